Context: an optimization exercise on an open-source flow, tuned for small area, a short achievable clock period and few clock cycles. The choices shown serve that exercise and are no tape-out recipe.
Where RTL was checked, it was by simulation tests only, not by an equivalence proof against the original.
The runs stand in the order in which they began. Some may have run side by side, so a run need not build on the results above it, and the first need not be the original design.
Not every run is shown, and edits may drop behaviour that the tests do not exercise.
For runs 10, 11 and 27, only the layout was checked, not whether the RTL still works.

**run.sh**
```bash
#!/bin/bash
# synth_recipe.tcl (not shown) runs the flow's synth.tcl, then flattens the netlist and writes it again
# the make line also repeats each setting of config.mk as NAME=value (left out here)
make -C /OpenROAD-flow-scripts/flow DESIGN_CONFIG=/design/flow/config.mk WORK_HOME=/design/flow/orfs CLKGATE_MAP_FILE= SYNTH_SCRIPT=/design/flow/synth_recipe.tcl finish
```
**config.mk**
```make
export PLATFORM = sky130hd
export DESIGN_NAME = idct_top
export DESIGN_NICKNAME = idct_top
export VERILOG_FILES = /design/flow/design.v
export SDC_FILE = /design/flow/constraint.sdc
export NUM_CORES = 4
export LEC_CHECK = 0
export CAP_MARGIN = 20
export CORE_MARGIN = 2
export CORE_UTILIZATION = 40
export SLEW_MARGIN = 20
```
**constraint.sdc**
```tcl
create_clock -name core_clock -period 13.0 [get_ports {clock}]
set_input_delay 2.6000 -clock core_clock [delete_from_list [all_inputs] [get_ports {clock}]]
set_output_delay 2.6000 -clock core_clock [all_outputs]
set_load 0.01 [all_outputs]
```
**design.v**
```verilog
`default_nettype none
package sram_pkg;
	typedef logic [17:0] sram_addr_t;
	typedef logic [15:0] sram_data_t;
	typedef logic [4:0]  buf_addr_t;    
	typedef logic [31:0] buf_word_t;    
endpackage
`default_nettype wire
`default_nettype none
package idct_pkg;
	typedef logic signed [15:0] sample_t;     
	typedef logic signed [15:0] coeff_t;      
	typedef logic signed [31:0] product_t;
	typedef logic signed [31:0] acc_t;        
	typedef logic [5:0]         coeff_idx_t;  
endpackage
`default_nettype wire
`timescale 1ns/1ps
`default_nettype none
module idct_controller (
	input  logic                 clock,
	input  logic                 resetn,
	input  logic                 start_i,
	input  logic                 fetch_done_i,
	input  logic                 compute_done_i,
	input  sram_pkg::sram_addr_t fetch_addr_i,
	input  sram_pkg::sram_addr_t wr_addr_i,
	input  sram_pkg::sram_data_t wr_data_i,
	input  logic                 wr_valid_i,
	output logic                 fetch_start_o,
	output logic                 compute_start_o,
	output sram_pkg::sram_addr_t sram_address_o,
	output sram_pkg::sram_data_t sram_write_data_o,
	output logic                 sram_we_n_o,
	output logic                 done_o
);
	typedef enum logic [1:0] {ST_IDLE, ST_FETCH, ST_COMPUTE} state_t;
	state_t state;
	always_ff @(posedge clock or negedge resetn) begin
		if (!resetn) begin
			state           <= ST_IDLE;
			fetch_start_o   <= 1'b0;
			compute_start_o <= 1'b0;
			done_o          <= 1'b0;
		end else begin
			fetch_start_o   <= 1'b0;
			compute_start_o <= 1'b0;
			case (state)
				ST_IDLE: begin
					if (start_i) begin
						fetch_start_o <= 1'b1;
						done_o        <= 1'b0;  
						state         <= ST_FETCH;
					end
				end
				ST_FETCH: begin
					if (fetch_done_i) begin
						compute_start_o <= 1'b1;
						state           <= ST_COMPUTE;
					end
				end
				ST_COMPUTE: begin
					if (compute_done_i) begin
						done_o <= 1'b1;
						state  <= ST_IDLE;
					end
				end
				default: state <= ST_IDLE;
			endcase
		end
	end
	assign sram_address_o    = (state == ST_COMPUTE) ? wr_addr_i : fetch_addr_i;
	assign sram_write_data_o = wr_data_i;
	assign sram_we_n_o       = !((state == ST_COMPUTE) && wr_valid_i);
endmodule
`default_nettype wire
`timescale 1ns/1ps
`default_nettype none
module block_fetch (
	input  logic                 clock,
	input  logic                 resetn,
	input  logic                 start_i,
	input  logic [4:0]           block_row_i,
	input  logic [5:0]           block_col_i,
	input  sram_pkg::sram_data_t sram_read_data_i,
	output sram_pkg::sram_addr_t sram_addr_o,
	output sram_pkg::buf_addr_t  buf_addr_o,
	output sram_pkg::buf_word_t  buf_wdata_o,
	output logic                 buf_we_o,
	output logic                 fetch_done_o
);
	logic                     active;
	logic [2:0]               off_i, off_j;
	sram_pkg::sram_addr_t               row_base;    
	logic [2-1:0] vld_pipe;
	logic                     rd_valid;
	logic [5:0]               rd_cnt;      
	sram_pkg::sram_data_t               even_q;
	assign sram_addr_o = row_base + sram_pkg::sram_addr_t'(off_j);
	assign rd_valid    = vld_pipe[2-1];
	always_ff @(posedge clock or negedge resetn) begin
		if (!resetn) begin
			active       <= 1'b0;
			off_i        <= '0;
			off_j        <= '0;
			row_base     <= '0;
			vld_pipe     <= '0;
			rd_cnt       <= '0;
			buf_we_o     <= 1'b0;
			fetch_done_o <= 1'b0;
		end else begin
			vld_pipe     <= {vld_pipe[2-2:0], active};
			buf_we_o     <= rd_valid && rd_cnt[0];
			fetch_done_o <= buf_we_o && (buf_addr_o == 5'd31);
			if (start_i) begin
				active <= 1'b1;
				off_i  <= '0;
				off_j  <= '0;
				rd_cnt <= '0;
				row_base <= sram_pkg::sram_addr_t'(76800)
					+ (sram_pkg::sram_addr_t'(block_row_i) << 11)
					+ (sram_pkg::sram_addr_t'(block_row_i) << 9)
					+ (sram_pkg::sram_addr_t'(block_col_i) << 3);
			end else if (active) begin
				off_j <= off_j + 3'd1;
				if (off_j == 3'(8 - 1)) begin
					off_i    <= off_i + 3'd1;
					row_base <= row_base + sram_pkg::sram_addr_t'(320);  
					if (off_i == 3'(8 - 1))
						active <= 1'b0;
				end
			end
			if (rd_valid)
				rd_cnt <= rd_cnt + 6'd1;
		end
	end
	always_ff @(posedge clock) begin
		if (rd_valid && !rd_cnt[0])
			even_q <= sram_read_data_i;
		if (rd_valid && rd_cnt[0]) begin
			buf_wdata_o <= {even_q, sram_read_data_i};
			buf_addr_o  <= rd_cnt[5:1];
		end
	end
endmodule
`default_nettype wire
`timescale 1ns/1ps
`default_nettype none
module sample_buffer (
	input  logic                clock,
	input  sram_pkg::buf_addr_t addr_a_i,
	input  sram_pkg::buf_word_t wdata_a_i,
	input  logic                we_a_i,
	input  sram_pkg::buf_addr_t addr_b_i,
	output sram_pkg::buf_word_t rdata_a_o,
	output sram_pkg::buf_word_t rdata_b_o
);
	sram_pkg::buf_word_t mem [32];  
	always_ff @(posedge clock) begin
		if (we_a_i)
			mem[addr_a_i] <= wdata_a_i;
		rdata_a_o <= mem[addr_a_i];  
		rdata_b_o <= mem[addr_b_i];
	end
endmodule
`default_nettype wire
`timescale 1ns/1ps
`default_nettype none
module dct_coeff_rom (
	input  idct_pkg::coeff_idx_t idx_i,
	output idct_pkg::coeff_t     coeff_o
);
	logic [2:0] k, j;
	logic [6:0] prod_kj;
	logic [4:0] angle;    
	logic [2:0] fold;
	logic       neg;
	idct_pkg::coeff_t     mag;
	always_comb begin
		k       = idx_i[5:3];
		j       = idx_i[2:0];
		prod_kj = {3'b000, j, 1'b1} * {4'b0000, k};
		angle   = prod_kj[4:0];
		neg     = angle[4] ^ angle[3];
		fold    = angle[3] ? 3'd0 - angle[2:0] : angle[2:0];
		case (fold)
			3'd0:    mag = 16'sd1448;  
			3'd1:    mag = 16'sd2008;
			3'd2:    mag = 16'sd1892;
			3'd3:    mag = 16'sd1702;
			3'd4:    mag = 16'sd1448;
			3'd5:    mag = 16'sd1137;
			3'd6:    mag = 16'sd783;
			default: mag = 16'sd399;
		endcase
		coeff_o = neg ? -mag : mag;
	end
endmodule
`default_nettype wire
`timescale 1ns/1ps
`default_nettype none
module t_compute (
	input  logic                 clock,
	input  logic                 resetn,
	input  logic                 start_i,
	input  sram_pkg::buf_word_t  buf_rdata_a_i,
	input  sram_pkg::buf_word_t  buf_rdata_b_i,
	input  idct_pkg::coeff_t     coeff0_i,
	input  idct_pkg::coeff_t     coeff1_i,
	input  idct_pkg::coeff_t     coeff2_i,
	output sram_pkg::buf_addr_t  buf_addr_a_o,
	output sram_pkg::buf_addr_t  buf_addr_b_o,
	output idct_pkg::coeff_idx_t coeff_idx0_o,
	output idct_pkg::coeff_idx_t coeff_idx1_o,
	output idct_pkg::coeff_idx_t coeff_idx2_o,
	output idct_pkg::acc_t       t_value_o,
	output logic                 t_valid_o,
	output logic                 compute_done_o
);
	logic       running;   
	logic       pend;      
	logic       last_q;
	logic [1:0] ph;
	logic [5:0] ij;        
	logic [2:0] row, col;
	logic [2:0] j_prev;
	idct_pkg::sample_t    s3_q;
	idct_pkg::acc_t       acc;
	idct_pkg::acc_t       psum;
	idct_pkg::sample_t    op_s [3];
	idct_pkg::coeff_t     op_c [3];
	idct_pkg::product_t   prod [3];
	assign row = ij[5:3];
	assign col = ij[2:0];
	always_comb begin
		case (ph)
			2'd0: begin
				op_s[0]      = idct_pkg::sample_t'(buf_rdata_b_i[31:16]);   
				op_s[1]      = idct_pkg::sample_t'(buf_rdata_b_i[15:0]);    
				op_s[2]      = '0;
				coeff_idx0_o = {3'd6, j_prev};
				coeff_idx1_o = {3'd7, j_prev};
				coeff_idx2_o = {3'd0, col};
				buf_addr_a_o = {row, 2'b00};
				buf_addr_b_o = {row, 2'b01};
			end
			2'd1: begin
				op_s[0]      = idct_pkg::sample_t'(buf_rdata_a_i[31:16]);
				op_s[1]      = idct_pkg::sample_t'(buf_rdata_a_i[15:0]);
				op_s[2]      = idct_pkg::sample_t'(buf_rdata_b_i[31:16]);
				coeff_idx0_o = {3'd0, col};
				coeff_idx1_o = {3'd1, col};
				coeff_idx2_o = {3'd2, col};
				buf_addr_a_o = {row, 2'b10};
				buf_addr_b_o = {row, 2'b11};
			end
			default: begin
				op_s[0]      = s3_q;                              
				op_s[1]      = idct_pkg::sample_t'(buf_rdata_a_i[31:16]);
				op_s[2]      = idct_pkg::sample_t'(buf_rdata_a_i[15:0]);
				coeff_idx0_o = {3'd3, col};
				coeff_idx1_o = {3'd4, col};
				coeff_idx2_o = {3'd5, col};
				buf_addr_a_o = {row, 2'b10};   
				buf_addr_b_o = {row, 2'b11};
			end
		endcase
	end
	always_comb begin
		op_c[0] = coeff0_i;
		op_c[1] = coeff1_i;
		op_c[2] = coeff2_i;
		psum    = '0;
		for (int n = 0; n < 3; n++) begin
			prod[n] = idct_pkg::product_t'(op_s[n]) * idct_pkg::product_t'(op_c[n]);
			psum    = psum + idct_pkg::acc_t'(prod[n]);
		end
	end
	always_ff @(posedge clock or negedge resetn) begin
		if (!resetn) begin
			running        <= 1'b0;
			pend           <= 1'b0;
			last_q         <= 1'b0;
			ph             <= '0;
			ij             <= '0;
			t_valid_o      <= 1'b0;
			compute_done_o <= 1'b0;
		end else begin
			t_valid_o      <= 1'b0;
			compute_done_o <= t_valid_o && last_q;
			if (start_i) begin
				running <= 1'b1;
				pend    <= 1'b0;
				ph      <= '0;
				ij      <= '0;
			end else if (running || pend) begin
				ph <= (ph == 2'd2) ? 2'd0 : ph + 2'd1;
				if (ph == 2'd0 && pend) begin
					t_valid_o <= 1'b1;
					pend      <= 1'b0;
					last_q    <= !running;
				end
				if (ph == 2'd2) begin
					pend <= 1'b1;
					ij   <= ij + 6'd1;
					if (ij == 6'd63)
						running <= 1'b0;
				end
			end
		end
	end
	always_ff @(posedge clock) begin
		case (ph)
			2'd0: begin
				if (pend)
					t_value_o <= acc + psum;
			end
			2'd1: begin
				acc  <= psum;
				s3_q <= idct_pkg::sample_t'(buf_rdata_b_i[15:0]);  
			end
			default: begin
				acc    <= acc + psum;
				j_prev <= col;
			end
		endcase
	end
endmodule
`default_nettype wire
`timescale 1ns/1ps
`default_nettype none
module result_writer (
	input  logic                 clock,
	input  logic                 resetn,
	input  logic                 start_i,
	input  idct_pkg::acc_t       t_value_i,
	input  logic                 t_valid_i,
	output sram_pkg::sram_addr_t wr_addr_o,
	output sram_pkg::sram_data_t wr_data_o,
	output logic                 wr_valid_o
);
	idct_pkg::acc_t       scaled;
	sram_pkg::sram_addr_t next_addr;  
	assign scaled = t_value_i >>> 8;  
	always_ff @(posedge clock or negedge resetn) begin
		if (!resetn) begin
			wr_valid_o <= 1'b0;
			wr_addr_o  <= sram_pkg::sram_addr_t'(0);
			next_addr  <= sram_pkg::sram_addr_t'(0);
		end else begin
			wr_valid_o <= t_valid_i;
			if (start_i)
				next_addr <= sram_pkg::sram_addr_t'(0);
			else if (t_valid_i) begin
				wr_addr_o <= next_addr;
				next_addr <= next_addr + 18'd1;
			end
		end
	end
	always_ff @(posedge clock) begin
		if (t_valid_i)
			wr_data_o <= scaled[15:0];  
	end
endmodule
`default_nettype wire
`timescale 1ns/1ps
`default_nettype none
module idct_top (
	input  logic                 clock,
	input  logic                 resetn,
	input  logic                 start_i,
	input  logic [4:0]           block_row_i,
	input  logic [5:0]           block_col_i,
	input  sram_pkg::sram_data_t sram_read_data_i,
	output sram_pkg::sram_addr_t sram_address_o,
	output sram_pkg::sram_data_t sram_write_data_o,
	output logic                 sram_we_n_o,
	output logic                 done_o
);
	logic       fetch_start, compute_start;
	logic       fetch_done, compute_done;
	sram_pkg::sram_addr_t fetch_addr, wr_addr;
	sram_pkg::sram_data_t wr_data;
	logic       wr_valid;
	sram_pkg::buf_addr_t  fetch_buf_addr, comp_addr_a, comp_addr_b, buf_addr_a;
	sram_pkg::buf_word_t  fetch_wdata, rdata_a, rdata_b;
	logic       fetch_we;
	idct_pkg::coeff_idx_t rom_idx [3];
	idct_pkg::coeff_t     rom_coeff [3];
	idct_pkg::acc_t       t_value;
	logic       t_valid;
	idct_controller u_ctrl (
		.clock             (clock),
		.resetn            (resetn),
		.start_i           (start_i),
		.fetch_done_i      (fetch_done),
		.compute_done_i    (compute_done),
		.fetch_addr_i      (fetch_addr),
		.wr_addr_i         (wr_addr),
		.wr_data_i         (wr_data),
		.wr_valid_i        (wr_valid),
		.fetch_start_o     (fetch_start),
		.compute_start_o   (compute_start),
		.sram_address_o    (sram_address_o),
		.sram_write_data_o (sram_write_data_o),
		.sram_we_n_o       (sram_we_n_o),
		.done_o            (done_o)
	);
	block_fetch u_fetch (
		.clock            (clock),
		.resetn           (resetn),
		.start_i          (fetch_start),
		.block_row_i      (block_row_i),
		.block_col_i      (block_col_i),
		.sram_read_data_i (sram_read_data_i),
		.sram_addr_o      (fetch_addr),
		.buf_addr_o       (fetch_buf_addr),
		.buf_wdata_o      (fetch_wdata),
		.buf_we_o         (fetch_we),
		.fetch_done_o     (fetch_done)
	);
	assign buf_addr_a = fetch_we ? fetch_buf_addr : comp_addr_a;
	sample_buffer u_buf (
		.clock     (clock),
		.addr_a_i  (buf_addr_a),
		.wdata_a_i (fetch_wdata),
		.we_a_i    (fetch_we),
		.addr_b_i  (comp_addr_b),
		.rdata_a_o (rdata_a),
		.rdata_b_o (rdata_b)
	);
	for (genvar g = 0; g < 3; g++) begin : g_rom
		dct_coeff_rom u_rom (
			.idx_i   (rom_idx[g]),
			.coeff_o (rom_coeff[g])
		);
	end
	t_compute u_comp (
		.clock          (clock),
		.resetn         (resetn),
		.start_i        (compute_start),
		.buf_rdata_a_i  (rdata_a),
		.buf_rdata_b_i  (rdata_b),
		.coeff0_i       (rom_coeff[0]),
		.coeff1_i       (rom_coeff[1]),
		.coeff2_i       (rom_coeff[2]),
		.buf_addr_a_o   (comp_addr_a),
		.buf_addr_b_o   (comp_addr_b),
		.coeff_idx0_o   (rom_idx[0]),
		.coeff_idx1_o   (rom_idx[1]),
		.coeff_idx2_o   (rom_idx[2]),
		.t_value_o      (t_value),
		.t_valid_o      (t_valid),
		.compute_done_o (compute_done)
	);
	result_writer u_wr (
		.clock      (clock),
		.resetn     (resetn),
		.start_i    (compute_start),
		.t_value_i  (t_value),
		.t_valid_i  (t_valid),
		.wr_addr_o  (wr_addr),
		.wr_data_o  (wr_data),
		.wr_valid_o (wr_valid)
	);
endmodule
`default_nettype wire
```
==> reports/metrics.yaml, run 1 <==
status: "no timing/DRC/antenna violations"
drc: 0
rows: 159
ys_seq_area_share_pct: 50.1
io_pins: 66
relSlewSlack_pct: 19.8
die_x_um: 440
wl_um: 229000
clock_path_buffers: 3
async_flop_share_pct: 6.68
place_congestion: 0.988
drtIter0Drc: 7451
hold_buffers: 0
wire_per_inst_um: 26.7
setup_viol: 0
synth-seq-cells: 1303
netlist-cell-type-count: 81
cp_data_required_time_ns: 13.53
die_y_um: 440
n_fill_cell: 17100
grt_pass1_vias: 50000
synth_edf_count: 1152
critPathKind: "reg -> reg"
syn_nets: 6830
num_vias: 49200
cts_root_buf: "clkbuf_16"
grt_overflow: 0
first_pass_iters: 9
area_growth_pct: 11.4
critPathCaptureType: "flip-flop"
cts_sinks: 1303
core_um2: 188000
maxSlewViolCount: 0
regArea_um2: 38100
grt_start_max_net_pins: 180
syn_area_um2: 76000
post-dp-hpwl_um: 151000
yosys_most_used_dff: "edfxtp_1"
yosys_warnings: 12
h-tree-depth: 4
initial_core_util_pct: 40.4
fin_crit_ns: 12.35
clk_latency_ns: 0.78
cp.arrival_ns: 12.87
cts_tree: "done"
slowest_stage: "xnor2_1"
hold_violations: 0
cp_common_cell: "fa_1"
skew_ns: 0.0397
setup_tns_ns: 0
cts-buffers-inserted: 135
drv_cap: 0
crit_path_start_kind: "flip-flop"
max_stage_delay_ns: 0.68
rsz0062_at_grt: "false"
crit_fanout: 14
grt_first_pass_wirelength_um: 336000
hp-class: "reg -> reg"
tightest_slew_ns: 1.19
postLayoutCoreUtil_pct: 45.0
layout-drive-gt1-share_pct: 10.7
ant_nets: 0
nNetsFinal: 6899
synth_cells: 5921
path_clk_slew_ns: 0.06
avgSynthCellArea_um2: 12.8
via_per_inst: 5.72
antenna_found_initial: 10
grt_usage_pct: 23.6
die-area_um2: 193000
fmax_mhz: 81.0
port_buffers: 65
multi_input_area_um2: 34100
period_share_pct: 95.0
## synth_stat cells (all sizes together), types with 3 or more instances
cell,count,area [µm²]
nand3,30,150
nor2,373,1410
a21oi,324,1620
a222oi,256,2560
ha,228,2850
dfrtp,87,2180
and3,10,62.6
o21ai,97,512
mux4,160,3600
o31ai,4,30.0
inv,821,3080
buf,50,221
or3,5,31.3
xor2,52,482
a211oi,7,52.6
and2,31,194
o22ai,9,56.3
nor3b,3,22.5
nand2b,38,238
nand2,763,2860
a21o,24,180
mux2i,39,403
o21a,30,225
nand3b,3,22.5
dfxtp,64,1280
a22oi,9,72.6
or2,4,25.0
nor2b,21,131
nor3,11,55.1
fa,651,13000
xnor2,150,1380
edfxtp,1152,34600
o32ai,3,26.3
nand4,8,50.1
a31oi,7,43.8
and4,3,26.3
mux2,48,541
nor4,64,400
a22o,5,43.8
clkbuf,242,910
o21bai,7,52.6
o211ai,3,22.5
## cell type report
class                      instances  area share, %
clock inverter                    64          0.797
timing repair buffer             224           2.24
inverter                         822           3.66
multi-input combinational       3504           40.3
antenna                            2        0.00591
clock buffer                     181           4.37
sequential                      1303           45.0
tap                             2495           3.69
## flip-flops by register name, indices dropped and copies added, names as in the netlist, 15 cells and up
signal and flops:
u_buf.mem 1024, u_buf.rdata_a_o 32, u_buf.rdata_b_o 32, u_comp.acc 24
u_comp.s3_q 16, u_comp.t_value_o 16, u_fetch.buf_wdata_o 32, u_fetch.even_q 16
u_fetch.row_base 15, u_wr.next_addr 18, u_wr.wr_addr_o 18, u_wr.wr_data_o 16
## per-layer routing
layer | GRT usage, % | vias to the layer above | wire [µm]
li1 | - | 20800 | -
met1 | 32.4 | 25200 | 91400
met2 | 37.8 | 2699 | 107000
met3 | 4.40 | 454 | 22500
met4 | 8.18 | 2 | 8060
met5 | 0 | - | 13
## worst paths after layout
| path | startpoint | endpoint | slack (ns) | depth (start not counted) |
|---|---|---|---|---|
| max in group asynchronous | resetn | u_comp.ph[1] | 10.04 | 2 |
| setup / recovery | u_comp.ph[1] | u_comp.acc[22] | 0.65 | 44 |
| min in group asynchronous | resetn | u_fetch.row_base[17] | 1.81 | 1 |
| setup reg to reg | u_comp.ph[1] | u_comp.acc[22] | 0.65 | 44 |
| hold / removal | u_fetch.vld_pipe[0] | u_fetch.vld_pipe[1] | 0.33 | 0 |
| hold reg to reg | u_fetch.vld_pipe[0] | u_fetch.vld_pipe[1] | 0.33 | 0 |
## worst max-delay path, delay by kind of cell (launching register included)
kind	cells	cell delay, ns
xor gates and xnor gates	6	1.51
adders and majority gates	14	6.22
buffers and inverters	9	1.00
DFF	1	0.56
and+or+nand+nor	6	0.74
AOI/OAI and AO/OA	8	1.78
muxes	1	0.27
## layout by cell type, fill, tap and decap left out, types with 154 or more instances in the layout
master	instances
nor2_1	338
ha_1	228
fa_1	650
buf_4	154
a222oi_1	256
a21oi_1	323
mux4_2	160
edfxtp_1	1152
nand2_1	755
inv_1	816
## through the flow
| stage | cell area (µm²) | hold slack (ns) | worst slack (ns) | cells |
|---|---|---|---|---|
| after floorplan | 76000 | 0.331 | 0.111 | 5921 |
| after global placement | 80100 | 0.348 | 0.462 | 8342 |
| after detailed placement | 80100 | 0.344 | 0.301 | 8342 |
| after CTS | 84500 | 0.328 | 0.307 | 8587 |
| after global routing | 84700 | 0.348 | 0.0335 | 8593 |
| final | 84700 | 0.331 | 0.653 | 8595 |
## cells by family after synthesis
logic type      Yosys count  synth area share [%]
xor+xnor                203                  2.48
flops                  1303                  50.1
simple gates           1369                  7.50
compound gates          805                  7.48
fa+ha+maj               879                  20.9
buf+inv                1114                  5.55
other cells               1               0.00494
mux                     247                  5.98
## what timing repair did
| item | in CTS | in global routing |
|---|---|---|
| endpoints found under the setup margin | 0 | 8 |
| setup buffers | 0 | 6 |
| resized for setup | 0 | 13 |
Testbench counts, summed over its fixed seeds: cycles 68,096.
Power of run 1 is not shown: default switching activity piles up to over one toggle a cycle in this logic, so the estimate is an artifact.
==> run 2, diff against run 1 <==
==> design.v (replaced) <==
`default_nettype none
package sram_pkg;
	typedef logic [17:0] sram_addr_t;
	typedef logic [15:0] sram_data_t;
	typedef logic [4:0]  buf_addr_t;    
	typedef logic [31:0] buf_word_t;    
endpackage
`default_nettype wire
`default_nettype none
package idct_pkg;
	typedef logic signed [15:0] sample_t;     
	typedef logic signed [15:0] coeff_t;      
	typedef logic signed [31:0] product_t;
	typedef logic signed [31:0] acc_t;        
	typedef logic [5:0]         coeff_idx_t;  
endpackage
`default_nettype wire
`timescale 1ns/1ps
`default_nettype none
module idct_top (
	input  logic                 clock,
	input  logic                 resetn,
	input  logic                 start_i,
	input  logic [4:0]           block_row_i,
	input  logic [5:0]           block_col_i,
	input  sram_pkg::sram_data_t sram_read_data_i,
	output sram_pkg::sram_addr_t sram_address_o,
	output sram_pkg::sram_data_t sram_write_data_o,
	output logic                 sram_we_n_o,
	output logic                 done_o
);
	logic       busy;
	logic [7:0] slot;
	logic [7:0] ns;       
	logic       go;       
	logic [14:0] lp;      
	logic [14:0] base;
	assign go   = start_i && !busy;
	assign ns   = busy ? slot + 8'd1 : 8'd0;
	assign base = {(9'd150 + {4'd0, block_row_i} + {2'd0, block_row_i, 2'b00}), block_col_i};
	logic ns_rd, ns_wdir, ns_wbuf;
	logic [2:0] ns_wrow, ns_wj;
	always_comb begin
		ns_rd   = !ns[7] && (ns[3] == 1'b0);
		ns_wdir = !ns[7] && (ns[3:0] >= 4'd11);
		ns_wbuf = (!ns[7] && ns[3:0] >= 4'd8 && ns[3:0] <= 4'd10 && ns[6:4] != 3'd0)
		       || (ns[7] && ns[6:0] <= 7'd2);
		if (ns_wdir) begin
			ns_wrow = ns[6:4];
			ns_wj   = 3'(ns[3:0] - 4'd11);
		end else begin
			ns_wrow = ns[6:4] - 3'd1;                        
			ns_wj   = ns[7] ? 3'd5 + ns[2:0] : 3'(ns[3:0] - 4'd3);
		end
	end
	function automatic logic [2:0] k_of(input logic [2:0] step);
		case (step)
			3'd0: k_of = 3'd1;
			3'd1: k_of = 3'd3;
			3'd2: k_of = 3'd7;
			3'd3: k_of = 3'd5;
			3'd4: k_of = 3'd2;
			3'd5: k_of = 3'd6;
			3'd6: k_of = 3'd0;
			default: k_of = 3'd4;
		endcase
	endfunction
	logic [17:0] addr_q;
	logic        we_q;    
	logic        done_q;
	always_ff @(posedge clock or negedge resetn) begin
		if (!resetn) begin
			busy   <= 1'b0;
			slot   <= '0;
			done_q <= 1'b0;
			we_q   <= 1'b0;
		end else begin
			if (go) begin
				busy   <= 1'b1;
				slot   <= '0;
				done_q <= 1'b0;
			end else if (busy) begin
				slot <= ns;
				if (slot == 8'd130) begin
					busy   <= 1'b0;
					done_q <= 1'b1;
				end
			end
			we_q   <= (busy || go) && (ns_wdir || ns_wbuf);
		end
	end
	always_ff @(posedge clock) begin
		if (go)
			lp <= base;
		else if (busy && slot[3:0] == 4'd7)
			lp <= lp + 15'd40;    
		if (go)
			addr_q <= {base, k_of(3'd0)};
		else if (ns_rd)
			addr_q <= {lp, k_of(ns[2:0])};
		else
			addr_q <= {12'd0, ns_wrow, ns_wj};
	end
	assign sram_address_o = addr_q;
	assign sram_we_n_o    = !we_q;
	assign done_o         = done_q;
	logic signed [15:0] s_q;
	always_ff @(posedge clock)
		s_q <= sram_read_data_i;
	logic       proc, first;
	logic [2:0] step;
	assign proc  = busy && !slot[7] && slot[3:0] >= 4'd3 && slot[3:0] <= 4'd10;
	assign step  = 3'(slot[3:0] - 4'd3);
	assign first = (step == 3'd0);
	logic [23:0] sx, t3, t5;
	logic [23:0] p2008, p1892, p1448, p1702, p1137, p783, p399;
	always_comb begin
		sx    = {{8{s_q[15]}}, s_q};
		t3    = sx + (sx << 1);
		t5    = sx + (sx << 2);
		p2008 = (sx << 11) - (t5 << 3);
		p1892 = (sx << 11) - (t5 << 5) + (sx << 2);
		p1448 = (sx << 11) - (t5 << 7) + (t5 << 3);
		p1702 = (t3 << 9) + (t5 << 5) + (t3 << 1);
		p1137 = (sx << 10) + (sx << 7) - (sx << 4) + sx;
		p783  = (t3 << 8) + (sx << 4) - sx;
		p399  = (t3 << 7) + (t3 << 2) + t3;
	end
	logic [23:0] lane0, lane1, lane2, lane3;
	always_comb begin
		case (step[2:1])
			2'b10: begin
				lane0 = p1892; lane1 = p783; lane2 = p783; lane3 = p1892;
			end
			2'b11: begin
				lane0 = p1448; lane1 = p1448; lane2 = p1448; lane3 = p1448;
			end
			default: begin
				lane0 = p2008; lane1 = p1702; lane2 = p1137; lane3 = p399;
			end
		endcase
	end
	logic [23:0] pp0, pp1, pp2, pp3, pm0, pm1, pm2, pm3;
	logic [23:0] pp0_n, pp1_n, pp2_n, pp3_n, pm0_n, pm1_n, pm2_n, pm3_n;
	pair_acc #(.NEG_P(8'h36), .NEG_M(8'h39)) u_a0 (.first_i(first), .step_i(step), .lane_i(lane2),
		.p_i(pp2), .m_i(pm2), .p_o(pp0_n), .m_o(pm0_n));
	pair_acc #(.NEG_P(8'h8E), .NEG_M(8'h81)) u_a1 (.first_i(first), .step_i(step), .lane_i(lane0),
		.p_i(pp0), .m_i(pm0), .p_o(pp1_n), .m_o(pm1_n));
	pair_acc #(.NEG_P(8'hB2), .NEG_M(8'hBD)) u_a2 (.first_i(first), .step_i(step), .lane_i(lane3),
		.p_i(pp3), .m_i(pm3), .p_o(pp2_n), .m_o(pm2_n));
	pair_acc #(.NEG_P(8'h00), .NEG_M(8'h0F)) u_a3 (.first_i(first), .step_i(step), .lane_i(lane1),
		.p_i(pp1), .m_i(pm1), .p_o(pp3_n), .m_o(pm3_n));
	always_ff @(posedge clock) begin
		if (proc) begin
			pp0 <= pp0_n; pp1 <= pp1_n; pp2 <= pp2_n; pp3 <= pp3_n;
			pm0 <= pm0_n; pm1 <= pm1_n; pm2 <= pm2_n; pm3 <= pm3_n;
		end
	end
	logic [15:0] buf0, buf1, buf2;
	always_ff @(posedge clock) begin
		if (busy && !slot[7] && slot[3:0] == 4'd11) begin
			buf0 <= pm2[23:8];
			buf1 <= pm1[23:8];
			buf2 <= pm0[23:8];
		end
	end
	logic [15:0] wd_q;
	always_ff @(posedge clock) begin
		if (ns_wdir) begin
			case (ns[2:0])
				3'd3:    wd_q <= pp0_n[23:8];    
				3'd4:    wd_q <= pp1[23:8];
				3'd5:    wd_q <= pp2[23:8];
				3'd6:    wd_q <= pp3[23:8];
				default: wd_q <= pm3[23:8];      
			endcase
		end else begin
			case (ns_wj)
				3'd5:    wd_q <= buf0;
				3'd6:    wd_q <= buf1;
				default: wd_q <= buf2;
			endcase
		end
	end
	assign sram_write_data_o = wd_q;
endmodule
module pair_acc #(
	parameter logic [7:0] NEG_P = 8'h00,
	parameter logic [7:0] NEG_M = 8'h00
) (
	input  logic        first_i,
	input  logic [2:0]  step_i,
	input  logic [23:0] lane_i,
	input  logic [23:0] p_i,
	input  logic [23:0] m_i,
	output logic [23:0] p_o,
	output logic [23:0] m_o
);
	logic np, nm;
	assign np  = NEG_P[step_i];
	assign nm  = NEG_M[step_i];
	assign p_o = (first_i ? 24'd0 : p_i) + (lane_i ^ {24{np}}) + {23'd0, np};
	assign m_o = (first_i ? 24'd0 : m_i) + (lane_i ^ {24{nm}}) + {23'd0, nm};
endmodule
`default_nettype wire
==> reports/metrics.yaml, run 2 <==
status: "no timing/DRC/antenna violations"
port_buffers: 65
muxShareOfSynthArea_pct: 0.431
core_um2: 83600
netlist-cell-type-count: 102
synth_compound_area_share_pct: 20.9
ys_top_cells_by_count: "ha_1, xnor2_1, a21oi_1"
place_congestion: 0.949
cp_common_cell: "a21oi_1"
placed_cells: 4839
syn_area_um2: 33700
skew_ns: 0.0382
use_met1_pct: 33.8
synthXorXnorAreaFrac_pct: 12.6
wl_um: 107000
area_growth_pct: 10.1
mostFrequentLayoutCells: "ha_1, xnor2_1, a21oi_1, nand2_1, edfxtp_1"
crit_path_start_kind: "flip-flop"
cts-buffers-inserted: 42
final_common_cell: "ha_1"
rsz0062_at_grt: "false"
ys_seq_area_share_pct: 26.5
grt_overflow: 0
period_share_pct: 66.8
synth-seq-cells: 316
synth_cells: 3768
use_met3_pct: 5.10
n_antenna_cell: 0
die-area_um2: 86600
layout-drive-gt1-share_pct: 4.48
synth_most_common_cell: "ha_1"
grt_pass1_vias: 27400
slowest_stage: "a21oi_1"
tightest_slew_ns: 1.12
antenna_found_initial: 2
synth_top_cell_area_share_pct: 22.7
relSlewSlack_pct: 24.9
async_flop_share_pct: 3.48
post-dp-hpwl_um: 84200
clk_latency_ns: 0.60
cts-resized-gates: 0
rows: 106
cts_tree: "done"
path_clk_slew_ns: 0.06
cp.arrival_ns: 9.04
via_per_inst: 5.67
avgSynthCellArea_um2: 8.95
wire_per_inst_um: 21.8
setup_viol: 0
final_cells: 4916
post_cts_buffers: 0
hold_buffers: 0
synth.area.top_cells: "edfxtp_1, ha_1, xnor2_1"
cts_root_buf: "clkbuf_16"
synth_comb_area_leader: "compound AO/OA/AOI/OAI gates"
pre_cts_slack_ns: 4.56
synthAdderAreaFrac_pct: 20.4
synth_simple_gate_area_share_pct: 15.1
drtIter0Drc: 2292
cts_sinks: 316
first_pass_iters: 7
setup_slack_ns: 4.31
grt_usage_pct: 24.6
initial_core_util_pct: 40.3
hold_violations: 0
yosys_warnings: 1
setup_tns_ns: 0
grt.busiest_layer: "met2"
grt_start_max_net_pins: 152
die_x_um: 294
critPathKind: "reg -> reg"
ant_nets: 0
synth_edf_count: 255
grtUsageMet2_pct: 38.7
hp-class: "reg -> reg"
h-tree-depth: 2
max_stage_delay_ns: 0.83
critPathCaptureType: "flip-flop"
fin_crit_ns: 8.69
cp_data_required_time_ns: 13.35
yosys_most_used_dff: "edfxtp_1"
crit_fanout: 17
io_pins: 66
synth_area_leader_cell: "edfxtp_1"
syn_nets: 4292
drv_cap: 0
clock_path_buffers: 3
num_vias: 27900
grt_first_pass_wirelength_um: 162000
fmax_mhz: 115
die_y_um: 294
maxSlewViolCount: 0
nNetsFinal: 4327
drc: 0
[run 2: cells by family (layout without fill, tap and decap cells)]
logic type / Yosys count / count (layout)
AOI/OAI and AO/OA: 1083 / 1083
and+or+nand+nor: 1018 / 1018
adders and majority gates: 499 / 499
xor gates and xnor gates: 480 / 480
buffers and inverters: 358 / 426
DFF: 316 / 316
muxes: 14 / 14
[run 2: path summary, 6_finish.rpt]
kind	from	slack (ns)	cells past startpoint	to
setup / recovery	s_q[3]	4.31	28	pm2[22]
hold / removal	pm2[16]	0.44	0	buf0[8]
setup reg to reg	s_q[3]	4.31	28	pm2[22]
hold reg to reg	pm2[16]	0.44	0	buf0[8]
max in group asynchronous	resetn	10.30	1	slot[2]
min in group asynchronous	resetn	2.36	1	we_q
[run 2: routing by layer]
| layer | part of all wire [%] | vias up |
|---|---|---|
| li1 | - | 13600 |
| met1 | 45 | 13300 |
| met2 | 44 | 872 |
| met3 | 7.9 | 137 |
| met4 | 3.0 | 4 |
| met5 | 0.025 | - |
[run 2: through the flow]
step	cell area, µm²	util [%]	hold slack [ns]
4_1_cts	37100	44.4	0.419
5_1_grt	37100	44.4	0.427
3_5_place_dp	35700	42.7	0.425
6_report	37100	44.4	0.441
3_3_place_gp	35700	42.7	0.423
2_1_floorplan	33700	-	0.418
[run 2: area by class of cell]
class,count,area (µm²)
timing repair buffer,106,991
inverter,243,912
clock inverter,21,184
multi-input combinational,3094,23500
tap,1080,1350
sequential,316,8930
clock buffer,56,1250
fill,8189,46400
[run 2: critical path, delay by kind of cell, from the launching register on]
| kind | cells | cell delay, ns |
|---|---|---|
| buf+inv | 2 | 0.65 |
| compound gates | 15 | 4.66 |
| fa+ha+maj | 4 | 1.79 |
| flops | 1 | 0.31 |
| xor+xnor | 3 | 0.39 |
| simple gates | 4 | 0.63 |
Testbench counts for the RTL of run 2, summed over its fixed seeds: cycles 33,792.
Power of run 2 is left out for the same reason.
==> run 3, diff against run 2 <==
--- a/config.mk
+++ b/config.mk
@@ -5,7 +5,9 @@
 export SDC_FILE = /design/flow/constraint.sdc
 export NUM_CORES = 4
 export LEC_CHECK = 0
+export ABC_CLOCK_PERIOD_IN_PS = 5000
 export CAP_MARGIN = 20
 export CORE_MARGIN = 2
-export CORE_UTILIZATION = 40
+export CORE_UTILIZATION = 65
+export SETUP_SLACK_MARGIN = 5
 export SLEW_MARGIN = 20
==> reports/metrics.yaml, run 3 <==
synth-seq-cells: 316
setup_viol: 0
grt_overflow: 0
synth.area.top_cells: "edfxtp_1, ha_1, xnor2_1"
cts_sinks: 316
critPathKind: "reg -> reg"
grt_pass1_vias: 29400
cp_data_required_time_ns: 13.33
min_path_cells: 0
tightest_slew_ns: 1.25
critPathCaptureType: "flip-flop"
rsz0062_at_grt: "true"
place_congestion: 1.03
fin_crit_ns: 7.83
reg2reg_depth: 30
synth_top_cell_area_share_pct: 22.7
initial_core_util_pct: 65.7
final_cells: 4526
post-dp-hpwl_um: 86100
area_growth_pct: 8.88
synth_edf_count: 255
status: "no timing/DRC/antenna violations"
die_y_um: 232
num_vias: 30100
first_pass_iters: 9
final_common_cell: "ha_1"
cts_root_buf: "clkbuf_16"
max_stage_delay_ns: 0.67
ant_nets: 0
via_per_inst: 6.64
async_flop_share_pct: 3.48
relSlewSlack_pct: 15.7
synth_area_leader_cell: "edfxtp_1"
ys_seq_area_share_pct: 26.5
skew_ns: 0.0239
drv_cap: 0
maxSlewViolCount: 0
hp-class: "reg -> reg"
io_pins: 66
crit_path_start_kind: "flip-flop"
postLayoutCoreUtil_pct: 71.5
layout-drive-gt1-share_pct: 5.67
syn_nets: 4292
h-tree-depth: 2
synth_cells: 3768
drtIter0Drc: 4033
placed_cells: 4437
cts-buffers-inserted: 39
setup_tns_ns: 0
grt_start_max_net_pins: 82
port_buffers: 65
clock_path_buffers: 3
syn_area_um2: 33700
drc: 0
setup_slack_ns: 5.17
wl_um: 111000
die_x_um: 232
die-area_um2: 53700
grt_first_pass_wirelength_um: 167000
wire_per_inst_um: 24.6
clk_latency_ns: 0.58
mostFrequentLayoutCells: "ha_1, xnor2_1, a21oi_1, nand2_1, edfxtp_1"
path_clk_slew_ns: 0.06
core_um2: 51300
antenna_found_initial: 1
cp.arrival_ns: 8.16
rows: 83
slowest_stage: "o21ai_0"
yosys_warnings: 1
netlist-cell-type-count: 102
synth_most_common_cell: "ha_1"
fmax_mhz: 128
grt_usage_pct: 40.6
cts_tree: "done"
nNetsFinal: 4338
avgSynthCellArea_um2: 8.95
pre_cts_slack_ns: 3.92
ys_top_cells_by_count: "ha_1, xnor2_1, a21oi_1"
period_share_pct: 60.2
hold_violations: 0
yosys_most_used_dff: "edfxtp_1"
crit_fanout: 17
## run 3: kinds of logic after synthesis
kind of cell               after synthesis  synth area share [%]
AOI/OAI and AO/OA                     1083                  20.9
and+or+nand+nor                       1018                  15.1
adders and majority gates              499                  20.4
xor gates and xnor gates               480                  12.6
buffers and inverters                  358                  4.02
DFF                                    316                  26.5
muxes                                   14                 0.431
## run 3: stage by stage
| stage | hold slack [ns] | cell area [µm²] |
|---|---|---|
| floorplan | 0.418 | 33700 |
| global placement | 0.426 | 35100 |
| detailed placement | 0.427 | 35100 |
| CTS | 0.428 | 36500 |
| global route | 0.444 | 36700 |
| finish | 0.431 | 36700 |
## run 3: path summary, 6_finish.rpt
kind,startpoint,slack [ns],endpoint
worst min-delay path,pm1[10],0.43,buf1[2]
worst max-delay path,s_q[3],5.17,pm2[23]
worst max register to register,s_q[3],5.17,pm2[23]
max in group asynchronous,resetn,10.28,we_q
worst min register to register,pm1[10],0.43,buf1[2]
min in group asynchronous,resetn,2.37,done_q
## run 3: worst max-delay path, delay by kind of cell (launching register included)
kind / cells / cell delay [ns]
buf+inv: 3 / 0.67
compound gates: 12 / 2.81
xor+xnor: 3 / 0.50
fa+ha+maj: 4 / 1.55
simple gates: 8 / 1.68
flops: 1 / 0.33
## run 3: area by class of cell
class	count	area [µm²]
clock buffer	48	1060
clock inverter	23	193
tap	680	851
sequential	316	8950
timing repair buffer	120	1090
multi-input combinational	3094	23600
antenna	2	5.00
inverter	243	923
fill	3903	14600
## run 3: layer usage
layer	up-vias	wire (µm)	share of wire [%]	GRT usage [%]
li1	13600	-	-	-
met1	14300	41800	38	51.2
met2	1807	51800	47	67.5
met3	359	11500	10	6.54
met4	0	6110	5.5	20.6
met5	-	0	0	0
## run 3: timing repair
action | CTS | global route
gates resized for setup | 21 | 35
pin swaps | 0 | 3
setup buffers | 2 | 13
endpoints found under the hold margin | 0 | 0
hold buffers | 0 | 0
setup endpoints to repair | 38 | 25
Power of run 3 is left out for the same reason.
==> run 4, diff against run 3 <==
==> design.v (replaced) <==
`default_nettype none
package sram_pkg;
	typedef logic [17:0] sram_addr_t;
	typedef logic [15:0] sram_data_t;
	typedef logic [4:0]  buf_addr_t;    
	typedef logic [31:0] buf_word_t;    
endpackage
`default_nettype wire
`default_nettype none
package idct_pkg;
	typedef logic signed [15:0] sample_t;     
	typedef logic signed [15:0] coeff_t;      
	typedef logic signed [31:0] product_t;
	typedef logic signed [31:0] acc_t;        
	typedef logic [5:0]         coeff_idx_t;  
endpackage
`default_nettype wire
`timescale 1ns/1ps
`default_nettype none
module idct_top (
	input  logic                 clock,
	input  logic                 resetn,
	input  logic                 start_i,
	input  logic [4:0]           block_row_i,
	input  logic [5:0]           block_col_i,
	input  sram_pkg::sram_data_t sram_read_data_i,
	output sram_pkg::sram_addr_t sram_address_o,
	output sram_pkg::sram_data_t sram_write_data_o,
	output logic                 sram_we_n_o,
	output logic                 done_o
);
	logic        busy;
	logic [7:0]  slot;
	logic [7:0]  ns;       
	logic        go;       
	logic [14:0] lp;       
	logic [14:0] base;
	assign go   = start_i && !busy;
	assign ns   = busy ? slot + 8'd1 : 8'd0;
	assign base = {(9'd150 + {4'd0, block_row_i} + {2'd0, block_row_i, 2'b00}), block_col_i};
	logic       ns_rd, ns_wdir, ns_wbuf;
	logic [2:0] ns_wrow, ns_wj;
	always_comb begin
		ns_rd   = !ns[7] && !ns[3];
		ns_wdir = !ns[7] && ns[3] && ns[2:0] >= 3'd5;
		ns_wbuf = ((!ns[7] && ns[3] && ns[6:4] != 3'd0) || (ns[7] && ns[6:3] == 4'd0))
		       && ns[2:0] <= 3'd4;
		ns_wrow = ns_wdir ? ns[6:4] : ns[6:4] - 3'd1;    
		case ({ns_wdir, ns[2:0]})
			4'b1101: ns_wj = 3'd0;
			4'b1110: ns_wj = 3'd7;
			4'b1111: ns_wj = 3'd2;
			4'b0000: ns_wj = 3'd1;
			4'b0001: ns_wj = 3'd6;
			4'b0010: ns_wj = 3'd5;
			4'b0011: ns_wj = 3'd4;
			default: ns_wj = 3'd3;
		endcase
	end
	function automatic logic [2:0] k_of(input logic [2:0] step);
		case (step)
			3'd0:    k_of = 3'd1;
			3'd1:    k_of = 3'd3;
			3'd2:    k_of = 3'd7;
			3'd3:    k_of = 3'd5;
			3'd4:    k_of = 3'd2;
			3'd5:    k_of = 3'd6;
			3'd6:    k_of = 3'd0;
			default: k_of = 3'd4;
		endcase
	endfunction
	logic [17:0] addr_q;
	logic        we_q;     
	logic        done_q;
	always_ff @(posedge clock or negedge resetn) begin
		if (!resetn) begin
			busy   <= 1'b0;
			slot   <= '0;
			done_q <= 1'b0;
			we_q   <= 1'b0;
		end else begin
			if (go) begin
				busy   <= 1'b1;
				slot   <= '0;
				done_q <= 1'b0;
			end else if (busy) begin
				slot <= ns;
				if (slot == 8'd132) begin
					busy   <= 1'b0;
					done_q <= 1'b1;
				end
			end
			we_q <= (busy || go) && (ns_wdir || ns_wbuf);
		end
	end
	always_ff @(posedge clock) begin
		if (go)
			lp <= base;
		else if (busy && slot[3:0] == 4'd7)
			lp <= lp + 15'd40;    
		if (go)
			addr_q <= {base, k_of(3'd0)};
		else if (ns_rd)
			addr_q <= {lp, k_of(ns[2:0])};
		else
			addr_q <= {12'd0, ns_wrow, ns_wj};
	end
	assign sram_address_o = addr_q;
	assign sram_we_n_o    = !we_q;
	assign done_o         = done_q;
	logic arrive;
	assign arrive = busy && slot[3:0] >= 4'd2 && slot[3:0] <= 4'd9 && slot <= 8'd129;
	logic signed [15:0] s_q;
	always_ff @(posedge clock)
		s_q <= arrive ? sram_read_data_i : 16'd0;
	logic [15:0] s2;
	logic [17:0] t3q;
	logic [18:0] t5q;
	always_ff @(posedge clock) begin
		s2  <= s_q;
		t3q <= {{2{s_q[15]}}, s_q} + {s_q[15], s_q, 1'b0};
		t5q <= {{3{s_q[15]}}, s_q} + {s_q[15], s_q, 2'b00};
	end
	logic [2:0] ns_stepl, ns_step;
	logic       ns_proc;
	assign ns_stepl = 3'(ns[3:0] - 4'd4);
	assign ns_step  = 3'(ns[3:0] - 4'd5);
	assign ns_proc  = (busy || go) && ns[3:0] >= 4'd5 && ns[3:0] <= 4'd12 && !ns[7];
	localparam logic [31:0] NEG_P = {8'hB2, 8'h36, 8'h00, 8'h8E};   
	localparam logic [31:0] NEG_M = {8'hBD, 8'h39, 8'h0F, 8'h81};
	logic [1:0] lsel;      
	logic       first;     
	logic [3:0] np, nm;    
	always_ff @(posedge clock) begin
		lsel  <= ns_stepl[2:1];
		first <= ns_proc && ns_step == 3'd0;
		for (int x = 0; x < 4; x++) begin
			np[x] <= ns_proc && NEG_P[8*x + ns_step];
			nm[x] <= ns_proc && NEG_M[8*x + ns_step];
		end
	end
	logic [23:0] sx, t3, t5;
	logic [23:0] p2008, p1892, p1448, p1702, p1137, p783, p399;
	always_comb begin
		sx    = {{8{s2[15]}}, s2};
		t3    = {{6{t3q[17]}}, t3q};
		t5    = {{5{t5q[18]}}, t5q};
		p2008 = (sx << 11) - (t5 << 3);
		p1892 = (sx << 11) - (t5 << 5) + (sx << 2);
		p1448 = (sx << 11) - (t5 << 7) + (t5 << 3);
		p1702 = (t3 << 9) + (t5 << 5) + (t3 << 1);
		p1137 = (sx << 10) + (sx << 7) - (sx << 4) + sx;
		p783  = (t3 << 8) + (sx << 4) - sx;
		p399  = (t3 << 7) + (t3 << 2) + t3;
	end
	logic [23:0] lane0, lane1, lane2, lane3;
	always_ff @(posedge clock) begin
		case (lsel)
			2'b10: begin
				lane0 <= p1892; lane1 <= p783; lane2 <= p783; lane3 <= p1892;
			end
			2'b11: begin
				lane0 <= p1448; lane1 <= p1448; lane2 <= p1448; lane3 <= p1448;
			end
			default: begin
				lane0 <= p2008; lane1 <= p1702; lane2 <= p1137; lane3 <= p399;
			end
		endcase
	end
	logic [23:0] pp0, pp1, pp2, pp3, pm0, pm1, pm2, pm3;
	logic [23:0] pp0_n, pp1_n, pp2_n, pp3_n, pm0_n, pm1_n, pm2_n, pm3_n;
	pair_acc u_a0 (.first_i(first), .np_i(np[2]), .nm_i(nm[2]),
		.lane_i(lane2), .p_i(pp2), .m_i(pm2), .p_o(pp0_n), .m_o(pm0_n));
	pair_acc u_a1 (.first_i(first), .np_i(np[0]), .nm_i(nm[0]),
		.lane_i(lane0), .p_i(pp0), .m_i(pm0), .p_o(pp1_n), .m_o(pm1_n));
	pair_acc u_a2 (.first_i(first), .np_i(np[3]), .nm_i(nm[3]),
		.lane_i(lane3), .p_i(pp3), .m_i(pm3), .p_o(pp2_n), .m_o(pm2_n));
	pair_acc u_a3 (.first_i(first), .np_i(np[1]), .nm_i(nm[1]),
		.lane_i(lane1), .p_i(pp1), .m_i(pm1), .p_o(pp3_n), .m_o(pm3_n));
	always_ff @(posedge clock) begin
		pp0 <= pp0_n; pp1 <= pp1_n; pp2 <= pp2_n; pp3 <= pp3_n;
		pm0 <= pm0_n; pm1 <= pm1_n; pm2 <= pm2_n; pm3 <= pm3_n;
	end
	logic [15:0] buf0, buf1, buf2, buf3, buf4;
	always_ff @(posedge clock) begin
		if (slot[3:0] == 4'd13) begin
			buf0 <= pp1[23:8];
			buf1 <= pm1[23:8];
			buf2 <= pm2[23:8];
			buf3 <= pm3[23:8];
			buf4 <= pp3[23:8];
		end
	end
	logic [15:0] wd_q;
	always_ff @(posedge clock) begin
		case ({ns_wdir, ns[2:0]})
			4'b1101: wd_q <= pp0_n[23:8];   
			4'b1110: wd_q <= pm0[23:8];     
			4'b1111: wd_q <= pp0[23:8];     
			4'b0000: wd_q <= buf0;
			4'b0001: wd_q <= buf1;
			4'b0010: wd_q <= buf2;
			4'b0011: wd_q <= buf3;
			default: wd_q <= buf4;
		endcase
	end
	assign sram_write_data_o = wd_q;
endmodule
module pair_acc (
	input  logic        first_i,
	input  logic        np_i,
	input  logic        nm_i,
	input  logic [23:0] lane_i,
	input  logic [23:0] p_i,
	input  logic [23:0] m_i,
	output logic [23:0] p_o,
	output logic [23:0] m_o
);
	assign p_o = (first_i ? 24'd0 : p_i) + (lane_i ^ {24{np_i}}) + {23'd0, np_i};
	assign m_o = (first_i ? 24'd0 : m_i) + (lane_i ^ {24{nm_i}}) + {23'd0, nm_i};
endmodule
`default_nettype wire
--- a/config.mk
+++ b/config.mk
@@ -5,7 +5,6 @@
 export SDC_FILE = /design/flow/constraint.sdc
 export NUM_CORES = 4
 export LEC_CHECK = 0
-export ABC_CLOCK_PERIOD_IN_PS = 5000
 export CAP_MARGIN = 20
 export CORE_MARGIN = 2
 export CORE_UTILIZATION = 65
==> reports/metrics.yaml, run 4 <==
syn_area_um2: 36100
min_path_cells: 0
nNetsFinal: 4558
crit_path_start_kind: "flip-flop"
cp.arrival_ns: 5.43
netlist-cell-type-count: 99
muxShareOfSynthArea_pct: 0.322
h-tree-depth: 2
drv_cap: 0
crit_fanout: 80
mostFrequentLayoutCells: "ha_1, dfxtp_1, inv_1, nor2_1, xnor2_1"
num_vias: 30300
drtIter0Drc: 2577
synth_compound_area_share_pct: 17.7
rows: 86
hold_buffers: 0
syn_nets: 4508
io_pins: 66
clock_path_buffers: 3
setup_tns_ns: 0
die_y_um: 240
critPathCaptureType: "flip-flop"
synth_simple_gate_area_share_pct: 16.1
wire_per_inst_um: 22.6
multi_input_area_um2: 23700
ant_nets: 0
hold_violations: 0
cts-buffers-inserted: 54
grt_first_pass_wirelength_um: 168000
cts_root_buf: "clkbuf_16"
wl_um: 109000
avgSynthCellArea_um2: 9.09
grt_overflow: 0
cts-resized-gates: 0
fin_crit_ns: 4.93
ys_seq_area_share_pct: 30.5
period_share_pct: 37.9
relSlewSlack_pct: 23.1
cts_sinks: 499
synthAdderAreaFrac_pct: 19.7
async_flop_share_pct: 2.20
status: "no timing/DRC/antenna violations"
synth.area.top_cells: "dfxtp_1, ha_1, edfxtp_1"
grt_usage_pct: 37.8
hold_start: "s_q[0]"
cts_tree: "done"
area_growth_pct: 9.45
final_common_cell: "ha_1"
yosys_warnings: 1
die-area_um2: 57400
fmax_mhz: 203
rsz0062_at_grt: "false"
synth_cells: 3971
tightest_slew_ns: 1.14
ys_top_cells_by_count: "ha_1, dfxtp_1, inv_1"
synthXorXnorAreaFrac_pct: 12.0
synth_comb_area_leader: "adder cells"
first_pass_iters: 6
core_um2: 55000
clk_latency_ns: 0.62
layout-drive-gt1-share_pct: 4.57
regToRegSetupSlack_ns: 8.07
r2r_end: "wd_q[15]"
drc: 0
yosys_most_used_dff: "dfxtp_1"
skew_ns: 0.0239
synth_most_common_cell: "ha_1"
synth_area_leader_cell: "dfxtp_1"
n_antenna_cell: 0
reg2reg_depth: 13
post_cts_buffers: 0
grt_start_max_net_pins: 81
post-dp-hpwl_um: 85500
synth_top_cell_area_share_pct: 21.8
maxSlewViolCount: 0
via_per_inst: 6.30
path_clk_slew_ns: 0.06
setup_viol: 0
regArea_um2: 11000
place_congestion: 1.00
synth-seq-cells: 499
initial_core_util_pct: 65.6
hold_end: "t5q[0]"
hp-class: "reg -> reg"
port_buffers: 65
die_x_um: 240
synth_edf_count: 95
grt_pass1_vias: 30600
r2r_start: "first"
n_fill_cell: 4075
cp_data_required_time_ns: 13.50
antenna_found_initial: 1
critPathKind: "reg -> reg"
[run 4: changes by cell type after synthesis, sizes merged, moves of 40 or more]
cell | before | now
a21oi | 303 | 225
dfxtp | 50 | 393
xor2 | 154 | 245
edfxtp | 255 | 95
nand2 | 265 | 225
xnor2 | 325 | 248
[run 4: through the flow]
step	setup slack [ns]	util [%]	std cells	instance area [µm²]	hold slack (ns)
after floorplan	8.74	-	3971	36100	0.358
after global placement	8.08	68.2	4713	37500	0.364
after detailed placement	8.05	68.2	4713	37500	0.379
after CTS	8.19	71.8	4815	39500	0.387
after global routing	7.87	71.8	4815	39500	0.396
final	8.07	71.8	4815	39500	0.387
[run 4: area by class of cell]
class | count | share of cell area [%]
flip-flops and latches | 499 | 27.9
clock buffers | 73 | 3.93
inverters | 264 | 2.51
clock inverters | 29 | 1.11
multi-input cells | 3111 | 60.1
repair buffers | 91 | 2.14
well taps | 748 | 2.37
[run 4: logic make-up (layout without fill, tap and decap cells)]
kind of cell | Yosys count | in the layout
compound gates | 965 | 965
flops | 499 | 499
xor+xnor | 493 | 493
simple gates | 1135 | 1135
fa+ha+maj | 507 | 507
mux | 11 | 11
buf+inv | 361 | 457
[run 4: metal layers]
metal	track usage (%)	vias up	part of all wire (%)
li1	-	14100	-
met1	46.6	14500	39
met2	65.1	1382	48
met3	6.22	327	8.5
met4	16.5	0	4.7
met5	0	-	0
[run 4: worst max-delay path by stage]
stage | from | endpoint | cells after the start
floorplan | block_row_i[0] | lp[12] | 11
global placement | block_row_i[0] | lp[12] | 12
detailed placement | block_row_i[0] | lp[12] | 12
CTS | first | pp1[23] | 12
global route | first | wd_q[15] | 13
finish | first | wd_q[15] | 13
[run 4: worst max-delay path: stages (launching register included)]
cell       delay (ns)
dfxtp_4          0.71
buf_4            0.79
buf_4            0.69
nor2b_1          0.14
ha_1             0.41
nand2_1          0.11
nand2_1          0.05
a21oi_1          0.21
a2bb2oi_1        0.35
a21boi_0         0.29
a21oi_1          0.17
a31oi_1          0.27
xnor2_1          0.19
a221o_1          0.33
Testbench counts for the RTL of run 4, summed over its fixed seeds: cycles 34,304.
Power of run 4 is left out for the same reason.
==> run 5, diff against run 4 <==
==> design.v (replaced) <==
`default_nettype none
package sram_pkg;
	typedef logic [17:0] sram_addr_t;
	typedef logic [15:0] sram_data_t;
	typedef logic [4:0]  buf_addr_t;    
	typedef logic [31:0] buf_word_t;    
endpackage
`default_nettype wire
`default_nettype none
package idct_pkg;
	typedef logic signed [15:0] sample_t;     
	typedef logic signed [15:0] coeff_t;      
	typedef logic signed [31:0] product_t;
	typedef logic signed [31:0] acc_t;        
	typedef logic [5:0]         coeff_idx_t;  
endpackage
`default_nettype wire
`timescale 1ns/1ps
`default_nettype none
module idct_top (
	input  logic                 clock,
	input  logic                 resetn,
	input  logic                 start_i,
	input  logic [4:0]           block_row_i,
	input  logic [5:0]           block_col_i,
	input  sram_pkg::sram_data_t sram_read_data_i,
	output sram_pkg::sram_addr_t sram_address_o,
	output sram_pkg::sram_data_t sram_write_data_o,
	output logic                 sram_we_n_o,
	output logic                 done_o
);
	logic        busy;
	logic [7:0]  slot;
	logic [7:0]  ns;       
	logic        go;       
	logic [14:0] lp;       
	logic [14:0] base;
	assign go   = start_i && !busy;
	assign ns   = busy ? slot + 8'd1 : 8'd0;
	assign base = {(9'd150 + {4'd0, block_row_i} + {2'd0, block_row_i, 2'b00}), block_col_i};
	logic       ns_rd, ns_wdir, ns_wbuf, ns_wlast;
	logic [2:0] ns_wrow, ns_wj;
	always_comb begin
		ns_rd    = !ns[7] && !ns[3];
		ns_wdir  = !ns[7] && ns[3:1] == 3'b111;
		ns_wlast = ns[7] && ns[6:0] <= 7'd5;
		ns_wbuf  = !ns[7] && ns[3] && ns[2:0] <= 3'd5 && ns[6:4] != 3'd0;
		ns_wrow  = ns_wdir ? ns[6:4] : ns[6:4] - 3'd1;    
		case ({ns_wdir, ns[2:0]})
			4'b1110: ns_wj = 3'd0;
			4'b1111: ns_wj = 3'd7;
			4'b0000: ns_wj = 3'd2;
			4'b0001: ns_wj = 3'd5;
			4'b0010: ns_wj = 3'd3;
			4'b0011: ns_wj = 3'd4;
			4'b0100: ns_wj = 3'd1;
			default: ns_wj = 3'd6;
		endcase
	end
	function automatic logic [2:0] k_of(input logic [2:0] step);
		case (step)
			3'd0:    k_of = 3'd1;
			3'd1:    k_of = 3'd2;
			3'd2:    k_of = 3'd3;
			3'd3:    k_of = 3'd6;
			3'd4:    k_of = 3'd7;
			3'd5:    k_of = 3'd0;
			3'd6:    k_of = 3'd5;
			default: k_of = 3'd4;
		endcase
	endfunction
	logic [17:0] addr_q;
	logic        we_q;     
	logic        done_q;
	always_ff @(posedge clock or negedge resetn) begin
		if (!resetn) begin
			busy   <= 1'b0;
			slot   <= '0;
			done_q <= 1'b0;
			we_q   <= 1'b0;
		end else begin
			if (go) begin
				busy   <= 1'b1;
				slot   <= '0;
				done_q <= 1'b0;
			end else if (busy) begin
				slot <= ns;
				if (slot == 8'd133) begin
					busy   <= 1'b0;
					done_q <= 1'b1;
				end
			end
			we_q <= (busy || go) && (ns_wdir || ns_wbuf || ns_wlast);
		end
	end
	always_ff @(posedge clock) begin
		if (go)
			lp <= base;
		else if (busy && slot[3:0] == 4'd7)
			lp <= lp + 15'd40;    
		if (go)
			addr_q <= {base, k_of(3'd0)};
		else if (ns_rd)
			addr_q <= {lp, k_of(ns[2:0])};
		else
			addr_q <= {12'd0, ns_wrow, ns_wj};
	end
	assign sram_address_o = addr_q;
	assign sram_we_n_o    = !we_q;
	assign done_o         = done_q;
	logic arrive;
	assign arrive = busy && slot[3:0] >= 4'd2 && slot[3:0] <= 4'd9 && slot <= 8'd129;
	logic signed [15:0] s_q;
	always_ff @(posedge clock)
		s_q <= arrive ? sram_read_data_i : 16'd0;
	logic [15:0] s2;
	logic [17:0] t3q;
	logic [18:0] t5q;
	always_ff @(posedge clock) begin
		s2  <= s_q;
		t3q <= {{2{s_q[15]}}, s_q} + {s_q[15], s_q, 1'b0};
		t5q <= {{3{s_q[15]}}, s_q} + {s_q[15], s_q, 2'b00};
	end
	logic [2:0] ns_stepl, ns_step;
	logic       ns_proc;
	assign ns_stepl = 3'(ns[3:0] - 4'd4);
	assign ns_step  = 3'(ns[3:0] - 4'd5);
	assign ns_proc  = (busy || go) && ns[3:0] >= 4'd5 && ns[3:0] <= 4'd12 && !ns[7];
	localparam logic [31:0] NEG = {8'h8E, 8'h1E, 8'h00, 8'hD4};   
	logic [1:0] lsel;      
	logic       first;     
	logic [3:0] neg;
	logic       cv_sub;    
	logic       bshift;    
	always_ff @(posedge clock) begin
		case (ns_stepl)
			3'd1, 3'd3: lsel <= 2'b10;    
			3'd5, 3'd7: lsel <= 2'b11;    
			default:    lsel <= 2'b00;    
		endcase
		first <= ns_proc && ns_step[2:1] == 2'd0;
		for (int x = 0; x < 4; x++)
			neg[x] <= ns_proc && NEG[8*x + ns_step];
		cv_sub <= ns[3:0] == 4'd14 || ns[3:0] == 4'd0 || ns[3:0] == 4'd2 || ns[3:0] == 4'd4;
		bshift <= !(ns[3:0] == 4'd5 || ns[3:0] == 4'd6 || ns[3:0] == 4'd13 || ns[3:0] == 4'd14);
	end
	logic [23:0] sx, t3, t5;
	logic [23:0] p2008, p1892, p1448, p1702, p1137, p783, p399;
	always_comb begin
		sx    = {{8{s2[15]}}, s2};
		t3    = {{6{t3q[17]}}, t3q};
		t5    = {{5{t5q[18]}}, t5q};
		p2008 = (sx << 11) - (t5 << 3);
		p1892 = (sx << 11) - (t5 << 5) + (sx << 2);
		p1448 = (sx << 11) - (t5 << 7) + (t5 << 3);
		p1702 = (t3 << 9) + (t5 << 5) + (t3 << 1);
		p1137 = (sx << 10) + (sx << 7) - (sx << 4) + sx;
		p783  = (t3 << 8) + (sx << 4) - sx;
		p399  = (t3 << 7) + (t3 << 2) + t3;
	end
	logic [23:0] lane0, lane1, lane2, lane3;
	always_ff @(posedge clock) begin
		case (lsel)
			2'b10: begin
				lane0 <= p1892; lane1 <= p783; lane2 <= p783; lane3 <= p1892;
			end
			2'b11: begin
				lane0 <= p1448; lane1 <= p1448; lane2 <= p1448; lane3 <= p1448;
			end
			default: begin
				lane0 <= p2008; lane1 <= p1702; lane2 <= p1137; lane3 <= p399;
			end
		endcase
	end
	logic [23:0] r0, r1, r2, r3, r4, r5, r6, r7;
	logic [23:0] a0, a1, a2, a3;
	always_comb begin
		a0 = (first ? 24'd0 : r0) + (lane0 ^ {24{neg[0]}}) + {23'd0, neg[0]};
		a1 = (first ? 24'd0 : r1) + (lane1 ^ {24{neg[1]}}) + {23'd0, neg[1]};
		a2 = (first ? 24'd0 : r2) + (lane2 ^ {24{neg[2]}}) + {23'd0, neg[2]};
		a3 = (first ? 24'd0 : r3) + (lane3 ^ {24{neg[3]}}) + {23'd0, neg[3]};
	end
	always_ff @(posedge clock) begin
		r0 <= r6; r1 <= r4; r2 <= r7; r3 <= r5;
		r4 <= a0; r5 <= a1; r6 <= a2; r7 <= a3;
	end
	logic [23:0] cv_b, cv;
	assign cv_b = cv_sub ? ~r4 : r6;
	assign cv   = r0 + cv_b + {23'd0, cv_sub};
	logic [15:0] bq0, bq1, bq2, bq3, bq4, bq5;
	always_ff @(posedge clock) begin
		if (bshift) begin
			bq0 <= bq1; bq1 <= bq2; bq2 <= bq3; bq3 <= bq4; bq4 <= bq5;
			bq5 <= cv[23:8];
		end
	end
	logic [15:0] wd_q;
	always_ff @(posedge clock)
		wd_q <= (ns_wdir || ns[7]) ? cv[23:8] : bq0;
	assign sram_write_data_o = wd_q;
endmodule
`default_nettype wire
==> reports/metrics.yaml, run 5 <==
status: "no timing/DRC/antenna violations"
async_flop_share_pct: 2.14
r2r_start: "s2[6]"
post-dp-hpwl_um: 61500
final_common_cell: "dfxtp_1"
drv_cap: 0
cp.arrival_ns: 5.04
regArea_um2: 11400
die_y_um: 222
path_clk_slew_ns: 0.07
grt_usage_pct: 32.2
die-area_um2: 49300
ys_seq_area_share_pct: 37.0
hold_end: "r3[11]"
clock_path_buffers: 3
setup_tns_ns: 0
cts_sinks: 513
hold_buffers: 0
synth_edf_count: 111
period_share_pct: 35.2
n_antenna_cell: 0
fin_crit_ns: 4.58
via_per_inst: 6.06
tightest_slew_ns: 0.992
avgSynthCellArea_um2: 9.77
fin_hold_ws_ns: 0.299
setup_viol: 0
post_cts_buffers: 0
port_buffers: 65
regToRegSetupSlack_ns: 8.42
first_pass_iters: 7
rsz0062_at_grt: "false"
drtIter0Drc: 1926
synth_most_common_cell: "dfxtp_1"
clk_latency_ns: 0.64
r2r_end: "lane2[22]"
reg2reg_depth: 12
cts-resized-gates: 0
maxSlewViolCount: 0
syn_nets: 3627
grt_start_max_net_pins: 83
n_fill_cell: 3424
synth_area_leader_cell: "dfxtp_1"
netlist-cell-type-count: 90
synth-seq-cells: 513
synth.area.top_cells: "dfxtp_1, ha_1, edfxtp_1"
setup_slack_ns: 8.42
mostFrequentLayoutCells: "dfxtp_1, ha_1, inv_1, a21oi_1, nor2_1"
cts_root_buf: "clkbuf_16"
cts_tree: "done"
antenna_found_initial: 2
fmax_mhz: 218
min_path_cells: 0
skew_ns: 0.0403
die_x_um: 222
initial_core_util_pct: 66.1
cp_data_required_time_ns: 13.46
syn_area_um2: 30900
multi_input_area_um2: 18300
hold_violations: 0
num_vias: 23600
rows: 79
synth_cells: 3161
drc: 0
grt_first_pass_wirelength_um: 125000
critPathKind: "reg -> reg"
nNetsFinal: 3705
yosys_warnings: 1
place_congestion: 1.04
cts-buffers-inserted: 51
critPathCaptureType: "flip-flop"
hp-class: "reg -> reg"
wire_per_inst_um: 20.6
layout-drive-gt1-share_pct: 4.79
synth_top_cell_area_share_pct: 25.3
hold_start: "r5[11]"
area_growth_pct: 9.79
io_pins: 66
ys_top_cells_by_count: "dfxtp_1, ha_1, inv_1"
h-tree-depth: 2
wl_um: 80000
grt_pass1_vias: 23500
relSlewSlack_pct: 33.2
pre_cts_slack_ns: 7.97
core_um2: 46800
crit_fanout: 6
ant_nets: 0
yosys_most_used_dff: "dfxtp_1"
crit_path_start_kind: "flip-flop"
grt_overflow: 0
-- run 5: cell count changes after synthesis, moves of 26 or more --
| cell | delta |
|---|---|
| a22oi_1 | -49 |
| nand3_1 | -30 |
| o21ai_0 | -40 |
| nor2_1 | -76 |
| nor2b_1 | -98 |
| a21o_1 | -26 |
| xor2_1 | -80 |
| nand2_1 | -55 |
| nand2b_1 | -41 |
| xnor2_1 | -72 |
| ha_1 | -67 |
| clkbuf_1 | -29 |
-- run 5: logic make-up (layout without fill, tap and decap cells) --
family | Yosys count | count (layout) | synth area share [%]
flip-flops | 513 | 513 | 37.0
AND/OR/NAND/NOR | 772 | 772 | 12.6
AO/OA/AOI/OAI | 761 | 761 | 16.0
adder cells (fa/ha/maj) | 436 | 436 | 20.0
buffers and inverters | 316 | 435 | 3.87
multiplexers | 22 | 22 | 0.782
XOR/XNOR | 341 | 341 | 9.67
-- run 5: layer usage --
metal / share of wire [%] / global-route usage (%) / up-vias / wire length [µm]
met3: 7.0 / 5.01 / 209 / 5580
met5: 0 / 0 / - / 0
met4: 3.6 / 11.9 / 0 / 2900
met2: 46 / 53.9 / 822 / 37000
met1: 43 / 42.4 / 11300 / 34500
li1: - / - / 11200 / -
-- run 5: critical path, stage by stage, from the launching register on --
cell and delay [ns]:
dfxtp_1 0.58, inv_1 0.32, fa_1 0.62, fa_1 0.43, ha_1 0.39, a21o_1 0.21
a21o_1 0.22, and2_1 0.20, a211oi_1 0.50, o211ai_1 0.35, a31o_2 0.33, xnor2_1 0.14
o221ai_1 0.13
-- run 5: worst max path at each step --
stage,from,endpoint,slack (ns),cells past startpoint
after floorplan,s2[15],lane2[23],8.52,13
after global routing,s2[3],lane2[23],8.29,12
after detailed placement,start_i,addr_q[3],7.97,5
after global placement,start_i,addr_q[3],8.05,5
after CTS,s2[6],lane2[22],8.51,12
final,s2[6],lane2[22],8.42,12
-- run 5: area by class of cell --
cell class	instances	share of cell area (%)
clock buffer	74	4.29
tap	607	2.24
multi-input combinational	2332	53.8
sequential	513	33.8
inverter	257	2.85
clock inverter	20	0.694
timing repair buffer	84	2.34
-- run 5: through the flow --
step           utilization, %  cells  instance area, µm²
2_1_floorplan               -   3161               30900
3_3_place_gp             68.9   3793               32200
3_5_place_dp             68.9   3793               32200
4_1_cts                  72.5   3887               33900
5_1_grt                  72.5   3887               33900
6_report                 72.5   3887               33900
Testbench counts for the RTL of run 5, summed over its fixed seeds: cycles 34,560.
Power of run 5 is left out for the same reason.
==> run 6, diff against run 5 <==
--- a/config.mk
+++ b/config.mk
@@ -5,8 +5,8 @@
 export SDC_FILE = /design/flow/constraint.sdc
 export NUM_CORES = 4
 export LEC_CHECK = 0
-export CAP_MARGIN = 20
+export CAP_MARGIN = 80
 export CORE_MARGIN = 2
 export CORE_UTILIZATION = 65
 export SETUP_SLACK_MARGIN = 5
-export SLEW_MARGIN = 20
+export SLEW_MARGIN = 80
==> reports/metrics.yaml, run 6 <==
status: "no timing/DRC/antenna violations"
synth_top_cell_area_share_pct: 25.3
grt_usage_pct: 32.9
synth_edf_count: 111
grt_first_pass_wirelength_um: 128000
n_antenna_cell: 0
synth.area.top_cells: "dfxtp_1, ha_1, edfxtp_1"
crit_path_start_kind: "flip-flop"
area_growth_pct: 17.3
io_pins: 66
r2r_start: "first"
fin_hold_ws_ns: 0.322
hold_buffers: 0
cts_root_buf: "clkbuf_16"
muxShareOfSynthArea_pct: 0.782
relSlewSlack_pct: 75.5
hp-class: "reg -> reg"
path_clk_slew_ns: 0.06
hold_violations: 0
critPathKind: "reg -> reg"
synth_cells: 3161
nNetsFinal: 3756
initial_core_util_pct: 66.1
synth_area_leader_cell: "dfxtp_1"
critPathCaptureType: "flip-flop"
final_area_um2: 36200
hold_start: "r5[17]"
netlist-cell-type-count: 90
rsz0062_at_grt: "false"
drv_cap: 0
rows: 79
yosys_warnings: 1
place_congestion: 1.04
tightest_slew_ns: 0.363
yosys_most_used_dff: "dfxtp_1"
synth_comb_area_leader: "adder cells"
setup_viol: 0
clock_path_buffers: 3
post_cts_buffers: 0
cts-buffers-inserted: 52
h-tree-depth: 2
grt_overflow: 0
synthAdderAreaFrac_pct: 20.0
synth_compound_area_share_pct: 16.0
ant_nets: 0
cts_sinks: 513
die_x_um: 222
via_per_inst: 6.12
setup_tns_ns: 0
post-dp-hpwl_um: 63500
antenna_found_initial: 1
first_pass_iters: 5
port_buffers: 65
wire_per_inst_um: 21.0
async_flop_share_pct: 2.14
placed_cell_area_um2: 33700
cp_data_required_time_ns: 13.53
drc: 0
synth_most_common_cell: "dfxtp_1"
maxSlewViolCount: 0
avgSynthCellArea_um2: 9.77
period_share_pct: 35.2
die-area_um2: 49300
grt_start_max_net_pins: 50
critical_path.startpoint: "first"
skew_ns: 0.0197
synth_simple_gate_area_share_pct: 12.6
cp.arrival_ns: 5.11
syn_nets: 3627
ys_seq_area_share_pct: 37.0
fmax_mhz: 219
cts_tree: "done"
layout-drive-gt1-share_pct: 14.1
fin_crit_ns: 4.57
syn_area_um2: 30900
final_common_cell: "dfxtp_1"
ys_top_cells_by_count: "dfxtp_1, ha_1, inv_1"
crit_fanout: 29
wl_um: 82600
drtIter0Drc: 1778
die_y_um: 222
clk_latency_ns: 0.62
synthXorXnorAreaFrac_pct: 9.67
n_fill_cell: 3049
synth-seq-cells: 513
mostFrequentLayoutCells: "dfxtp_1, ha_1, inv_1, a21oi_1, nand2_1"
grt_pass1_vias: 24400
num_vias: 24100
cts-resized-gates: 0
core_um2: 46800
==> run 6: changes by cell type in the layout (fill, tap and decap cells not counted), sizes merged <==
| cell | change |
|---|---|
| buf | +26 |
| clkbuf | -1 |
| inv | -1 |
| clkinv | +11 |
| clkdlybuf4s15 | +2 |
| bufinv | +1 |
| clkdlybuf4s25 | +5 |
| clkinvlp | -1 |
| clkdlybuf4s50 | +10 |
==> run 6: worst max-delay path: stages, from the launching register on <==
cell,delay [ns]
dfxtp_4,0.48
buf_8,0.19
buf_12,0.20
nor2b_1,0.07
ha_1,0.36
a21o_1,0.26
o41ai_4,0.29
clkdlybuf4s25_1,0.36
buf_1,0.15
o31a_1,0.23
a31oi_4,0.17
a2111oi_4,0.31
clkdlybuf4s50_1,0.54
clkdlybuf4s50_1,0.49
o21bai_1,0.07
a21oi_1,0.17
xnor2_1,0.14
==> run 6: metrics by stage <==
stage                     worst slack, ns  util [%]  std cells
after floorplan                      8.52         -       3161
after global placement               8.05      68.9       3793
after detailed placement             8.12      72.2       3835
after CTS                            8.70      75.8       3931
after global routing                 8.27      77.5       3939
final                                8.43      77.5       3939
==> run 6: worst paths after layout <==
check | end | slack [ns] | cells after the start
setup / recovery | r6[20] | 8.43 | 16
hold / removal | r3[17] | 0.32 | 0
setup reg to reg | r6[20] | 8.43 | 16
hold reg to reg | r3[17] | 0.32 | 0
max in group asynchronous | busy | 11.04 | 1
min in group asynchronous | busy | 1.80 | 1
==> run 6: kinds of logic (layout without fill, tap and decap cells) <==
logic type / Yosys count / count (layout)
AOI/OAI and AO/OA: 761 / 761
xor gates and xnor gates: 341 / 341
adders and majority gates: 436 / 436
buffers and inverters: 316 / 487
DFF: 513 / 513
muxes: 22 / 22
and+or+nand+nor: 772 / 772
==> run 6: area by class of cell <==
type / instances / area, µm² / share of cell area [%]
multi-input combinational: 2332 / 19800 / 54.7
timing repair buffer: 134 / 1400 / 3.87
tap: 607 / 759 / 2.10
clock buffer: 66 / 1420 / 3.91
sequential: 513 / 11500 / 31.9
clock inverter: 30 / 299 / 0.826
inverter: 257 / 985 / 2.72
==> run 6: routing by layer <==
metal / vias up / GRT usage (%) / share of wire, %
met4: 0 / 11.0 / 3.2
met5: - / 0 / 0
met2: 918 / 55.3 / 47
met1: 11700 / 43.3 / 42
met3: 189 / 5.42 / 7.8
li1: 11300 / - / -
Power of run 6 is left out for the same reason.
==> run 7, diff against run 6 <==
==> flow/run.sh (new file) <==
#!/bin/bash
# Standard layout, with timing repair aiming well below the clock period.
bash standard.sh SETUP_SLACK_MARGIN=9.5 finish > standard.log 2>&1
==> standard.sh (new file) <==
#!/bin/bash
# synth_recipe.tcl (not shown) runs the flow's synth.tcl, then flattens the netlist and writes it again
# the make line also repeats each setting of config.mk as NAME=value (left out here)
make -C /OpenROAD-flow-scripts/flow DESIGN_CONFIG=/design/flow/config.mk WORK_HOME=/design/flow/orfs CLKGATE_MAP_FILE= SYNTH_SCRIPT=/design/flow/synth_recipe.tcl "${@:-finish}"
--- a/config.mk
+++ b/config.mk
@@ -5,8 +5,8 @@
 export SDC_FILE = /design/flow/constraint.sdc
 export NUM_CORES = 4
 export LEC_CHECK = 0
-export CAP_MARGIN = 80
+export CAP_MARGIN = 20
 export CORE_MARGIN = 2
 export CORE_UTILIZATION = 65
 export SETUP_SLACK_MARGIN = 5
-export SLEW_MARGIN = 80
+export SLEW_MARGIN = 20
removed: run.sh
==> reports/metrics.yaml, run 7 <==
r2r_start: "s2[3]"
critPathKind: "reg -> out"
fin_crit_ns: 3.74
critical_path.cell_chain: "buf_2"
synth_edf_count: 111
tightest_slew_ns: 0.997
timing.critical_path.buf_inv: 1
relSlewSlack_pct: 33.4
antenna_found_initial: 1
cp.arrival_ns: 1.14
wire_per_inst_um: 20.9
cts-buffers-inserted: 52
die-area_um2: 49300
r2r_end: "lane2[19]"
status: "no timing/DRC/antenna violations"
port_buffers: 65
period_share_pct: 28.7
hold_start: "r5[21]"
critPathCaptureType: "output pin"
drtIter0Drc: 1892
placed_cell_area_um2: 32300
yosys_most_used_dff: "dfxtp_1"
cts_root_buf: "clkbuf_16"
synth.area.top_cells: "dfxtp_1, ha_1, edfxtp_1"
netlist-cell-type-count: 90
post-dp-hpwl_um: 60600
grt_overflow: 0
syn_nets: 3627
regArea_um2: 11600
n_antenna_cell: 0
drc: 0
maxSlewViolCount: 0
async_flop_share_pct: 2.14
rsz0062_at_grt: "true"
synth_area_leader_cell: "dfxtp_1"
setup_slack_ns: 9.26
area_growth_pct: 16.1
core_um2: 46800
h-tree-depth: 2
synth_most_common_cell: "dfxtp_1"
hp-class: "reg -> reg"
path_clk_slew_ns: 0.06
multi_input_area_um2: 19100
grt_pass1_vias: 24200
min_path_cells: 0
io_pins: 66
clk_latency_ns: 0.62
ant_nets: 0
n_fill_cell: 3224
initial_core_util_pct: 66.1
cts_sinks: 513
grt_usage_pct: 32.9
avgSynthCellArea_um2: 9.77
wl_um: 83200
crit_fanout: 2
reg2reg_depth: 13
via_per_inst: 6.10
place_congestion: 1.05
layout-drive-gt1-share_pct: 14.6
ys_seq_area_share_pct: 37.0
crit_cells: 1
slowest_stage: "dfrtp_1"
setup_tns_ns: 0
regToRegSetupSlack_ns: 9.37
cts_tree: "done"
final_common_cell: "dfxtp_1"
crit_path_start_kind: "flip-flop"
grt_start_max_net_pins: 92
die_x_um: 222
critPathTopFamily: "flip-flops"
hold_violations: 0
synth_top_cell_area_share_pct: 25.3
synth-seq-cells: 513
synth_cells: 3161
num_vias: 24300
yosys_warnings: 1
mostFrequentLayoutCells: "dfxtp_1, ha_1, inv_1, a21oi_1, nor2_1"
ys_top_cells_by_count: "dfxtp_1, ha_1, inv_1"
hold_buffers: 0
rows: 79
final_area_um2: 35900
fmax_mhz: 268
max_stage_delay_ns: 0.38
critical_path.startpoint: "done_q"
syn_area_um2: 30900
setup_viol: 0
pre_cts_slack_ns: 7.95
clock_path_buffers: 3
drv_cap: 0
postLayoutCoreUtil_pct: 76.7
die_y_um: 222
nNetsFinal: 3795
grt_first_pass_wirelength_um: 128000
cp_data_required_time_ns: 10.40
first_pass_iters: 6
skew_ns: 0.0128
worstSetupEndpoint: "done_o"
[run 7: cell counts after synthesis]
No cell type changed its count.
[run 7: what timing repair did]
action | 4_1_cts | 5_1_grt
setup buffers | 48 | 40
gates resized for setup | 307 | 146
hold endpoints to repair | 0 | 0
setup endpoints to repair | 172 | 117
gates cloned | 4 | 2
pin swaps | 24 | 53
[run 7: logic make-up after synthesis]
group,synth area share (%)
simple gates,12.6
compound gates,16.0
flops,37.0
fa+ha+maj,20.0
xor+xnor,9.67
buf+inv,3.87
mux,0.782
[run 7: worst min path at each step]
stage / endpoint / slack, ns
2_1_floorplan: r2[0] / 0.31
3_3_place_gp: r2[15] / 0.31
3_5_place_dp: r2[18] / 0.31
4_1_cts: r3[3] / 0.32
5_1_grt: r2[23] / 0.33
6_report: r3[21] / 0.33
[run 7: cell type report]
cell class | instances | area share [%]
sequential | 513 | 32.2
inverter | 257 | 2.97
tap | 607 | 2.12
timing repair buffer | 170 | 4.35
clock buffer | 67 | 4.10
multi-input combinational | 2333 | 53.2
clock inverter | 31 | 0.959
timing repair inverter | 2 | 0.0419
[run 7: routing by layer]
layer	vias to the layer above	GRT usage, %	part of all wire, %
met1	11700	42.6	41
met3	255	4.78	7.4
met2	958	54.6	46
met4	2	15.0	5.0
met5	-	0	0.061
li1	11400	-	-
[run 7: per-stage QoR]
stage	instances	hold slack [ns]
after detailed placement	3788	0.312
after global placement	3788	0.310
after floorplan	3161	0.310
after CTS	3938	0.325
final	3980	0.325
after global routing	3980	0.329
Power of run 7 is left out for the same reason.
==> run 8, diff against run 7 <==
==> design.v (replaced) <==
`default_nettype none
package sram_pkg;
	typedef logic [17:0] sram_addr_t;
	typedef logic [15:0] sram_data_t;
	typedef logic [4:0]  buf_addr_t;    
	typedef logic [31:0] buf_word_t;    
endpackage
`default_nettype wire
`default_nettype none
package idct_pkg;
	typedef logic signed [15:0] sample_t;     
	typedef logic signed [15:0] coeff_t;      
	typedef logic signed [31:0] product_t;
	typedef logic signed [31:0] acc_t;        
	typedef logic [5:0]         coeff_idx_t;  
endpackage
`default_nettype wire
`timescale 1ns/1ps
`default_nettype none
module idct_top (
	input  logic                 clock,
	input  logic                 resetn,
	input  logic                 start_i,
	input  logic [4:0]           block_row_i,
	input  logic [5:0]           block_col_i,
	input  sram_pkg::sram_data_t sram_read_data_i,
	output sram_pkg::sram_addr_t sram_address_o,
	output sram_pkg::sram_data_t sram_write_data_o,
	output logic                 sram_we_n_o,
	output logic                 done_o
);
	logic        busy;
	logic [7:0]  slot;
	logic [7:0]  ns;       
	logic        go;       
	logic [14:0] lp;       
	logic [14:0] base;
	assign go   = start_i && !busy;
	assign ns   = busy ? slot + 8'd1 : 8'd0;
	logic [8:0] line_hi;
	always_comb begin
		case (block_row_i)
			5'd0: line_hi = 9'd150;
			5'd1: line_hi = 9'd155;
			5'd2: line_hi = 9'd160;
			5'd3: line_hi = 9'd165;
			5'd4: line_hi = 9'd170;
			5'd5: line_hi = 9'd175;
			5'd6: line_hi = 9'd180;
			5'd7: line_hi = 9'd185;
			5'd8: line_hi = 9'd190;
			5'd9: line_hi = 9'd195;
			5'd10: line_hi = 9'd200;
			5'd11: line_hi = 9'd205;
			5'd12: line_hi = 9'd210;
			5'd13: line_hi = 9'd215;
			5'd14: line_hi = 9'd220;
			5'd15: line_hi = 9'd225;
			5'd16: line_hi = 9'd230;
			5'd17: line_hi = 9'd235;
			5'd18: line_hi = 9'd240;
			5'd19: line_hi = 9'd245;
			5'd20: line_hi = 9'd250;
			5'd21: line_hi = 9'd255;
			5'd22: line_hi = 9'd260;
			5'd23: line_hi = 9'd265;
			5'd24: line_hi = 9'd270;
			5'd25: line_hi = 9'd275;
			5'd26: line_hi = 9'd280;
			5'd27: line_hi = 9'd285;
			5'd28: line_hi = 9'd290;
			5'd29: line_hi = 9'd295;
			5'd30: line_hi = 9'd300;
			default: line_hi = 9'd305;
		endcase
	end
	assign base = {line_hi, block_col_i};
	logic       ns_rd, ns_wdir, ns_wbuf, ns_wlast;
	logic [2:0] ns_wrow, ns_wj;
	always_comb begin
		ns_rd    = !ns[7] && !ns[3];
		ns_wdir  = !ns[7] && ns[3] && ns[2:0] >= 3'd5;
		ns_wlast = ns[7] && ns[6:0] <= 7'd4;
		ns_wbuf  = !ns[7] && ns[3] && ns[2:0] <= 3'd4 && ns[6:4] != 3'd0;
		ns_wrow  = ns_wdir ? ns[6:4] : ns[6:4] - 3'd1;    
		case ({ns_wdir, ns[2:0]})
			4'b1101: ns_wj = 3'd0;
			4'b1110: ns_wj = 3'd7;
			4'b1111: ns_wj = 3'd2;
			4'b0000: ns_wj = 3'd5;
			4'b0001: ns_wj = 3'd3;
			4'b0010: ns_wj = 3'd4;
			4'b0011: ns_wj = 3'd1;
			default: ns_wj = 3'd6;
		endcase
	end
	function automatic logic [2:0] k_of(input logic [2:0] step);
		case (step)
			3'd0:    k_of = 3'd1;
			3'd1:    k_of = 3'd2;
			3'd2:    k_of = 3'd3;
			3'd3:    k_of = 3'd6;
			3'd4:    k_of = 3'd7;
			3'd5:    k_of = 3'd0;
			3'd6:    k_of = 3'd5;
			default: k_of = 3'd4;
		endcase
	endfunction
	logic [17:0] addr_q;
	logic        we_q;     
	logic        done_q;
	always_ff @(posedge clock or negedge resetn) begin
		if (!resetn) begin
			busy   <= 1'b0;
			slot   <= '0;
			done_q <= 1'b0;
			we_q   <= 1'b0;
		end else begin
			if (go) begin
				busy   <= 1'b1;
				slot   <= '0;
				done_q <= 1'b0;
			end else if (busy) begin
				slot <= ns;
				if (slot == 8'd132) begin
					busy   <= 1'b0;
					done_q <= 1'b1;
				end
			end
			we_q <= (busy || go) && (ns_wdir || ns_wbuf || ns_wlast);
		end
	end
	always_ff @(posedge clock) begin
		if (go)
			lp <= base;
		else if (busy && slot[3:0] == 4'd7)
			lp <= lp + 15'd40;    
		if (go)
			addr_q <= {base, k_of(3'd0)};
		else if (ns_rd)
			addr_q <= {lp, k_of(ns[2:0])};
		else
			addr_q <= {12'd0, ns_wrow, ns_wj};
	end
	assign sram_address_o = addr_q;
	assign sram_we_n_o    = !we_q;
	assign done_o         = done_q;
	logic arrive;
	assign arrive = busy && slot[3:0] >= 4'd2 && slot[3:0] <= 4'd9 && slot <= 8'd129;
	logic signed [15:0] s_q;
	always_ff @(posedge clock)
		s_q <= arrive ? sram_read_data_i : 16'd0;
	logic [2:0] ns_stepl, ns_step;
	logic       ns_proc;
	assign ns_stepl = 3'(ns[3:0] - 4'd3);
	assign ns_step  = 3'(ns[3:0] - 4'd4);
	assign ns_proc  = (busy || go) && ns[3:0] >= 4'd4 && ns[3:0] <= 4'd11 && !ns[7];
	localparam logic [31:0] NEG = {8'h8E, 8'h1E, 8'h00, 8'hD4};   
	logic [1:0] lsel;      
	logic       first;     
	logic [3:0] neg;
	logic       cv_sub;    
	logic       bshift;    
	always_ff @(posedge clock) begin
		case (ns_stepl)
			3'd1, 3'd3: lsel <= 2'b01;    
			3'd5, 3'd7: lsel <= 2'b10;    
			default:    lsel <= 2'b00;    
		endcase
		first <= ns_proc && ns_step[2:1] == 2'd0;
		for (int x = 0; x < 4; x++)
			neg[x] <= ns_proc && NEG[8*x + ns_step];
		cv_sub <= ns[3:0] == 4'd13 || ns[3:0] == 4'd15 || ns[3:0] == 4'd1 || ns[3:0] == 4'd3;
		bshift <= !(ns[3:0] >= 4'd4 && ns[3:0] <= 4'd6 || ns[3:0] >= 4'd12 && ns[3:0] <= 4'd14);
	end
	logic [23:0] sx, t3, t5;
	always_comb begin
		sx = {{8{s_q[15]}}, s_q};
		t3 = sx + (sx << 1);
		t5 = sx + (sx << 2);
	end
	logic [23:0] x0, y0, z0, x1, y1, z1, x2, y2, z2, w2, x3, y3, z3;
	logic [1:0]  m3;
	always_comb begin
		x0 = sx << 11;
		case (lsel)
			2'b00:   begin y0 = ~(t5 << 3); z0 = 24'd0;   end
			2'b01:   begin y0 = ~(t5 << 5); z0 = sx << 2; end
			default: begin y0 = ~(t5 << 7); z0 = t5 << 3; end
		endcase
		case (lsel)
			2'b00:   begin x1 = t3 << 9; y1 = t5 << 5; z1 = t3 << 1; end
			2'b01:   begin x1 = t3 << 8; y1 = t5 << 1; z1 = t5;      end
			default: begin x1 = t3 << 8; y1 = t5 << 7; z1 = t5 << 3; end
		endcase
		case (lsel)
			2'b00:   begin x2 = sx << 10; y2 = t3 << 5; z2 = sx << 4; w2 = sx;    end
			2'b01:   begin x2 = t3 << 8;  y2 = t5 << 1; z2 = t5;      w2 = 24'd0; end
			default: begin x2 = sx << 10; y2 = t3 << 7; z2 = t5 << 3; w2 = 24'd0; end
		endcase
		case (lsel)
			2'b00:   begin x3 = t3 << 7;  y3 = t5 << 1; z3 = t5;         m3 = 2'd0; end
			2'b01:   begin x3 = sx << 11; y3 = sx << 2; z3 = ~(t5 << 5); m3 = 2'd1; end
			default: begin x3 = t3 << 8;  y3 = t5 << 7; z3 = t5 << 3;    m3 = 2'd0; end
		endcase
	end
	logic [23:0] ls0, lc0, ls1, lc1, ls2, lc2, ls3, lc3;
	logic [1:0]  lm3;
	logic [23:0] u2, v2;
	always_comb begin
		u2 = x2 ^ y2 ^ z2;
		v2 = ((x2 & y2) | (x2 & z2) | (y2 & z2)) << 1;
	end
	always_ff @(posedge clock) begin
		ls0 <= x0 ^ y0 ^ z0;
		lc0 <= ((x0 & y0) | (x0 & z0) | (y0 & z0)) << 1;
		ls1 <= x1 ^ y1 ^ z1;
		lc1 <= ((x1 & y1) | (x1 & z1) | (y1 & z1)) << 1;
		ls2 <= u2 ^ v2 ^ w2;
		lc2 <= ((u2 & v2) | (u2 & w2) | (v2 & w2)) << 1;
		ls3 <= x3 ^ y3 ^ z3;
		lc3 <= ((x3 & y3) | (x3 & z3) | (y3 & z3)) << 1;
		lm3 <= m3;
	end
	logic [23:0] r0, r1, r2, r3, r4, r5, r6, r7;
	logic [23:0] a0, a1, a2, a3;
	logic [1:0]  k0, k1, k2, k3;
	always_comb begin
		k0 = 2'd1;
		k1 = {neg[1], 1'b0};
		k2 = {neg[2], 1'b0};
		k3 = neg[3] ? 2'd2 - lm3 : lm3;
	end
	ring_add u_a0 (.first_i(first), .n_i(neg[0]), .k_i(k0), .r_i(r0), .s_i(ls0), .c_i(lc0), .a_o(a0));
	ring_add u_a1 (.first_i(first), .n_i(neg[1]), .k_i(k1), .r_i(r1), .s_i(ls1), .c_i(lc1), .a_o(a1));
	ring_add u_a2 (.first_i(first), .n_i(neg[2]), .k_i(k2), .r_i(r2), .s_i(ls2), .c_i(lc2), .a_o(a2));
	ring_add u_a3 (.first_i(first), .n_i(neg[3]), .k_i(k3), .r_i(r3), .s_i(ls3), .c_i(lc3), .a_o(a3));
	always_ff @(posedge clock) begin
		r0 <= r6; r1 <= r4; r2 <= r7; r3 <= r5;
		r4 <= a0; r5 <= a1; r6 <= a2; r7 <= a3;
	end
	logic [23:0] cv_b, cv;
	assign cv_b = cv_sub ? ~r4 : r6;
	assign cv   = r0 + cv_b + {23'd0, cv_sub};
	logic [15:0] bq0, bq1, bq2, bq3, bq4;
	always_ff @(posedge clock) begin
		if (bshift) begin
			bq0 <= bq1; bq1 <= bq2; bq2 <= bq3; bq3 <= bq4;
			bq4 <= cv[23:8];
		end
	end
	logic [15:0] wd_q;
	always_ff @(posedge clock)
		wd_q <= (ns_wdir || ns[7]) ? cv[23:8] : bq0;
	assign sram_write_data_o = wd_q;
endmodule
module ring_add (
	input  logic        first_i,
	input  logic        n_i,
	input  logic [1:0]  k_i,
	input  logic [23:0] r_i,
	input  logic [23:0] s_i,
	input  logic [23:0] c_i,
	output logic [23:0] a_o
);
	logic [23:0] rr, ss, cc, u, v, mj;
	assign rr  = first_i ? 24'd0 : r_i;
	assign ss  = s_i ^ {24{n_i}};
	assign cc  = c_i ^ {24{n_i}};
	assign u   = rr ^ ss ^ cc;
	assign mj  = (rr & ss) | (rr & cc) | (ss & cc);
	assign v   = {mj[22:0], k_i[1]};
	assign a_o = u + v + {23'd0, k_i[1] | k_i[0]};
endmodule
`default_nettype wire
==> flow/run.sh (replaced) <==
#!/bin/bash
# The standard layout (standard.sh: ORFS from synthesis to the final
# layout), with timing repair aiming for a setup slack well above zero so
# that the layout reaches a shorter period than the 13 ns it is signed off at.
bash standard.sh SETUP_SLACK_MARGIN=9.5 finish > standard.log 2>&1
==> reports/metrics.yaml, run 8 <==
status: "no timing/DRC/antenna violations"
rows: 76
fin_crit_ns: 4.24
wl_um: 99500
ant_nets: 0
h-tree-depth: 2
die_y_um: 214
final_common_cell: "dfxtp_1"
fmax_mhz: 236
grt_first_pass_wirelength_um: 131000
drc: 0
grt_usage_pct: 38.3
syn_area_um2: 28600
cts-buffers-inserted: 54
port_buffers: 65
setup_tns_ns: 0
synth_cells: 2825
place_congestion: 1.01
grt_start_max_net_pins: 81
core_um2: 43300
ys_top_cells_by_count: "dfxtp_1, nand2_1, inv_1"
tightest_slew_ns: 1.02
cp.arrival_ns: 4.79
hold_buffers: 0
avgSynthCellArea_um2: 10.1
die-area_um2: 45600
crit_path_start_kind: "flip-flop"
area_growth_pct: 21.8
antenna_found_initial: 13
cts_tree: "done"
critPathCaptureType: "flip-flop"
crit_fanout: 7
critPathKind: "reg -> reg"
initial_core_util_pct: 66.0
grt_overflow: 0
maxSlewViolCount: 0
drtIter0Drc: 2882
synth_most_common_cell: "dfxtp_1"
hold_start: "r5[22]"
num_vias: 23500
io_pins: 66
r2r_start: "first"
wire_per_inst_um: 27.4
synth_top_cell_area_share_pct: 30.3
synth-seq-cells: 538
min_path_cells: 0
rsz0062_at_grt: "true"
clk_latency_ns: 0.65
netlist-cell-type-count: 81
post-dp-hpwl_um: 57000
period_share_pct: 32.6
regToRegSetupSlack_ns: 8.76
synth.area.top_cells: "dfxtp_1, fa_1, edfxtp_1"
yosys_most_used_dff: "dfxtp_1"
nNetsFinal: 3390
cts_root_buf: "clkbuf_16"
hold_end: "r3[22]"
mostFrequentLayoutCells: "dfxtp_1, nand2_1, inv_1, a21oi_1, fa_1"
path_clk_slew_ns: 0.07
hold_violations: 0
yosys_warnings: 1
relSlewSlack_pct: 31.8
r2r_end: "r4[12]"
hp-class: "reg -> reg"
reg2reg_depth: 13
async_flop_share_pct: 2.04
cp_data_required_time_ns: 13.56
layout-drive-gt1-share_pct: 20.3
synth_area_leader_cell: "dfxtp_1"
first_pass_iters: 6
skew_ns: 0.0419
via_per_inst: 6.47
ys_seq_area_share_pct: 41.2
syn_nets: 3214
clock_path_buffers: 3
setup_viol: 0
cts_sinks: 538
drv_cap: 0
die_x_um: 214
synth_edf_count: 95
grt_pass1_vias: 22400
-- run 8: kinds of logic after synthesis --
group | share of synthesized area, %
AND/OR/NAND/NOR | 11.6
AO/OA/AOI/OAI | 12.7
flip-flops | 41.2
adder cells (fa/ha/maj) | 20.1
buffers and inverters | 4.28
XOR/XNOR | 8.89
multiplexers | 1.15
-- run 8: per-stage QoR --
step | cell area (µm²) | setup slack [ns] | hold WS (ns) | cells | util, %
2_1_floorplan | 28800 | 9.38 | 0.310 | 2825 | -
3_5_place_dp | 29900 | 8.37 | 0.312 | 3396 | 69.1
6_report | 34800 | 8.76 | 0.296 | 3633 | 80.4
5_1_grt | 34800 | 8.83 | 0.319 | 3631 | 80.4
3_3_place_gp | 29900 | 8.49 | 0.310 | 3396 | 69.1
4_1_cts | 33600 | 9.20 | 0.306 | 3581 | 77.6
-- run 8: layer usage --
metal  up-vias  part of all wire (%)  global-route usage [%]
li1       9815                     -                       -
met1     11400                    37                    50.0
met2      1766                    45                    62.2
met3       528                    11                    8.11
met4        10                   6.7                    16.1
met5         -                 0.066                       0
-- run 8: how the worst max path moves through the flow --
| stage | from | end | slack [ns] | depth (start not counted) |
|---|---|---|---|---|
| finish | first | r4[12] | 8.76 | 13 |
| global route | first | r4[12] | 8.83 | 13 |
| CTS | s_q[1] | ls2[20] | 9.20 | 15 |
| detailed placement | block_row_i[0] | lp[10] | 8.37 | 7 |
| global placement | block_row_i[0] | lp[10] | 8.49 | 8 |
| floorplan | block_row_i[2] | lp[10] | 9.38 | 6 |
-- run 8: cell type report --
cell class / instances / area, µm²
fillers: 2305 / 8480
multi-input cells: 1962 / 17300
inverters: 234 / 918
clock inverters: 24 / 319
flip-flops and latches: 538 / 11900
diodes: 2 / 5.00
repair buffers: 211 / 2010
well taps: 585 / 732
clock buffers: 77 / 1680
-- run 8: timing repair --
item / CTS / global route
setup buffers: 78 / 50
gates cloned: 6 / 0
pin swaps: 64 / 99
resized for setup: 359 / 176
endpoints found under the setup margin: 176 / 142
-- run 8: worst max-delay path: stages (launching register included) --
cell and delay, ns:
dfxtp_4 0.36, buf_4 0.19, nand2b_1 0.19, fa_1 0.49
inv_1 0.05, ha_1 0.40, a2111oi_0 0.70, a21o_1 0.51
buf_4 0.24, o21bai_1 0.07, a21o_1 0.21, a21o_1 0.29
a21oi_1 0.29, xnor2_1 0.16
Testbench counts for the RTL of run 8, summed over its fixed seeds: cycles 34,304.
Power of run 8 is left out for the same reason.
==> run 9, diff against run 8 <==
==> flow/run.sh (replaced) <==
#!/bin/bash
# The standard layout (standard.sh: ORFS from synthesis to the final
# layout), with timing repair aiming for a setup slack well above zero so
# that the layout reaches a shorter period than the 13 ns it is signed off at.
bash standard.sh SETUP_SLACK_MARGIN=9.0 finish > standard.log 2>&1
==> reports/metrics.yaml, run 9 <==
grt_usage_pct: 35.0
drtIter0Drc: 1947
netlist-cell-type-count: 81
area_growth_pct: 13.3
status: "no timing/DRC/antenna violations"
cts-buffers-inserted: 56
period_share_pct: 30.2
avgSynthCellArea_um2: 10.1
die_y_um: 214
grt_start_max_net_pins: 81
via_per_inst: 5.96
nNetsFinal: 3295
grt_first_pass_wirelength_um: 120000
rsz0062_at_grt: "true"
die-area_um2: 45600
syn_area_um2: 28600
synth_most_common_cell: "dfxtp_1"
multi_input_area_um2: 15900
hp-class: "reg -> reg"
final_common_cell: "dfxtp_1"
r2r_start: "s_q[5]"
crit_path_start_kind: "flip-flop"
ys_top_cells_by_count: "dfxtp_1, nand2_1, inv_1"
initial_core_util_pct: 66.0
hold_end: "r3[12]"
io_pins: 66
ys_seq_area_share_pct: 41.2
r2r_end: "ls2[13]"
cts_sinks: 538
yosys_most_used_dff: "dfxtp_1"
async_flop_share_pct: 2.04
first_pass_iters: 8
min_path_cells: 0
mostFrequentLayoutCells: "dfxtp_1, nand2_1, inv_1, a21oi_1, ha_1"
synth.area.top_cells: "dfxtp_1, fa_1, edfxtp_1"
grt_overflow: 0
drv_cap: 0
maxSlewViolCount: 0
antenna_found_initial: 2
regArea_um2: 11800
cts_tree: "done"
grt_pass1_vias: 21100
place_congestion: 0.992
regToRegSetupSlack_ns: 9.07
layout-drive-gt1-share_pct: 9.00
cts_root_buf: "clkbuf_16"
hold_start: "r5[12]"
n_fill_cell: 2872
core_um2: 43300
port_buffers: 65
cp_data_required_time_ns: 13.50
synth_top_cell_area_share_pct: 30.3
clock_path_buffers: 3
synth_area_leader_cell: "dfxtp_1"
h-tree-depth: 2
die_x_um: 214
drc: 0
num_vias: 21100
ant_nets: 0
fmax_mhz: 254
setup_tns_ns: 0
hold_buffers: 0
cp.arrival_ns: 4.43
critPathKind: "reg -> reg"
syn_nets: 3214
rows: 76
reg2reg_depth: 11
wl_um: 79700
fin_crit_ns: 3.93
relSlewSlack_pct: 31.4
tightest_slew_ns: 1.03
post-dp-hpwl_um: 57000
skew_ns: 0.0221
synth_cells: 2825
crit_fanout: 9
clk_latency_ns: 0.64
synth_edf_count: 95
synth-seq-cells: 538
path_clk_slew_ns: 0.07
yosys_warnings: 1
setup_viol: 0
hold_violations: 0
wire_per_inst_um: 22.5
critPathCaptureType: "flip-flop"
## run 9: worst max path at each step
stage                        from   endpoint  depth (start not counted)
final                      s_q[5]    ls2[13]                         11
after global routing       s_q[1]    ls2[12]                         13
after CTS                  s_q[6]    ls2[17]                         13
after detailed placement  start_i  addr_q[7]                          5
after global placement    start_i  addr_q[3]                          6
after floorplan           start_i      lp[5]                          6
## run 9: routing by layer
layer | share of wire (%) | GRT usage (%) | vias to the layer above
li1 | - | - | 9621
met1 | 42 | 48.6 | 10300
met2 | 46 | 55.7 | 1021
met3 | 8.7 | 5.79 | 167
met4 | 3.2 | 12.6 | 2
met5 | 0.016 | 0 | -
## run 9: metrics by stage
stage	utilization [%]	instances	instance area [µm²]	hold slack (ns)	worst slack, ns
2_1_floorplan	-	2825	28600	0.310	9.08
3_3_place_gp	68.7	3396	29700	0.310	8.23
3_5_place_dp	68.7	3396	29700	0.312	8.13
4_1_cts	73.8	3521	31900	0.320	9.00
5_1_grt	74.8	3539	32400	0.313	8.94
6_report	74.8	3541	32400	0.313	9.07
## run 9: repair_timing
| item | 4_1_cts | 5_1_grt |
|---|---|---|
| setup endpoints to repair | 115 | 42 |
| gates resized for setup | 85 | 54 |
| setup buffers | 17 | 17 |
| pin swaps | 6 | 18 |
| cloned | 2 | 1 |
## run 9: cell families (layout without fill, tap and decap cells)
logic type / Yosys count / count (layout) / synth area share (%)
AOI/OAI and AO/OA: 585 / 585 / 12.7
xor gates and xnor gates: 289 / 289 / 8.89
adders and majority gates: 359 / 359 / 20.1
buffers and inverters: 325 / 454 / 4.28
DFF: 538 / 538 / 41.2
muxes: 29 / 29 / 1.15
other: 0 / 2 / 0
and+or+nand+nor: 700 / 700 / 11.6
## run 9: final cells by class
class                   instances  area share (%)
well taps                     585            2.26
flip-flops and latches        538            36.6
inverters                     234            2.72
repair buffers                113            3.35
clock buffers                  85            5.21
repair inverters                1          0.0155
multi-input cells            1962            49.1
clock inverters                21           0.723
diodes                          2          0.0155
## run 9: critical path, stage by stage (launching register included)
cell and delay (ns):
dfxtp_2 0.54, ha_2 0.31, o21ai_0 0.11, o21a_1 0.22, nor2_1 0.11, nor2_1 0.06, xnor2_1 0.69, nor2_1 0.28
or2_2 0.40, fa_1 0.51, inv_1 0.06, fa_1 0.50
Power of run 9 is left out for the same reason.
==> run 10, diff against run 9 <==
--- a/design.v
+++ b/design.v
@@ -35,8 +35,8 @@
 	logic        go;       
 	logic [14:0] lp;       
 	logic [14:0] base;
-	assign go   = start_i && !busy;
-	assign ns   = busy ? slot + 8'd1 : 8'd0;
+	assign go = start_i && !busy;
+	assign ns = busy ? slot + 8'd1 : 8'd0;
 	logic [8:0] line_hi;
 	always_comb begin
 		case (block_row_i)
@@ -79,18 +79,18 @@
 	logic [2:0] ns_wrow, ns_wj;
 	always_comb begin
 		ns_rd    = !ns[7] && !ns[3];
-		ns_wdir  = !ns[7] && ns[3] && ns[2:0] >= 3'd5;
-		ns_wlast = ns[7] && ns[6:0] <= 7'd4;
-		ns_wbuf  = !ns[7] && ns[3] && ns[2:0] <= 3'd4 && ns[6:4] != 3'd0;
+		ns_wdir  = !ns[7] && ns[3:2] == 2'b11;
+		ns_wlast = ns[7] && ns[6:0] <= 7'd3;
+		ns_wbuf  = !ns[7] && ns[3:2] == 2'b10 && ns[6:4] != 3'd0;
 		ns_wrow  = ns_wdir ? ns[6:4] : ns[6:4] - 3'd1;    
-		case ({ns_wdir, ns[2:0]})
-			4'b1101: ns_wj = 3'd0;
-			4'b1110: ns_wj = 3'd7;
-			4'b1111: ns_wj = 3'd2;
-			4'b0000: ns_wj = 3'd5;
-			4'b0001: ns_wj = 3'd3;
-			4'b0010: ns_wj = 3'd4;
-			4'b0011: ns_wj = 3'd1;
+		case ({ns_wdir, ns[1:0]})
+			3'b100:  ns_wj = 3'd0;
+			3'b101:  ns_wj = 3'd7;
+			3'b110:  ns_wj = 3'd2;
+			3'b111:  ns_wj = 3'd5;
+			3'b000:  ns_wj = 3'd3;
+			3'b001:  ns_wj = 3'd4;
+			3'b010:  ns_wj = 3'd1;
 			default: ns_wj = 3'd6;
 		endcase
 	end
@@ -122,7 +122,7 @@
 				done_q <= 1'b0;
 			end else if (busy) begin
 				slot <= ns;
-				if (slot == 8'd132) begin
+				if (slot == 8'd131) begin
 					busy   <= 1'b0;
 					done_q <= 1'b1;
 				end
@@ -147,22 +147,32 @@
 	assign done_o         = done_q;
 	logic arrive;
 	assign arrive = busy && slot[3:0] >= 4'd2 && slot[3:0] <= 4'd9 && slot <= 8'd129;
-	logic signed [15:0] s_q;
-	always_ff @(posedge clock)
-		s_q <= arrive ? sram_read_data_i : 16'd0;
-	logic [2:0] ns_stepl, ns_step;
+	logic [15:0] sg;
+	logic [15:0] sin;
+	logic [17:0] t3q;
+	logic [18:0] t5q;
+	logic [23:0] sx, t3, t5;
+	assign sg = arrive ? sram_read_data_i : 16'd0;
+	always_ff @(posedge clock) begin
+		sin <= sg;
+		t3q <= {{2{sg[15]}}, sg} + {sg[15], sg, 1'b0};
+		t5q <= {{3{sg[15]}}, sg} + {sg[15], sg, 2'b00};
+	end
+	assign sx = {{8{sin[15]}}, sin};
+	assign t3 = {{6{t3q[17]}}, t3q};
+	assign t5 = {{5{t5q[18]}}, t5q};
+	logic [2:0] ns_step;
 	logic       ns_proc;
-	assign ns_stepl = 3'(ns[3:0] - 4'd3);
-	assign ns_step  = 3'(ns[3:0] - 4'd4);
-	assign ns_proc  = (busy || go) && ns[3:0] >= 4'd4 && ns[3:0] <= 4'd11 && !ns[7];
+	assign ns_step = 3'(ns[3:0] - 4'd3);
+	assign ns_proc = (busy || go) && ns[3:0] >= 4'd3 && ns[3:0] <= 4'd10 && !ns[7];
 	localparam logic [31:0] NEG = {8'h8E, 8'h1E, 8'h00, 8'hD4};   
 	logic [1:0] lsel;      
-	logic       first;     
+	logic       first;
 	logic [3:0] neg;
 	logic       cv_sub;    
 	logic       bshift;    
 	always_ff @(posedge clock) begin
-		case (ns_stepl)
+		case (ns_step)
 			3'd1, 3'd3: lsel <= 2'b01;    
 			3'd5, 3'd7: lsel <= 2'b10;    
 			default:    lsel <= 2'b00;    
@@ -170,17 +180,11 @@
 		first <= ns_proc && ns_step[2:1] == 2'd0;
 		for (int x = 0; x < 4; x++)
 			neg[x] <= ns_proc && NEG[8*x + ns_step];
-		cv_sub <= ns[3:0] == 4'd13 || ns[3:0] == 4'd15 || ns[3:0] == 4'd1 || ns[3:0] == 4'd3;
-		bshift <= !(ns[3:0] >= 4'd4 && ns[3:0] <= 4'd6 || ns[3:0] >= 4'd12 && ns[3:0] <= 4'd14);
-	end
-	logic [23:0] sx, t3, t5;
-	always_comb begin
-		sx = {{8{s_q[15]}}, s_q};
-		t3 = sx + (sx << 1);
-		t5 = sx + (sx << 2);
+		cv_sub <= ns[3:0] == 4'd12 || ns[3:0] == 4'd14 || ns[3:0] == 4'd0 || ns[3:0] == 4'd2;
+		bshift <= ns[3:0] == 4'd15 || ns[3:0] <= 4'd2 || (ns[3:0] >= 4'd7 && ns[3:0] <= 4'd10);
 	end
 	logic [23:0] x0, y0, z0, x1, y1, z1, x2, y2, z2, w2, x3, y3, z3;
-	logic [1:0]  m3;
+	logic        m3;
 	always_comb begin
 		x0 = sx << 11;
 		case (lsel)
@@ -199,42 +203,25 @@
 			default: begin x2 = sx << 10; y2 = t3 << 7; z2 = t5 << 3; w2 = 24'd0; end
 		endcase
 		case (lsel)
-			2'b00:   begin x3 = t3 << 7;  y3 = t5 << 1; z3 = t5;         m3 = 2'd0; end
-			2'b01:   begin x3 = sx << 11; y3 = sx << 2; z3 = ~(t5 << 5); m3 = 2'd1; end
-			default: begin x3 = t3 << 8;  y3 = t5 << 7; z3 = t5 << 3;    m3 = 2'd0; end
-		endcase
-	end
-	logic [23:0] ls0, lc0, ls1, lc1, ls2, lc2, ls3, lc3;
-	logic [1:0]  lm3;
-	logic [23:0] u2, v2;
-	always_comb begin
-		u2 = x2 ^ y2 ^ z2;
-		v2 = ((x2 & y2) | (x2 & z2) | (y2 & z2)) << 1;
-	end
-	always_ff @(posedge clock) begin
-		ls0 <= x0 ^ y0 ^ z0;
-		lc0 <= ((x0 & y0) | (x0 & z0) | (y0 & z0)) << 1;
-		ls1 <= x1 ^ y1 ^ z1;
-		lc1 <= ((x1 & y1) | (x1 & z1) | (y1 & z1)) << 1;
-		ls2 <= u2 ^ v2 ^ w2;
-		lc2 <= ((u2 & v2) | (u2 & w2) | (v2 & w2)) << 1;
-		ls3 <= x3 ^ y3 ^ z3;
-		lc3 <= ((x3 & y3) | (x3 & z3) | (y3 & z3)) << 1;
-		lm3 <= m3;
+			2'b00:   begin x3 = t3 << 7;  y3 = t5 << 1; z3 = t5;         m3 = 1'b0; end
+			2'b01:   begin x3 = sx << 11; y3 = sx << 2; z3 = ~(t5 << 5); m3 = 1'b1; end
+			default: begin x3 = t3 << 8;  y3 = t5 << 7; z3 = t5 << 3;    m3 = 1'b0; end
+		endcase
 	end
 	logic [23:0] r0, r1, r2, r3, r4, r5, r6, r7;
 	logic [23:0] a0, a1, a2, a3;
-	logic [1:0]  k0, k1, k2, k3;
-	always_comb begin
-		k0 = 2'd1;
-		k1 = {neg[1], 1'b0};
-		k2 = {neg[2], 1'b0};
-		k3 = neg[3] ? 2'd2 - lm3 : lm3;
-	end
-	ring_add u_a0 (.first_i(first), .n_i(neg[0]), .k_i(k0), .r_i(r0), .s_i(ls0), .c_i(lc0), .a_o(a0));
-	ring_add u_a1 (.first_i(first), .n_i(neg[1]), .k_i(k1), .r_i(r1), .s_i(ls1), .c_i(lc1), .a_o(a1));
-	ring_add u_a2 (.first_i(first), .n_i(neg[2]), .k_i(k2), .r_i(r2), .s_i(ls2), .c_i(lc2), .a_o(a2));
-	ring_add u_a3 (.first_i(first), .n_i(neg[3]), .k_i(k3), .r_i(r3), .s_i(ls3), .c_i(lc3), .a_o(a3));
+	logic [2:0]  k0, k1, k2, k3;
+	always_comb begin
+		k0 = neg[0] ? 3'd2 : 3'd1;
+		k1 = neg[1] ? 3'd3 : 3'd0;
+		k2 = neg[2] ? 3'd4 : 3'd0;
+		k3 = neg[3] ? 3'd3 - {2'd0, m3} : {2'd0, m3};
+		a0 = (first ? 24'd0 : r0) + (x0 ^ {24{neg[0]}}) + (y0 ^ {24{neg[0]}}) + (z0 ^ {24{neg[0]}}) + 24'(k0);
+		a1 = (first ? 24'd0 : r1) + (x1 ^ {24{neg[1]}}) + (y1 ^ {24{neg[1]}}) + (z1 ^ {24{neg[1]}}) + 24'(k1);
+		a2 = (first ? 24'd0 : r2) + (x2 ^ {24{neg[2]}}) + (y2 ^ {24{neg[2]}}) + (z2 ^ {24{neg[2]}})
+		   + (w2 ^ {24{neg[2]}}) + 24'(k2);
+		a3 = (first ? 24'd0 : r3) + (x3 ^ {24{neg[3]}}) + (y3 ^ {24{neg[3]}}) + (z3 ^ {24{neg[3]}}) + 24'(k3);
+	end
 	always_ff @(posedge clock) begin
 		r0 <= r6; r1 <= r4; r2 <= r7; r3 <= r5;
 		r4 <= a0; r5 <= a1; r6 <= a2; r7 <= a3;
@@ -242,11 +229,11 @@
 	logic [23:0] cv_b, cv;
 	assign cv_b = cv_sub ? ~r4 : r6;
 	assign cv   = r0 + cv_b + {23'd0, cv_sub};
-	logic [15:0] bq0, bq1, bq2, bq3, bq4;
+	logic [15:0] bq0, bq1, bq2, bq3;
 	always_ff @(posedge clock) begin
 		if (bshift) begin
-			bq0 <= bq1; bq1 <= bq2; bq2 <= bq3; bq3 <= bq4;
-			bq4 <= cv[23:8];
+			bq0 <= bq1; bq1 <= bq2; bq2 <= bq3;
+			bq3 <= cv[23:8];
 		end
 	end
 	logic [15:0] wd_q;
@@ -254,22 +241,4 @@
 		wd_q <= (ns_wdir || ns[7]) ? cv[23:8] : bq0;
 	assign sram_write_data_o = wd_q;
 endmodule
-module ring_add (
-	input  logic        first_i,
-	input  logic        n_i,
-	input  logic [1:0]  k_i,
-	input  logic [23:0] r_i,
-	input  logic [23:0] s_i,
-	input  logic [23:0] c_i,
-	output logic [23:0] a_o
-);
-	logic [23:0] rr, ss, cc, u, v, mj;
-	assign rr  = first_i ? 24'd0 : r_i;
-	assign ss  = s_i ^ {24{n_i}};
-	assign cc  = c_i ^ {24{n_i}};
-	assign u   = rr ^ ss ^ cc;
-	assign mj  = (rr & ss) | (rr & cc) | (ss & cc);
-	assign v   = {mj[22:0], k_i[1]};
-	assign a_o = u + v + {23'd0, k_i[1] | k_i[0]};
-endmodule
 `default_nettype wire
==> reports/metrics.yaml, run 10 <==
wl_um: 80800
n_antenna_cell: 0
clock_path_buffers: 3
synth.area.top_cells: "dfxtp_1, fa_1, ha_1"
fin_crit_ns: 5.44
hp-class: "reg -> reg"
max_stage_delay_ns: 0.58
setup_slack_ns: 7.56
grt_overflow: 0
relSlewSlack_pct: 44.4
grt_pass1_vias: 21100
mostFrequentLayoutCells: "dfxtp_1, inv_1, ha_1, nand2_1, xnor2_1"
final_common_cell: "dfxtp_1"
slowest_stage: "fa_1"
drtIter0Drc: 1942
maxSlewViolCount: 0
cts_root_buf: "clkbuf_16"
grt_first_pass_wirelength_um: 117000
netlist-cell-type-count: 78
cts_tree: "done"
antenna_found_initial: 0
grt_start_max_net_pins: 65
synth_most_common_cell: "dfxtp_1"
grt_usage_pct: 36.8
synth_cells: 2719
io_pins: 66
num_vias: 21100
post-dp-hpwl_um: 52900
first_pass_iters: 9
critPathKind: "reg -> reg"
cp.arrival_ns: 5.90
cp_data_required_time_ns: 13.46
critPathTopFamily: "adder cells"
ys_seq_area_share_pct: 31.8
async_flop_share_pct: 2.96
critPathCaptureType: "flip-flop"
grt.busiest_layer: "met2"
wire_per_inst_um: 23.3
core_um2: 39600
cts_sinks: 372
place_congestion: 0.994
pre_cts_slack_ns: 6.30
synth-seq-cells: 372
tightest_slew_ns: 0.834
synth_edf_count: 79
cts-buffers-inserted: 41
layout-drive-gt1-share_pct: 19.5
ys_top_cells_by_count: "dfxtp_1, inv_1, ha_1"
period_share_pct: 41.9
path_clk_slew_ns: 0.06
status: "no timing/DRC/antenna violations"
synth_top_cell_area_share_pct: 21.7
synth_area_leader_cell: "dfxtp_1"
critical_path.cell_chain: "buf_12 -> buf_8 -> nor2_4 -> nand2_2 -> xor2_2 -> fa_1 -> inv_1 -> fa_1 -> inv_1 -> fa_1 -> inv_1 -> ha_2 -> inv_2 -> fa_2 -> nand2b_4 -> a21oi_4 -> o31ai_4 -> o22ai_2 -> a41o_1 -> o31a_1 -> a2111o_1 -> a2111oi_4 -> nor3_2"
rows: 73
timing.critical_path.buf_inv: 6
port_buffers: 65
ant_nets: 0
hold_violations: 0
die_y_um: 204
crit_fanout: 6
via_per_inst: 6.09
clk_latency_ns: 0.59
h-tree-depth: 2
yosys_warnings: 1
setup_tns_ns: 0
hold_buffers: 0
syn_area_um2: 26100
avgSynthCellArea_um2: 9.59
yosys_most_used_dff: "dfxtp_1"
crit_path_start_kind: "flip-flop"
rsz0062_at_grt: "true"
use_met3_pct: 6.66
placed_cell_area_um2: 27500
use_met1_pct: 45.1
area_growth_pct: 22.8
syn_nets: 3183
die_x_um: 204
die-area_um2: 41700
grtUsageMet2_pct: 60.8
setup_viol: 0
drv_cap: 0
final_area_um2: 32000
drc: 0
skew_ns: 0.0188
fmax_mhz: 184
nNetsFinal: 3370
initial_core_util_pct: 65.8
run 10: changes by cell type after synthesis, sizes merged, moves of 14 or more:
cell and delta:
o21ai -43, nand2b -23, nor2b +18, a21o -14, edfxtp -16, ha +68, xnor2 +75, dfxtp -150
xor2 -30, inv +32
run 10: cell families after synthesis:
family | Yosys count | share of synthesized area (%)
and+or+nand+nor | 669 | 12.1
AOI/OAI and AO/OA | 508 | 12.0
DFF | 372 | 31.8
xor gates and xnor gates | 334 | 11.2
muxes | 43 | 1.83
buffers and inverters | 359 | 5.19
adders and majority gates | 434 | 25.9
run 10: final timing paths:
path                          from  endpoint  slack [ns]  cells after the start
hold / removal              r7[11]    r2[11]        0.33                      0
hold reg to reg             r7[11]    r2[11]        0.33                      0
min in group asynchronous   resetn   slot[1]        2.37                      1
setup reg to reg           lsel[0]    r6[23]        7.56                     23
max in group asynchronous   resetn   slot[2]       10.28                      1
setup / recovery           lsel[0]    r6[23]        7.56                     23
run 10: timing repair:
| action | in CTS | in global routing |
|---|---|---|
| setup endpoints to repair | 162 | 95 |
| gates resized for setup | 311 | 147 |
| setup buffers | 89 | 60 |
| pin swaps | 112 | 100 |
| gates cloned | 9 | 0 |
run 10: final cells by class:
| class | instances | area, µm² |
|---|---|---|
| Sequential cell | 372 | 8320 |
| Inverter | 267 | 1050 |
| Timing Repair Buffer | 235 | 2340 |
| Clock buffer | 52 | 1130 |
| Clock inverter | 24 | 214 |
| Tap cell | 525 | 657 |
| Timing Repair inverter | 1 | 7.51 |
| Multi-Input combinational cell | 1988 | 18300 |
| Fill cell | 2376 | 7630 |
run 10: stage by stage:
stage                     hold WS (ns)  utilization (%)  cells
after floorplan                  0.310                -   2719
after global placement           0.310             69.3   3230
after detailed placement         0.312             69.3   3230
after CTS                        0.326             77.8   3404
after global routing             0.331             80.7   3464
final                            0.326             80.7   3464
run 10: layer usage:
metal	vias up	share of wire [%]
met4	0	7.7
met3	391	7.8
met2	1027	47
met5	-	0
met1	10200	37
li1	9427	-
Power of run 10 is left out for the same reason.
==> run 11, diff against run 10 <==
==> flow/run.sh (replaced) <==
#!/bin/bash
# The standard layout (standard.sh: ORFS from synthesis to the final
# layout), with timing repair aiming for a setup slack well above zero so
# that the layout reaches a shorter period than the 13 ns it is signed off at.
bash standard.sh SETUP_SLACK_MARGIN=9.3 finish > standard.log 2>&1
==> reports/metrics.yaml, run 11 <==
status: "no timing/DRC/antenna violations"
rsz0062_at_grt: "true"
cp_data_required_time_ns: 13.45
cts-buffers-inserted: 40
path_clk_slew_ns: 0.08
drtIter0Drc: 1887
syn_nets: 3183
tightest_slew_ns: 0.818
synth_cells: 2719
cts_tree: "done"
wire_per_inst_um: 24.0
num_vias: 21200
cp.arrival_ns: 5.86
via_per_inst: 6.12
h-tree-depth: 2
synth-seq-cells: 372
critPathKind: "reg -> reg"
hold_violations: 0
skew_ns: 0.0390
ys_seq_area_share_pct: 31.8
relSlewSlack_pct: 45.3
layout-drive-gt1-share_pct: 21.9
post-dp-hpwl_um: 53500
fin_crit_ns: 5.42
setup_tns_ns: 0
crit_fanout: 8
area_growth_pct: 23.0
grt_pass1_vias: 21300
critical_path.startpoint: "lsel[0]"
synth_area_leader_cell: "dfxtp_1"
async_flop_share_pct: 2.96
clk_latency_ns: 0.59
nNetsFinal: 3373
hp-class: "reg -> reg"
pre_cts_slack_ns: 6.44
netlist-cell-type-count: 78
use_met1_pct: 46.2
syn_area_um2: 26100
antenna_found_initial: 1
wl_um: 83300
hold_start: "r7[8]"
first_pass_iters: 7
ant_nets: 0
port_buffers: 65
synth.area.top_cells: "dfxtp_1, fa_1, ha_1"
synth_compound_area_share_pct: 12.0
grt_overflow: 0
core_um2: 39600
cts_sinks: 372
cts_root_buf: "clkbuf_16"
die_x_um: 204
rows: 73
synth_simple_gate_area_share_pct: 12.1
synth_comb_area_leader: "adder cells"
place_congestion: 0.996
crit_path_start_kind: "flip-flop"
fmax_mhz: 185
io_pins: 66
period_share_pct: 41.7
grt_start_max_net_pins: 65
setup_viol: 0
yosys_most_used_dff: "dfxtp_1"
muxShareOfSynthArea_pct: 1.83
critPathCaptureType: "flip-flop"
hold_buffers: 0
mostFrequentLayoutCells: "dfxtp_1, inv_1, ha_1, xnor2_1, nand2_1"
clock_path_buffers: 3
postLayoutCoreUtil_pct: 80.9
final_common_cell: "dfxtp_1"
ys_top_cells_by_count: "dfxtp_1, inv_1, ha_1"
yosys_warnings: 1
use_met3_pct: 6.78
grtUsageMet2_pct: 61.2
grt_usage_pct: 37.3
initial_core_util_pct: 65.8
grt.busiest_layer: "met2"
n_fill_cell: 2305
drv_cap: 0
synthXorXnorAreaFrac_pct: 11.2
synth_edf_count: 79
grt_first_pass_wirelength_um: 119000
avgSynthCellArea_um2: 9.59
drc: 0
r2r_start: "lsel[0]"
synthAdderAreaFrac_pct: 25.9
maxSlewViolCount: 0
setup_slack_ns: 7.58
synth_top_cell_area_share_pct: 21.7
die_y_um: 204
die-area_um2: 41700
synth_most_common_cell: "dfxtp_1"
==> run 11: logic make-up after synthesis <==
| kind of cell | count (synthesis) |
|---|---|
| DFF | 372 |
| adders and majority gates | 434 |
| buffers and inverters | 359 |
| and+or+nand+nor | 669 |
| xor gates and xnor gates | 334 |
| muxes | 43 |
| AOI/OAI and AO/OA | 508 |
==> run 11: cell type report <==
class                      count  area (µm²)  share of cell area, %
timing repair buffer         238        2320                   7.24
timing repair inverter         1        7.51                 0.0234
multi-input combinational   1989       18400                   57.2
antenna                        1        2.50                0.00780
clock buffer                  51        1080                   3.37
sequential                   372        8320                   26.0
clock inverter                22         272                  0.846
inverter                     267        1060                   3.30
tap                          525         657                   2.05
==> run 11: critical path: stages, from the launching register on <==
cell,delay [ns]
dfxtp_4,0.36
buf_12,0.12
inv_8,0.03
buf_12,0.12
nor2_4,0.12
buf_12,0.15
buf_4,0.13
nand2_4,0.10
xor2_1,0.41
inv_1,0.15
fa_1,0.44
fa_1,0.46
ha_1,0.26
ha_4,0.17
inv_2,0.06
fa_2,0.20
nand2b_4,0.13
a21oi_4,0.07
o31ai_4,0.20
o22ai_2,0.13
a41o_1,0.22
o31a_1,0.34
a2111o_1,0.47
a2111oi_4,0.34
nor3_2,0.07
==> run 11: metal layers <==
layer	share of wire (%)	vias up	wire length, µm
li1	-	9426	-
met3	8.2	365	6840
met5	0.012	-	10
met2	47	1130	39300
met4	7.2	2	6040
met1	37	10300	31200
==> run 11: path summary, 6_finish.rpt <==
path,to,slack (ns),depth (start not counted)
max,r6[23],7.58,24
max reg2reg,r6[23],7.58,24
min in group asynchronous,done_q,2.38,1
min,r2[8],0.32,0
max in group asynchronous,slot[0],10.26,1
min reg2reg,r2[8],0.32,0
==> run 11: through the flow <==
step / instances / cell area [µm²] / hold slack, ns
floorplan: 2719 / 26500 / 0.310
global placement: 3230 / 27500 / 0.311
detailed placement: 3230 / 27500 / 0.312
CTS: 3408 / 30800 / 0.325
global route: 3465 / 32100 / 0.318
finish: 3466 / 32100 / 0.316
==> run 11: timing repair <==
| item | in CTS | in global routing |
|---|---|---|
| pin swaps | 104 | 109 |
| cloned | 10 | 1 |
| setup buffers | 95 | 56 |
| gates resized for setup | 427 | 201 |
| endpoints found under the setup margin | 185 | 115 |
Power of run 11 is left out for the same reason.
==> run 12, diff against run 11 <==
--- a/design.v
+++ b/design.v
@@ -146,7 +146,12 @@
 	assign sram_we_n_o    = !we_q;
 	assign done_o         = done_q;
 	logic arrive;
-	assign arrive = busy && slot[3:0] >= 4'd2 && slot[3:0] <= 4'd9 && slot <= 8'd129;
+	always_ff @(posedge clock or negedge resetn) begin
+		if (!resetn)
+			arrive <= 1'b0;
+		else
+			arrive <= (busy || go) && ns[3:0] >= 4'd2 && ns[3:0] <= 4'd9 && ns <= 8'd129;
+	end
 	logic [15:0] sg;
 	logic [15:0] sin;
 	logic [17:0] t3q;
@@ -208,27 +213,42 @@
 			default: begin x3 = t3 << 8;  y3 = t5 << 7; z3 = t5 << 3;    m3 = 1'b0; end
 		endcase
 	end
-	logic [23:0] r0, r1, r2, r3, r4, r5, r6, r7;
-	logic [23:0] a0, a1, a2, a3;
-	logic [2:0]  k0, k1, k2, k3;
+	logic [23:0] r0, r1, r2, r3;
+	logic [23:0] u4, u5, u6, u7, v4, v5, v6, v7;
+	logic        kc4, kc5, kc6, kc7;
+	logic [23:0] au0, au1, au2, au3, av0, av1, av2, av3;
+	logic        ak0, ak1, ak2, ak3;
+	ring_csa3 u_c0 (.first_i(first), .n_i(neg[0]), .ka_i(1'b1), .kb_i(neg[0]), .r_i(r0),
+		.x_i(x0), .y_i(y0), .z_i(z0), .u_o(au0), .v_o(av0));
+	ring_csa3 u_c1 (.first_i(first), .n_i(neg[1]), .ka_i(neg[1]), .kb_i(neg[1]), .r_i(r1),
+		.x_i(x1), .y_i(y1), .z_i(z1), .u_o(au1), .v_o(av1));
+	ring_csa4 u_c2 (.first_i(first), .n_i(neg[2]), .k_i(neg[2]), .r_i(r2),
+		.x_i(x2), .y_i(y2), .z_i(z2), .w_i(w2), .u_o(au2), .v_o(av2));
+	ring_csa3 u_c3 (.first_i(first), .n_i(neg[3]), .ka_i(neg[3] ^ m3), .kb_i(neg[3]), .r_i(r3),
+		.x_i(x3), .y_i(y3), .z_i(z3), .u_o(au3), .v_o(av3));
+	assign ak0 = 1'b0;
+	assign ak1 = neg[1];
+	assign ak2 = neg[2];
+	assign ak3 = neg[3];
+	always_ff @(posedge clock) begin
+		r0 <= u6 + v6 + {23'd0, kc6};
+		r1 <= u4 + v4 + {23'd0, kc4};
+		r2 <= u7 + v7 + {23'd0, kc7};
+		r3 <= u5 + v5 + {23'd0, kc5};
+		u4 <= au0; v4 <= av0; kc4 <= ak0;
+		u5 <= au1; v5 <= av1; kc5 <= ak1;
+		u6 <= au2; v6 <= av2; kc6 <= ak2;
+		u7 <= au3; v7 <= av3; kc7 <= ak3;
+	end
+	logic [23:0] cb_u, cb_v, cp, cq, cm, cv;
 	always_comb begin
-		k0 = neg[0] ? 3'd2 : 3'd1;
-		k1 = neg[1] ? 3'd3 : 3'd0;
-		k2 = neg[2] ? 3'd4 : 3'd0;
-		k3 = neg[3] ? 3'd3 - {2'd0, m3} : {2'd0, m3};
-		a0 = (first ? 24'd0 : r0) + (x0 ^ {24{neg[0]}}) + (y0 ^ {24{neg[0]}}) + (z0 ^ {24{neg[0]}}) + 24'(k0);
-		a1 = (first ? 24'd0 : r1) + (x1 ^ {24{neg[1]}}) + (y1 ^ {24{neg[1]}}) + (z1 ^ {24{neg[1]}}) + 24'(k1);
-		a2 = (first ? 24'd0 : r2) + (x2 ^ {24{neg[2]}}) + (y2 ^ {24{neg[2]}}) + (z2 ^ {24{neg[2]}})
-		   + (w2 ^ {24{neg[2]}}) + 24'(k2);
-		a3 = (first ? 24'd0 : r3) + (x3 ^ {24{neg[3]}}) + (y3 ^ {24{neg[3]}}) + (z3 ^ {24{neg[3]}}) + 24'(k3);
-	end
-	always_ff @(posedge clock) begin
-		r0 <= r6; r1 <= r4; r2 <= r7; r3 <= r5;
-		r4 <= a0; r5 <= a1; r6 <= a2; r7 <= a3;
-	end
-	logic [23:0] cv_b, cv;
-	assign cv_b = cv_sub ? ~r4 : r6;
-	assign cv   = r0 + cv_b + {23'd0, cv_sub};
+		cb_u = cv_sub ? ~u4 : u6;
+		cb_v = cv_sub ? ~v4 : v6;
+		cp   = r0 ^ cb_u ^ cb_v;
+		cm   = (r0 & cb_u) | (r0 & cb_v) | (cb_u & cb_v);
+		cq   = {cm[22:0], cv_sub | kc6};
+		cv   = cp + cq + {23'd0, cv_sub & !kc4};
+	end
 	logic [15:0] bq0, bq1, bq2, bq3;
 	always_ff @(posedge clock) begin
 		if (bshift) begin
@@ -241,4 +261,48 @@
 		wd_q <= (ns_wdir || ns[7]) ? cv[23:8] : bq0;
 	assign sram_write_data_o = wd_q;
 endmodule
+module ring_csa3 (
+	input  logic        first_i,
+	input  logic        n_i,
+	input  logic        ka_i,
+	input  logic        kb_i,
+	input  logic [23:0] r_i,
+	input  logic [23:0] x_i,
+	input  logic [23:0] y_i,
+	input  logic [23:0] z_i,
+	output logic [23:0] u_o,
+	output logic [23:0] v_o
+);
+	logic [23:0] rr, xx, yy, zz, s1, c1, m1, m2;
+	assign rr  = first_i ? 24'd0 : r_i;
+	assign xx  = x_i ^ {24{n_i}};
+	assign yy  = y_i ^ {24{n_i}};
+	assign zz  = z_i ^ {24{n_i}};
+	assign s1  = rr ^ xx ^ yy;
+	assign m1  = (rr & xx) | (rr & yy) | (xx & yy);
+	assign c1  = {m1[22:0], ka_i};
+	assign u_o = s1 ^ c1 ^ zz;
+	assign m2  = (s1 & c1) | (s1 & zz) | (c1 & zz);
+	assign v_o = {m2[22:0], kb_i};
+endmodule
+module ring_csa4 (
+	input  logic        first_i,
+	input  logic        n_i,
+	input  logic        k_i,
+	input  logic [23:0] r_i,
+	input  logic [23:0] x_i,
+	input  logic [23:0] y_i,
+	input  logic [23:0] z_i,
+	input  logic [23:0] w_i,
+	output logic [23:0] u_o,
+	output logic [23:0] v_o
+);
+	logic [23:0] u3, v3, ww, m3;
+	ring_csa3 u_c (.first_i(first_i), .n_i(n_i), .ka_i(k_i), .kb_i(k_i), .r_i(r_i),
+		.x_i(x_i), .y_i(y_i), .z_i(z_i), .u_o(u3), .v_o(v3));
+	assign ww  = w_i ^ {24{n_i}};
+	assign u_o = u3 ^ v3 ^ ww;
+	assign m3  = (u3 & v3) | (u3 & ww) | (v3 & ww);
+	assign v_o = {m3[22:0], k_i};
+endmodule
 `default_nettype wire
==> flow/run.sh (replaced) <==
#!/bin/bash
# The standard layout (standard.sh: ORFS from synthesis to the final
# layout), with timing repair aiming for a setup slack well above zero so
# that the layout reaches a shorter period than the 13 ns it is signed off at.
bash standard.sh SETUP_SLACK_MARGIN=9.0 finish > standard.log 2>&1
==> reports/metrics.yaml, run 12 <==
period_share_pct: 33.0
synth_edf_count: 79
met1Wirelength_um: 33600
status: "no timing/DRC/antenna violations"
fin_crit_ns: 4.29
wl_um: 79100
initial_core_util_pct: 66.1
hold_violations: 0
grt_usage_pct: 34.8
hp-class: "reg -> reg"
routed.top_layer: "met5"
drv_cap: 0
core_um2: 43300
synth_top_cell_area_share_pct: 26.4
setup_tns_ns: 0
die_y_um: 214
mostFrequentLayoutCells: "dfxtp_1, nand2_1, inv_1, xnor2_1, a21oi_1"
r2r_end: "u6[21]"
tightest_slew_ns: 1.20
crit_path_start_kind: "primary input"
cts_sinks: 468
synth.area.top_cells: "dfxtp_1, fa_1, edfxtp_1"
num_vias: 21800
die-area_um2: 45700
synth_area_leader_cell: "dfxtp_1"
regToRegSetupSlack_ns: 9.11
area_growth_pct: 13.5
avgSynthCellArea_um2: 9.65
netlist-cell-type-count: 71
drtIter0Drc: 2300
wire_per_inst_um: 21.6
via_per_inst: 5.95
clock_path_buffers: 3
h-tree-depth: 2
maxSlewViolCount: 0
critical_path.startpoint: "sram_read_data_i[1]"
grt_overflow: 0
final_common_cell: "dfxtp_1"
port_buffers: 65
path_clk_slew_ns: 0.06
ys_top_cells_by_count: "dfxtp_1, nand2_1, inv_1"
hold_buffers: 0
post-dp-hpwl_um: 57400
dr_wl_met3_um: 6750
dr_wl_met2_um: 36200
n_fill_cell: 2963
fmax_mhz: 233
rows: 76
cts_root_buf: "clkbuf_16"
synth_cells: 2964
syn_area_um2: 28600
nNetsFinal: 3444
die_x_um: 214
critPathCaptureType: "flip-flop"
setup_viol: 0
synth-seq-cells: 468
antenna_found_initial: 1
crit_fanout: 4
syn_nets: 3363
skew_ns: 0.0238
clk_latency_ns: 0.61
synth_most_common_cell: "dfxtp_1"
cp.arrival_ns: 4.81
first_pass_iters: 7
io_pins: 66
critPathKind: "in -> reg"
n_antenna_cell: 0
r2r_start: "lsel[0]"
grt_pass1_vias: 22000
grt_first_pass_wirelength_um: 122000
worstSetupEndpoint: "t5q[15]"
ant_nets: 0
rsz0062_at_grt: "true"
drc: 0
async_flop_share_pct: 2.56
reg2reg_depth: 9
grt_start_max_net_pins: 76
ys_seq_area_share_pct: 35.7
layout-drive-gt1-share_pct: 8.55
place_congestion: 0.971
cts_tree: "done"
yosys_warnings: 1
relSlewSlack_pct: 18.0
cts-buffers-inserted: 51
yosys_most_used_dff: "dfxtp_1"
cp_data_required_time_ns: 13.52
run 12: cell count changes after synthesis, sizes merged, moves of 10 or more:
| cell | previous run | this run |
|---|---|---|
| a21o | 46 | 75 |
| a21oi | 223 | 256 |
| a31oi | 15 | 25 |
| dfxtp | 282 | 377 |
| fa | 175 | 194 |
| ha | 259 | 175 |
| inv | 265 | 286 |
| mux2i | 23 | 68 |
| nand2 | 243 | 287 |
| nand2b | 46 | 67 |
| nor2 | 161 | 140 |
| nor2b | 95 | 60 |
| o21ai | 89 | 130 |
| xnor2 | 231 | 254 |
run 12: repair_timing:
item,in CTS,in global routing
gates resized for setup,121,31
setup buffers,38,11
endpoints found under the setup margin,75,44
pin swaps,38,31
run 12: logic make-up (layout without fill, tap and decap cells):
group	Yosys count	count (layout)	share of synthesized area, %
and+or+nand+nor	686	686	11.1
AOI/OAI and AO/OA	615	615	13.0
DFF	468	468	35.7
buffers and inverters	387	509	5.10
adders and majority gates	369	369	21.2
xor gates and xnor gates	357	357	10.9
muxes	82	82	2.93
run 12: critical path, stage by stage:
cell and delay, ns:
buf_8 0.11, nand2_8 0.08, inv_8 0.06, buf_12 0.12
ha_4 0.21, a21o_1 0.20, a21oi_4 0.15, nand2b_4 0.15
a21boi_2 0.06, o211a_1 0.26, o41a_1 0.45, a31oi_4 0.23
xnor2_2 0.14
run 12: worst min path at each step:
| stage | from | to | slack, ns | cells past startpoint |
|---|---|---|---|---|
| floorplan | u5[0] | r3[0] | 0.31 | 0 |
| detailed placement | u5[0] | r3[0] | 0.32 | 0 |
| CTS | u5[0] | r3[0] | 0.33 | 0 |
| global placement | u5[0] | r3[0] | 0.31 | 0 |
| global route | u5[0] | r3[0] | 0.34 | 0 |
| finish | u5[0] | r3[0] | 0.33 | 0 |
run 12: area by class of cell:
cell class	count	area, µm²	area share, %
clock buffer	73	1510	4.64
sequential	468	10200	31.5
inverter	286	1090	3.37
tap	585	732	2.25
timing repair buffer	129	1170	3.61
multi-input combinational	2109	17500	53.9
clock inverter	21	245	0.755
run 12: metal layers:
metal / vias up / track usage (%)
li1: 10000 / -
met1: 10600 / 47.7
met2: 1038 / 56.1
met3: 193 / 6.03
met4: 2 / 12.0
met5: - / 0
run 12: stage by stage:
stage               std cells  instance area [µm²]  hold WS, ns  util [%]  setup WS (ns)
floorplan                2964                28800        0.310         -           8.52
detailed placement       3528                30000        0.316      69.2           7.59
global route             3671                32500        0.343      75.1           8.65
finish                   3671                32500        0.330      75.1           8.71
CTS                      3660                32200        0.333      74.5           8.76
global placement         3528                30000        0.311      69.2           7.66
Testbench counts for the RTL of run 12, summed over its fixed seeds: cycles 34,048.
Power of run 12 is left out for the same reason.
==> run 13, diff against run 12 <==
==> flow/run.sh (replaced) <==
#!/bin/bash
# The standard layout (standard.sh: ORFS from synthesis to the final
# layout), with timing repair aiming for a setup slack well above zero so
# that the layout reaches a shorter period than the 13 ns it is signed off at.
bash standard.sh SETUP_SLACK_MARGIN=9.3 finish > standard.log 2>&1
==> reports/metrics.yaml, run 13 <==
avgSynthCellArea_um2: 9.65
yosys_warnings: 1
drc: 0
rows: 76
grt_overflow: 0
synth.area.top_cells: "dfxtp_1, fa_1, edfxtp_1"
crit_path_start_kind: "primary input"
antenna_found_initial: 2
place_congestion: 0.979
ys_top_cells_by_count: "dfxtp_1, nand2_1, inv_1"
grt_usage_pct: 35.5
rsz0062_at_grt: "true"
final_cells: 3669
cts_tree: "done"
skew_ns: 0.0281
ys_seq_area_share_pct: 35.7
critPathKind: "in -> reg"
ant_nets: 0
die_y_um: 214
fin_crit_ns: 4.21
reg2reg_depth: 14
wl_um: 80200
core_um2: 43300
async_flop_share_pct: 2.56
maxSlewViolCount: 0
grt_start_max_net_pins: 65
grt_pass1_vias: 22200
h-tree-depth: 2
timing.critical_path.buf_inv: 4
grt_first_pass_wirelength_um: 124000
cts-buffers-inserted: 50
synth_cells: 2964
relSlewSlack_pct: 26.2
port_buffers: 65
drtIter0Drc: 1915
hp-class: "reg -> reg"
setup_slack_ns: 8.79
placed_cell_area_um2: 30000
placed_cells: 3529
hold_violations: 0
clock_path_buffers: 3
syn_area_um2: 28600
critPathTopFamily: "compound AO/OA/AOI/OAI gates"
pre_cts_slack_ns: 7.61
synth-seq-cells: 468
synth_area_leader_cell: "dfxtp_1"
post-dp-hpwl_um: 57800
yosys_most_used_dff: "dfxtp_1"
clk_latency_ns: 0.62
wire_per_inst_um: 21.8
final_common_cell: "dfxtp_1"
initial_core_util_pct: 66.1
die-area_um2: 45700
synth_top_cell_area_share_pct: 26.4
drv_cap: 0
cts_sinks: 468
setup_tns_ns: 0
first_pass_iters: 8
n_antenna_cell: 0
period_share_pct: 32.4
critical_path.cell_chain: "buf_8 -> nand2_8 -> inv_8 -> buf_12 -> ha_4 -> inv_2 -> fa_2 -> nor2b_2 -> o21ai_2 -> a21boi_2 -> o2111ai_2 -> a31oi_2 -> a21o_1 -> a21oi_2 -> xnor2_1"
cts_root_buf: "clkbuf_16"
synth_edf_count: 79
syn_nets: 3363
cp_data_required_time_ns: 13.48
nNetsFinal: 3443
critPathCaptureType: "flip-flop"
netlist-cell-type-count: 71
crit_cells: 15
tightest_slew_ns: 1.11
slowest_stage: "fa_2"
num_vias: 21800
die_x_um: 214
layout-drive-gt1-share_pct: 10.5
min_path_cells: 0
io_pins: 66
crit_fanout: 3
fmax_mhz: 238
synth_most_common_cell: "dfxtp_1"
path_clk_slew_ns: 0.06
final_area_um2: 32300
cp.arrival_ns: 4.69
max_stage_delay_ns: 0.39
status: "no timing/DRC/antenna violations"
setup_viol: 0
via_per_inst: 5.95
area_growth_pct: 13.1
mostFrequentLayoutCells: "dfxtp_1, nand2_1, inv_1, xnor2_1, a21oi_1"
-- run 13: per-layer routing --
| layer | GRT usage, % | routed length, µm | part of all wire [%] |
|---|---|---|---|
| met1 | 47.8 | 33500 | 42 |
| met2 | 57.5 | 36900 | 46 |
| met3 | 7.37 | 6890 | 8.6 |
| met4 | 11.7 | 2830 | 3.5 |
| met5 | 0 | 26 | 0.032 |
-- run 13: what timing repair did --
action                                  CTS  global route
setup buffers                            38             8
pin swaps                                40            25
endpoints found under the setup margin  144            42
gates resized for setup                 247            51
cloned                                    2             0
hold buffers                              0             0
-- run 13: final timing paths --
kind                                     start  endpoint  slack, ns
max                        sram_read_data_i[2]   t5q[16]       8.79
min                                      u5[0]     r3[0]       0.35
max reg2reg                             cv_sub   wd_q[7]       9.34
min reg2reg                              u5[0]     r3[0]       0.35
max in group asynchronous               resetn   slot[7]      10.25
min in group asynchronous               resetn   slot[1]       2.37
-- run 13: cells by family (layout without fill, tap and decap cells) --
kind of cell | after synthesis | after routing | synth area share, %
compound gates | 615 | 615 | 13.0
xor+xnor | 357 | 357 | 10.9
fa+ha+maj | 369 | 369 | 21.2
buf+inv | 387 | 507 | 5.10
flops | 468 | 468 | 35.7
mux | 82 | 82 | 2.93
simple gates | 686 | 686 | 11.1
-- run 13: per-stage QoR --
stage | util [%] | hold slack [ns]
CTS | 74.1 | 0.344
detailed placement | 69.3 | 0.336
floorplan | - | 0.310
global placement | 69.3 | 0.314
global route | 74.8 | 0.353
finish | 74.8 | 0.354
-- run 13: worst reg2reg max path: cells and delay by family (launching register included) --
kind,cells,cell delay (ns)
flops,1,0.38
mux,1,0.31
compound gates,5,1.00
xor+xnor,1,0.20
buf+inv,2,0.35
simple gates,3,0.42
fa+ha+maj,2,0.89
-- run 13: area by class of cell --
class,instances,area [µm²]
clock buffers,72,1460
repair buffers,129,1080
multi-input cells,2109,17500
fillers,2972,10900
flip-flops and latches,468,10200
well taps,585,732
inverters,286,1100
clock inverters,20,183
Power of run 13 is left out for the same reason.
==> run 14, diff against run 13 <==
--- a/design.v
+++ b/design.v
@@ -79,18 +79,18 @@
 	logic [2:0] ns_wrow, ns_wj;
 	always_comb begin
 		ns_rd    = !ns[7] && !ns[3];
-		ns_wdir  = !ns[7] && ns[3:2] == 2'b11;
-		ns_wlast = ns[7] && ns[6:0] <= 7'd3;
-		ns_wbuf  = !ns[7] && ns[3:2] == 2'b10 && ns[6:4] != 3'd0;
+		ns_wdir  = !ns[7] && ns[3] && ns[2:0] >= 3'd5;
+		ns_wlast = ns[7] && ns[6:0] <= 7'd4;
+		ns_wbuf  = !ns[7] && ns[3] && ns[2:0] <= 3'd4 && ns[6:4] != 3'd0;
 		ns_wrow  = ns_wdir ? ns[6:4] : ns[6:4] - 3'd1;    
-		case ({ns_wdir, ns[1:0]})
-			3'b100:  ns_wj = 3'd0;
-			3'b101:  ns_wj = 3'd7;
-			3'b110:  ns_wj = 3'd2;
-			3'b111:  ns_wj = 3'd5;
-			3'b000:  ns_wj = 3'd3;
-			3'b001:  ns_wj = 3'd4;
-			3'b010:  ns_wj = 3'd1;
+		case ({ns_wdir, ns[2:0]})
+			4'b1101: ns_wj = 3'd0;
+			4'b1110: ns_wj = 3'd7;
+			4'b1111: ns_wj = 3'd2;
+			4'b0000: ns_wj = 3'd5;
+			4'b0001: ns_wj = 3'd3;
+			4'b0010: ns_wj = 3'd4;
+			4'b0011: ns_wj = 3'd1;
 			default: ns_wj = 3'd6;
 		endcase
 	end
@@ -122,7 +122,7 @@
 				done_q <= 1'b0;
 			end else if (busy) begin
 				slot <= ns;
-				if (slot == 8'd131) begin
+				if (slot == 8'd132) begin
 					busy   <= 1'b0;
 					done_q <= 1'b1;
 				end
@@ -152,12 +152,14 @@
 		else
 			arrive <= (busy || go) && ns[3:0] >= 4'd2 && ns[3:0] <= 4'd9 && ns <= 8'd129;
 	end
-	logic [15:0] sg;
+	logic [15:0] s_q, sg;
 	logic [15:0] sin;
 	logic [17:0] t3q;
 	logic [18:0] t5q;
 	logic [23:0] sx, t3, t5;
-	assign sg = arrive ? sram_read_data_i : 16'd0;
+	always_ff @(posedge clock)
+		s_q <= arrive ? sram_read_data_i : 16'd0;
+	assign sg = s_q;
 	always_ff @(posedge clock) begin
 		sin <= sg;
 		t3q <= {{2{sg[15]}}, sg} + {sg[15], sg, 1'b0};
@@ -168,8 +170,8 @@
 	assign t5 = {{5{t5q[18]}}, t5q};
 	logic [2:0] ns_step;
 	logic       ns_proc;
-	assign ns_step = 3'(ns[3:0] - 4'd3);
-	assign ns_proc = (busy || go) && ns[3:0] >= 4'd3 && ns[3:0] <= 4'd10 && !ns[7];
+	assign ns_step = 3'(ns[3:0] - 4'd4);
+	assign ns_proc = (busy || go) && ns[3:0] >= 4'd4 && ns[3:0] <= 4'd11 && !ns[7];
 	localparam logic [31:0] NEG = {8'h8E, 8'h1E, 8'h00, 8'hD4};   
 	logic [1:0] lsel;      
 	logic       first;
@@ -185,8 +187,8 @@
 		first <= ns_proc && ns_step[2:1] == 2'd0;
 		for (int x = 0; x < 4; x++)
 			neg[x] <= ns_proc && NEG[8*x + ns_step];
-		cv_sub <= ns[3:0] == 4'd12 || ns[3:0] == 4'd14 || ns[3:0] == 4'd0 || ns[3:0] == 4'd2;
-		bshift <= ns[3:0] == 4'd15 || ns[3:0] <= 4'd2 || (ns[3:0] >= 4'd7 && ns[3:0] <= 4'd10);
+		cv_sub <= ns[3:0] == 4'd13 || ns[3:0] == 4'd15 || ns[3:0] == 4'd1 || ns[3:0] == 4'd3;
+		bshift <= !(ns[3:0] >= 4'd4 && ns[3:0] <= 4'd6 || ns[3:0] >= 4'd12 && ns[3:0] <= 4'd14);
 	end
 	logic [23:0] x0, y0, z0, x1, y1, z1, x2, y2, z2, w2, x3, y3, z3;
 	logic        m3;
@@ -249,11 +251,11 @@
 		cq   = {cm[22:0], cv_sub | kc6};
 		cv   = cp + cq + {23'd0, cv_sub & !kc4};
 	end
-	logic [15:0] bq0, bq1, bq2, bq3;
+	logic [15:0] bq0, bq1, bq2, bq3, bq4;
 	always_ff @(posedge clock) begin
 		if (bshift) begin
-			bq0 <= bq1; bq1 <= bq2; bq2 <= bq3;
-			bq3 <= cv[23:8];
+			bq0 <= bq1; bq1 <= bq2; bq2 <= bq3; bq3 <= bq4;
+			bq4 <= cv[23:8];
 		end
 	end
 	logic [15:0] wd_q;
==> flow/run.sh (replaced) <==
#!/bin/bash
# The standard layout (standard.sh: ORFS from synthesis to the final
# layout), with timing repair aiming for a setup slack well above zero so
# that the layout reaches a shorter period than the 13 ns it is signed off at.
bash standard.sh SETUP_SLACK_MARGIN=9.0 finish > standard.log 2>&1
==> reports/metrics.yaml, run 14 <==
status: "no timing/DRC/antenna violations"
critical_path.cell_chain: "dlygate4sd2_1"
grt.busiest_layer: "met2"
synth_most_common_cell: "dfxtp_1"
synth_top_cell_area_share_pct: 26.6
synthXorXnorAreaFrac_pct: 10.3
ys_seq_area_share_pct: 37.2
setup_tns_ns: 0
muxShareOfSynthArea_pct: 2.50
multi_input_area_um2: 17200
die-area_um2: 47300
critPathCaptureType: "output pin"
synth_comb_area_leader: "adder cells"
grt_start_max_net_pins: 81
crit_fanout: 2
r2r_start: "cv_sub"
max_stage_delay_ns: 0.40
drv_cap: 0
timing.critical_path.buf_inv: 1
min_path_cells: 0
regToRegSetupSlack_ns: 9.17
hold_start: "u5[0]"
hold_buffers: 0
synth_cells: 3047
synth_edf_count: 95
grt_usage_pct: 35.5
avgSynthCellArea_um2: 9.72
wire_per_inst_um: 22.2
die_x_um: 217
setup_slack_ns: 9.09
h-tree-depth: 2
synth.area.top_cells: "dfxtp_1, fa_1, edfxtp_1"
synth_simple_gate_area_share_pct: 11.3
critPathKind: "reg -> out"
rsz0062_at_grt: "true"
area_growth_pct: 10.2
via_per_inst: 5.96
first_pass_iters: 5
critPathTopFamily: "flip-flops"
regArea_um2: 11000
relSlewSlack_pct: 27.5
grt_overflow: 0
drc: 0
n_fill_cell: 3316
post-dp-hpwl_um: 62100
synth-seq-cells: 500
hold_violations: 0
period_share_pct: 30.1
initial_core_util_pct: 65.6
grt_first_pass_wirelength_um: 128000
final_common_cell: "dfxtp_1"
drtIter0Drc: 1987
cp.arrival_ns: 1.31
num_vias: 22100
place_congestion: 0.974
synth_area_leader_cell: "dfxtp_1"
setup_viol: 0
die_y_um: 217
cts_root_buf: "clkbuf_16"
maxSlewViolCount: 0
synthAdderAreaFrac_pct: 20.3
cts-buffers-inserted: 52
yosys_warnings: 1
synth_compound_area_share_pct: 13.4
path_clk_slew_ns: 0.06
grt_pass1_vias: 22700
crit_path_start_kind: "flip-flop"
pre_cts_slack_ns: 7.93
rows: 78
clk_latency_ns: 0.62
io_pins: 66
async_flop_share_pct: 2.40
core_um2: 45200
port_buffers: 65
n_antenna_cell: 0
skew_ns: 0.0175
r2r_end: "wd_q[15]"
slowest_stage: "dfrtp_1"
cts_tree: "done"
ant_nets: 0
cp_data_required_time_ns: 10.40
fin_crit_ns: 3.91
layout-drive-gt1-share_pct: 4.43
antenna_found_initial: 1
hp-class: "reg -> reg"
wl_um: 82600
fin_hold_ws_ns: 0.327
yosys_most_used_dff: "dfxtp_1"
postLayoutCoreUtil_pct: 72.3
grtUsageMet2_pct: 58.2
fmax_mhz: 256
mostFrequentLayoutCells: "dfxtp_1, inv_1, nand2_1, a21oi_1, xnor2_1"
syn_area_um2: 29600
cts_sinks: 500
netlist-cell-type-count: 75
use_met1_pct: 46.9
ys_top_cells_by_count: "dfxtp_1, inv_1, nand2_1"
reg2reg_depth: 13
tightest_slew_ns: 1.08
hold_end: "r3[0]"
nNetsFinal: 3467
syn_nets: 3442
clock_path_buffers: 3
use_met3_pct: 4.39
==> run 14: cell families (layout without fill, tap and decap cells) <==
family	count (synthesis)	in the layout
muxes	72	72
DFF	500	500
xor gates and xnor gates	350	350
adders and majority gates	365	365
and+or+nand+nor	717	717
buffers and inverters	392	460
AOI/OAI and AO/OA	651	651
==> run 14: per-layer routing <==
metal	up-vias	part of all wire, %
met5	-	0
met4	0	5.0
met3	226	6.7
met2	902	47
met1	10800	41
li1	10200	-
==> run 14: timing repair <==
item / 4_1_cts / 5_1_grt
endpoints found under the setup margin: 70 / 24
cloned: 1 / 0
resized for setup: 42 / 7
setup buffers: 0 / 0
==> run 14: area by class of cell <==
cell class,instances,share of cell area (%)
Clock buffer,66,4.56
Clock inverter,31,1.23
Inverter,284,3.28
Multi-Input combinational cell,2155,52.6
Sequential cell,500,33.8
Tap cell,600,2.30
Timing Repair Buffer,78,2.21
Timing Repair inverter,1,0.0153
==> run 14: stage by stage <==
step,instance area (µm²),std cells
after CTS,32600,3715
final,32700,3715
after global routing,32700,3715
after floorplan,29600,3047
after detailed placement,30700,3617
after global placement,30700,3617
==> run 14: worst max path at each step <==
stage | end | from | cells past startpoint
after floorplan | lp[10] | start_i | 4
after global placement | addr_q[5] | start_i | 5
after detailed placement | addr_q[5] | start_i | 5
after CTS | wd_q[15] | cv_sub | 13
after global routing | wd_q[15] | cv_sub | 13
final | done_o | done_q | 1
Testbench counts for the RTL of run 14, summed over its fixed seeds: cycles 34,304.
Power of run 14 is left out for the same reason.
==> run 15, diff against run 14 <==
==> flow/run.sh (replaced) <==
#!/bin/bash
# The standard layout (standard.sh: ORFS from synthesis to the final
# layout), with timing repair aiming for a setup slack well above zero so
# that the layout reaches a shorter period than the 13 ns it is signed off at.
bash standard.sh SETUP_SLACK_MARGIN=9.3 finish > standard.log 2>&1
==> reports/metrics.yaml, run 15 <==
ant_nets: 0
relSlewSlack_pct: 25.8
grt_first_pass_wirelength_um: 123000
synth-seq-cells: 500
r2r_end: "wd_q[14]"
rows: 78
status: "no timing/DRC/antenna violations"
regArea_um2: 11100
grt_overflow: 0
period_share_pct: 28.8
timing.critical_path.buf_inv: 2
reg2reg_depth: 13
rsz0062_at_grt: "true"
syn_area_um2: 29600
die_y_um: 217
critical_path.cell_chain: "inv_1 -> buf_2"
setup_viol: 0
min_path_cells: 0
crit_path_start_kind: "flip-flop"
area_growth_pct: 10.7
layout-drive-gt1-share_pct: 6.79
maxSlewViolCount: 0
drtIter0Drc: 2009
setup_tns_ns: 0
clk_latency_ns: 0.63
num_vias: 22200
port_buffers: 65
slowest_stage: "dfrtp_1"
skew_ns: 0.0351
critPathTopFamily: "flip-flops"
ys_seq_area_share_pct: 37.2
wire_per_inst_um: 21.8
wl_um: 81000
n_antenna_cell: 0
drv_cap: 0
hold_violations: 0
core_um2: 45200
max_stage_delay_ns: 0.37
cp.arrival_ns: 1.15
clock_path_buffers: 3
antenna_found_initial: 0
grt_start_max_net_pins: 81
post-dp-hpwl_um: 60000
crit_fanout: 1
synth_top_cell_area_share_pct: 26.6
avgSynthCellArea_um2: 9.72
yosys_most_used_dff: "dfxtp_1"
hold_start: "u5[0]"
synth_edf_count: 95
fin_crit_ns: 3.75
critPathCaptureType: "output pin"
fmax_mhz: 267
place_congestion: 1.03
synth_most_common_cell: "dfxtp_1"
first_pass_iters: 6
final_common_cell: "dfxtp_1"
grt_pass1_vias: 22300
synth_cells: 3047
synth.area.top_cells: "dfxtp_1, fa_1, edfxtp_1"
ys_top_cells_by_count: "dfxtp_1, inv_1, nand2_1"
hp-class: "reg -> reg"
die-area_um2: 47300
tightest_slew_ns: 1.11
h-tree-depth: 2
multi_input_area_um2: 17300
async_flop_share_pct: 2.40
mostFrequentLayoutCells: "dfxtp_1, inv_1, nand2_1, a21oi_1, xnor2_1"
nNetsFinal: 3476
regToRegSetupSlack_ns: 9.28
syn_nets: 3442
hold_end: "r3[0]"
postLayoutCoreUtil_pct: 72.6
cts_tree: "done"
cp_data_required_time_ns: 10.40
cts_sinks: 500
r2r_start: "cv_sub"
netlist-cell-type-count: 75
critPathKind: "reg -> out"
die_x_um: 217
drc: 0
cts-buffers-inserted: 51
path_clk_slew_ns: 0.06
yosys_warnings: 1
via_per_inst: 5.96
synth_area_leader_cell: "dfxtp_1"
grt_usage_pct: 34.0
io_pins: 66
n_fill_cell: 3319
initial_core_util_pct: 65.6
cts_root_buf: "clkbuf_16"
run 15: area by class of cell:
class                           instances  area share [%]
Sequential cell                       500            33.7
Clock buffer                           74            4.62
Tap cell                              600            2.29
Timing Repair Buffer                   88            2.59
Timing Repair inverter                  1          0.0229
Multi-Input combinational cell       2155            52.7
Inverter                              284            3.27
Clock inverter                         20           0.752
run 15: kinds of logic (layout without fill, tap and decap cells):
family | Yosys count | in the layout | synth area share (%)
simple gates | 717 | 717 | 11.3
compound gates | 651 | 651 | 13.4
buf+inv | 392 | 467 | 5.00
fa+ha+maj | 365 | 365 | 20.3
flops | 500 | 500 | 37.2
xor+xnor | 350 | 350 | 10.3
mux | 72 | 72 | 2.50
run 15: how the worst max path moves through the flow:
stage,from,endpoint,slack (ns),cells past startpoint
detailed placement,start_i,addr_q[5],8.00,5
CTS,we_q,sram_we_n_o,9.21,2
global placement,start_i,addr_q[5],8.02,5
global route,cv_sub,wd_q[9],9.15,13
finish,we_q,sram_we_n_o,9.25,2
floorplan,block_row_i[2],lp[10],9.30,8
run 15: layer usage:
| layer | vias to the layer above | share of wire, % | global-route usage, % |
|---|---|---|---|
| met5 | - | 0 | 0 |
| met4 | 0 | 5.2 | 16.5 |
| met3 | 242 | 7.9 | 7.10 |
| met2 | 911 | 48 | 56.1 |
| met1 | 10800 | 39 | 42.8 |
| li1 | 10200 | - | - |
run 15: repair_timing:
item | in CTS | in global routing
pin swaps | 1 | 7
gates cloned | 2 | 4
setup buffers | 3 | 2
hold buffers | 0 | 0
resized for setup | 192 | 39
setup endpoints to repair | 167 | 75
run 15: worst register-to-register path, stage by stage, from the launching register on:
cell,delay (ns)
dfxtp_4,0.40
buf_12,0.17
o21ai_0,0.42
fa_1,0.51
inv_1,0.08
ha_1,0.30
and3_1,0.26
and3_1,0.22
and2_1,0.17
a22oi_2,0.34
buf_4,0.19
a211oi_2,0.06
a2bb2oi_1,0.18
mux2_4,0.29
run 15: stage by stage:
step	worst slack [ns]	hold WS [ns]	cells	area (µm²)
2_1_floorplan	9.30	0.310	3047	29600
3_3_place_gp	8.02	0.313	3617	30700
3_5_place_dp	8.00	0.330	3617	30700
4_1_cts	9.21	0.347	3716	32500
5_1_grt	9.15	0.356	3722	32800
6_report	9.25	0.346	3722	32800
Power of run 15 is left out for the same reason.
==> run 16, diff against run 15 <==
--- a/config.mk
+++ b/config.mk
@@ -8,5 +8,7 @@
 export CAP_MARGIN = 20
 export CORE_MARGIN = 2
 export CORE_UTILIZATION = 65
+export CTS_CLUSTER_DIAMETER = 100
+export CTS_CLUSTER_SIZE = 30
 export SETUP_SLACK_MARGIN = 5
 export SLEW_MARGIN = 20
==> reports/metrics.yaml, run 16 <==
drtIter0Drc: 2094
clk_latency_ns: 0.59
fmax_mhz: 268
regToRegSetupSlack_ns: 9.39
die-area_um2: 47300
port_buffers: 65
wire_per_inst_um: 21.7
drv_cap: 0
fin_crit_ns: 3.73
cp.arrival_ns: 1.13
cts_root_buf: "clkbuf_16"
mostFrequentLayoutCells: "dfxtp_1, inv_1, nand2_1, a21oi_1, xnor2_1"
hold_buffers: 0
antenna_found_initial: 0
hp-class: "reg -> reg"
num_vias: 21800
netlist-cell-type-count: 75
post-dp-hpwl_um: 60000
grt_pass1_vias: 21800
multi_input_area_um2: 17300
die_x_um: 217
critPathCaptureType: "output pin"
wl_um: 79400
yosys_most_used_dff: "dfxtp_1"
grt_first_pass_wirelength_um: 121000
period_share_pct: 28.7
ys_top_cells_by_count: "dfxtp_1, inv_1, nand2_1"
core_um2: 45200
regArea_um2: 11100
rows: 78
cts_tree: "done"
synth_area_leader_cell: "dfxtp_1"
setup_viol: 0
synth_cells: 3047
rsz0062_at_grt: "true"
drc: 0
avgSynthCellArea_um2: 9.72
place_congestion: 1.03
h-tree-depth: 1
io_pins: 66
syn_area_um2: 29600
clock_path_buffers: 3
path_clk_slew_ns: 0.11
layout-drive-gt1-share_pct: 5.19
grt_overflow: 0
status: "no timing/DRC/antenna violations"
synth-seq-cells: 500
tightest_slew_ns: 1.09
crit_fanout: 1
async_flop_share_pct: 2.40
synth_top_cell_area_share_pct: 26.6
cts_sinks: 500
die_y_um: 217
ant_nets: 0
cts-buffers-inserted: 21
hold_violations: 0
ys_seq_area_share_pct: 37.2
setup_tns_ns: 0
synth.area.top_cells: "dfxtp_1, fa_1, edfxtp_1"
initial_core_util_pct: 65.6
critPathKind: "reg -> out"
yosys_warnings: 1
syn_nets: 3442
synth_most_common_cell: "dfxtp_1"
relSlewSlack_pct: 27.3
area_growth_pct: 6.78
grt_start_max_net_pins: 81
grt_usage_pct: 33.2
cp_data_required_time_ns: 10.40
crit_path_start_kind: "flip-flop"
skew_ns: 0.0318
maxSlewViolCount: 0
via_per_inst: 5.94
synth_edf_count: 95
nNetsFinal: 3448
first_pass_iters: 8
n_fill_cell: 3504
final_common_cell: "dfxtp_1"
run 16: through the flow:
| stage | worst slack [ns] | std cells | area, µm² | hold slack [ns] | utilization [%] |
|---|---|---|---|---|---|
| 3_5_place_dp | 8.00 | 3617 | 30700 | 0.330 | 68.0 |
| 3_3_place_gp | 8.02 | 3617 | 30700 | 0.313 | 68.0 |
| 5_1_grt | 9.24 | 3661 | 31600 | 0.364 | 70.0 |
| 6_report | 9.27 | 3662 | 31600 | 0.361 | 70.0 |
| 4_1_cts | 9.24 | 3654 | 31400 | 0.362 | 69.5 |
| 2_1_floorplan | 9.30 | 3047 | 29600 | 0.310 | - |
run 16: final timing paths:
kind                                to    from  depth (start not counted)
hold reg to reg                  r3[0]   u5[0]                          0
setup / recovery           sram_we_n_o    we_q                          2
setup reg to reg              wd_q[12]  cv_sub                         13
hold / removal                   r3[0]   u5[0]                          0
min in group asynchronous      slot[0]  resetn                          1
max in group asynchronous      slot[3]  resetn                          1
run 16: cell type report:
| class | count | area share [%] |
|---|---|---|
| Multi-Input combinational cell | 2155 | 54.6 |
| Sequential cell | 500 | 35.0 |
| Inverter | 284 | 3.39 |
| Timing Repair Buffer | 90 | 2.63 |
| Tap cell | 600 | 2.37 |
| Clock buffer | 28 | 1.88 |
| Clock inverter | 3 | 0.142 |
| Timing Repair inverter | 1 | 0.0237 |
| Antenna cell | 1 | 0.00791 |
run 16: what timing repair did:
item                       4_1_cts  5_1_grt
gates cloned                     2        5
setup buffers                    4        2
setup endpoints to repair      177       52
pin swaps                        2        6
resized for setup              192       34
hold endpoints to repair         0        0
run 16: cell families after synthesis:
| group | Yosys count | share of synthesized area [%] |
|---|---|---|
| simple gates | 717 | 11.3 |
| compound gates | 651 | 13.4 |
| flops | 500 | 37.2 |
| buf+inv | 392 | 5.00 |
| fa+ha+maj | 365 | 20.3 |
| xor+xnor | 350 | 10.3 |
| mux | 72 | 2.50 |
run 16: critical path, cell delays in order, from the launching register on:
cell     delay, ns
dfrtp_1       0.39
inv_1         0.05
buf_2         0.11
run 16: routing by layer:
metal / GRT usage (%) / part of all wire, %
met1: 42.9 / 40
met2: 55.1 / 47
met3: 5.22 / 7.5
met4: 14.9 / 5.1
met5: 0 / 0
Power of run 16 is left out for the same reason.
==> run 17, diff against run 16 <==
--- a/design.v
+++ b/design.v
@@ -160,10 +160,14 @@
 	always_ff @(posedge clock)
 		s_q <= arrive ? sram_read_data_i : 16'd0;
 	assign sg = s_q;
+	logic [17:0] t3n;
+	logic [18:0] t5n;
+	bk_add #(.W(18)) u_t3 (.a_i({{2{sg[15]}}, sg}), .b_i({sg[15], sg, 1'b0}), .c_i(1'b0), .s_o(t3n));
+	bk_add #(.W(19)) u_t5 (.a_i({{3{sg[15]}}, sg}), .b_i({sg[15], sg, 2'b00}), .c_i(1'b0), .s_o(t5n));
 	always_ff @(posedge clock) begin
 		sin <= sg;
-		t3q <= {{2{sg[15]}}, sg} + {sg[15], sg, 1'b0};
-		t5q <= {{3{sg[15]}}, sg} + {sg[15], sg, 2'b00};
+		t3q <= t3n;
+		t5q <= t5n;
 	end
 	assign sx = {{8{sin[15]}}, sin};
 	assign t3 = {{6{t3q[17]}}, t3q};
@@ -232,11 +236,16 @@
 	assign ak1 = neg[1];
 	assign ak2 = neg[2];
 	assign ak3 = neg[3];
+	logic [23:0] rs4, rs5, rs6, rs7;
+	bk_add #(.W(24)) u_m4 (.a_i(u4), .b_i(v4), .c_i(kc4), .s_o(rs4));
+	bk_add #(.W(24)) u_m5 (.a_i(u5), .b_i(v5), .c_i(kc5), .s_o(rs5));
+	bk_add #(.W(24)) u_m6 (.a_i(u6), .b_i(v6), .c_i(kc6), .s_o(rs6));
+	bk_add #(.W(24)) u_m7 (.a_i(u7), .b_i(v7), .c_i(kc7), .s_o(rs7));
 	always_ff @(posedge clock) begin
-		r0 <= u6 + v6 + {23'd0, kc6};
-		r1 <= u4 + v4 + {23'd0, kc4};
-		r2 <= u7 + v7 + {23'd0, kc7};
-		r3 <= u5 + v5 + {23'd0, kc5};
+		r0 <= rs6;
+		r1 <= rs4;
+		r2 <= rs7;
+		r3 <= rs5;
 		u4 <= au0; v4 <= av0; kc4 <= ak0;
 		u5 <= au1; v5 <= av1; kc5 <= ak1;
 		u6 <= au2; v6 <= av2; kc6 <= ak2;
@@ -263,6 +272,35 @@
 		wd_q <= (ns_wdir || ns[7]) ? cv[23:8] : bq0;
 	assign sram_write_data_o = wd_q;
 endmodule
+module bk_add #(
+	parameter int W = 16
+) (
+	input  logic [W-1:0] a_i,
+	input  logic [W-1:0] b_i,
+	input  logic         c_i,
+	output logic [W-1:0] s_o
+);
+	logic [W-1:0] p0, gg, pp;
+	always_comb begin
+		p0    = a_i ^ b_i;
+		gg    = a_i & b_i;
+		gg[0] = gg[0] | (p0[0] & c_i);
+		pp    = p0;
+		for (int d = 1; d < W; d = d * 2)
+			for (int i = 2 * d - 1; i < W; i += 2 * d) begin
+				gg[i] = gg[i] | (pp[i] & gg[i-d]);
+				pp[i] = pp[i] & pp[i-d];
+			end
+		for (int d = 16; d >= 1; d = d / 2)
+			for (int i = 3 * d - 1; i < W; i += 2 * d) begin
+				gg[i] = gg[i] | (pp[i] & gg[i-d]);
+				pp[i] = pp[i] & pp[i-d];
+			end
+		s_o[0] = p0[0] ^ c_i;
+		for (int i = 1; i < W; i++)
+			s_o[i] = p0[i] ^ gg[i-1];
+	end
+endmodule
 module ring_csa3 (
 	input  logic        first_i,
 	input  logic        n_i,
==> reports/metrics.yaml, run 17 <==
clock_path_buffers: 3
routed.top_layer: "met4"
dr_wl_met2_um: 34600
netlist-cell-type-count: 78
path_clk_slew_ns: 0.12
hp-class: "reg -> reg"
io_pins: 66
async_flop_share_pct: 2.40
clk_latency_ns: 0.58
cts_root_buf: "clkbuf_16"
die_y_um: 214
cts-buffers-inserted: 21
synth_cells: 2766
synth-seq-cells: 500
core_um2: 43300
place_congestion: 0.961
grt_overflow: 0
met1Wirelength_um: 27900
n_fill_cell: 3373
die_x_um: 214
nNetsFinal: 3227
drv_cap: 0
critical_path.cell_chain: "inv_1 -> buf_2"
grt_usage_pct: 31.3
tightest_slew_ns: 1.02
initial_core_util_pct: 66.1
h-tree-depth: 1
grt_first_pass_wirelength_um: 109000
ant_nets: 0
layout-drive-gt1-share_pct: 5.95
yosys_warnings: 4
ys_seq_area_share_pct: 38.5
synth_top_cell_area_share_pct: 27.5
setup_viol: 0
drtIter0Drc: 1428
grt_start_max_net_pins: 81
antenna_found_initial: 0
synth_most_common_cell: "dfxtp_1"
via_per_inst: 5.73
cp.arrival_ns: 1.12
final_common_cell: "dfxtp_1"
cts_tree: "done"
num_vias: 19300
multi_input_area_um2: 16100
cp_data_required_time_ns: 10.40
area_growth_pct: 6.67
synth_area_leader_cell: "dfxtp_1"
period_share_pct: 28.7
wl_um: 69400
fin_crit_ns: 3.72
synth_edf_count: 95
drc: 0
dr_wl_met3_um: 3500
critPathTopFamily: "flip-flops"
synth.area.top_cells: "dfxtp_1, fa_1, edfxtp_1"
first_pass_iters: 5
maxSlewViolCount: 0
mostFrequentLayoutCells: "dfxtp_1, inv_1, nand2_1, fa_1, xnor2_1"
hold_buffers: 0
ys_top_cells_by_count: "dfxtp_1, inv_1, nand2_1"
rsz0062_at_grt: "true"
avgSynthCellArea_um2: 10.3
grt_pass1_vias: 20000
cts_sinks: 500
die-area_um2: 45700
relSlewSlack_pct: 32.2
critPathKind: "reg -> out"
syn_area_um2: 28600
yosys_most_used_dff: "dfxtp_1"
fmax_mhz: 268
slowest_stage: "dfrtp_1"
crit_path_start_kind: "flip-flop"
status: "no timing/DRC/antenna violations"
skew_ns: 0.0207
critPathCaptureType: "output pin"
post-dp-hpwl_um: 52700
rows: 76
crit_fanout: 1
max_stage_delay_ns: 0.38
wire_per_inst_um: 20.6
timing.critical_path.buf_inv: 2
syn_nets: 3209
regArea_um2: 11100
port_buffers: 65
hold_violations: 0
setup_tns_ns: 0
[run 17: cell types whose count changed after synthesis, sizes merged, moves of 10 or more]
cell / change
fa: +56
clkbuf: -10
o21bai: -12
xnor2: -46
a211oi: -12
o21a: -12
o21ai: -37
nand3: -13
o211ai: -11
and3: -13
inv: +43
a21o: -29
a21oi: -77
nor2: -41
[run 17: repair_timing]
| item | in CTS | in global routing |
|---|---|---|
| gates resized for setup | 174 | 32 |
| setup buffers | 2 | 3 |
| gates cloned | 2 | 1 |
| endpoints found under the setup margin | 119 | 69 |
| pin swaps | 0 | 6 |
[run 17: per-stage QoR]
stage               util, %  worst slack (ns)  cells  area (µm²)  hold slack, ns
floorplan                 -              9.30   2766       28600           0.310
global placement       68.8              8.23   3338       29800           0.314
detailed placement     68.8              8.12   3338       29800           0.318
CTS                    70.0              9.22   3373       30300           0.344
global route           70.5              9.24   3377       30500           0.352
finish                 70.5              9.28   3378       30500           0.340
[run 17: per-layer routing]
layer / global-route usage, % / up-vias
met4: 13.7 / 0
li1: - / 8970
met5: 0 / -
met1: 39.5 / 9582
met2: 54.4 / 602
met3: 3.79 / 190
[run 17: final cells by class]
type | count | share of cell area [%]
Antenna cell | 1 | 0.00820
Clock buffer | 27 | 1.80
Clock inverter | 4 | 0.160
Inverter | 328 | 4.06
Multi-Input combinational cell | 1845 | 52.9
Sequential cell | 500 | 36.3
Tap cell | 585 | 2.40
Timing Repair Buffer | 87 | 2.36
Timing Repair inverter | 1 | 0.0246
[run 17: worst paths after layout]
| path | start | end | slack, ns | cells after the start |
|---|---|---|---|---|
| worst max-delay path | we_q | sram_we_n_o | 9.28 | 2 |
| worst min-delay path | u5[0] | r3[0] | 0.34 | 0 |
| worst max register to register | cv_sub | bq4[15] | 9.40 | 13 |
| worst min register to register | u5[0] | r3[0] | 0.34 | 0 |
| max in group asynchronous | resetn | slot[2] | 10.22 | 1 |
| min in group asynchronous | resetn | slot[5] | 2.38 | 1 |
[run 17: kinds of logic (layout without fill, tap and decap cells)]
| kind of cell | after synthesis | after routing | share of synthesized area (%) |
|---|---|---|---|
| and+or+nand+nor | 620 | 620 | 10.1 |
| DFF | 500 | 500 | 38.5 |
| AOI/OAI and AO/OA | 444 | 444 | 9.56 |
| buffers and inverters | 421 | 447 | 5.55 |
| adders and majority gates | 413 | 413 | 24.6 |
| xor gates and xnor gates | 305 | 305 | 9.37 |
| muxes | 63 | 63 | 2.25 |
| other | 0 | 1 | 0 |
Testbench counts for the RTL of run 17, summed over its fixed seeds: cycles 34,304.
Power of run 17 is left out for the same reason.
==> run 18, diff against run 17 <==
--- a/config.mk
+++ b/config.mk
@@ -9,6 +9,6 @@
 export CORE_MARGIN = 2
 export CORE_UTILIZATION = 65
 export CTS_CLUSTER_DIAMETER = 100
-export CTS_CLUSTER_SIZE = 30
+export CTS_CLUSTER_SIZE = 20
 export SETUP_SLACK_MARGIN = 5
 export SLEW_MARGIN = 20
==> reports/metrics.yaml, run 18 <==
critPathCaptureType: "output pin"
num_vias: 19400
yosys_warnings: 4
nNetsFinal: 3239
cts_root_buf: "clkbuf_16"
synth_edf_count: 95
async_flop_share_pct: 2.40
rows: 76
hold_buffers: 0
crit_path_start_kind: "flip-flop"
fin_hold_ws_ns: 0.332
synth-seq-cells: 500
yosys_most_used_dff: "dfxtp_1"
hold_start: "u5[0]"
post-dp-hpwl_um: 52700
fmax_mhz: 267
cp.arrival_ns: 1.14
avgSynthCellArea_um2: 10.3
r2r_start: "cv_sub"
synth.area.top_cells: "dfxtp_1, fa_1, edfxtp_1"
clock_path_buffers: 3
via_per_inst: 5.73
ys_seq_area_share_pct: 38.5
synth_top_cell_area_share_pct: 27.5
synth_most_common_cell: "dfxtp_1"
path_clk_slew_ns: 0.09
hold_end: "r3[0]"
layout-drive-gt1-share_pct: 6.05
io_pins: 66
final_area_um2: 30800
drc: 0
hold_violations: 0
placed_cell_area_um2: 29800
placed_cells: 3338
final_cells: 3394
synth_area_leader_cell: "dfxtp_1"
syn_area_um2: 28600
r2r_end: "bq4[15]"
wl_um: 70000
maxSlewViolCount: 0
grt_pass1_vias: 20100
ys_top_cells_by_count: "dfxtp_1, inv_1, nand2_1"
h-tree-depth: 1
netlist-cell-type-count: 78
cp_data_required_time_ns: 10.40
drv_cap: 0
cts_tree: "done"
drtIter0Drc: 1409
clk_latency_ns: 0.61
cts-buffers-inserted: 29
regToRegSetupSlack_ns: 9.42
skew_ns: 0.0271
place_congestion: 0.961
hp-class: "reg -> reg"
setup_viol: 0
area_growth_pct: 7.61
wire_per_inst_um: 20.6
period_share_pct: 28.8
critPathKind: "reg -> out"
ant_nets: 0
crit_fanout: 1
first_pass_iters: 5
die_x_um: 214
max_stage_delay_ns: 0.37
n_fill_cell: 3346
rsz0062_at_grt: "true"
core_um2: 43300
grt_start_max_net_pins: 81
syn_nets: 3209
antenna_found_initial: 0
tightest_slew_ns: 1.02
status: "no timing/DRC/antenna violations"
fin_crit_ns: 3.74
die_y_um: 214
synth_cells: 2766
mostFrequentLayoutCells: "dfxtp_1, inv_1, nand2_1, fa_1, xnor2_1"
relSlewSlack_pct: 31.6
die-area_um2: 45700
setup_tns_ns: 0
cts_sinks: 500
reg2reg_depth: 13
min_path_cells: 0
port_buffers: 65
grt_overflow: 0
initial_core_util_pct: 66.1
grt_usage_pct: 31.4
slowest_stage: "dfrtp_1"
final_common_cell: "dfxtp_1"
grt_first_pass_wirelength_um: 110000
critical_path.cell_chain: "inv_1 -> buf_2"
-- run 18: worst max-delay path, delay by kind of cell, from the launching register on --
family | cells | cell delay (ns)
buffers and inverters | 2 | 0.17
DFF | 1 | 0.37
-- run 18: cells by family after synthesis --
logic type | Yosys count | share of synthesized area (%)
simple gates | 620 | 10.1
flops | 500 | 38.5
compound gates | 444 | 9.56
buf+inv | 421 | 5.55
fa+ha+maj | 413 | 24.6
xor+xnor | 305 | 9.37
mux | 63 | 2.25
-- run 18: per-stage QoR --
step	setup slack (ns)	util [%]
final	9.26	71.1
after global routing	9.21	71.1
after CTS	9.23	70.5
after detailed placement	8.12	68.8
after global placement	8.23	68.8
after floorplan	9.30	-
-- run 18: repair_timing --
item / 4_1_cts / 5_1_grt
pin swaps: 0 / 6
setup endpoints to repair: 121 / 56
cloned: 2 / 2
setup buffers: 2 / 6
resized for setup: 170 / 30
-- run 18: area by class of cell --
type / count / area [µm²] / share of cell area (%)
multi-input cells: 1845 / 16100 / 52.5
flip-flops and latches: 500 / 11100 / 35.9
inverters: 328 / 1240 / 4.02
repair buffers: 91 / 792 / 2.57
clock buffers: 39 / 773 / 2.51
well taps: 585 / 732 / 2.38
clock inverters: 4 / 32.5 / 0.106
repair inverters: 1 / 7.51 / 0.0244
diodes: 1 / 2.50 / 0.00813
-- run 18: worst max-delay path by stage --
stage	start	endpoint	slack (ns)	depth (start not counted)
after floorplan	start_i	lp[10]	9.30	5
final	we_q	sram_we_n_o	9.26	2
after global placement	start_i	addr_q[5]	8.23	6
after CTS	we_q	sram_we_n_o	9.23	2
after detailed placement	start_i	addr_q[5]	8.12	6
after global routing	we_q	sram_we_n_o	9.21	2
-- run 18: per-layer routing --
metal	global-route usage, %	part of all wire [%]
met5	0	0
met4	14.1	5.2
met3	4.13	5.2
met2	54.1	49
met1	39.8	40
Power of run 18 is left out for the same reason.
==> run 19, diff against run 18 <==
==> flow/run.sh (replaced) <==
#!/bin/bash
# The standard layout (standard.sh: ORFS from synthesis to the final
# layout), with timing repair aiming for a setup slack well above zero so
# that the layout reaches a shorter period than the 13 ns it is signed off at.
bash standard.sh SETUP_SLACK_MARGIN=9.45 finish > standard.log 2>&1
--- a/config.mk
+++ b/config.mk
@@ -9,6 +9,6 @@
 export CORE_MARGIN = 2
 export CORE_UTILIZATION = 65
 export CTS_CLUSTER_DIAMETER = 100
-export CTS_CLUSTER_SIZE = 20
+export CTS_CLUSTER_SIZE = 30
 export SETUP_SLACK_MARGIN = 5
 export SLEW_MARGIN = 20
==> reports/metrics.yaml, run 19 <==
crit_cells: 2
synth_area_leader_cell: "dfxtp_1"
first_pass_iters: 5
critical_path.startpoint: "we_q"
placed_cell_area_um2: 29800
n_antenna_cell: 0
max_stage_delay_ns: 0.37
critPathCaptureType: "output pin"
antenna_found_initial: 0
cts-buffers-inserted: 21
cp.arrival_ns: 1.09
skew_ns: 0.0200
critPathTopFamily: "flip-flops"
wl_um: 71500
r2r_start: "cv_sub"
ant_nets: 0
crit_fanout: 1
synth_edf_count: 95
grt_overflow: 0
maxSlewViolCount: 0
regArea_um2: 11100
relSlewSlack_pct: 32.0
fmax_mhz: 271
clock_path_buffers: 3
place_congestion: 0.961
regToRegSetupSlack_ns: 9.32
cts_tree: "done"
reg2reg_depth: 14
synth_most_common_cell: "dfxtp_1"
area_growth_pct: 9.39
rsz0062_at_grt: "true"
critPathKind: "reg -> out"
synth.area.top_cells: "dfxtp_1, fa_1, edfxtp_1"
status: "no timing/DRC/antenna violations"
via_per_inst: 5.76
layout-drive-gt1-share_pct: 8.46
synth_cells: 2766
rows: 76
final_common_cell: "dfxtp_1"
grt_pass1_vias: 20000
hold_violations: 0
nNetsFinal: 3248
period_share_pct: 28.4
worstSetupEndpoint: "sram_we_n_o"
cts_sinks: 500
cts_root_buf: "clkbuf_16"
tightest_slew_ns: 1.02
setup_viol: 0
clk_latency_ns: 0.58
n_fill_cell: 3134
ys_seq_area_share_pct: 38.5
avgSynthCellArea_um2: 10.3
final_area_um2: 31300
h-tree-depth: 1
multi_input_area_um2: 16500
slowest_stage: "dfrtp_1"
die_x_um: 214
netlist-cell-type-count: 78
post-dp-hpwl_um: 52100
syn_area_um2: 28600
yosys_warnings: 4
port_buffers: 65
timing.critical_path.buf_inv: 2
syn_nets: 3209
path_clk_slew_ns: 0.11
die-area_um2: 45700
synth_top_cell_area_share_pct: 27.5
drc: 0
wire_per_inst_um: 21.1
initial_core_util_pct: 66.1
synth-seq-cells: 500
fin_crit_ns: 3.69
mostFrequentLayoutCells: "dfxtp_1, inv_1, nand2_1, fa_1, xnor2_1"
ys_top_cells_by_count: "dfxtp_1, inv_1, nand2_1"
die_y_um: 214
r2r_end: "wd_q[12]"
cp_data_required_time_ns: 10.40
drv_cap: 0
async_flop_share_pct: 2.40
crit_path_start_kind: "flip-flop"
drtIter0Drc: 1466
yosys_most_used_dff: "dfxtp_1"
num_vias: 19600
hp-class: "reg -> reg"
critical_path.cell_chain: "inv_1 -> buf_2"
grt_start_max_net_pins: 81
setup_tns_ns: 0
io_pins: 66
grt_usage_pct: 31.5
core_um2: 43300
grt_first_pass_wirelength_um: 110000
[run 19: logic make-up (layout without fill, tap and decap cells)]
kind of cell               Yosys count  after routing  share of synthesized area (%)
and+or+nand+nor                    620            620                           10.1
xor gates and xnor gates           305            305                           9.37
AOI/OAI and AO/OA                  444            444                           9.56
buffers and inverters              421            468                           5.55
adders and majority gates          413            413                           24.6
DFF                                500            500                           38.5
muxes                               63             63                           2.25
[run 19: worst register-to-register path, cell delays in order, from the launching register on]
cell and delay, ns:
dfxtp_4 0.44, buf_12 0.16, buf_4 0.18, mux2i_4 0.24, fa_1 0.45, ha_1 0.32
nand4_1 0.13, o22a_1 0.24, o21ai_4 0.11, a31oi_4 0.27, o21ai_4 0.12, buf_6 0.14
a311oi_4 0.36, xnor2_2 0.15, mux2_4 0.27
[run 19: area by class of cell]
type | instances | area share (%)
multi-input combinational | 1845 | 52.7
sequential | 500 | 35.4
timing repair inverter | 1 | 0.0240
clock buffer | 28 | 1.80
inverter | 328 | 3.98
tap | 585 | 2.34
timing repair buffer | 108 | 3.63
clock inverter | 3 | 0.152
[run 19: timing repair]
item / 4_1_cts / 5_1_grt
resized for setup: 210 / 99
setup buffers: 5 / 20
gates cloned: 3 / 4
hold buffers: 0 / 0
setup endpoints to repair: 168 / 97
pin swaps: 3 / 28
[run 19: metrics by stage]
stage | util (%) | worst slack [ns] | hold WS [ns] | cells
2_1_floorplan | - | 9.42 | 0.310 | 2766
3_3_place_gp | 68.8 | 8.20 | 0.313 | 3335
3_5_place_dp | 68.8 | 8.06 | 0.327 | 3335
4_1_cts | 70.7 | 9.28 | 0.348 | 3374
5_1_grt | 72.3 | 9.24 | 0.361 | 3398
6_report | 72.3 | 9.31 | 0.345 | 3398
[run 19: how the worst min path moves through the flow]
stage          slack, ns  cells past startpoint    end   from
2_1_floorplan       0.31                      0  r3[0]  u5[0]
3_5_place_dp        0.33                      0  r3[0]  u5[0]
5_1_grt             0.36                      0  r3[0]  u5[0]
6_report            0.34                      0  r3[0]  u5[0]
4_1_cts             0.35                      0  r3[0]  u5[0]
3_3_place_gp        0.31                      0  r3[0]  u5[0]
[run 19: layer usage]
metal	wire, µm	global-route usage [%]	vias to the layer above	part of all wire, %
li1	-	-	9005	-
met2	36300	55.6	614	51
met4	2790	10.6	0	3.9
met5	0	0	-	0
met3	3870	4.22	163	5.4
met1	28600	39.9	9807	40
Power of run 19 is left out for the same reason.
==> run 20, diff against run 19 <==
--- a/design.v
+++ b/design.v
@@ -84,26 +84,26 @@
 		ns_wbuf  = !ns[7] && ns[3] && ns[2:0] <= 3'd4 && ns[6:4] != 3'd0;
 		ns_wrow  = ns_wdir ? ns[6:4] : ns[6:4] - 3'd1;    
 		case ({ns_wdir, ns[2:0]})
-			4'b1101: ns_wj = 3'd0;
-			4'b1110: ns_wj = 3'd7;
-			4'b1111: ns_wj = 3'd2;
-			4'b0000: ns_wj = 3'd5;
-			4'b0001: ns_wj = 3'd3;
-			4'b0010: ns_wj = 3'd4;
-			4'b0011: ns_wj = 3'd1;
-			default: ns_wj = 3'd6;
+			4'b1101: ns_wj = 3'd2;
+			4'b1110: ns_wj = 3'd5;
+			4'b1111: ns_wj = 3'd3;
+			4'b0000: ns_wj = 3'd4;
+			4'b0001: ns_wj = 3'd1;
+			4'b0010: ns_wj = 3'd6;
+			4'b0011: ns_wj = 3'd0;
+			default: ns_wj = 3'd7;
 		endcase
 	end
 	function automatic logic [2:0] k_of(input logic [2:0] step);
 		case (step)
-			3'd0:    k_of = 3'd1;
-			3'd1:    k_of = 3'd2;
-			3'd2:    k_of = 3'd3;
-			3'd3:    k_of = 3'd6;
-			3'd4:    k_of = 3'd7;
-			3'd5:    k_of = 3'd0;
-			3'd6:    k_of = 3'd5;
-			default: k_of = 3'd4;
+			3'd0:    k_of = 3'd3;
+			3'd1:    k_of = 3'd6;
+			3'd2:    k_of = 3'd7;
+			3'd3:    k_of = 3'd2;
+			3'd4:    k_of = 3'd5;
+			3'd5:    k_of = 3'd4;
+			3'd6:    k_of = 3'd1;
+			default: k_of = 3'd0;
 		endcase
 	endfunction
 	logic [17:0] addr_q;
@@ -176,10 +176,10 @@
 	logic       ns_proc;
 	assign ns_step = 3'(ns[3:0] - 4'd4);
 	assign ns_proc = (busy || go) && ns[3:0] >= 4'd4 && ns[3:0] <= 4'd11 && !ns[7];
-	localparam logic [31:0] NEG = {8'h8E, 8'h1E, 8'h00, 8'hD4};   
+	localparam logic [31:0] FLIP = {8'h00, 8'h88, 8'hFC, 8'h20};   
 	logic [1:0] lsel;      
 	logic       first;
-	logic [3:0] neg;
+	logic [3:0] flip;
 	logic       cv_sub;    
 	logic       bshift;    
 	always_ff @(posedge clock) begin
@@ -190,7 +190,7 @@
 		endcase
 		first <= ns_proc && ns_step[2:1] == 2'd0;
 		for (int x = 0; x < 4; x++)
-			neg[x] <= ns_proc && NEG[8*x + ns_step];
+			flip[x] <= ns_proc && FLIP[8*x + ns_step];
 		cv_sub <= ns[3:0] == 4'd13 || ns[3:0] == 4'd15 || ns[3:0] == 4'd1 || ns[3:0] == 4'd3;
 		bshift <= !(ns[3:0] >= 4'd4 && ns[3:0] <= 4'd6 || ns[3:0] >= 4'd12 && ns[3:0] <= 4'd14);
 	end
@@ -221,35 +221,29 @@
 	end
 	logic [23:0] r0, r1, r2, r3;
 	logic [23:0] u4, u5, u6, u7, v4, v5, v6, v7;
-	logic        kc4, kc5, kc6, kc7;
 	logic [23:0] au0, au1, au2, au3, av0, av1, av2, av3;
-	logic        ak0, ak1, ak2, ak3;
-	ring_csa3 u_c0 (.first_i(first), .n_i(neg[0]), .ka_i(1'b1), .kb_i(neg[0]), .r_i(r0),
+	ring_csa3 u_c0 (.first_i(first), .f_i(flip[0]), .ka_i(1'b1), .kb_i(flip[0]), .r_i(r0),
 		.x_i(x0), .y_i(y0), .z_i(z0), .u_o(au0), .v_o(av0));
-	ring_csa3 u_c1 (.first_i(first), .n_i(neg[1]), .ka_i(neg[1]), .kb_i(neg[1]), .r_i(r1),
+	ring_csa3 u_c1 (.first_i(first), .f_i(flip[1]), .ka_i(flip[1]), .kb_i(1'b0), .r_i(r1),
 		.x_i(x1), .y_i(y1), .z_i(z1), .u_o(au1), .v_o(av1));
-	ring_csa4 u_c2 (.first_i(first), .n_i(neg[2]), .k_i(neg[2]), .r_i(r2),
+	ring_csa4 u_c2 (.first_i(first), .f_i(flip[2]), .k_i(flip[2]), .r_i(r2),
 		.x_i(x2), .y_i(y2), .z_i(z2), .w_i(w2), .u_o(au2), .v_o(av2));
-	ring_csa3 u_c3 (.first_i(first), .n_i(neg[3]), .ka_i(neg[3] ^ m3), .kb_i(neg[3]), .r_i(r3),
+	ring_csa3 u_c3 (.first_i(first), .f_i(1'b0), .ka_i(m3), .kb_i(1'b0), .r_i(r3),
 		.x_i(x3), .y_i(y3), .z_i(z3), .u_o(au3), .v_o(av3));
-	assign ak0 = 1'b0;
-	assign ak1 = neg[1];
-	assign ak2 = neg[2];
-	assign ak3 = neg[3];
 	logic [23:0] rs4, rs5, rs6, rs7;
-	bk_add #(.W(24)) u_m4 (.a_i(u4), .b_i(v4), .c_i(kc4), .s_o(rs4));
-	bk_add #(.W(24)) u_m5 (.a_i(u5), .b_i(v5), .c_i(kc5), .s_o(rs5));
-	bk_add #(.W(24)) u_m6 (.a_i(u6), .b_i(v6), .c_i(kc6), .s_o(rs6));
-	bk_add #(.W(24)) u_m7 (.a_i(u7), .b_i(v7), .c_i(kc7), .s_o(rs7));
+	bk_add #(.W(24)) u_m4 (.a_i(u4), .b_i(v4), .c_i(1'b0), .s_o(rs4));
+	bk_add #(.W(24)) u_m5 (.a_i(u5), .b_i(v5), .c_i(1'b0), .s_o(rs5));
+	bk_add #(.W(24)) u_m6 (.a_i(u6), .b_i(v6), .c_i(1'b0), .s_o(rs6));
+	bk_add #(.W(24)) u_m7 (.a_i(u7), .b_i(v7), .c_i(1'b0), .s_o(rs7));
 	always_ff @(posedge clock) begin
 		r0 <= rs6;
 		r1 <= rs4;
 		r2 <= rs7;
 		r3 <= rs5;
-		u4 <= au0; v4 <= av0; kc4 <= ak0;
-		u5 <= au1; v5 <= av1; kc5 <= ak1;
-		u6 <= au2; v6 <= av2; kc6 <= ak2;
-		u7 <= au3; v7 <= av3; kc7 <= ak3;
+		u4 <= au0; v4 <= av0;
+		u5 <= au1; v5 <= av1;
+		u6 <= au2; v6 <= av2;
+		u7 <= au3; v7 <= av3;
 	end
 	logic [23:0] cb_u, cb_v, cp, cq, cm, cv;
 	always_comb begin
@@ -257,8 +251,8 @@
 		cb_v = cv_sub ? ~v4 : v6;
 		cp   = r0 ^ cb_u ^ cb_v;
 		cm   = (r0 & cb_u) | (r0 & cb_v) | (cb_u & cb_v);
-		cq   = {cm[22:0], cv_sub | kc6};
-		cv   = cp + cq + {23'd0, cv_sub & !kc4};
+		cq   = {cm[22:0], cv_sub};
+		cv   = cp + cq + {23'd0, cv_sub};
 	end
 	logic [15:0] bq0, bq1, bq2, bq3, bq4;
 	always_ff @(posedge clock) begin
@@ -303,7 +297,7 @@
 endmodule
 module ring_csa3 (
 	input  logic        first_i,
-	input  logic        n_i,
+	input  logic        f_i,
 	input  logic        ka_i,
 	input  logic        kb_i,
 	input  logic [23:0] r_i,
@@ -313,21 +307,18 @@
 	output logic [23:0] u_o,
 	output logic [23:0] v_o
 );
-	logic [23:0] rr, xx, yy, zz, s1, c1, m1, m2;
-	assign rr  = first_i ? 24'd0 : r_i;
-	assign xx  = x_i ^ {24{n_i}};
-	assign yy  = y_i ^ {24{n_i}};
-	assign zz  = z_i ^ {24{n_i}};
-	assign s1  = rr ^ xx ^ yy;
-	assign m1  = (rr & xx) | (rr & yy) | (xx & yy);
+	logic [23:0] rr, s1, c1, m1, m2;
+	assign rr  = (first_i ? 24'd0 : r_i) ^ {24{f_i}};
+	assign s1  = rr ^ x_i ^ y_i;
+	assign m1  = (rr & x_i) | (rr & y_i) | (x_i & y_i);
 	assign c1  = {m1[22:0], ka_i};
-	assign u_o = s1 ^ c1 ^ zz;
-	assign m2  = (s1 & c1) | (s1 & zz) | (c1 & zz);
+	assign u_o = s1 ^ c1 ^ z_i;
+	assign m2  = (s1 & c1) | (s1 & z_i) | (c1 & z_i);
 	assign v_o = {m2[22:0], kb_i};
 endmodule
 module ring_csa4 (
 	input  logic        first_i,
-	input  logic        n_i,
+	input  logic        f_i,
 	input  logic        k_i,
 	input  logic [23:0] r_i,
 	input  logic [23:0] x_i,
@@ -337,12 +328,11 @@
 	output logic [23:0] u_o,
 	output logic [23:0] v_o
 );
-	logic [23:0] u3, v3, ww, m3;
-	ring_csa3 u_c (.first_i(first_i), .n_i(n_i), .ka_i(k_i), .kb_i(k_i), .r_i(r_i),
+	logic [23:0] u3, v3, m3;
+	ring_csa3 u_c (.first_i(first_i), .f_i(f_i), .ka_i(k_i), .kb_i(1'b0), .r_i(r_i),
 		.x_i(x_i), .y_i(y_i), .z_i(z_i), .u_o(u3), .v_o(v3));
-	assign ww  = w_i ^ {24{n_i}};
-	assign u_o = u3 ^ v3 ^ ww;
-	assign m3  = (u3 & v3) | (u3 & ww) | (v3 & ww);
-	assign v_o = {m3[22:0], k_i};
+	assign u_o = u3 ^ v3 ^ w_i;
+	assign m3  = (u3 & v3) | (u3 & w_i) | (v3 & w_i);
+	assign v_o = {m3[22:0], 1'b0};
 endmodule
 `default_nettype wire
==> flow/run.sh (replaced) <==
#!/bin/bash
# The standard layout (standard.sh: ORFS from synthesis to the final
# layout), with timing repair aiming for a setup slack well above zero so
# that the layout reaches a shorter period than the 13 ns it is signed off at.
bash standard.sh SETUP_SLACK_MARGIN=9.3 finish > standard.log 2>&1
--- a/config.mk
+++ b/config.mk
@@ -9,6 +9,6 @@
 export CORE_MARGIN = 2
 export CORE_UTILIZATION = 65
 export CTS_CLUSTER_DIAMETER = 100
-export CTS_CLUSTER_SIZE = 30
+export CTS_CLUSTER_SIZE = 24
 export SETUP_SLACK_MARGIN = 5
 export SLEW_MARGIN = 20
==> reports/metrics.yaml, run 20 <==
core_um2: 41800
hp-class: "reg -> reg"
skew_ns: 0.0222
fin_crit_ns: 3.72
grt_first_pass_wirelength_um: 103000
mostFrequentLayoutCells: "dfxtp_1, inv_1, fa_1, nand2_1, ha_1"
synth_top_cell_area_share_pct: 28.6
cts-buffers-inserted: 25
layout-drive-gt1-share_pct: 6.51
synth_cells: 2569
area_growth_pct: 6.96
clk_latency_ns: 0.59
post-dp-hpwl_um: 50400
grt_usage_pct: 30.8
io_pins: 66
crit_path_start_kind: "flip-flop"
cts_root_buf: "clkbuf_16"
placed_cells: 3101
drv_cap: 0
hold_buffers: 0
cts_tree: "done"
hold_violations: 0
drc: 0
synthAdderAreaFrac_pct: 26.5
via_per_inst: 5.71
path_clk_slew_ns: 0.09
grt_pass1_vias: 18900
cp.arrival_ns: 1.12
antenna_found_initial: 0
critical_path.cell_chain: "inv_1 -> buf_2"
avgSynthCellArea_um2: 10.6
muxShareOfSynthArea_pct: 2.15
relSlewSlack_pct: 33.4
setup_tns_ns: 0
initial_core_util_pct: 65.5
ant_nets: 0
synth-seq-cells: 498
tightest_slew_ns: 0.998
maxSlewViolCount: 0
slowest_stage: "dfrtp_1"
final_cells: 3152
drtIter0Drc: 1368
nNetsFinal: 3064
final_common_cell: "dfxtp_1"
port_buffers: 65
rows: 75
syn_area_um2: 27400
synthXorXnorAreaFrac_pct: 5.89
postLayoutCoreUtil_pct: 70.1
wire_per_inst_um: 20.8
synth_compound_area_share_pct: 9.17
netlist-cell-type-count: 73
critPathKind: "reg -> out"
cts_sinks: 498
yosys_warnings: 4
critPathCaptureType: "output pin"
die_x_um: 209
rsz0062_at_grt: "true"
grt_start_max_net_pins: 81
async_flop_share_pct: 2.41
min_path_cells: 0
yosys_most_used_dff: "dfxtp_1"
clock_path_buffers: 3
fmax_mhz: 269
first_pass_iters: 7
grt_overflow: 0
synth_most_common_cell: "dfxtp_1"
fin_hold_ws_ns: 0.334
die_y_um: 209
synth_area_leader_cell: "dfxtp_1"
ys_seq_area_share_pct: 40.1
status: "no timing/DRC/antenna violations"
synth_comb_area_leader: "adder cells"
crit_fanout: 1
period_share_pct: 28.6
syn_nets: 3031
max_stage_delay_ns: 0.37
die-area_um2: 43700
place_congestion: 0.951
num_vias: 18000
synth_edf_count: 95
synth_simple_gate_area_share_pct: 10.8
ys_top_cells_by_count: "dfxtp_1, inv_1, fa_1"
h-tree-depth: 1
wl_um: 65600
cp_data_required_time_ns: 10.40
setup_viol: 0
reg2reg_depth: 11
synth.area.top_cells: "dfxtp_1, fa_1, edfxtp_1"
run 20: per-stage QoR:
step	cell area (µm²)	setup WS, ns
final	29300	9.28
after global routing	29300	9.22
after CTS	29100	9.24
after detailed placement	28500	7.92
after global placement	28500	8.01
after floorplan	27400	9.29
run 20: kinds of logic after synthesis:
logic type / after synthesis
XOR/XNOR: 184
flip-flops: 498
multiplexers: 55
buffers and inverters: 382
AO/OA/AOI/OAI: 406
adder cells (fa/ha/maj): 432
AND/OR/NAND/NOR: 612
run 20: metal layers:
metal  global-route usage [%]  routed length [µm]  vias to the layer above
li1                         -                   -                     8383
met2                     53.4               32600                      514
met5                        0                   0                        -
met4                     12.9                2920                        0
met3                     2.93                3150                      149
met1                     39.8               27000                     8961
run 20: path summary, 6_finish.rpt:
check | from | endpoint | slack (ns)
max in group asynchronous | resetn | slot[3] | 10.25
min in group asynchronous | resetn | done_q | 2.37
max reg2reg | u5[7] | r3[23] | 9.40
max | we_q | sram_we_n_o | 9.28
min | u5[0] | r3[0] | 0.33
min reg2reg | u5[0] | r3[0] | 0.33
run 20: final cells by class:
cell class / count / area, µm²
multi-input combinational: 1689 / 15000
clock inverter: 4 / 45.0
tap: 539 / 674
inverter: 297 / 1120
timing repair buffer: 90 / 737
sequential: 498 / 11000
fill: 3180 / 12500
clock buffer: 33 / 666
antenna: 1 / 2.50
timing repair inverter: 1 / 7.51
run 20: repair_timing:
item                       in CTS  in global routing
hold endpoints to repair        0                  0
cloned                          1                  2
setup endpoints to repair      90                 39
gates resized for setup       171                 17
pin swaps                       0                  1
setup buffers                   5                  5
run 20: worst max-delay path: cells and delay by family, from the launching register on:
family	cells	cell delay (ns)
flops	1	0.37
buf+inv	2	0.17
Testbench counts for the RTL of run 20, summed over its fixed seeds: cycles 34,304.
Power of run 20 is left out for the same reason.
==> run 21, diff against run 20 <==
--- a/config.mk
+++ b/config.mk
@@ -7,7 +7,7 @@
 export LEC_CHECK = 0
 export CAP_MARGIN = 20
 export CORE_MARGIN = 2
-export CORE_UTILIZATION = 65
+export CORE_UTILIZATION = 70
 export CTS_CLUSTER_DIAMETER = 100
 export CTS_CLUSTER_SIZE = 24
 export SETUP_SLACK_MARGIN = 5
==> reports/metrics.yaml, run 21 <==
cts_root_buf: "clkbuf_16"
cp_data_required_time_ns: 10.40
timing.critical_path.buf_inv: 1
final_common_cell: "dfxtp_1"
netlist-cell-type-count: 73
synth.area.top_cells: "dfxtp_1, fa_1, edfxtp_1"
hp-class: "reg -> reg"
port_buffers: 65
post-dp-hpwl_um: 50700
rows: 72
setup_viol: 0
die_y_um: 202
grt_usage_pct: 33.5
hold_violations: 0
antenna_found_initial: 0
synth_area_leader_cell: "dfxtp_1"
synth_edf_count: 95
synth-seq-cells: 498
avgSynthCellArea_um2: 10.6
wl_um: 66300
tightest_slew_ns: 1.00
ant_nets: 0
die_x_um: 202
grt_start_max_net_pins: 81
cts_sinks: 498
yosys_most_used_dff: "dfxtp_1"
initial_core_util_pct: 70.8
critPathKind: "reg -> out"
drc: 0
wire_per_inst_um: 21.2
grt_overflow: 0
num_vias: 18200
via_per_inst: 5.81
clock_path_buffers: 3
async_flop_share_pct: 2.41
relSlewSlack_pct: 33.1
layout-drive-gt1-share_pct: 6.14
drtIter0Drc: 1545
drv_cap: 0
cts-buffers-inserted: 24
clk_latency_ns: 0.59
die-area_um2: 40700
rsz0062_at_grt: "true"
syn_nets: 3031
yosys_warnings: 4
cts_tree: "done"
area_growth_pct: 6.70
synth_top_cell_area_share_pct: 28.6
ys_seq_area_share_pct: 40.1
syn_area_um2: 27400
mostFrequentLayoutCells: "dfxtp_1, inv_1, fa_1, nand2_1, ha_1"
slowest_stage: "dfrtp_1"
cp.arrival_ns: 1.12
synth_cells: 2569
ys_top_cells_by_count: "dfxtp_1, inv_1, fa_1"
max_stage_delay_ns: 0.40
h-tree-depth: 1
nNetsFinal: 3058
grt_pass1_vias: 19100
fmax_mhz: 269
critical_path.cell_chain: "buf_2"
synth_most_common_cell: "dfxtp_1"
fin_crit_ns: 3.72
path_clk_slew_ns: 0.10
grt_first_pass_wirelength_um: 105000
critPathCaptureType: "output pin"
n_antenna_cell: 0
place_congestion: 0.949
first_pass_iters: 5
crit_path_start_kind: "flip-flop"
postLayoutCoreUtil_pct: 75.5
placed_cells: 3080
maxSlewViolCount: 0
io_pins: 66
skew_ns: 0.0195
period_share_pct: 28.6
crit_fanout: 2
setup_tns_ns: 0
final_cells: 3124
critPathTopFamily: "flip-flops"
status: "no timing/DRC/antenna violations"
core_um2: 38600
fin_hold_ws_ns: 0.338
## run 21: through the flow
step                      setup slack (ns)  cell area (µm²)
after floorplan                       9.29            27400
final                                 9.28            29200
after global placement                8.07            28400
after CTS                             9.27            29000
after detailed placement              8.01            28400
after global routing                  9.24            29200
## run 21: area by class of cell
type                            count  area, µm²
Clock inverter                      2       46.3
Multi-Input combinational cell   1689      15000
Inverter                          297       1120
Tap cell                          518        648
Fill cell                        2701       9460
Clock buffer                       34        648
Timing Repair Buffer               85        712
Timing Repair inverter              1       7.51
Sequential cell                   498      11000
## run 21: repair_timing
item / CTS / global route
setup buffers: 0 / 5
gates cloned: 1 / 2
pin swaps: 0 / 1
hold buffers: 0 / 0
setup endpoints to repair: 136 / 49
resized for setup: 169 / 18
## run 21: final timing paths
check / start / end / slack [ns] / cells past startpoint
worst max-delay path: done_q / done_o / 9.28 / 1
worst min-delay path: u7[0] / r2[0] / 0.34 / 0
worst max register to register: lsel[1] / u6[8] / 9.40 / 11
worst min register to register: u7[0] / r2[0] / 0.34 / 0
max in group asynchronous: resetn / slot[4] / 10.25 / 1
min in group asynchronous: resetn / arrive / 2.37 / 1
## run 21: logic make-up after synthesis
| family | synth area share [%] |
|---|---|
| compound gates | 9.17 |
| xor+xnor | 5.89 |
| buf+inv | 5.28 |
| simple gates | 10.8 |
| flops | 40.1 |
| fa+ha+maj | 26.5 |
| mux | 2.15 |
## run 21: metal layers
metal  share of wire (%)  wire length, µm  track usage (%)  up-vias
met5                   0                0                0        -
met4                 5.0             3350             14.8        0
met3                 5.3             3490             4.32      191
met2                  50            33100             57.8      586
met1                  40            26400             42.5     9016
li1                    -                -                -     8368
Power of run 21 is left out for the same reason.
==> run 22, diff against run 21 <==
--- a/design.v
+++ b/design.v
@@ -195,11 +195,10 @@
 		bshift <= !(ns[3:0] >= 4'd4 && ns[3:0] <= 4'd6 || ns[3:0] >= 4'd12 && ns[3:0] <= 4'd14);
 	end
 	logic [23:0] x0, y0, z0, x1, y1, z1, x2, y2, z2, w2, x3, y3, z3;
-	logic        m3;
 	always_comb begin
 		x0 = sx << 11;
 		case (lsel)
-			2'b00:   begin y0 = ~(t5 << 3); z0 = 24'd0;   end
+			2'b00:   begin y0 = ~(t5 << 4); z0 = t5 << 3; end
 			2'b01:   begin y0 = ~(t5 << 5); z0 = sx << 2; end
 			default: begin y0 = ~(t5 << 7); z0 = t5 << 3; end
 		endcase
@@ -214,9 +213,9 @@
 			default: begin x2 = sx << 10; y2 = t3 << 7; z2 = t5 << 3; w2 = 24'd0; end
 		endcase
 		case (lsel)
-			2'b00:   begin x3 = t3 << 7;  y3 = t5 << 1; z3 = t5;         m3 = 1'b0; end
-			2'b01:   begin x3 = sx << 11; y3 = sx << 2; z3 = ~(t5 << 5); m3 = 1'b1; end
-			default: begin x3 = t3 << 8;  y3 = t5 << 7; z3 = t5 << 3;    m3 = 1'b0; end
+			2'b00:   begin x3 = t3 << 7;  y3 = sx << 4; z3 = ~sx;        end
+			2'b01:   begin x3 = sx << 11; y3 = sx << 2; z3 = ~(t5 << 5); end
+			default: begin x3 = sx << 11; y3 = t5 << 3; z3 = ~(t5 << 7); end
 		endcase
 	end
 	logic [23:0] r0, r1, r2, r3;
@@ -228,7 +227,7 @@
 		.x_i(x1), .y_i(y1), .z_i(z1), .u_o(au1), .v_o(av1));
 	ring_csa4 u_c2 (.first_i(first), .f_i(flip[2]), .k_i(flip[2]), .r_i(r2),
 		.x_i(x2), .y_i(y2), .z_i(z2), .w_i(w2), .u_o(au2), .v_o(av2));
-	ring_csa3 u_c3 (.first_i(first), .f_i(1'b0), .ka_i(m3), .kb_i(1'b0), .r_i(r3),
+	ring_csa3 u_c3 (.first_i(first), .f_i(1'b0), .ka_i(1'b1), .kb_i(1'b0), .r_i(r3),
 		.x_i(x3), .y_i(y3), .z_i(z3), .u_o(au3), .v_o(av3));
 	logic [23:0] rs4, rs5, rs6, rs7;
 	bk_add #(.W(24)) u_m4 (.a_i(u4), .b_i(v4), .c_i(1'b0), .s_o(rs4));
--- a/config.mk
+++ b/config.mk
@@ -7,7 +7,7 @@
 export LEC_CHECK = 0
 export CAP_MARGIN = 20
 export CORE_MARGIN = 2
-export CORE_UTILIZATION = 70
+export CORE_UTILIZATION = 65
 export CTS_CLUSTER_DIAMETER = 100
 export CTS_CLUSTER_SIZE = 24
 export SETUP_SLACK_MARGIN = 5
==> reports/metrics.yaml, run 22 <==
grt_start_max_net_pins: 81
antenna_found_initial: 0
hp-class: "reg -> reg"
syn_area_um2: 27400
use_met3_pct: 4.62
post-dp-hpwl_um: 50000
skew_ns: 0.0258
critical_path.cell_chain: "buf_2"
timing.critical_path.buf_inv: 1
nNetsFinal: 3053
die-area_um2: 43800
slowest_stage: "dfrtp_1"
initial_core_util_pct: 65.6
yosys_most_used_dff: "dfxtp_1"
clock_path_buffers: 3
wl_um: 64600
ys_top_cells_by_count: "dfxtp_1, inv_1, fa_1"
die_x_um: 209
cts_tree: "done"
fin_crit_ns: 3.74
crit_fanout: 2
io_pins: 66
grt.busiest_layer: "met2"
clk_latency_ns: 0.59
cts_root_buf: "clkbuf_16"
setup_tns_ns: 0
rsz0062_at_grt: "true"
grt_usage_pct: 29.9
n_fill_cell: 3122
critPathKind: "reg -> out"
syn_nets: 3026
status: "no timing/DRC/antenna violations"
yosys_warnings: 4
postLayoutCoreUtil_pct: 69.9
use_met1_pct: 44.7
drtIter0Drc: 1547
grt_overflow: 0
drv_cap: 0
ys_seq_area_share_pct: 40.1
cp_data_required_time_ns: 10.40
synth_edf_count: 95
area_growth_pct: 6.51
synth_most_common_cell: "dfxtp_1"
cts-buffers-inserted: 24
port_buffers: 65
relSlewSlack_pct: 27.6
critPathTopFamily: "flip-flops"
via_per_inst: 5.68
cts_sinks: 498
grtUsageMet2_pct: 45.9
avgSynthCellArea_um2: 10.7
n_antenna_cell: 0
grt_pass1_vias: 18300
first_pass_iters: 5
layout-drive-gt1-share_pct: 5.69
synth_area_leader_cell: "dfxtp_1"
async_flop_share_pct: 2.41
synth_compound_area_share_pct: 10.3
synth_comb_area_leader: "adder cells"
place_congestion: 0.924
wire_per_inst_um: 20.6
setup_viol: 0
synth_simple_gate_area_share_pct: 9.72
core_um2: 41800
ant_nets: 0
period_share_pct: 28.8
grt_first_pass_wirelength_um: 101000
synth.area.top_cells: "dfxtp_1, fa_1, edfxtp_1"
muxShareOfSynthArea_pct: 1.81
rows: 75
path_clk_slew_ns: 0.09
final_common_cell: "dfxtp_1"
num_vias: 17900
netlist-cell-type-count: 78
hold_buffers: 0
crit_path_start_kind: "flip-flop"
drc: 0
synth_cells: 2566
synthAdderAreaFrac_pct: 26.4
die_y_um: 209
h-tree-depth: 1
max_stage_delay_ns: 0.42
critPathCaptureType: "output pin"
tightest_slew_ns: 1.09
synthXorXnorAreaFrac_pct: 6.13
mostFrequentLayoutCells: "dfxtp_1, inv_1, fa_1, nand2_1, ha_1"
cp.arrival_ns: 1.14
synth-seq-cells: 498
hold_violations: 0
synth_top_cell_area_share_pct: 28.6
maxSlewViolCount: 0
fmax_mhz: 267
## run 22: cell types whose count changed after synthesis, sizes merged, moves of 29 or more
cell    delta
nand2b    -34
o21ai     -43
nor2      -32
nand2     +29
a21o      +31
a21oi     +31
## run 22: cells by family (layout without fill, tap and decap cells)
| logic type | count (synthesis) | in the layout |
|---|---|---|
| buffers and inverters | 398 | 435 |
| muxes | 46 | 46 |
| adders and majority gates | 430 | 430 |
| xor gates and xnor gates | 188 | 188 |
| DFF | 498 | 498 |
| AOI/OAI and AO/OA | 446 | 446 |
| and+or+nand+nor | 560 | 560 |
## run 22: worst paths after layout
check                             from      end  slack, ns  cells past startpoint
min in group asynchronous       resetn  slot[5]       2.40                      1
worst min register to register   u5[0]    r3[0]       0.34                      0
worst max register to register  cv_sub  bq4[10]       9.46                     11
worst min-delay path             u5[0]    r3[0]       0.34                      0
max in group asynchronous       resetn  slot[4]      10.22                      1
worst max-delay path            done_q   done_o       9.26                      1
## run 22: final cells by class
class,instances,area [µm²],share of cell area [%]
flip-flops and latches,498,11000,37.7
clock inverters,1,7.51,0.0257
clock buffers,35,663,2.27
repair buffers,86,716,2.45
repair inverters,1,7.51,0.0257
inverters,312,1180,4.04
multi-input cells,1670,14900,51.2
well taps,539,674,2.31
## run 22: per-layer routing
metal	up-vias	part of all wire (%)
li1	8393	-
met2	575	45
met3	82	7.0
met1	8806	46
met5	-	0
met4	0	2.2
## run 22: through the flow
stage	area [µm²]	hold slack [ns]	setup WS (ns)	cells
floorplan	27400	0.310	9.28	2566
finish	29200	0.339	9.26	3142
CTS	29100	0.341	9.21	3139
global placement	28500	0.311	8.17	3097
global route	29200	0.350	9.19	3142
detailed placement	28500	0.320	8.09	3097
## run 22: repair_timing
| item | 4_1_cts | 5_1_grt |
|---|---|---|
| cloned | 1 | 2 |
| pin swaps | 0 | 3 |
| setup buffers | 5 | 1 |
| resized for setup | 169 | 13 |
| endpoints found under the setup margin | 94 | 46 |
Testbench counts for the RTL of run 22, summed over its fixed seeds: cycles 34,304.
Power of run 22 is left out for the same reason.
==> run 23, diff against run 22 <==
--- a/design.v
+++ b/design.v
@@ -33,8 +33,7 @@
 	logic [7:0]  slot;
 	logic [7:0]  ns;       
 	logic        go;       
-	logic [14:0] lp;       
-	logic [14:0] base;
+	logic [14:0] base;     
 	assign go = start_i && !busy;
 	assign ns = busy ? slot + 8'd1 : 8'd0;
 	logic [8:0] line_hi;
@@ -131,14 +130,8 @@
 		end
 	end
 	always_ff @(posedge clock) begin
-		if (go)
-			lp <= base;
-		else if (busy && slot[3:0] == 4'd7)
-			lp <= lp + 15'd40;    
-		if (go)
-			addr_q <= {base, k_of(3'd0)};
-		else if (ns_rd)
-			addr_q <= {lp, k_of(ns[2:0])};
+		if (ns_rd)
+			addr_q <= {base + {6'd0, ns[6:4], 5'd0} + {8'd0, ns[6:4], 3'd0}, k_of(ns[2:0])};
 		else
 			addr_q <= {12'd0, ns_wrow, ns_wj};
 	end
==> reports/metrics.yaml, run 23 <==
setup_tns_ns: 0
grt_first_pass_wirelength_um: 100000
hp-class: "reg -> reg"
cp_data_required_time_ns: 13.46
critPathTopFamily: "adder cells"
avgSynthCellArea_um2: 10.7
syn_nets: 2976
area_growth_pct: 7.43
synth.area.top_cells: "dfxtp_1, fa_1, edfxtp_1"
synth_top_cell_area_share_pct: 29.3
fin_crit_ns: 4.13
fmax_mhz: 242
final_common_cell: "dfxtp_1"
grt_overflow: 0
port_buffers: 65
post-dp-hpwl_um: 49200
n_antenna_cell: 0
num_vias: 17500
path_clk_slew_ns: 0.09
via_per_inst: 5.66
synth_cells: 2507
relSlewSlack_pct: 33.8
clk_latency_ns: 0.59
critPathKind: "in -> reg"
period_share_pct: 31.7
ant_nets: 0
netlist-cell-type-count: 71
slowest_stage: "fa_1"
hold_buffers: 0
die-area_um2: 42800
critPathCaptureType: "flip-flop"
ys_top_cells_by_count: "dfxtp_1, inv_1, fa_1"
grt_start_max_net_pins: 81
layout-drive-gt1-share_pct: 7.52
rsz0062_at_grt: "true"
cts_sinks: 483
ys_seq_area_share_pct: 39.4
cts_tree: "done"
wl_um: 63600
n_fill_cell: 3071
critical_path.cell_chain: "buf_8 -> inv_8 -> fa_1 -> inv_2 -> fa_2 -> a21o_1 -> a21oi_2 -> nor2b_2 -> o21ai_2 -> buf_4 -> xnor2_2 -> nor2_1"
synth_most_common_cell: "dfxtp_1"
crit_fanout: 2
rows: 74
wire_per_inst_um: 20.6
antenna_found_initial: 0
crit_path_start_kind: "primary input"
mostFrequentLayoutCells: "dfxtp_1, inv_1, fa_1, nand2_1, ha_1"
place_congestion: 0.941
synth_edf_count: 80
syn_area_um2: 26700
hold_violations: 0
drc: 0
die_x_um: 207
initial_core_util_pct: 65.6
yosys_warnings: 4
skew_ns: 0.0315
timing.critical_path.buf_inv: 4
async_flop_share_pct: 2.48
synth_area_leader_cell: "dfxtp_1"
cp.arrival_ns: 4.58
setup_viol: 0
drtIter0Drc: 1094
io_pins: 66
clock_path_buffers: 3
grt_pass1_vias: 18100
tightest_slew_ns: 0.993
cts_root_buf: "clkbuf_16"
max_stage_delay_ns: 0.48
maxSlewViolCount: 0
nNetsFinal: 3015
synth-seq-cells: 483
drv_cap: 0
die_y_um: 207
h-tree-depth: 1
first_pass_iters: 5
yosys_most_used_dff: "dfxtp_1"
core_um2: 40700
cts-buffers-inserted: 24
status: "no timing/DRC/antenna violations"
grt_usage_pct: 30.8
## run 23: changes by cell type in the layout (fill, tap and decap cells not counted), sizes merged, moves of 12 or more
cell,before,now
inv,310,298
edfxtp,95,80
buf,55,67
nand2,242,222
a21o,70,49
nor2,88,115
## run 23: cell families (layout without fill, tap and decap cells)
logic type,after synthesis,after routing,synth area share (%)
muxes,56,56,2.24
and+or+nand+nor,557,557,9.90
buffers and inverters,379,426,5.41
DFF,483,483,39.4
xor gates and xnor gates,188,188,6.23
adders and majority gates,439,439,27.5
AOI/OAI and AO/OA,405,405,9.32
## run 23: worst paths after layout
check	from	to	slack, ns	depth (start not counted)
setup / recovery	block_col_i[5]	addr_q[13]	8.87	12
hold / removal	u7[0]	r2[0]	0.33	0
setup reg to reg	slot[0]	addr_q[13]	9.19	15
hold reg to reg	u7[0]	r2[0]	0.33	0
max in group asynchronous	resetn	slot[0]	10.24	1
min in group asynchronous	resetn	done_q	2.38	1
## run 23: per-layer routing
layer | global-route usage (%) | share of wire (%)
met2 | 54.8 | 51
met1 | 39.2 | 41
met3 | 3.22 | 4.7
met4 | 11.4 | 3.9
met5 | 0 | 0
## run 23: through the flow
step | utilization, % | cells | setup WS [ns] | hold WS [ns] | instance area [µm²]
CTS | 70.3 | 3083 | 8.92 | 0.336 | 28600
global placement | 68.5 | 3035 | 7.80 | 0.314 | 27900
global route | 70.5 | 3086 | 8.84 | 0.351 | 28700
finish | 70.5 | 3086 | 8.87 | 0.334 | 28700
floorplan | - | 2507 | 8.59 | 0.310 | 26800
detailed placement | 68.5 | 3035 | 7.62 | 0.317 | 27900
## run 23: timing repair
item / 4_1_cts / 5_1_grt
pin swaps: 21 / 9
endpoints found under the setup margin: 68 / 19
hold endpoints to repair: 0 / 0
setup buffers: 14 / 2
gates resized for setup: 205 / 9
cloned: 0 / 1
## run 23: cell type report
cell class                 instances  area (µm²)  area share [%]
inverter                         298        1130            3.93
tap                              532         666            2.32
clock buffer                      31         627            2.18
timing repair buffer              94         752            2.62
multi-input combinational       1645       14900            52.0
sequential                       483       10600            36.8
clock inverter                     3        41.3           0.144
Testbench counts for the RTL of run 23, summed over its fixed seeds: cycles 34,304.
Power of run 23 is left out for the same reason.
==> run 24, diff against run 23 <==
--- a/design.v
+++ b/design.v
@@ -33,7 +33,8 @@
 	logic [7:0]  slot;
 	logic [7:0]  ns;       
 	logic        go;       
-	logic [14:0] base;     
+	logic [14:0] lp;       
+	logic [14:0] base;
 	assign go = start_i && !busy;
 	assign ns = busy ? slot + 8'd1 : 8'd0;
 	logic [8:0] line_hi;
@@ -130,8 +131,14 @@
 		end
 	end
 	always_ff @(posedge clock) begin
-		if (ns_rd)
-			addr_q <= {base + {6'd0, ns[6:4], 5'd0} + {8'd0, ns[6:4], 3'd0}, k_of(ns[2:0])};
+		if (go)
+			lp <= base;
+		else if (busy && slot[3:0] == 4'd7)
+			lp <= lp + 15'd40;    
+		if (go)
+			addr_q <= {base, k_of(3'd0)};
+		else if (ns_rd)
+			addr_q <= {lp, k_of(ns[2:0])};
 		else
 			addr_q <= {12'd0, ns_wrow, ns_wj};
 	end
@@ -185,7 +192,7 @@
 		for (int x = 0; x < 4; x++)
 			flip[x] <= ns_proc && FLIP[8*x + ns_step];
 		cv_sub <= ns[3:0] == 4'd13 || ns[3:0] == 4'd15 || ns[3:0] == 4'd1 || ns[3:0] == 4'd3;
-		bshift <= !(ns[3:0] >= 4'd4 && ns[3:0] <= 4'd6 || ns[3:0] >= 4'd12 && ns[3:0] <= 4'd14);
+		bshift <= ns[3:0] == 4'd15 || ns[3:0] <= 4'd3 || (ns[3:0] >= 4'd8 && ns[3:0] <= 4'd11);
 	end
 	logic [23:0] x0, y0, z0, x1, y1, z1, x2, y2, z2, w2, x3, y3, z3;
 	always_comb begin
@@ -246,16 +253,17 @@
 		cq   = {cm[22:0], cv_sub};
 		cv   = cp + cq + {23'd0, cv_sub};
 	end
-	logic [15:0] bq0, bq1, bq2, bq3, bq4;
+	logic [15:0] bq1, bq2, bq3, bq4, wd_q;
 	always_ff @(posedge clock) begin
 		if (bshift) begin
-			bq0 <= bq1; bq1 <= bq2; bq2 <= bq3; bq3 <= bq4;
+			bq1 <= bq2; bq2 <= bq3; bq3 <= bq4;
 			bq4 <= cv[23:8];
 		end
+		if (ns_wdir || ns[7])
+			wd_q <= cv[23:8];
+		else if (bshift)
+			wd_q <= bq1;
 	end
-	logic [15:0] wd_q;
-	always_ff @(posedge clock)
-		wd_q <= (ns_wdir || ns[7]) ? cv[23:8] : bq0;
 	assign sram_write_data_o = wd_q;
 endmodule
 module bk_add #(
==> reports/metrics.yaml, run 24 <==
drc: 0
num_vias: 17800
synth_top_cell_area_share_pct: 27.9
timing.critical_path.buf_inv: 1
grt_start_max_net_pins: 72
syn_area_um2: 26900
regToRegSetupSlack_ns: 9.44
via_per_inst: 5.70
hp-class: "reg -> reg"
nNetsFinal: 3037
fmax_mhz: 268
grt_first_pass_wirelength_um: 102000
critical_path.cell_chain: "buf_2"
die_x_um: 208
yosys_warnings: 4
cts_sinks: 482
cp_data_required_time_ns: 10.40
ys_top_cells_by_count: "dfxtp_1, inv_1, fa_1"
grtUsageMet2_pct: 53.3
mostFrequentLayoutCells: "dfxtp_1, inv_1, fa_1, nand2_1, ha_1"
max_stage_delay_ns: 0.39
cts_root_buf: "clkbuf_16"
n_antenna_cell: 0
crit_path_start_kind: "flip-flop"
antenna_found_initial: 0
rsz0062_at_grt: "true"
placed_cells: 3073
core_um2: 40800
final_common_cell: "dfxtp_1"
synth_cells: 2543
status: "no timing/DRC/antenna violations"
synth.area.top_cells: "dfxtp_1, fa_1, edfxtp_1"
clk_latency_ns: 0.59
die_y_um: 208
setup_viol: 0
avgSynthCellArea_um2: 10.6
area_growth_pct: 6.73
drtIter0Drc: 1202
first_pass_iters: 5
syn_nets: 3003
r2r_end: "u6[8]"
cp.arrival_ns: 1.13
skew_ns: 0.0257
die-area_um2: 43100
async_flop_share_pct: 2.49
setup_tns_ns: 0
cts-buffers-inserted: 24
grt.busiest_layer: "met2"
hold_buffers: 0
ant_nets: 0
tightest_slew_ns: 0.849
fin_crit_ns: 3.73
wl_um: 64500
initial_core_util_pct: 66.0
ys_seq_area_share_pct: 39.6
wire_per_inst_um: 20.7
crit_cells: 1
grt_usage_pct: 30.5
drv_cap: 0
n_fill_cell: 3058
yosys_most_used_dff: "dfxtp_1"
multi_input_area_um2: 14900
port_buffers: 65
synth_edf_count: 95
final_cells: 3118
use_met3_pct: 3.68
layout-drive-gt1-share_pct: 5.68
reg2reg_depth: 8
cts_tree: "done"
synth-seq-cells: 482
slowest_stage: "edfxtp_1"
worstSetupEndpoint: "sram_write_data_o[5]"
grt_pass1_vias: 18500
use_met1_pct: 39.6
critPathCaptureType: "output pin"
io_pins: 66
r2r_start: "lsel[0]"
period_share_pct: 28.7
relSlewSlack_pct: 43.2
rows: 74
post-dp-hpwl_um: 49900
synth_area_leader_cell: "dfxtp_1"
critPathTopFamily: "flip-flops"
crit_fanout: 1
hold_violations: 0
synth_most_common_cell: "dfxtp_1"
critPathKind: "reg -> out"
clock_path_buffers: 3
grt_overflow: 0
regArea_um2: 10700
place_congestion: 0.973
min_path_cells: 0
h-tree-depth: 1
maxSlewViolCount: 0
path_clk_slew_ns: 0.09
netlist-cell-type-count: 74
critical_path.startpoint: "wd_q[5]"
==> run 24: changes by cell type after synthesis, sizes merged, moves of 10 or more <==
cell	before	now
nor2	115	105
dfxtp	391	375
nand2	222	244
or3	2	12
inv	298	284
edfxtp	80	95
and2	33	47
nor3	7	17
==> run 24: how the worst min path moves through the flow <==
stage,endpoint,slack [ns],startpoint
global route,r2[0],0.35,u7[0]
detailed placement,r3[0],0.31,u5[0]
floorplan,r2[0],0.31,u7[0]
global placement,r3[0],0.31,u5[0]
finish,r3[0],0.33,u5[0]
CTS,r3[0],0.34,u5[0]
==> run 24: layout make-up <==
cell class,instances,share of cell area [%]
Sequential cell,482,37.2
Inverter,285,3.75
Clock buffer,33,2.28
Clock inverter,2,0.113
Multi-Input combinational cell,1697,51.9
Timing Repair inverter,1,0.0261
Timing Repair Buffer,86,2.43
Tap cell,532,2.31
==> run 24: through the flow <==
step	hold slack (ns)	util, %	cell area [µm²]	setup WS (ns)
5_1_grt	0.345	70.4	28800	9.23
2_1_floorplan	0.310	-	27000	9.27
3_5_place_dp	0.315	68.7	28000	8.00
3_3_place_gp	0.313	68.7	28000	8.03
6_report	0.334	70.4	28800	9.27
4_1_cts	0.336	70.1	28600	9.25
==> run 24: kinds of logic (layout without fill, tap and decap cells) <==
group           after synthesis  in the layout  share of synthesized area (%)
simple gates                614            615                           11.0
flops                       482            482                           39.6
fa+ha+maj                   430            430                           26.8
compound gates              424            424                           9.67
buf+inv                     365            407                           5.21
xor+xnor                    185            185                           6.04
mux                          43             43                           1.69
==> run 24: per-layer routing <==
metal | routed length (µm) | part of all wire, %
met1 | 26300 | 41
met2 | 32600 | 50
met3 | 3120 | 4.8
met4 | 2510 | 3.9
met5 | 0 | 0
==> run 24: timing repair <==
action | CTS | global route
hold endpoints to repair | 0 | 0
endpoints found under the setup margin | 149 | 81
resized for setup | 168 | 14
pin swaps | 1 | 0
gates cloned | 2 | 2
setup buffers | 3 | 3
Testbench counts for the RTL of run 24, summed over its fixed seeds: cycles 34,304.
Power of run 24 is left out for the same reason.
==> run 25, diff against run 24 <==
--- a/config.mk
+++ b/config.mk
@@ -7,7 +7,7 @@
 export LEC_CHECK = 0
 export CAP_MARGIN = 20
 export CORE_MARGIN = 2
-export CORE_UTILIZATION = 65
+export CORE_UTILIZATION = 70
 export CTS_CLUSTER_DIAMETER = 100
 export CTS_CLUSTER_SIZE = 24
 export SETUP_SLACK_MARGIN = 5
==> reports/metrics.yaml, run 25 <==
critPathCaptureType: "output pin"
slowest_stage: "edfxtp_1"
place_congestion: 0.955
r2r_end: "wd_q[15]"
drv_cap: 0
layout-drive-gt1-share_pct: 5.80
cts_root_buf: "clkbuf_16"
n_antenna_cell: 0
hp-class: "reg -> reg"
area_growth_pct: 6.70
maxSlewViolCount: 0
cp.arrival_ns: 1.16
crit_cells: 1
grt_usage_pct: 33.5
synth_area_leader_cell: "dfxtp_1"
max_stage_delay_ns: 0.43
nNetsFinal: 3036
yosys_warnings: 4
crit_fanout: 1
wl_um: 65900
met1Wirelength_um: 25700
grt_overflow: 0
yosys_most_used_dff: "dfxtp_1"
setup_viol: 0
regToRegSetupSlack_ns: 9.41
clk_latency_ns: 0.59
critPathTopFamily: "flip-flops"
cts_sinks: 482
initial_core_util_pct: 71.4
tightest_slew_ns: 0.847
status: "no timing/DRC/antenna violations"
cts-buffers-inserted: 24
synth.area.top_cells: "dfxtp_1, fa_1, edfxtp_1"
rsz0062_at_grt: "true"
critical_path.cell_chain: "buf_6"
port_buffers: 65
ys_seq_area_share_pct: 39.6
ant_nets: 0
synth-seq-cells: 482
die_y_um: 200
min_path_cells: 0
first_pass_iters: 7
routed.top_layer: "met4"
synth_top_cell_area_share_pct: 27.9
r2r_start: "cv_sub"
reg2reg_depth: 12
io_pins: 66
syn_nets: 3003
critPathKind: "reg -> out"
num_vias: 18200
drc: 0
async_flop_share_pct: 2.49
grt_pass1_vias: 19200
clock_path_buffers: 3
synth_cells: 2543
placed_cells: 3051
dr_wl_met3_um: 3700
post-dp-hpwl_um: 50500
critical_path.startpoint: "wd_q[8]"
cts_tree: "done"
via_per_inst: 5.89
h-tree-depth: 1
setup_tns_ns: 0
final_cells: 3097
path_clk_slew_ns: 0.09
netlist-cell-type-count: 74
synth_edf_count: 95
period_share_pct: 28.9
hold_buffers: 0
skew_ns: 0.0219
cp_data_required_time_ns: 10.40
mostFrequentLayoutCells: "dfxtp_1, inv_1, fa_1, nand2_1, ha_1"
grt_first_pass_wirelength_um: 105000
die-area_um2: 40100
final_common_cell: "dfxtp_1"
antenna_found_initial: 0
fin_crit_ns: 3.76
fmax_mhz: 266
rows: 71
relSlewSlack_pct: 43.3
wire_per_inst_um: 21.3
grt_start_max_net_pins: 73
worstSetupEndpoint: "sram_write_data_o[8]"
core_um2: 37800
hold_violations: 0
timing.critical_path.buf_inv: 1
ys_top_cells_by_count: "dfxtp_1, inv_1, fa_1"
dr_wl_met2_um: 33200
crit_path_start_kind: "flip-flop"
die_x_um: 200
synth_most_common_cell: "dfxtp_1"
syn_area_um2: 26900
avgSynthCellArea_um2: 10.6
drtIter0Drc: 1334
run 25: final cells by class:
type,count,area [µm²]
fillers,2568,9000
multi-input cells,1697,15000
repair inverters,1,7.51
repair buffers,85,697
clock inverters,3,43.8
clock buffers,33,634
well taps,511,639
flip-flops and latches,482,10700
inverters,285,1080
run 25: kinds of logic after synthesis:
kind of cell    after synthesis  synth area share [%]
flops                       482                  39.6
compound gates              424                  9.67
buf+inv                     365                  5.21
xor+xnor                    185                  6.04
mux                          43                  1.69
fa+ha+maj                   430                  26.8
simple gates                614                  11.0
run 25: timing repair:
item / 4_1_cts / 5_1_grt
setup buffers: 4 / 2
cloned: 3 / 1
resized for setup: 170 / 16
pin swaps: 1 / 1
setup endpoints to repair: 150 / 50
run 25: per-layer routing:
metal,vias up,global-route usage (%)
li1,8355,-
met1,9059,42.0
met2,630,58.8
met3,188,3.81
met4,0,15.1
met5,-,0
run 25: worst min-delay path by stage:
stage | from | endpoint | slack, ns
4_1_cts | u5[0] | r3[0] | 0.34
6_report | u5[0] | r3[0] | 0.33
5_1_grt | u5[0] | r3[0] | 0.34
3_3_place_gp | u5[0] | r3[0] | 0.31
3_5_place_dp | u7[0] | r2[0] | 0.32
2_1_floorplan | u7[0] | r2[0] | 0.31
run 25: per-stage QoR:
stage | utilization, % | hold slack, ns | setup slack [ns] | cell area (µm²)
floorplan | - | 0.310 | 9.27 | 27000
global placement | 74.2 | 0.311 | 8.05 | 28000
detailed placement | 74.2 | 0.315 | 7.96 | 28000
CTS | 75.8 | 0.338 | 9.22 | 28600
global route | 76.2 | 0.339 | 9.21 | 28800
finish | 76.2 | 0.333 | 9.24 | 28800
Power of run 25 is left out for the same reason.
==> run 26, diff against run 25 <==
==> flow/run.sh (replaced) <==
#!/bin/bash
# The standard layout (standard.sh: ORFS from synthesis to the final
# layout), with timing repair aiming for a setup slack well above zero so
# that the layout reaches a shorter period than the 13 ns it is signed off at.
bash standard.sh SETUP_SLACK_MARGIN=9.4 finish > standard.log 2>&1
--- a/config.mk
+++ b/config.mk
@@ -7,7 +7,7 @@
 export LEC_CHECK = 0
 export CAP_MARGIN = 20
 export CORE_MARGIN = 2
-export CORE_UTILIZATION = 70
+export CORE_UTILIZATION = 65
 export CTS_CLUSTER_DIAMETER = 100
 export CTS_CLUSTER_SIZE = 24
 export SETUP_SLACK_MARGIN = 5
==> reports/metrics.yaml, run 26 <==
maxSlewViolCount: 0
fin_crit_ns: 3.71
first_pass_iters: 6
nNetsFinal: 3044
grt_usage_pct: 30.5
hold_buffers: 0
multi_input_area_um2: 15100
dr_wl_met3_um: 3150
timing.critical_path.buf_inv: 1
synth_top_cell_area_share_pct: 27.9
grt_start_max_net_pins: 79
grt_overflow: 0
synth_area_leader_cell: "dfxtp_1"
drv_cap: 0
core_um2: 40800
initial_core_util_pct: 66.0
tightest_slew_ns: 0.995
slowest_stage: "edfxtp_1"
area_growth_pct: 8.12
fmax_mhz: 269
avgSynthCellArea_um2: 10.6
hold_violations: 0
period_share_pct: 28.6
critical_path.cell_chain: "buf_2"
n_fill_cell: 3090
post-dp-hpwl_um: 50000
synth.area.top_cells: "dfxtp_1, fa_1, edfxtp_1"
critPathTopFamily: "flip-flops"
rows: 74
routed.top_layer: "met4"
wl_um: 65400
ys_seq_area_share_pct: 39.6
skew_ns: 0.0228
via_per_inst: 5.72
layout-drive-gt1-share_pct: 7.17
setup_viol: 0
drtIter0Drc: 1331
ant_nets: 0
wire_per_inst_um: 20.9
cts_tree: "done"
clk_latency_ns: 0.58
cp.arrival_ns: 1.11
synth-seq-cells: 482
h-tree-depth: 1
syn_area_um2: 26900
max_stage_delay_ns: 0.38
clock_path_buffers: 3
rsz0062_at_grt: "true"
async_flop_share_pct: 2.49
regArea_um2: 10700
synth_cells: 2543
setup_tns_ns: 0
syn_nets: 3003
cts_root_buf: "clkbuf_16"
crit_fanout: 1
path_clk_slew_ns: 0.10
grt_first_pass_wirelength_um: 103000
final_common_cell: "dfxtp_1"
drc: 0
crit_path_start_kind: "flip-flop"
mostFrequentLayoutCells: "dfxtp_1, inv_1, fa_1, nand2_1, ha_1"
cts_sinks: 482
relSlewSlack_pct: 33.5
n_antenna_cell: 0
grt_pass1_vias: 18800
met1Wirelength_um: 26500
ys_top_cells_by_count: "dfxtp_1, inv_1, fa_1"
synth_most_common_cell: "dfxtp_1"
yosys_warnings: 4
place_congestion: 0.952
critPathCaptureType: "output pin"
antenna_found_initial: 0
num_vias: 17900
die_x_um: 208
yosys_most_used_dff: "dfxtp_1"
die-area_um2: 43100
io_pins: 66
cts-buffers-inserted: 24
cp_data_required_time_ns: 10.40
status: "no timing/DRC/antenna violations"
critPathKind: "reg -> out"
die_y_um: 208
netlist-cell-type-count: 74
port_buffers: 65
synth_edf_count: 95
hp-class: "reg -> reg"
dr_wl_met2_um: 33300
## run 26: path summary, 6_finish.rpt
path | startpoint | cells past startpoint | endpoint | slack, ns
max | wd_q[6] | 1 | sram_write_data_o[6] | 9.29
min in group asynchronous | resetn | 1 | slot[0] | 2.40
max in group asynchronous | resetn | 1 | slot[2] | 10.20
max reg2reg | cv_sub | 12 | wd_q[15] | 9.44
min | u5[0] | 0 | r3[0] | 0.34
min reg2reg | u5[0] | 0 | r3[0] | 0.34
## run 26: cell type report
cell class              count  area share (%)
multi-input cells        1698            51.9
flip-flops and latches    482            36.7
inverters                 285            3.71
repair buffers             92            3.02
well taps                 532            2.28
clock buffers              33            2.25
clock inverters             3           0.103
repair inverters            1          0.0258
## run 26: logic make-up after synthesis
logic type / after synthesis / share of synthesized area [%]
AO/OA/AOI/OAI: 424 / 9.67
XOR/XNOR: 185 / 6.04
multiplexers: 43 / 1.69
flip-flops: 482 / 39.6
adder cells (fa/ha/maj): 430 / 26.8
AND/OR/NAND/NOR: 614 / 11.0
buffers and inverters: 365 / 5.21
## run 26: routing by layer
| metal | up-vias | track usage, % |
|---|---|---|
| met3 | 122 | 3.10 |
| met2 | 489 | 53.9 |
| met5 | - | 0 |
| li1 | 8349 | - |
| met1 | 8908 | 39.3 |
| met4 | 0 | 10.8 |
## run 26: repair_timing
action | CTS | global route
hold endpoints to repair | 0 | 0
pin swaps | 2 | 6
setup buffers | 3 | 8
gates resized for setup | 188 | 48
setup endpoints to repair | 162 | 75
cloned | 5 | 2
## run 26: stage by stage
step                      hold slack, ns  instance area [µm²]  setup slack [ns]  cells  utilization (%)
after floorplan                    0.310                27000              9.32   2543                -
after global placement             0.313                28100              7.99   3072             68.7
after detailed placement           0.320                28100              7.93   3072             68.7
after CTS                          0.343                28800              9.25   3116             70.5
after global routing               0.351                29100              9.23   3126             71.4
final                              0.341                29100              9.29   3126             71.4
Power of run 26 is left out for the same reason.
==> run 27, diff against run 26 <==
--- a/design.v
+++ b/design.v
@@ -79,18 +79,18 @@
 	logic [2:0] ns_wrow, ns_wj;
 	always_comb begin
 		ns_rd    = !ns[7] && !ns[3];
-		ns_wdir  = !ns[7] && ns[3] && ns[2:0] >= 3'd5;
-		ns_wlast = ns[7] && ns[6:0] <= 7'd4;
-		ns_wbuf  = !ns[7] && ns[3] && ns[2:0] <= 3'd4 && ns[6:4] != 3'd0;
+		ns_wdir  = !ns[7] && ns[3:2] == 2'b11;
+		ns_wlast = ns[7] && ns[6:0] <= 7'd3;
+		ns_wbuf  = !ns[7] && ns[3:2] == 2'b10 && ns[6:4] != 3'd0;
 		ns_wrow  = ns_wdir ? ns[6:4] : ns[6:4] - 3'd1;    
-		case ({ns_wdir, ns[2:0]})
-			4'b1101: ns_wj = 3'd2;
-			4'b1110: ns_wj = 3'd5;
-			4'b1111: ns_wj = 3'd3;
-			4'b0000: ns_wj = 3'd4;
-			4'b0001: ns_wj = 3'd1;
-			4'b0010: ns_wj = 3'd6;
-			4'b0011: ns_wj = 3'd0;
+		case ({ns_wdir, ns[1:0]})
+			3'b100:  ns_wj = 3'd2;
+			3'b101:  ns_wj = 3'd5;
+			3'b110:  ns_wj = 3'd3;
+			3'b111:  ns_wj = 3'd4;
+			3'b000:  ns_wj = 3'd1;
+			3'b001:  ns_wj = 3'd6;
+			3'b010:  ns_wj = 3'd0;
 			default: ns_wj = 3'd7;
 		endcase
 	end
@@ -122,7 +122,7 @@
 				done_q <= 1'b0;
 			end else if (busy) begin
 				slot <= ns;
-				if (slot == 8'd132) begin
+				if (slot == 8'd131) begin
 					busy   <= 1'b0;
 					done_q <= 1'b1;
 				end
@@ -152,30 +152,24 @@
 		else
 			arrive <= (busy || go) && ns[3:0] >= 4'd2 && ns[3:0] <= 4'd9 && ns <= 8'd129;
 	end
-	logic [15:0] s_q, sg;
+	logic [15:0] sg;
 	logic [15:0] sin;
 	logic [17:0] t3q;
 	logic [18:0] t5q;
 	logic [23:0] sx, t3, t5;
-	always_ff @(posedge clock)
-		s_q <= arrive ? sram_read_data_i : 16'd0;
-	assign sg = s_q;
-	logic [17:0] t3n;
-	logic [18:0] t5n;
-	bk_add #(.W(18)) u_t3 (.a_i({{2{sg[15]}}, sg}), .b_i({sg[15], sg, 1'b0}), .c_i(1'b0), .s_o(t3n));
-	bk_add #(.W(19)) u_t5 (.a_i({{3{sg[15]}}, sg}), .b_i({sg[15], sg, 2'b00}), .c_i(1'b0), .s_o(t5n));
+	assign sg = arrive ? sram_read_data_i : 16'd0;
 	always_ff @(posedge clock) begin
 		sin <= sg;
-		t3q <= t3n;
-		t5q <= t5n;
+		t3q <= {{2{sg[15]}}, sg} + {sg[15], sg, 1'b0};
+		t5q <= {{3{sg[15]}}, sg} + {sg[15], sg, 2'b00};
 	end
 	assign sx = {{8{sin[15]}}, sin};
 	assign t3 = {{6{t3q[17]}}, t3q};
 	assign t5 = {{5{t5q[18]}}, t5q};
 	logic [2:0] ns_step;
 	logic       ns_proc;
-	assign ns_step = 3'(ns[3:0] - 4'd4);
-	assign ns_proc = (busy || go) && ns[3:0] >= 4'd4 && ns[3:0] <= 4'd11 && !ns[7];
+	assign ns_step = 3'(ns[3:0] - 4'd3);
+	assign ns_proc = (busy || go) && ns[3:0] >= 4'd3 && ns[3:0] <= 4'd10 && !ns[7];
 	localparam logic [31:0] FLIP = {8'h00, 8'h88, 8'hFC, 8'h20};   
 	logic [1:0] lsel;      
 	logic       first;
@@ -191,8 +185,8 @@
 		first <= ns_proc && ns_step[2:1] == 2'd0;
 		for (int x = 0; x < 4; x++)
 			flip[x] <= ns_proc && FLIP[8*x + ns_step];
-		cv_sub <= ns[3:0] == 4'd13 || ns[3:0] == 4'd15 || ns[3:0] == 4'd1 || ns[3:0] == 4'd3;
-		bshift <= ns[3:0] == 4'd15 || ns[3:0] <= 4'd3 || (ns[3:0] >= 4'd8 && ns[3:0] <= 4'd11);
+		cv_sub <= ns[3:0] == 4'd12 || ns[3:0] == 4'd14 || ns[3:0] == 4'd0 || ns[3:0] == 4'd2;
+		bshift <= ns[3:0] == 4'd15 || ns[3:0] <= 4'd2 || (ns[3:0] >= 4'd8 && ns[3:0] <= 4'd10);
 	end
 	logic [23:0] x0, y0, z0, x1, y1, z1, x2, y2, z2, w2, x3, y3, z3;
 	always_comb begin
@@ -253,11 +247,11 @@
 		cq   = {cm[22:0], cv_sub};
 		cv   = cp + cq + {23'd0, cv_sub};
 	end
-	logic [15:0] bq1, bq2, bq3, bq4, wd_q;
+	logic [15:0] bq1, bq2, bq3, wd_q;
 	always_ff @(posedge clock) begin
 		if (bshift) begin
-			bq1 <= bq2; bq2 <= bq3; bq3 <= bq4;
-			bq4 <= cv[23:8];
+			bq1 <= bq2; bq2 <= bq3;
+			bq3 <= cv[23:8];
 		end
 		if (ns_wdir || ns[7])
 			wd_q <= cv[23:8];
==> flow/run.sh (replaced) <==
#!/bin/bash
# The standard layout (standard.sh: ORFS from synthesis to the final
# layout), with timing repair aiming for a setup slack well above zero so
# that the layout reaches a shorter period than the 13 ns it is signed off at.
bash standard.sh SETUP_SLACK_MARGIN=9.3 finish > standard.log 2>&1
==> reports/metrics.yaml, run 27 <==
setup_viol: 0
pre_cts_slack_ns: 7.86
routed.top_layer: "met4"
cp.arrival_ns: 4.65
via_per_inst: 5.87
ys_seq_area_share_pct: 36.7
async_flop_share_pct: 2.67
die_y_um: 207
cts_sinks: 450
slowest_stage: "or4_4"
critPathCaptureType: "flip-flop"
ant_nets: 0
grt_usage_pct: 31.5
num_vias: 19300
yosys_most_used_dff: "dfxtp_1"
syn_nets: 3128
n_antenna_cell: 0
dr_wl_met3_um: 5160
area_growth_pct: 10.8
grt_first_pass_wirelength_um: 107000
drv_cap: 0
hold_end: "r3[0]"
cts_root_buf: "clkbuf_16"
initial_core_util_pct: 65.8
grt_start_max_net_pins: 68
clk_latency_ns: 0.57
r2r_end: "wd_q[7]"
synth_top_cell_area_share_pct: 26.7
crit_path_start_kind: "primary input"
synth_most_common_cell: "dfxtp_1"
hold_buffers: 0
relSlewSlack_pct: 33.5
setup_tns_ns: 0
path_clk_slew_ns: 0.09
period_share_pct: 31.9
avgSynthCellArea_um2: 10.0
final_cells: 3290
crit_fanout: 4
skew_ns: 0.0265
drtIter0Drc: 1886
hold_violations: 0
io_pins: 66
reg2reg_depth: 11
first_pass_iters: 9
cts_tree: "done"
grt_overflow: 0
h-tree-depth: 1
hp-class: "reg -> reg"
core_um2: 40800
setup_slack_ns: 8.85
tightest_slew_ns: 0.994
rsz0062_at_grt: "true"
rows: 74
final_common_cell: "dfxtp_1"
nNetsFinal: 3203
maxSlewViolCount: 0
synth_cells: 2675
r2r_start: "cv_sub"
wl_um: 68900
synth_area_leader_cell: "dfxtp_1"
met1Wirelength_um: 29600
place_congestion: 0.967
port_buffers: 65
grt_pass1_vias: 19800
yosys_warnings: 2
syn_area_um2: 26900
post-dp-hpwl_um: 51000
placed_cell_area_um2: 28100
placed_cells: 3195
mostFrequentLayoutCells: "dfxtp_1, inv_1, nand2_1, fa_1, ha_1"
wire_per_inst_um: 20.9
layout-drive-gt1-share_pct: 11.3
cts-buffers-inserted: 22
synth_edf_count: 79
fin_crit_ns: 4.15
min_path_cells: 0
drc: 0
dr_wl_met2_um: 31500
clock_path_buffers: 3
netlist-cell-type-count: 80
status: "no timing/DRC/antenna violations"
hold_start: "u5[0]"
cp_data_required_time_ns: 13.50
die-area_um2: 43000
synth.area.top_cells: "dfxtp_1, fa_1, ha_1"
critical_path.cell_chain: "buf_6 -> and2_4 -> ha_4 -> inv_2 -> fa_2 -> nor2b_4 -> o21a_1 -> o21ai_4 -> a211oi_4 -> buf_4 -> or4_4 -> nand4_1"
critPathKind: "in -> reg"
max_stage_delay_ns: 0.46
synth-seq-cells: 450
antenna_found_initial: 0
final_area_um2: 29800
regToRegSetupSlack_ns: 9.39
die_x_um: 207
ys_top_cells_by_count: "dfxtp_1, inv_1, nand2_1"
fmax_mhz: 241
==> run 27: cell types whose count changed in the layout (fill, tap and decap cells not counted), sizes merged, moves of 13 or more <==
cell	previous run	this run
fa	246	233
nand4	3	18
dfxtp	375	359
nor2	106	120
inv	282	306
nand2	245	287
buf	60	114
o21ai	109	135
edfxtp	95	79
==> run 27: logic make-up (layout without fill, tap and decap cells) <==
family	count (synthesis)	after routing	share of synthesized area, %
simple gates	664	664	11.7
compound gates	497	497	11.5
flops	450	450	36.7
fa+ha+maj	423	423	26.2
buf+inv	400	483	5.72
xor+xnor	193	193	6.32
mux	48	48	1.89
==> run 27: worst max-delay path by stage <==
stage	cells past startpoint	start	to	slack (ns)
6_report	12	sram_read_data_i[0]	t3q[13]	8.85
5_1_grt	12	sram_read_data_i[2]	t3q[13]	8.82
4_1_cts	12	sram_read_data_i[1]	t3q[15]	8.98
3_5_place_dp	12	sram_read_data_i[1]	t3q[15]	7.86
3_3_place_gp	12	sram_read_data_i[1]	t3q[15]	7.96
2_1_floorplan	10	sram_read_data_i[0]	t3q[15]	8.74
==> run 27: final cells by class <==
class	count	area (µm²)
Timing Repair inverter	1	7.51
Clock inverter	1	8.76
Fill cell	2906	11000
Inverter	309	1180
Sequential cell	450	9880
Clock buffer	31	606
Timing Repair Buffer	141	1170
Multi-Input combinational cell	1825	16300
Tap cell	532	666
==> run 27: per-stage QoR <==
step                util, %  hold slack [ns]
finish                 73.0            0.344
global route           73.0            0.351
CTS                    71.9            0.343
detailed placement     68.7            0.323
global placement       68.7            0.311
floorplan                 -            0.310
==> run 27: critical path, delay by kind of cell <==
family          cells  cell delay, ns
compound gates      3            0.58
simple gates        4            0.76
buf+inv             3            0.30
fa+ha+maj           2            0.40
==> run 27: metal layers <==
layer	vias to the layer above	track usage (%)
met5	-	0
met4	0	9.14
li1	8912	-
met1	9427	44.5
met3	188	4.93
met2	790	50.5
==> run 27: timing repair <==
item,in CTS,in global routing
endpoints found under the setup margin,147,101
hold endpoints to repair,0,0
setup buffers,44,17
pin swaps,44,38
resized for setup,284,80
gates cloned,2,0
Power of run 27 is left out for the same reason.

==> separate check: timing with driven ports <==
How much do the figures lean on ideal ports? The routed layouts below were timed once more, with nothing changed but the port constraints. Step 1 sets driving cells, clkbuf_16 on the clock port and buf_2 on the other inputs (assumed; they add their load-dependent delay and slew). Step 2 moves the port delays by t, midway between the first and last clock arrival at a register: inputs arrive t later, outputs are due t later. That takes back most of the time a late clock gives input paths. Slacks: no drivers / after step 1 / after step 2; pairs: no drivers / after step 1.
| run | shift t [ns] | slack for setup (ns) | worst register clock-pin slew, ns |
|---|---|---|---|
| run 1 | 0.849 | 0.653 / 0.653 / 0.653 | 0.08 / 0.08 |
| run 2 | 0.645 | 4.310 / 4.310 / 4.310 | 0.07 / 0.07 |
| run 3 | 0.633 | 5.170 / 5.170 / 5.170 | 0.07 / 0.07 |
| run 4 | 0.674 | 8.072 / 8.072 / 8.055 | 0.07 / 0.07 |
| run 5 | 0.679 | 8.421 / 8.421 / 7.982 | 0.07 / 0.07 |
| run 6 | 0.674 | 8.427 / 8.427 / 8.078 | 0.07 / 0.07 |
| run 7 | 0.675 | 9.264 / 9.202 / 8.638 | 0.07 / 0.07 |
| run 8 | 0.695 | 8.765 / 8.765 / 8.765 | 0.08 / 0.08 |
| run 9 | 0.690 | 9.070 / 9.057 / 8.493 | 0.07 / 0.07 |
| run 10 | 0.636 | 7.558 / 7.558 / 7.558 | 0.07 / 0.07 |
| run 11 | 0.637 | 7.585 / 7.585 / 7.585 | 0.08 / 0.08 |
| run 12 | 0.660 | 8.713 / 8.721 / 8.061 | 0.07 / 0.07 |
| run 13 | 0.667 | 8.792 / 8.805 / 8.138 | 0.07 / 0.07 |
| run 14 | 0.678 | 9.093 / 9.029 / 8.531 | 0.07 / 0.07 |
| run 15 | 0.672 | 9.251 / 9.190 / 8.793 | 0.07 / 0.07 |
| run 16 | 0.636 | 9.272 / 9.209 / 8.815 | 0.12 / 0.12 |
| run 17 | 0.627 | 9.275 / 9.217 / 8.810 | 0.12 / 0.12 |
| run 18 | 0.653 | 9.261 / 9.204 / 8.791 | 0.10 / 0.10 |
| run 19 | 0.635 | 9.306 / 9.244 / 8.944 | 0.12 / 0.12 |
| run 20 | 0.643 | 9.284 / 9.223 / 8.787 | 0.10 / 0.10 |
| run 21 | 0.635 | 9.282 / 9.223 / 8.756 | 0.11 / 0.11 |
| run 22 | 0.632 | 9.256 / 9.198 / 8.787 | 0.10 / 0.10 |
| run 23 | 0.629 | 8.874 / 8.877 / 8.248 | 0.10 / 0.10 |
| run 24 | 0.629 | 9.274 / 9.217 / 8.826 | 0.11 / 0.11 |
| run 25 | 0.637 | 9.241 / 9.184 / 8.757 | 0.11 / 0.11 |
| run 26 | 0.627 | 9.288 / 9.227 / 8.867 | 0.10 / 0.10 |
| run 27 | 0.621 | 8.850 / 8.880 / 8.259 | 0.10 / 0.10 |
After both steps setup and hold are still met in every run listed. The setup slack of run 13, which loses most, moves by +0.013 ns with the drivers and by -0.654 ns with both steps.
